This is an optimization exercise on Yosys and OpenROAD, whose aim is small area, not a production implementation.
In this exercise RTL edits were held to simulation tests only and were not proved equivalent to the original.
Runs are listed by start time; runs that overlapped did not see each other's results, and the first one shown may already differ from the original design.
Some runs may be left out. An edit can pass the tests and still lose a function that they never use.
Power and IR drop assume default switching activity.

## flow/run.sh

```bash
#!/bin/bash
# synth_recipe.tcl (not shown) runs the flow's synth.tcl, then flattens the netlist and writes it again
# the make line also repeats each setting of config.mk as NAME=value (left out here)
make -C /OpenROAD-flow-scripts/flow DESIGN_CONFIG=/design/flow/config.mk WORK_HOME=/design/flow/orfs CLKGATE_MAP_FILE= SYNTH_SCRIPT=/design/flow/synth_recipe.tcl finish
```

## flow/config.mk

```make
export PLATFORM = sky130hd
export DESIGN_NAME = maze_mem
export DESIGN_NICKNAME = maze_mem
export VERILOG_FILES = /design/flow/design.v
export SDC_FILE = /design/flow/constraint.sdc
export NUM_CORES = 4
export LEC_CHECK = 0
export CAP_MARGIN = 20
export CORE_MARGIN = 2
export CORE_UTILIZATION = 50
export SLEW_MARGIN = 20
```

## flow/constraint.sdc

```tcl
create_clock -name core_clock -period 8.0 [get_ports {clk}]
set_input_delay 1.6000 -clock core_clock [delete_from_list [all_inputs] [get_ports {clk}]]
set_output_delay 1.6000 -clock core_clock [all_outputs]
set_load 0.01 [all_outputs]
```

## flow/design.v

```verilog
package maze_pkg;
  localparam int MAZE_WIDTH = 5;
  localparam int LOAD_BYTES = (1 << (2 * MAZE_WIDTH)) / 8;
  localparam int PATH_CNT_W = 2 * MAZE_WIDTH + 1;
  typedef enum logic [1:0] {
    IDLE     = 2'd0,
    LOAD     = 2'd1,
    SERVE    = 2'd2,
    FINISHED = 2'd3
  } maze_state_e;
endpackage
module maze_bitram #(
  parameter int addr_w = 12
) (
  input  logic              clk,
  input  logic              rst_n,
  input  logic              byte_we,
  input  logic [addr_w-4:0] byte_addr,
  input  logic [7:0]        byte_data,
  input  logic              bit_re,
  input  logic              bit_set,
  input  logic [addr_w-1:0] bit_addr,
  output logic              bit_q,
  output logic              bit_cur
);
  logic [7:0] mem [0:(1 << (addr_w - 3)) - 1];
  always_ff @(posedge clk) begin
    if (byte_we) begin
      mem[byte_addr] <= byte_data;
    end else if (bit_set) begin
      mem[bit_addr[addr_w-1:3]][bit_addr[2:0]] <= 1'b1;
    end
  end
  assign bit_cur = mem[bit_addr[addr_w-1:3]][bit_addr[2:0]];
  always_ff @(posedge clk or negedge rst_n) begin
    if (!rst_n) begin
      bit_q <= 1'b0;
    end else if (bit_re) begin
      bit_q <= bit_cur;
    end
  end
endmodule
import maze_pkg::*;
module maze_mem #(
  parameter int maze_width = MAZE_WIDTH
) (
  input  logic                    clk,
  input  logic                    rst_n,
  input  logic                    load_start,
  input  logic                    load_valid,
  input  logic [7:0]              load_data,
  output logic                    load_ready,
  output logic                    solver_rst_n,
  input  logic [maze_width-1:0]   row,
  input  logic [maze_width-1:0]   col,
  input  logic                    maze_oe,
  input  logic                    maze_we,
  output logic                    maze_in,
  input  logic                    done,
  output logic [2*maze_width:0]   path_count,
  output logic                    we_on_wall
);
  localparam int CELL_W = 2 * maze_width;
  localparam int BYTE_W = CELL_W - 3;
  maze_pkg::maze_state_e state, state_nxt;
  logic [BYTE_W-1:0] byte_cnt;
  logic              accept;
  logic              last_byte;
  logic              serve;
  logic              enter_load;
  logic [CELL_W-1:0] cell_addr;
  logic              wall_cur;
  assign cell_addr  = {row, col};
  assign accept     = load_valid && load_ready;
  assign last_byte  = accept && (&byte_cnt);
  assign enter_load = (state != LOAD) && (state_nxt == LOAD);
  always_ff @(posedge clk or negedge rst_n) begin
    if (!rst_n) begin
      state <= IDLE;
    end else begin
      state <= state_nxt;
    end
  end
  always_comb begin
    state_nxt = state;
    case (state)
      IDLE:     if (load_start) state_nxt = LOAD;
      LOAD:     if (last_byte)  state_nxt = SERVE;
      SERVE:    if (done)       state_nxt = FINISHED;
      FINISHED: if (load_start) state_nxt = LOAD;
      default:                  state_nxt = IDLE;
    endcase
  end
  always_comb begin
    load_ready   = 1'b0;
    solver_rst_n = 1'b0;
    serve        = 1'b0;
    case (state)
      LOAD:  load_ready = 1'b1;
      SERVE: begin
        solver_rst_n = 1'b1;
        serve        = 1'b1;
      end
      default: ;
    endcase
  end
  always_ff @(posedge clk or negedge rst_n) begin
    if (!rst_n) begin
      byte_cnt <= '0;
    end else if (enter_load) begin
      byte_cnt <= '0;
    end else if (accept) begin
      byte_cnt <= byte_cnt + 1'b1;
    end
  end
  maze_bitram #(.addr_w(CELL_W)) u_wall (
    .clk       (clk),
    .rst_n     (rst_n),
    .byte_we   (accept),
    .byte_addr (byte_cnt),
    .byte_data (load_data),
    .bit_re    (serve && maze_oe),
    .bit_set   (1'b0),
    .bit_addr  (cell_addr),
    .bit_q     (maze_in),
    .bit_cur   (wall_cur)
  );
  logic path_cur;
  logic path_q_unused;
  logic mark_ok;
  logic new_mark;
  assign mark_ok  = serve && maze_we && !wall_cur;
  assign new_mark = mark_ok && !path_cur;
  maze_bitram #(.addr_w(CELL_W)) u_path (
    .clk       (clk),
    .rst_n     (rst_n),
    .byte_we   (accept),
    .byte_addr (byte_cnt),
    .byte_data (8'h00),
    .bit_re    (1'b0),
    .bit_set   (mark_ok),
    .bit_addr  (cell_addr),
    .bit_q     (path_q_unused),
    .bit_cur   (path_cur)
  );
  always_ff @(posedge clk or negedge rst_n) begin
    if (!rst_n) begin
      path_count <= '0;
      we_on_wall <= 1'b0;
    end else if (enter_load) begin
      path_count <= '0;
      we_on_wall <= 1'b0;
    end else begin
      if (new_mark && !(&path_count)) begin
        path_count <= path_count + 1'b1;
      end
      if (serve && maze_we && wall_cur) begin
        we_on_wall <= 1'b1;
      end
    end
  end
endmodule
```

==> results by group, run 1 <==
Outcome
  • Outcome: no timing/DRC/antenna violations

Yosys
  • #FFs+latches synth: roughly 2100
  • Synth unique cells: 73
  • Ys flop type: edfxtp_1
  • Ys async rst share: 0.0106
  • Synthesized cell area: between 80000 and 90000 µm²
  • Post-Syn Instances: between 5000 and 6000
  • Yosys Warn Count: 2
  • Average cell area after synthesis: around 17 µm²
  • Post-synth EDFFs: between 2000 and 2500
  • Register area share after synthesis: 0.714

Die
  • Row count: 153
  • Core area: 173000 µm²
  • Chip width: approximately 420 µm
  • Die H: roughly 420 µm
  • Ports: 40
  • Initial Util: 0.502
  • Die area: around 180000 µm²

Routing
  • Top layer in use: met5
  • Met1 wire length: between 90000 and 100000 µm
  • Post-route ant nets: 0
  • Met3 Routed Length: roughly 21000 µm
  • WL per Instance: between 30 and 40 µm
  • Vias: a little under 50000
  • Routed WL: 242000 µm
  • Via-to-Cell Ratio: between 6 and 7
  • Iteration-0 DRC count of the detailed router: between 6000 and 7000
  • DRC viols: 0
  • Met2 routed WL: roughly 120000 µm
  • DR pass1 iterations: 8

Pwr
  • Sw frac: 0.264
  • Combinational share of power: 0.119
  • Int Pwr: about 18 mW
  • Switching power: between 6 and 7 mW
  • Tot Pwr: approximately 24 mW
  • Pwr Density: about 250 nW/µm²
  • Worst-case vdd ir drop: approximately 230 µV
  • Clock share of power: 0.386
  • Leakage power: between 20 and 30 nW
  • Seq pwr share: 0.495

Final layout
  • Diode count: 0
  • Final design utilization: 0.558
  • Synth-to-Final Area Change: 11.2%
  • Layout cell share with drive strength beyond 1: 0.185
  • Final net count: approximately 5200

Critical path
  • CP arrival: about 7.3 ns
  • Startpoint types: input pin
  • Critical Path Max Stage Delay: around 0.99 ns
  • WS Path Type: input pin to flip-flop
  • CP Max Fanout: 40
  • Delay-heaviest family, CP: buffers and inverters
  • Critical Path RT: around 8.6 ns
  • Crit path cell chain: clkdlybuf4s50_1, nand2b_1, nor2_1, buf_4, o311ai_0, a211oi_1, nor4_1, and3_1, a211oi_2, o21ai_4, buf_4, mux2_2, buf_12, nor2_1
  • Buf/Inv on CP: 4
  • CP Capture Type: flip-flop
  • CP max stage cell: clkdlybuf4s50_1

Timing
  • Worst rel slew slack: 0.234
  • Final hold violation count: 0
  • RSZ-0062 raised after global routing: no
  • Setup-failing EPs final: 0
  • Max Freq: between 100 and 150 MHz
  • Post-layout min period: roughly 6.8 ns
  • Total negative slack: 0 ns
  • Fin. max-slew vios: 0
  • Worst Skew: 0.0350 ns
  • Period utilization: 0.846
  • Worst-Margin Slew: ~1.1 ns
  • PnR worst setup slack: between 1 and 1.5 ns

Clocking
  • Clock Pin Slew Worst Setup and Hold Paths: about 0.060 ns
  • Postcts setup bufs: 0
  • Maximum buffer depth of the clock tree: 3
  • CTS tree: built
  • Clk latency of the worst-skew pair: between 0.8 and 0.9 ns
  • H-tree depth: 4
  • # clock sinks: between 2000 and 2500
  • Cts hold-fix bufs: 0
  • Post-CTS Resized: 0
  • Cts bufs inserted: approximately 210
  • Root Buffer Master: clkbuf_16

Global routing
  • Grt ovf: 0
  • Total track usage: 0.272
  • Largest net degree at the start of global routing: 129
  • Vias in the first global route: 48600
  • First-pass GRT wire length: about 350000 µm
  • Initial antenna violation count: 5

Placement
  • HPWL after detailed placement: 143000 µm
  • Place WS: just under 0.6 ns
  • Placer Congestion: 0.904
  • Port Buffers: 39

Min path
  • Class of the worst hold path: flip-flop to flip-flop

Job
  • Max-cap check violation count: 0
==> worst reg2reg max path: cells and delay by family (launching register included) <==
kind / cells / cell delay [ns]
DFF: 1 / 0.37
AOI/OAI and AO/OA: 4 / 1.25
and+or+nand+nor: 3 / 0.59
muxes: 3 / 1.91
buffers and inverters: 2 / 0.62
==> metal layers <==
metal | vias up | GRT usage
li1 | 20700 | -
met1 | 26200 | 0.386
met2 | 2391 | 0.429
met3 | 434 | 0.0522
met4 | 6 | 0.0839
met5 | - | 0
==> flip-flops by register name (all words and copies together), names as in the netlist <==
| register | flops |
|---|---|
| byte_cnt | 7 |
| path_count | 11 |
| state | 2 |
| u_path.mem | 1024 |
| u_wall.bit_q | 1 |
| u_wall.mem | 1024 |
| we_on_wall | 1 |
==> Yosys cell counts (22+ instances only) <==
cell	count	area [µm²]
a21oi_1	75	375
a22oi_1	135	1010
buf_1	45	169
buf_2	143	716
buf_4	27	203
buf_6	43	484
clkbuf_1	239	897
dfrtp_1	22	551
edfxtp_1	2048	61500
mux2i_1	248	2480
mux4_2	424	9550
nand2_1	147	552
nand3_1	43	215
nor2_1	598	2240
nor3_1	649	3250
o21ai_0	28	140
o22ai_1	42	263
==> power groups by stage <==
stage / sequential (mW) / clock [mW] / combinational, mW
2_1_floorplan: 12.2 / 0 / 1.58
4_1_cts: 12.0 / 9.48 / 2.85
3_3_place_gp: 12.2 / 0 / 2.83
6_report: 12.0 / 9.37 / 2.87
3_5_place_dp: 12.2 / 0 / 2.85
5_1_grt: 12.0 / 9.92 / 3.00
==> cells in the final DEF (no fill, tap or decap), types with 23 or more instances in the layout <==
| master | netlist | final |
|---|---|---|
| a21oi_1 | 75 | 71 |
| a22oi_1 | 135 | 135 |
| buf_12 | 0 | 49 |
| buf_4 | 27 | 168 |
| clkbuf_1 | 239 | 60 |
| clkbuf_16 | 0 | 213 |
| clkdlybuf4s50_1 | 0 | 26 |
| clkinv_1 | 1 | 57 |
| clkinv_2 | 0 | 29 |
| edfxtp_1 | 2048 | 2048 |
| mux2_2 | 11 | 23 |
| mux2i_1 | 248 | 242 |
| mux4_2 | 424 | 424 |
| nand2_1 | 147 | 142 |
| nand3_1 | 43 | 43 |
| nor2_1 | 598 | 589 |
| nor3_1 | 649 | 649 |
| o21ai_0 | 28 | 28 |
| o22ai_1 | 42 | 42 |
==> metrics by stage <==
stage	hold slack, ns	std cells	area (µm²)
finish	0.502	7706	96700
detailed placement	0.498	7320	90200
global route	0.552	7706	96700
global placement	0.495	7320	90200
CTS	0.513	7706	96700
floorplan	0.494	5245	86900
==> worst paths after layout <==
kind	end	cells after the start	start	slack (ns)
setup / recovery	u_path.mem[97][6]	14	row[3]	1.23
hold / removal	we_on_wall	2	we_on_wall	0.50
setup reg to reg	u_path.mem[97][6]	12	u_wall.mem[111][4]	3.00
hold reg to reg	we_on_wall	2	we_on_wall	0.50
max in group asynchronous	byte_cnt[0]	2	rst_n	6.58
min in group asynchronous	we_on_wall	2	rst_n	1.13
==> logic make-up (layout without fill, tap and decap cells) <==
logic type      Yosys count  count (layout)  share of synthesized area
compound gates          414             414                     0.0338
buf+inv                 512             648                     0.0291
simple gates           1540            1540                     0.0800
flops                  2070            2070                      0.714
mux                     699             699                      0.142
fa+ha+maj                 4               4                   0.000576
xor+xnor                  6               6                   0.000605
==> final cells by class <==
| cell class | count | area, µm² |
|---|---|---|
| clock buffer | 275 | 5580 |
| inverter | 15 | 61.3 |
| timing repair buffer | 247 | 2550 |
| fill | 13600 | 76600 |
| sequential | 2070 | 62000 |
| tap | 2325 | 2910 |
| multi-input combinational | 2663 | 22600 |
| clock inverter | 111 | 910 |
==> run 2, diff against run 1 <==
==> flow/design.v (replaced) <==
package maze_pkg;
  localparam int MAZE_WIDTH = 5;
  localparam int LOAD_BYTES = (1 << (2 * MAZE_WIDTH)) / 8;
  localparam int PATH_CNT_W = 2 * MAZE_WIDTH + 1;
  typedef enum logic [1:0] {
    IDLE     = 2'd0,
    LOAD     = 2'd1,
    SERVE    = 2'd2,
    FINISHED = 2'd3
  } maze_state_e;
endpackage
import maze_pkg::*;
module maze_mem #(
  parameter int maze_width = MAZE_WIDTH
) (
  input  logic                    clk,
  input  logic                    rst_n,
  input  logic                    load_start,
  input  logic                    load_valid,
  input  logic [7:0]              load_data,
  output logic                    load_ready,
  output logic                    solver_rst_n,
  input  logic [maze_width-1:0]   row,
  input  logic [maze_width-1:0]   col,
  input  logic                    maze_oe,
  input  logic                    maze_we,
  output logic                    maze_in,
  input  logic                    done,
  output logic [2*maze_width:0]   path_count,
  output logic                    we_on_wall
);
  maze_pkg::maze_state_e state, state_nxt;
  logic [6:0] byte_cnt;
  logic       accept, last_byte, enter_load, serve;
  assign accept     = load_valid && load_ready;
  assign last_byte  = accept && (&byte_cnt);
  assign enter_load = (state != LOAD) && (state_nxt == LOAD);
  always_ff @(posedge clk or negedge rst_n) begin
    if (!rst_n) state <= IDLE;
    else        state <= state_nxt;
  end
  always_comb begin
    state_nxt = state;
    case (state)
      IDLE:     if (load_start) state_nxt = LOAD;
      LOAD:     if (last_byte)  state_nxt = SERVE;
      SERVE:    if (done)       state_nxt = FINISHED;
      FINISHED: if (load_start) state_nxt = LOAD;
      default:                  state_nxt = IDLE;
    endcase
  end
  assign load_ready   = (state == LOAD);
  assign serve        = (state == SERVE);
  assign solver_rst_n = serve;
  always_ff @(posedge clk or negedge rst_n) begin
    if (!rst_n) begin
      byte_cnt <= '0;
    end else if (enter_load) begin
      byte_cnt <= '0;
    end else if (accept) begin
      byte_cnt <= byte_cnt + 1'b1;
    end
  end
  logic [6:0] an;    
  logic [2:0] ak;    
  assign an = {row, col[4:3]};
  assign ak = col[2:0];
  logic [12:0] mem [0:128-1];
  logic        pw_valid;
  logic [6:0]  pw_addr;
  logic [12:0] pw_data;
  logic [12:0] v;
  assign v = (pw_valid && pw_addr == an) ? pw_data : mem[an];
  logic [1:0] dg;
  always_comb begin
    dg = 2'd0;
    case ({ak, v[7:0]})
      11'd1: dg = 2'd1;
      11'd2: dg = 2'd2;
      11'd4: dg = 2'd1;
      11'd5: dg = 2'd2;
      11'd7: dg = 2'd1;
      11'd8: dg = 2'd2;
      11'd10: dg = 2'd1;
      11'd11: dg = 2'd2;
      11'd13: dg = 2'd1;
      11'd14: dg = 2'd2;
      11'd16: dg = 2'd1;
      11'd17: dg = 2'd2;
      11'd19: dg = 2'd1;
      11'd20: dg = 2'd2;
      11'd22: dg = 2'd1;
      11'd23: dg = 2'd2;
      11'd25: dg = 2'd1;
      11'd26: dg = 2'd2;
      11'd28: dg = 2'd1;
      11'd29: dg = 2'd2;
      11'd31: dg = 2'd1;
      11'd32: dg = 2'd2;
      11'd34: dg = 2'd1;
      11'd35: dg = 2'd2;
      11'd37: dg = 2'd1;
      11'd38: dg = 2'd2;
      11'd40: dg = 2'd1;
      11'd41: dg = 2'd2;
      11'd43: dg = 2'd1;
      11'd44: dg = 2'd2;
      11'd46: dg = 2'd1;
      11'd47: dg = 2'd2;
      11'd49: dg = 2'd1;
      11'd50: dg = 2'd2;
      11'd52: dg = 2'd1;
      11'd53: dg = 2'd2;
      11'd55: dg = 2'd1;
      11'd56: dg = 2'd2;
      11'd58: dg = 2'd1;
      11'd59: dg = 2'd2;
      11'd61: dg = 2'd1;
      11'd62: dg = 2'd2;
      11'd64: dg = 2'd1;
      11'd65: dg = 2'd2;
      11'd67: dg = 2'd1;
      11'd68: dg = 2'd2;
      11'd70: dg = 2'd1;
      11'd71: dg = 2'd2;
      11'd73: dg = 2'd1;
      11'd74: dg = 2'd2;
      11'd76: dg = 2'd1;
      11'd77: dg = 2'd2;
      11'd79: dg = 2'd1;
      11'd80: dg = 2'd2;
      11'd82: dg = 2'd1;
      11'd83: dg = 2'd2;
      11'd85: dg = 2'd1;
      11'd86: dg = 2'd2;
      11'd88: dg = 2'd1;
      11'd89: dg = 2'd2;
      11'd91: dg = 2'd1;
      11'd92: dg = 2'd2;
      11'd94: dg = 2'd1;
      11'd95: dg = 2'd2;
      11'd97: dg = 2'd1;
      11'd98: dg = 2'd2;
      11'd100: dg = 2'd1;
      11'd101: dg = 2'd2;
      11'd103: dg = 2'd1;
      11'd104: dg = 2'd2;
      11'd106: dg = 2'd1;
      11'd107: dg = 2'd2;
      11'd109: dg = 2'd1;
      11'd110: dg = 2'd2;
      11'd112: dg = 2'd1;
      11'd113: dg = 2'd2;
      11'd115: dg = 2'd1;
      11'd116: dg = 2'd2;
      11'd118: dg = 2'd1;
      11'd119: dg = 2'd2;
      11'd121: dg = 2'd1;
      11'd122: dg = 2'd2;
      11'd124: dg = 2'd1;
      11'd125: dg = 2'd2;
      11'd127: dg = 2'd1;
      11'd128: dg = 2'd2;
      11'd130: dg = 2'd1;
      11'd131: dg = 2'd2;
      11'd133: dg = 2'd1;
      11'd134: dg = 2'd2;
      11'd136: dg = 2'd1;
      11'd137: dg = 2'd2;
      11'd139: dg = 2'd1;
      11'd140: dg = 2'd2;
      11'd142: dg = 2'd1;
      11'd143: dg = 2'd2;
      11'd145: dg = 2'd1;
      11'd146: dg = 2'd2;
      11'd148: dg = 2'd1;
      11'd149: dg = 2'd2;
      11'd151: dg = 2'd1;
      11'd152: dg = 2'd2;
      11'd154: dg = 2'd1;
      11'd155: dg = 2'd2;
      11'd157: dg = 2'd1;
      11'd158: dg = 2'd2;
      11'd160: dg = 2'd1;
      11'd161: dg = 2'd2;
      11'd163: dg = 2'd1;
      11'd164: dg = 2'd2;
      11'd166: dg = 2'd1;
      11'd167: dg = 2'd2;
      11'd169: dg = 2'd1;
      11'd170: dg = 2'd2;
      11'd172: dg = 2'd1;
      11'd173: dg = 2'd2;
      11'd175: dg = 2'd1;
      11'd176: dg = 2'd2;
      11'd178: dg = 2'd1;
      11'd179: dg = 2'd2;
      11'd181: dg = 2'd1;
      11'd182: dg = 2'd2;
      11'd184: dg = 2'd1;
      11'd185: dg = 2'd2;
      11'd187: dg = 2'd1;
      11'd188: dg = 2'd2;
      11'd190: dg = 2'd1;
      11'd191: dg = 2'd2;
      11'd193: dg = 2'd1;
      11'd194: dg = 2'd2;
      11'd196: dg = 2'd1;
      11'd197: dg = 2'd2;
      11'd199: dg = 2'd1;
      11'd200: dg = 2'd2;
      11'd202: dg = 2'd1;
      11'd203: dg = 2'd2;
      11'd205: dg = 2'd1;
      11'd206: dg = 2'd2;
      11'd208: dg = 2'd1;
      11'd209: dg = 2'd2;
      11'd211: dg = 2'd1;
      11'd212: dg = 2'd2;
      11'd214: dg = 2'd1;
      11'd215: dg = 2'd2;
      11'd217: dg = 2'd1;
      11'd218: dg = 2'd2;
      11'd220: dg = 2'd1;
      11'd221: dg = 2'd2;
      11'd223: dg = 2'd1;
      11'd224: dg = 2'd2;
      11'd226: dg = 2'd1;
      11'd227: dg = 2'd2;
      11'd229: dg = 2'd1;
      11'd230: dg = 2'd2;
      11'd232: dg = 2'd1;
      11'd233: dg = 2'd2;
      11'd235: dg = 2'd1;
      11'd236: dg = 2'd2;
      11'd238: dg = 2'd1;
      11'd239: dg = 2'd2;
      11'd241: dg = 2'd1;
      11'd242: dg = 2'd2;
      11'd259: dg = 2'd1;
      11'd260: dg = 2'd1;
      11'd261: dg = 2'd1;
      11'd262: dg = 2'd2;
      11'd263: dg = 2'd2;
      11'd264: dg = 2'd2;
      11'd268: dg = 2'd1;
      11'd269: dg = 2'd1;
      11'd270: dg = 2'd1;
      11'd271: dg = 2'd2;
      11'd272: dg = 2'd2;
      11'd273: dg = 2'd2;
      11'd277: dg = 2'd1;
      11'd278: dg = 2'd1;
      11'd279: dg = 2'd1;
      11'd280: dg = 2'd2;
      11'd281: dg = 2'd2;
      11'd282: dg = 2'd2;
      11'd286: dg = 2'd1;
      11'd287: dg = 2'd1;
      11'd288: dg = 2'd1;
      11'd289: dg = 2'd2;
      11'd290: dg = 2'd2;
      11'd291: dg = 2'd2;
      11'd295: dg = 2'd1;
      11'd296: dg = 2'd1;
      11'd297: dg = 2'd1;
      11'd298: dg = 2'd2;
      11'd299: dg = 2'd2;
      11'd300: dg = 2'd2;
      11'd304: dg = 2'd1;
      11'd305: dg = 2'd1;
      11'd306: dg = 2'd1;
      11'd307: dg = 2'd2;
      11'd308: dg = 2'd2;
      11'd309: dg = 2'd2;
      11'd313: dg = 2'd1;
      11'd314: dg = 2'd1;
      11'd315: dg = 2'd1;
      11'd316: dg = 2'd2;
      11'd317: dg = 2'd2;
      11'd318: dg = 2'd2;
      11'd322: dg = 2'd1;
      11'd323: dg = 2'd1;
      11'd324: dg = 2'd1;
      11'd325: dg = 2'd2;
      11'd326: dg = 2'd2;
      11'd327: dg = 2'd2;
      11'd331: dg = 2'd1;
      11'd332: dg = 2'd1;
      11'd333: dg = 2'd1;
      11'd334: dg = 2'd2;
      11'd335: dg = 2'd2;
      11'd336: dg = 2'd2;
      11'd340: dg = 2'd1;
      11'd341: dg = 2'd1;
      11'd342: dg = 2'd1;
      11'd343: dg = 2'd2;
      11'd344: dg = 2'd2;
      11'd345: dg = 2'd2;
      11'd349: dg = 2'd1;
      11'd350: dg = 2'd1;
      11'd351: dg = 2'd1;
      11'd352: dg = 2'd2;
      11'd353: dg = 2'd2;
      11'd354: dg = 2'd2;
      11'd358: dg = 2'd1;
      11'd359: dg = 2'd1;
      11'd360: dg = 2'd1;
      11'd361: dg = 2'd2;
      11'd362: dg = 2'd2;
      11'd363: dg = 2'd2;
      11'd367: dg = 2'd1;
      11'd368: dg = 2'd1;
      11'd369: dg = 2'd1;
      11'd370: dg = 2'd2;
      11'd371: dg = 2'd2;
      11'd372: dg = 2'd2;
      11'd376: dg = 2'd1;
      11'd377: dg = 2'd1;
      11'd378: dg = 2'd1;
      11'd379: dg = 2'd2;
      11'd380: dg = 2'd2;
      11'd381: dg = 2'd2;
      11'd385: dg = 2'd1;
      11'd386: dg = 2'd1;
      11'd387: dg = 2'd1;
      11'd388: dg = 2'd2;
      11'd389: dg = 2'd2;
      11'd390: dg = 2'd2;
      11'd394: dg = 2'd1;
      11'd395: dg = 2'd1;
      11'd396: dg = 2'd1;
      11'd397: dg = 2'd2;
      11'd398: dg = 2'd2;
      11'd399: dg = 2'd2;
      11'd403: dg = 2'd1;
      11'd404: dg = 2'd1;
      11'd405: dg = 2'd1;
      11'd406: dg = 2'd2;
      11'd407: dg = 2'd2;
      11'd408: dg = 2'd2;
      11'd412: dg = 2'd1;
      11'd413: dg = 2'd1;
      11'd414: dg = 2'd1;
      11'd415: dg = 2'd2;
      11'd416: dg = 2'd2;
      11'd417: dg = 2'd2;
      11'd421: dg = 2'd1;
      11'd422: dg = 2'd1;
      11'd423: dg = 2'd1;
      11'd424: dg = 2'd2;
      11'd425: dg = 2'd2;
      11'd426: dg = 2'd2;
      11'd430: dg = 2'd1;
      11'd431: dg = 2'd1;
      11'd432: dg = 2'd1;
      11'd433: dg = 2'd2;
      11'd434: dg = 2'd2;
      11'd435: dg = 2'd2;
      11'd439: dg = 2'd1;
      11'd440: dg = 2'd1;
      11'd441: dg = 2'd1;
      11'd442: dg = 2'd2;
      11'd443: dg = 2'd2;
      11'd444: dg = 2'd2;
      11'd448: dg = 2'd1;
      11'd449: dg = 2'd1;
      11'd450: dg = 2'd1;
      11'd451: dg = 2'd2;
      11'd452: dg = 2'd2;
      11'd453: dg = 2'd2;
      11'd457: dg = 2'd1;
      11'd458: dg = 2'd1;
      11'd459: dg = 2'd1;
      11'd460: dg = 2'd2;
      11'd461: dg = 2'd2;
      11'd462: dg = 2'd2;
      11'd466: dg = 2'd1;
      11'd467: dg = 2'd1;
      11'd468: dg = 2'd1;
      11'd469: dg = 2'd2;
      11'd470: dg = 2'd2;
      11'd471: dg = 2'd2;
      11'd475: dg = 2'd1;
      11'd476: dg = 2'd1;
      11'd477: dg = 2'd1;
      11'd478: dg = 2'd2;
      11'd479: dg = 2'd2;
      11'd480: dg = 2'd2;
      11'd484: dg = 2'd1;
      11'd485: dg = 2'd1;
      11'd486: dg = 2'd1;
      11'd487: dg = 2'd2;
      11'd488: dg = 2'd2;
      11'd489: dg = 2'd2;
      11'd493: dg = 2'd1;
      11'd494: dg = 2'd1;
      11'd495: dg = 2'd1;
      11'd496: dg = 2'd2;
      11'd497: dg = 2'd2;
      11'd498: dg = 2'd2;
      11'd521: dg = 2'd1;
      11'd522: dg = 2'd1;
      11'd523: dg = 2'd1;
      11'd524: dg = 2'd1;
      11'd525: dg = 2'd1;
      11'd526: dg = 2'd1;
      11'd527: dg = 2'd1;
      11'd528: dg = 2'd1;
      11'd529: dg = 2'd1;
      11'd530: dg = 2'd2;
      11'd531: dg = 2'd2;
      11'd532: dg = 2'd2;
      11'd533: dg = 2'd2;
      11'd534: dg = 2'd2;
      11'd535: dg = 2'd2;
      11'd536: dg = 2'd2;
      11'd537: dg = 2'd2;
      11'd538: dg = 2'd2;
      11'd548: dg = 2'd1;
      11'd549: dg = 2'd1;
      11'd550: dg = 2'd1;
      11'd551: dg = 2'd1;
      11'd552: dg = 2'd1;
      11'd553: dg = 2'd1;
      11'd554: dg = 2'd1;
      11'd555: dg = 2'd1;
      11'd556: dg = 2'd1;
      11'd557: dg = 2'd2;
      11'd558: dg = 2'd2;
      11'd559: dg = 2'd2;
      11'd560: dg = 2'd2;
      11'd561: dg = 2'd2;
      11'd562: dg = 2'd2;
      11'd563: dg = 2'd2;
      11'd564: dg = 2'd2;
      11'd565: dg = 2'd2;
      11'd575: dg = 2'd1;
      11'd576: dg = 2'd1;
      11'd577: dg = 2'd1;
      11'd578: dg = 2'd1;
      11'd579: dg = 2'd1;
      11'd580: dg = 2'd1;
      11'd581: dg = 2'd1;
      11'd582: dg = 2'd1;
      11'd583: dg = 2'd1;
      11'd584: dg = 2'd2;
      11'd585: dg = 2'd2;
      11'd586: dg = 2'd2;
      11'd587: dg = 2'd2;
      11'd588: dg = 2'd2;
      11'd589: dg = 2'd2;
      11'd590: dg = 2'd2;
      11'd591: dg = 2'd2;
      11'd592: dg = 2'd2;
      11'd602: dg = 2'd1;
      11'd603: dg = 2'd1;
      11'd604: dg = 2'd1;
      11'd605: dg = 2'd1;
      11'd606: dg = 2'd1;
      11'd607: dg = 2'd1;
      11'd608: dg = 2'd1;
      11'd609: dg = 2'd1;
      11'd610: dg = 2'd1;
      11'd611: dg = 2'd2;
      11'd612: dg = 2'd2;
      11'd613: dg = 2'd2;
      11'd614: dg = 2'd2;
      11'd615: dg = 2'd2;
      11'd616: dg = 2'd2;
      11'd617: dg = 2'd2;
      11'd618: dg = 2'd2;
      11'd619: dg = 2'd2;
      11'd629: dg = 2'd1;
      11'd630: dg = 2'd1;
      11'd631: dg = 2'd1;
      11'd632: dg = 2'd1;
      11'd633: dg = 2'd1;
      11'd634: dg = 2'd1;
      11'd635: dg = 2'd1;
      11'd636: dg = 2'd1;
      11'd637: dg = 2'd1;
      11'd638: dg = 2'd2;
      11'd639: dg = 2'd2;
      11'd640: dg = 2'd2;
      11'd641: dg = 2'd2;
      11'd642: dg = 2'd2;
      11'd643: dg = 2'd2;
      11'd644: dg = 2'd2;
      11'd645: dg = 2'd2;
      11'd646: dg = 2'd2;
      11'd656: dg = 2'd1;
      11'd657: dg = 2'd1;
      11'd658: dg = 2'd1;
      11'd659: dg = 2'd1;
      11'd660: dg = 2'd1;
      11'd661: dg = 2'd1;
      11'd662: dg = 2'd1;
      11'd663: dg = 2'd1;
      11'd664: dg = 2'd1;
      11'd665: dg = 2'd2;
      11'd666: dg = 2'd2;
      11'd667: dg = 2'd2;
      11'd668: dg = 2'd2;
      11'd669: dg = 2'd2;
      11'd670: dg = 2'd2;
      11'd671: dg = 2'd2;
      11'd672: dg = 2'd2;
      11'd673: dg = 2'd2;
      11'd683: dg = 2'd1;
      11'd684: dg = 2'd1;
      11'd685: dg = 2'd1;
      11'd686: dg = 2'd1;
      11'd687: dg = 2'd1;
      11'd688: dg = 2'd1;
      11'd689: dg = 2'd1;
      11'd690: dg = 2'd1;
      11'd691: dg = 2'd1;
      11'd692: dg = 2'd2;
      11'd693: dg = 2'd2;
      11'd694: dg = 2'd2;
      11'd695: dg = 2'd2;
      11'd696: dg = 2'd2;
      11'd697: dg = 2'd2;
      11'd698: dg = 2'd2;
      11'd699: dg = 2'd2;
      11'd700: dg = 2'd2;
      11'd710: dg = 2'd1;
      11'd711: dg = 2'd1;
      11'd712: dg = 2'd1;
      11'd713: dg = 2'd1;
      11'd714: dg = 2'd1;
      11'd715: dg = 2'd1;
      11'd716: dg = 2'd1;
      11'd717: dg = 2'd1;
      11'd718: dg = 2'd1;
      11'd719: dg = 2'd2;
      11'd720: dg = 2'd2;
      11'd721: dg = 2'd2;
      11'd722: dg = 2'd2;
      11'd723: dg = 2'd2;
      11'd724: dg = 2'd2;
      11'd725: dg = 2'd2;
      11'd726: dg = 2'd2;
      11'd727: dg = 2'd2;
      11'd737: dg = 2'd1;
      11'd738: dg = 2'd1;
      11'd739: dg = 2'd1;
      11'd740: dg = 2'd1;
      11'd741: dg = 2'd1;
      11'd742: dg = 2'd1;
      11'd743: dg = 2'd1;
      11'd744: dg = 2'd1;
      11'd745: dg = 2'd1;
      11'd746: dg = 2'd2;
      11'd747: dg = 2'd2;
      11'd748: dg = 2'd2;
      11'd749: dg = 2'd2;
      11'd750: dg = 2'd2;
      11'd751: dg = 2'd2;
      11'd752: dg = 2'd2;
      11'd753: dg = 2'd2;
      11'd754: dg = 2'd2;
      11'd795: dg = 2'd1;
      11'd796: dg = 2'd1;
      11'd797: dg = 2'd1;
      11'd798: dg = 2'd1;
      11'd799: dg = 2'd1;
      11'd800: dg = 2'd1;
      11'd801: dg = 2'd1;
      11'd802: dg = 2'd1;
      11'd803: dg = 2'd1;
      11'd804: dg = 2'd1;
      11'd805: dg = 2'd1;
      11'd806: dg = 2'd1;
      11'd807: dg = 2'd1;
      11'd808: dg = 2'd1;
      11'd809: dg = 2'd1;
      11'd810: dg = 2'd1;
      11'd811: dg = 2'd1;
      11'd812: dg = 2'd1;
      11'd813: dg = 2'd1;
      11'd814: dg = 2'd1;
      11'd815: dg = 2'd1;
      11'd816: dg = 2'd1;
      11'd817: dg = 2'd1;
      11'd818: dg = 2'd1;
      11'd819: dg = 2'd1;
      11'd820: dg = 2'd1;
      11'd821: dg = 2'd1;
      11'd822: dg = 2'd2;
      11'd823: dg = 2'd2;
      11'd824: dg = 2'd2;
      11'd825: dg = 2'd2;
      11'd826: dg = 2'd2;
      11'd827: dg = 2'd2;
      11'd828: dg = 2'd2;
      11'd829: dg = 2'd2;
      11'd830: dg = 2'd2;
      11'd831: dg = 2'd2;
      11'd832: dg = 2'd2;
      11'd833: dg = 2'd2;
      11'd834: dg = 2'd2;
      11'd835: dg = 2'd2;
      11'd836: dg = 2'd2;
      11'd837: dg = 2'd2;
      11'd838: dg = 2'd2;
      11'd839: dg = 2'd2;
      11'd840: dg = 2'd2;
      11'd841: dg = 2'd2;
      11'd842: dg = 2'd2;
      11'd843: dg = 2'd2;
      11'd844: dg = 2'd2;
      11'd845: dg = 2'd2;
      11'd846: dg = 2'd2;
      11'd847: dg = 2'd2;
      11'd848: dg = 2'd2;
      11'd876: dg = 2'd1;
      11'd877: dg = 2'd1;
      11'd878: dg = 2'd1;
      11'd879: dg = 2'd1;
      11'd880: dg = 2'd1;
      11'd881: dg = 2'd1;
      11'd882: dg = 2'd1;
      11'd883: dg = 2'd1;
      11'd884: dg = 2'd1;
      11'd885: dg = 2'd1;
      11'd886: dg = 2'd1;
      11'd887: dg = 2'd1;
      11'd888: dg = 2'd1;
      11'd889: dg = 2'd1;
      11'd890: dg = 2'd1;
      11'd891: dg = 2'd1;
      11'd892: dg = 2'd1;
      11'd893: dg = 2'd1;
      11'd894: dg = 2'd1;
      11'd895: dg = 2'd1;
      11'd896: dg = 2'd1;
      11'd897: dg = 2'd1;
      11'd898: dg = 2'd1;
      11'd899: dg = 2'd1;
      11'd900: dg = 2'd1;
      11'd901: dg = 2'd1;
      11'd902: dg = 2'd1;
      11'd903: dg = 2'd2;
      11'd904: dg = 2'd2;
      11'd905: dg = 2'd2;
      11'd906: dg = 2'd2;
      11'd907: dg = 2'd2;
      11'd908: dg = 2'd2;
      11'd909: dg = 2'd2;
      11'd910: dg = 2'd2;
      11'd911: dg = 2'd2;
      11'd912: dg = 2'd2;
      11'd913: dg = 2'd2;
      11'd914: dg = 2'd2;
      11'd915: dg = 2'd2;
      11'd916: dg = 2'd2;
      11'd917: dg = 2'd2;
      11'd918: dg = 2'd2;
      11'd919: dg = 2'd2;
      11'd920: dg = 2'd2;
      11'd921: dg = 2'd2;
      11'd922: dg = 2'd2;
      11'd923: dg = 2'd2;
      11'd924: dg = 2'd2;
      11'd925: dg = 2'd2;
      11'd926: dg = 2'd2;
      11'd927: dg = 2'd2;
      11'd928: dg = 2'd2;
      11'd929: dg = 2'd2;
      11'd957: dg = 2'd1;
      11'd958: dg = 2'd1;
      11'd959: dg = 2'd1;
      11'd960: dg = 2'd1;
      11'd961: dg = 2'd1;
      11'd962: dg = 2'd1;
      11'd963: dg = 2'd1;
      11'd964: dg = 2'd1;
      11'd965: dg = 2'd1;
      11'd966: dg = 2'd1;
      11'd967: dg = 2'd1;
      11'd968: dg = 2'd1;
      11'd969: dg = 2'd1;
      11'd970: dg = 2'd1;
      11'd971: dg = 2'd1;
      11'd972: dg = 2'd1;
      11'd973: dg = 2'd1;
      11'd974: dg = 2'd1;
      11'd975: dg = 2'd1;
      11'd976: dg = 2'd1;
      11'd977: dg = 2'd1;
      11'd978: dg = 2'd1;
      11'd979: dg = 2'd1;
      11'd980: dg = 2'd1;
      11'd981: dg = 2'd1;
      11'd982: dg = 2'd1;
      11'd983: dg = 2'd1;
      11'd984: dg = 2'd2;
      11'd985: dg = 2'd2;
      11'd986: dg = 2'd2;
      11'd987: dg = 2'd2;
      11'd988: dg = 2'd2;
      11'd989: dg = 2'd2;
      11'd990: dg = 2'd2;
      11'd991: dg = 2'd2;
      11'd992: dg = 2'd2;
      11'd993: dg = 2'd2;
      11'd994: dg = 2'd2;
      11'd995: dg = 2'd2;
      11'd996: dg = 2'd2;
      11'd997: dg = 2'd2;
      11'd998: dg = 2'd2;
      11'd999: dg = 2'd2;
      11'd1000: dg = 2'd2;
      11'd1001: dg = 2'd2;
      11'd1002: dg = 2'd2;
      11'd1003: dg = 2'd2;
      11'd1004: dg = 2'd2;
      11'd1005: dg = 2'd2;
      11'd1006: dg = 2'd2;
      11'd1007: dg = 2'd2;
      11'd1008: dg = 2'd2;
      11'd1009: dg = 2'd2;
      11'd1010: dg = 2'd2;
      11'd1105: dg = 2'd1;
      11'd1106: dg = 2'd1;
      11'd1107: dg = 2'd1;
      11'd1108: dg = 2'd1;
      11'd1109: dg = 2'd1;
      11'd1110: dg = 2'd1;
      11'd1111: dg = 2'd1;
      11'd1112: dg = 2'd1;
      11'd1113: dg = 2'd1;
      11'd1114: dg = 2'd1;
      11'd1115: dg = 2'd1;
      11'd1116: dg = 2'd1;
      11'd1117: dg = 2'd1;
      11'd1118: dg = 2'd1;
      11'd1119: dg = 2'd1;
      11'd1120: dg = 2'd1;
      11'd1121: dg = 2'd1;
      11'd1122: dg = 2'd1;
      11'd1123: dg = 2'd1;
      11'd1124: dg = 2'd1;
      11'd1125: dg = 2'd1;
      11'd1126: dg = 2'd1;
      11'd1127: dg = 2'd1;
      11'd1128: dg = 2'd1;
      11'd1129: dg = 2'd1;
      11'd1130: dg = 2'd1;
      11'd1131: dg = 2'd1;
      11'd1132: dg = 2'd1;
      11'd1133: dg = 2'd1;
      11'd1134: dg = 2'd1;
      11'd1135: dg = 2'd1;
      11'd1136: dg = 2'd1;
      11'd1137: dg = 2'd1;
      11'd1138: dg = 2'd1;
      11'd1139: dg = 2'd1;
      11'd1140: dg = 2'd1;
      11'd1141: dg = 2'd1;
      11'd1142: dg = 2'd1;
      11'd1143: dg = 2'd1;
      11'd1144: dg = 2'd1;
      11'd1145: dg = 2'd1;
      11'd1146: dg = 2'd1;
      11'd1147: dg = 2'd1;
      11'd1148: dg = 2'd1;
      11'd1149: dg = 2'd1;
      11'd1150: dg = 2'd1;
      11'd1151: dg = 2'd1;
      11'd1152: dg = 2'd1;
      11'd1153: dg = 2'd1;
      11'd1154: dg = 2'd1;
      11'd1155: dg = 2'd1;
      11'd1156: dg = 2'd1;
      11'd1157: dg = 2'd1;
      11'd1158: dg = 2'd1;
      11'd1159: dg = 2'd1;
      11'd1160: dg = 2'd1;
      11'd1161: dg = 2'd1;
      11'd1162: dg = 2'd1;
      11'd1163: dg = 2'd1;
      11'd1164: dg = 2'd1;
      11'd1165: dg = 2'd1;
      11'd1166: dg = 2'd1;
      11'd1167: dg = 2'd1;
      11'd1168: dg = 2'd1;
      11'd1169: dg = 2'd1;
      11'd1170: dg = 2'd1;
      11'd1171: dg = 2'd1;
      11'd1172: dg = 2'd1;
      11'd1173: dg = 2'd1;
      11'd1174: dg = 2'd1;
      11'd1175: dg = 2'd1;
      11'd1176: dg = 2'd1;
      11'd1177: dg = 2'd1;
      11'd1178: dg = 2'd1;
      11'd1179: dg = 2'd1;
      11'd1180: dg = 2'd1;
      11'd1181: dg = 2'd1;
      11'd1182: dg = 2'd1;
      11'd1183: dg = 2'd1;
      11'd1184: dg = 2'd1;
      11'd1185: dg = 2'd1;
      11'd1186: dg = 2'd2;
      11'd1187: dg = 2'd2;
      11'd1188: dg = 2'd2;
      11'd1189: dg = 2'd2;
      11'd1190: dg = 2'd2;
      11'd1191: dg = 2'd2;
      11'd1192: dg = 2'd2;
      11'd1193: dg = 2'd2;
      11'd1194: dg = 2'd2;
      11'd1195: dg = 2'd2;
      11'd1196: dg = 2'd2;
      11'd1197: dg = 2'd2;
      11'd1198: dg = 2'd2;
      11'd1199: dg = 2'd2;
      11'd1200: dg = 2'd2;
      11'd1201: dg = 2'd2;
      11'd1202: dg = 2'd2;
      11'd1203: dg = 2'd2;
      11'd1204: dg = 2'd2;
      11'd1205: dg = 2'd2;
      11'd1206: dg = 2'd2;
      11'd1207: dg = 2'd2;
      11'd1208: dg = 2'd2;
      11'd1209: dg = 2'd2;
      11'd1210: dg = 2'd2;
      11'd1211: dg = 2'd2;
      11'd1212: dg = 2'd2;
      11'd1213: dg = 2'd2;
      11'd1214: dg = 2'd2;
      11'd1215: dg = 2'd2;
      11'd1216: dg = 2'd2;
      11'd1217: dg = 2'd2;
      11'd1218: dg = 2'd2;
      11'd1219: dg = 2'd2;
      11'd1220: dg = 2'd2;
      11'd1221: dg = 2'd2;
      11'd1222: dg = 2'd2;
      11'd1223: dg = 2'd2;
      11'd1224: dg = 2'd2;
      11'd1225: dg = 2'd2;
      11'd1226: dg = 2'd2;
      11'd1227: dg = 2'd2;
      11'd1228: dg = 2'd2;
      11'd1229: dg = 2'd2;
      11'd1230: dg = 2'd2;
      11'd1231: dg = 2'd2;
      11'd1232: dg = 2'd2;
      11'd1233: dg = 2'd2;
      11'd1234: dg = 2'd2;
      11'd1235: dg = 2'd2;
      11'd1236: dg = 2'd2;
      11'd1237: dg = 2'd2;
      11'd1238: dg = 2'd2;
      11'd1239: dg = 2'd2;
      11'd1240: dg = 2'd2;
      11'd1241: dg = 2'd2;
      11'd1242: dg = 2'd2;
      11'd1243: dg = 2'd2;
      11'd1244: dg = 2'd2;
      11'd1245: dg = 2'd2;
      11'd1246: dg = 2'd2;
      11'd1247: dg = 2'd2;
      11'd1248: dg = 2'd2;
      11'd1249: dg = 2'd2;
      11'd1250: dg = 2'd2;
      11'd1251: dg = 2'd2;
      11'd1252: dg = 2'd2;
      11'd1253: dg = 2'd2;
      11'd1254: dg = 2'd2;
      11'd1255: dg = 2'd2;
      11'd1256: dg = 2'd2;
      11'd1257: dg = 2'd2;
      11'd1258: dg = 2'd2;
      11'd1259: dg = 2'd2;
      11'd1260: dg = 2'd2;
      11'd1261: dg = 2'd2;
      11'd1262: dg = 2'd2;
      11'd1263: dg = 2'd2;
      11'd1264: dg = 2'd2;
      11'd1265: dg = 2'd2;
      11'd1266: dg = 2'd2;
      default: ;
    endcase
    case (ak)
      3'd5: case (v[12:8])
          5'd0: dg = 2'd0;
          5'd1: dg = 2'd1;
          5'd2: dg = 2'd2;
          5'd3: dg = 2'd0;
          5'd4: dg = 2'd1;
          5'd5: dg = 2'd2;
          5'd6: dg = 2'd0;
          5'd7: dg = 2'd1;
          5'd8: dg = 2'd2;
          5'd9: dg = 2'd0;
          5'd10: dg = 2'd1;
          5'd11: dg = 2'd2;
          5'd12: dg = 2'd0;
          5'd13: dg = 2'd1;
          5'd14: dg = 2'd2;
          5'd15: dg = 2'd0;
          5'd16: dg = 2'd1;
          5'd17: dg = 2'd2;
          5'd18: dg = 2'd0;
          5'd19: dg = 2'd1;
          5'd20: dg = 2'd2;
          5'd21: dg = 2'd0;
          5'd22: dg = 2'd1;
          5'd23: dg = 2'd2;
          5'd24: dg = 2'd0;
          5'd25: dg = 2'd1;
          5'd26: dg = 2'd2;
          default: dg = 2'd0;
        endcase
      3'd6: case (v[12:8])
          5'd0: dg = 2'd0;
          5'd1: dg = 2'd0;
          5'd2: dg = 2'd0;
          5'd3: dg = 2'd1;
          5'd4: dg = 2'd1;
          5'd5: dg = 2'd1;
          5'd6: dg = 2'd2;
          5'd7: dg = 2'd2;
          5'd8: dg = 2'd2;
          5'd9: dg = 2'd0;
          5'd10: dg = 2'd0;
          5'd11: dg = 2'd0;
          5'd12: dg = 2'd1;
          5'd13: dg = 2'd1;
          5'd14: dg = 2'd1;
          5'd15: dg = 2'd2;
          5'd16: dg = 2'd2;
          5'd17: dg = 2'd2;
          5'd18: dg = 2'd0;
          5'd19: dg = 2'd0;
          5'd20: dg = 2'd0;
          5'd21: dg = 2'd1;
          5'd22: dg = 2'd1;
          5'd23: dg = 2'd1;
          5'd24: dg = 2'd2;
          5'd25: dg = 2'd2;
          5'd26: dg = 2'd2;
          default: dg = 2'd0;
        endcase
      3'd7: case (v[12:8])
          5'd0: dg = 2'd0;
          5'd1: dg = 2'd0;
          5'd2: dg = 2'd0;
          5'd3: dg = 2'd0;
          5'd4: dg = 2'd0;
          5'd5: dg = 2'd0;
          5'd6: dg = 2'd0;
          5'd7: dg = 2'd0;
          5'd8: dg = 2'd0;
          5'd9: dg = 2'd1;
          5'd10: dg = 2'd1;
          5'd11: dg = 2'd1;
          5'd12: dg = 2'd1;
          5'd13: dg = 2'd1;
          5'd14: dg = 2'd1;
          5'd15: dg = 2'd1;
          5'd16: dg = 2'd1;
          5'd17: dg = 2'd1;
          5'd18: dg = 2'd2;
          5'd19: dg = 2'd2;
          5'd20: dg = 2'd2;
          5'd21: dg = 2'd2;
          5'd22: dg = 2'd2;
          5'd23: dg = 2'd2;
          5'd24: dg = 2'd2;
          5'd25: dg = 2'd2;
          5'd26: dg = 2'd2;
          default: dg = 2'd0;
        endcase
      default: ;
    endcase
  end
  logic wall_cur, mark_cur, mark_ok, new_mark;
  assign wall_cur = dg[1];
  assign mark_cur = dg[0];
  assign mark_ok  = serve && maze_we && !wall_cur;
  assign new_mark = mark_ok && !mark_cur;
  logic [7:0] inc_lo;
  logic [4:0] inc_hi;
  always_comb begin
    inc_lo = 8'd0;
    inc_hi = 5'd0;
    case (ak)
      3'd0: inc_lo = 8'd1;
      3'd1: inc_lo = 8'd3;
      3'd2: inc_lo = 8'd9;
      3'd3: inc_lo = 8'd27;
      3'd4: inc_lo = 8'd81;
      3'd5: inc_hi = 5'd1;
      3'd6: inc_hi = 5'd3;
      default: inc_hi = 5'd9;
    endcase
  end
  logic [6:0]  enc_lo;
  logic [3:0]  enc_hi;
  logic [12:0] wdata;
  assign enc_lo = 7'(load_data[0]) + 7'(load_data[1]) * 7'd3 + 7'(load_data[2]) * 7'd9
                + 7'(load_data[3]) * 7'd27 + 7'(load_data[4]) * 7'd81;
  assign enc_hi = 4'(load_data[5]) + 4'(load_data[6]) * 4'd3 + 4'(load_data[7]) * 4'd9;
  assign wdata  = load_ready ? {enc_hi, 1'b0, enc_lo, 1'b0}
                             : {v[12:8] + inc_hi, v[7:0] + inc_lo};
  logic [6:0] wa;
  logic       wen;
  assign wa  = load_ready ? byte_cnt : an;
  assign wen = load_ready ? accept : new_mark;
  always_ff @(posedge clk) begin
    if (pw_valid) mem[pw_addr] <= pw_data;
  end
  always_ff @(posedge clk or negedge rst_n) begin
    if (!rst_n) pw_valid <= 1'b0;
    else        pw_valid <= wen;
  end
  always_ff @(posedge clk) begin
    pw_addr <= wa;
    pw_data <= wdata;
  end
  always_ff @(posedge clk or negedge rst_n) begin
    if (!rst_n) begin
      maze_in <= 1'b0;
    end else if (serve && maze_oe) begin
      maze_in <= wall_cur;
    end
  end
  always_ff @(posedge clk or negedge rst_n) begin
    if (!rst_n) begin
      path_count <= '0;
      we_on_wall <= 1'b0;
    end else if (enter_load) begin
      path_count <= '0;
      we_on_wall <= 1'b0;
    end else begin
      if (new_mark && !(&path_count)) begin
        path_count <= path_count + 1'b1;
      end
      if (serve && maze_we && wall_cur) begin
        we_on_wall <= 1'b1;
      end
    end
  end
endmodule
--- a/flow/config.mk
+++ b/flow/config.mk
@@ -6,6 +6,8 @@
 export NUM_CORES = 4
 export LEC_CHECK = 0
+export ABC_AREA = 1
 export CAP_MARGIN = 20
 export CORE_MARGIN = 2
 export CORE_UTILIZATION = 50
+export CTS_BUF_LIST = sky130_fd_sc_hd__clkbuf_4
 export SLEW_MARGIN = 20
==> run 2 against run 1 <==
Against the previous run:
- area after synthesis down 18%
- global-route usage is 0.40 points higher
- critical path depth up 15
- core utilization is 0.18 points higher
- register-to-register slack worse by 0.21 ns
==> results by group, run 2 <==
Global routing
  • Grt ovf: 0 (unchanged)
  • Initial antenna violation count: 7 (was 5)
  • First-pass GRT wire length: 303000 µm (was 351000 µm)
  • Vias in the first global route: 47700 (was 48600)
  • Largest net degree at the start of global routing: 133 (was 129)
  • Total track usage: 0.276 (was 0.272)

Pwr
  • Worst-case vdd ir drop: 237 µV (was 232 µV)
  • Leakage power: 28.2 nW (was 29.3 nW)
  • Clock share of power: 0.322 (was 0.386)
  • Combinational share of power: 0.129 (was 0.119)
  • Pwr Density: 276 nW/µm² (was 251 nW/µm²)
  • Int Pwr: 15.5 mW (was 17.8 mW)
  • Seq pwr share: 0.549 (was 0.495)
  • Switching power: 6.44 mW (was 6.40 mW)
  • Sw frac: 0.294 (was 0.264)

Yosys
  • Register area share after synthesis: 0.713 (was 0.714)
  • Ys async rst share: 0.0135 (was 0.0106)
  • Synth area leaders: edfxtp_1, nand3_1, nand2_1 (was edfxtp_1, mux4_2, nor3_1)
  • Top cell type's share of synthesized area: 0.699 (was 0.708)
  • Yosys Warn Count: 1 (was 2)
  • Commonest cells post-synth: edfxtp_1, nand2_1, nand3_1 (was edfxtp_1, nor3_1, nor2_1)
  • Synth unique cells: 55 (was 73)
  • Most frequent cell after synthesis: edfxtp_1 (unchanged)
  • Post-synth EDFFs: 1664 (was 2048)
  • Synthesized cell area: 71500 µm² (was 86900 µm²)
  • #FFs+latches synth: 1707 (was 2070)
  • Average cell area after synthesis: 11.7 µm² (was 16.6 µm²)
  • Ys flop type: edfxtp_1 (unchanged)
  • Area leader, netlist: edfxtp_1 (unchanged)
  • Post-Syn Instances: 6091 (was 5245)

Timing
  • Max Freq: 164 MHz (was 148 MHz)
  • RSZ-0062 raised after global routing: no (unchanged)
  • Setup-failing EPs final: 0 (unchanged)
  • PnR worst setup slack: 1.90 ns (was 1.23 ns)
  • Worst rel slew slack: 0.265 (was 0.234)
  • Total negative slack: 0 ns (unchanged)
  • Worst-Margin Slew: 1.10 ns (was 1.15 ns)
  • Final hold violation count: 0 (unchanged)
  • Post-layout min period: 6.10 ns (was 6.77 ns)
  • Period utilization: 0.763 (was 0.846)
  • Fin. max-slew vios: 0 (unchanged)
  • Worst Skew: 0.106 ns (was 0.0350 ns)

Final layout
  • Synth-to-Final Area Change: 11.1% (was 11.2%)
  • Top reg by flops: mem
  • Final design utilization: 0.560 (was 0.558)
  • Most frequent cells in the layout: edfxtp_1, nand2_1, nand3_1 (was edfxtp_1, nor3_1, nor2_1)
  • Leading cell type in the layout, fill and taps excluded: edfxtp_1 (unchanged)
  • Non-Filler Instances: 8602 (was 7706)
  • Final net count: 6466 (was 5235)
  • Layout cell share with drive strength beyond 1: 0.141 (was 0.185)
  • Max reg flops: 1664
  • Largest registers: mem: 1664 flops, pw_data: 13 flops, path_count: 11 flops (was u_path.mem: 1024 flops, u_wall.mem: 1024 flops, path_count: 11 flops)
  • Post-route cell area: 79400 µm² (was 96700 µm²)

Critical path
  • Critical Path RT: 9.27 ns (was 8.57 ns)
  • Delay-heaviest family, CP: simple AND/OR/NAND/NOR gates (was buffers and inverters)
  • WS Path Type: input pin to flip-flop (unchanged)
  • Critical Path Max Stage Delay: 0.65 ns (was 0.99 ns)
  • CP arrival: 7.37 ns (was 7.33 ns)
  • Buf/Inv on CP: 4 (unchanged)
  • Startpoint types: input pin (unchanged)
  • CP Max Fanout: 132 (was 40)
  • Critical Path Stages: 29 (was 14)
  • Worst r2r path cells: 23 (was 12)
  • CP max stage cell: o221ai_1 (was clkdlybuf4s50_1)
  • CP Capture Type: flip-flop (unchanged)

Clocking
  • Clk latency of the worst-skew pair: 1.35 ns (was 0.85 ns)
  • # clock sinks: 1707 (was 2070)
  • Cts hold-fix bufs: 0 (unchanged)
  • Post-CTS Resized: 0 (unchanged)
  • Postcts setup bufs: 0 (unchanged)
  • Clock Pin Slew Worst Setup and Hold Paths: 0.07 ns (was 0.06 ns)
  • Cts bufs inserted: 442 (was 209)
  • H-tree depth: 5 (was 4)
  • Root Buffer Master: clkbuf_4 (was clkbuf_16)
  • CTS tree: built (unchanged)
  • Maximum buffer depth of the clock tree: 4 (was 3)

Die
  • Row count: 138 (was 153)
  • Initial Util: 0.504 (was 0.502)
  • Chip width: 382 µm (was 421 µm)
  • Ports: 40 (unchanged)
  • Core area: 142000 µm² (was 173000 µm²)
  • Die H: 382 µm (was 421 µm)
  • Die area: 146000 µm² (was 177000 µm²)

Routing
  • WL per Instance: 23.6 µm (was 31.4 µm)
  • Iteration-0 DRC count of the detailed router: 5393 (was 6131)
  • DRC viols: 0 (unchanged)
  • Vias: 49500 (was 49700)
  • Post-route ant nets: 0 (unchanged)
  • Via-to-Cell Ratio: 5.75 (was 6.46)
  • Routed WL: 203000 µm (was 242000 µm)
  • DR pass1 iterations: 6 (was 8)

Min path
  • Class of the worst hold path: input pin to async pin (was flip-flop to flip-flop)

Placement
  • Placed insts: 7847 (was 7320)
  • Placer Congestion: 0.883 (was 0.904)
  • Port Buffers: 39 (unchanged)
  • Post-DP Area: 74100 µm² (was 90200 µm²)
  • HPWL after detailed placement: 116000 µm (was 143000 µm)
  • Place WS: 0.681 ns (was 0.597 ns)

Job
  • Max-cap check violation count: 0 (unchanged)

Outcome
  • Outcome: no timing/DRC/antenna violations (unchanged)
[run 2: cell types whose count changed after synthesis, moves of 50 or more]
cell      before   now
nand2_1      147  1268
nand3_1       43   957
nor3_1       649    19
o21ai_0       28   460
mux4_2       424     0
edfxtp_1    2048  1664
mux2i_1      248     1
o22ai_1       42   211
a22oi_1      135     0
clkbuf_1     239   111
inv_1         13   123
nor2_1       598   669
buf_4         27    77
[run 2: routing by layer]
metal | part of all wire | up-vias | GRT usage
met5 | 0 | - | 0
met4 | 0.027 | 0 | 0.0934
met3 | 0.082 | 339 | 0.0510
met2 | 0.48 | 2076 | 0.442
met1 | 0.41 | 24300 | 0.382
li1 | - | 22800 | -
[run 2: cell type report]
type	count	area, µm²
Antenna cell	9	22.5
Clock buffer	627	4710
Clock inverter	117	512
Fill cell	12100	62400
Inverter	133	538
Multi-Input combinational cell	3857	17900
Sequential cell	1707	51000
Tap cell	1890	2360
Timing Repair Buffer	262	2320
[run 2: final timing paths]
check | startpoint | endpoint | slack, ns
worst max register to register | pw_valid | path_count[2] | 2.79
worst max-delay path | col[3] | path_count[2] | 1.90
max in group asynchronous | rst_n | byte_cnt[0] | 7.30
worst min register to register | we_on_wall | we_on_wall | 0.50
worst min-delay path | rst_n | we_on_wall | 0.24
min in group core_clock | we_on_wall | we_on_wall | 0.50
[run 2: per-stage QoR]
step	hold slack (ns)	total power [mW]
floorplan	0.468	13.4
finish	0.235	21.9
global route	0.214	22.8
CTS	0.149	22.0
global placement	0.479	15.0
detailed placement	0.485	15.0
[run 2: kinds of logic (layout without fill, tap and decap cells)]
kind of cell               after synthesis  after routing  share of synthesized area
adders and majority gates               38             38                    0.00739
other                                    0              9                          0
and+or+nand+nor                       2956           2956                      0.175
buffers and inverters                  527           1139                     0.0372
AOI/OAI and AO/OA                      849            849                     0.0661
muxes                                    1              1                   0.000140
DFF                                   1707           1707                      0.713
xor gates and xnor gates                13             13                    0.00159
[run 2: power by group through the flow]
stage          registers [mW]  logic (mW)  clock network [mW]
6_report                 12.0        2.84                7.05
3_3_place_gp             12.3        2.71                   0
5_1_grt                  12.1        3.05                7.65
2_1_floorplan            12.2        1.21                   0
4_1_cts                  12.1        2.74                7.20
3_5_place_dp             12.3        2.73                   0
[run 2: worst register-to-register path: cells and delay by family (launching register included)]
family	cells	cell delay (ns)
AND/OR/NAND/NOR	16	2.46
buffers and inverters	2	0.21
AO/OA/AOI/OAI	4	1.23
adder cells (fa/ha/maj)	1	0.32
flip-flops	1	0.90
==> run 3, diff against run 2 <==
--- a/flow/config.mk
+++ b/flow/config.mk
@@ -6,8 +6,9 @@
 export NUM_CORES = 4
 export LEC_CHECK = 0
-export ABC_AREA = 1
 export CAP_MARGIN = 20
 export CORE_MARGIN = 2
 export CORE_UTILIZATION = 50
-export CTS_BUF_LIST = sky130_fd_sc_hd__clkbuf_4
+export CTS_BUF_LIST = sky130_fd_sc_hd__clkbuf_8
+export CTS_CLUSTER_DIAMETER = 80
+export CTS_CLUSTER_SIZE = 16
 export SLEW_MARGIN = 20
==> run 3 against run 2 <==
Against the previous run:
- still clean on timing, DRC and antenna
- routed wire length is 2.9% higher
- power decreased by 13%
- sequential power is essentially flat
- area after synthesis fell by 1.9%
- sequential share of layout area grew 2.7 points
- combinational power grew 7%
- global-route usage rose by 1.9 points
- final cell count decreased by 32%
- synthesized cell count down 40%
- critical endpoint is now path_count[8]
- largest power group unchanged
==> results by group, run 3 <==
Yosys
  • Xor/xnor cell area share of the yosys netlist: 0.00325 (was 0.00159)
  • Average cell area after synthesis: 19.1 µm² (was 11.7 µm²)
  • Compound-cell area share of the yosys netlist: 0.0440 (was 0.0661)
  • Commonest cells post-synth: edfxtp_1, mux4_2, nor2_1 (was edfxtp_1, nand2_1, nand3_1)
  • Post-Syn Instances: 3674 (was 6091)
  • Synthesized cell area: 70100 µm² (was 71500 µm²)
  • Top cell type's share of synthesized area: 0.713 (was 0.699)
  • Main combinational cell family by area after synthesis: multiplexers (was simple AND/OR/NAND/NOR gates)
  • Area leader, netlist: edfxtp_1 (unchanged)
  • Register area share after synthesis: 0.727 (was 0.713)
  • Synthesized-area fraction occupied by and/or/nand/nor cells: 0.0421 (was 0.175)
  • Synth unique cells: 103 (was 55)
  • Most frequent cell after synthesis: edfxtp_1 (unchanged)
  • Synth area leaders: edfxtp_1, mux4_2, mux2i_1 (was edfxtp_1, nand3_1, nand2_1)
  • Ys flop type: edfxtp_1 (unchanged)
  • Post-synth EDFFs: 1664 (unchanged)
  • Yosys Warn Count: 1 (unchanged)
  • Ys async rst share: 0.0135 (unchanged)
  • #FFs+latches synth: 1707 (unchanged)
  • Post-synthesis adder-cell area fraction: 0.00753 (was 0.00739)
  • Post-synthesis mux area share: 0.154 (was 0.000140)

Routing
  • Post-route ant nets: 0 (unchanged)
  • WL per Instance: 35.7 µm (was 23.6 µm)
  • Routed WL: 209000 µm (was 203000 µm)
  • Iteration-0 DRC count of the detailed router: 5480 (was 5393)
  • Via-to-Cell Ratio: 6.56 (was 5.75)
  • DR pass1 iterations: 6 (unchanged)
  • DRC viols: 0 (unchanged)
  • Vias: 38300 (was 49500)

Pwr
  • Pwr Density: 251 nW/µm² (was 276 nW/µm²)
  • Worst-case vdd ir drop: 218 µV (was 237 µV)
  • Leakage power: 24.4 nW (was 28.2 nW)

Timing
  • Final hold violation count: 0 (unchanged)
  • RSZ-0062 raised after global routing: no (unchanged)
  • Setup-failing EPs final: 0 (unchanged)
  • Total negative slack: 0 ns (unchanged)
  • Post-layout min period: 6.98 ns (was 6.10 ns)
  • Worst rel slew slack: 0.207 (was 0.265)
  • Worst Skew: 0.0681 ns (was 0.106 ns)
  • Fin. max-slew vios: 0 (unchanged)
  • Max Freq: 143 MHz (was 164 MHz)
  • Period utilization: 0.872 (was 0.763)
  • Worst-Margin Slew: 1.19 ns (was 1.10 ns)

Final layout
  • Final net count: 3993 (was 6466)
  • Largest registers: mem: 1664 flops, pw_data: 13 flops, path_count: 11 flops (unchanged)
  • Synth-to-Final Area Change: 8.68% (was 11.1%)
  • Post-route cell area: 76200 µm² (was 79400 µm²)
  • Top reg by flops: mem (unchanged)
  • Final design utilization: 0.547 (was 0.560)
  • Fillers: 10700 (was 12100)
  • Leading cell type in the layout, fill and taps excluded: edfxtp_1 (unchanged)
  • Max reg flops: 1664 (unchanged)
  • Most frequent cells in the layout: edfxtp_1, mux4_2, buf_4 (was edfxtp_1, nand2_1, nand3_1)
  • Layout cell share with drive strength beyond 1: 0.239 (was 0.141)

Clocking
  • Postcts setup bufs: 0 (unchanged)
  • Cts bufs inserted: 120 (was 442)
  • # clock sinks: 1707 (unchanged)
  • Cts hold-fix bufs: 0 (unchanged)
  • CTS tree: built (unchanged)
  • Root Buffer Master: clkbuf_8 (was clkbuf_4)
  • Post-CTS Resized: 0 (unchanged)
  • H-tree depth: 3 (was 5)
  • Maximum buffer depth of the clock tree: 3 (was 4)
  • Clk latency of the worst-skew pair: 0.92 ns (was 1.35 ns)
  • Clock Pin Slew Worst Setup and Hold Paths: 0.09 ns (was 0.07 ns)

Critical path
  • Critical R2R Capture: path_count[8] (was path_count[2])
  • Crit path launch: row[0] (was col[3])
  • Worst r2r path cells: 17 (was 23)
  • Startpoint types: input pin (unchanged)
  • CP Capture Type: flip-flop (unchanged)
  • Critical Path RT: 8.78 ns (was 9.27 ns)
  • CP arrival: 7.76 ns (was 7.37 ns)
  • WS Path Type: input pin to flip-flop (unchanged)
  • Reg2Reg Launch Point: pw_addr[6] (was pw_valid)
  • CP Max Fanout: 52 (was 132)
  • Reg2reg setup slack: 1.91 ns (was 2.79 ns)

Die
  • Core area: 139000 µm² (was 142000 µm²)
  • Die area: 143000 µm² (was 146000 µm²)
  • Ports: 40 (unchanged)
  • Die H: 378 µm (was 382 µm)
  • Row count: 137 (was 138)
  • Chip width: 378 µm (was 382 µm)
  • Initial Util: 0.503 (was 0.504)

Placement
  • Post-DP Area: 74200 µm² (was 74100 µm²)
  • HPWL after detailed placement: 135000 µm (was 116000 µm)
  • Placer Congestion: 0.925 (was 0.883)
  • Port Buffers: 39 (unchanged)

Global routing
  • Initial antenna violation count: 9 (was 7)
  • Grt ovf: 0 (unchanged)
  • Total track usage: 0.295 (was 0.276)
  • Vias in the first global route: 38000 (was 47700)
  • First-pass GRT wire length: 295000 µm (was 303000 µm)
  • Largest net degree at the start of global routing: 113 (was 133)

Min path
  • Min-delay src: we_on_wall
  • Min-Delay Endpoint: we_on_wall
  • Class of the worst hold path: flip-flop to flip-flop (was input pin to async pin)
  • Hold depth: 2

Outcome
  • Outcome: no timing/DRC/antenna violations (unchanged)

Job
  • Max-cap check violation count: 0 (unchanged)
==> run 3: cell count changes after synthesis, sizes merged, moves of 49 or more <==
| cell | previous run | this run |
|---|---|---|
| o21ai | 509 | 54 |
| mux4 | 0 | 371 |
| mux2i | 1 | 191 |
| inv | 131 | 45 |
| o22ai | 211 | 11 |
| buf | 281 | 159 |
| nand2 | 1280 | 124 |
| clkbuf | 113 | 64 |
| a22oi | 0 | 67 |
| nand3 | 960 | 63 |
| nor2 | 673 | 222 |
==> run 3: worst max-delay path by stage <==
stage / slack (ns) / endpoint / cells after the start
after global placement: 0.29 / path_count[6] / 20
after detailed placement: 0.28 / path_count[8] / 19
after floorplan: 0.18 / path_count[7] / 25
final: 1.02 / path_count[8] / 19
after global routing: 0.85 / path_count[8] / 19
after CTS: 1.19 / path_count[8] / 19
==> run 3: metal layers <==
metal	track usage	up-vias	wire, µm
met5	0	-	49
met4	0.0953	8	7740
met3	0.0626	377	18400
met2	0.450	2002	95900
met1	0.427	20500	86700
li1	-	15500	-
==> run 3: critical path, stage by stage <==
cell and delay (ns):
buf_8 0.50, buf_12 0.29, nor2b_1 0.27, a2111oi_1 0.49, buf_4 0.23, o22ai_1 0.16, nor4_1 0.83, a22oi_1 0.33
ha_1 0.45, mux2i_1 0.09, nor4b_1 0.17, nor4_1 0.33, o211ai_1 0.23, o2111ai_1 0.15, nor4_1 0.11, or4_1 0.53
buf_4 0.19, or4_1 0.51, a21oi_1 0.21
==> run 3: metrics by stage <==
step / setup slack, ns / power [mW] / cells / hold WS, ns
finish: 1.02 / 19.1 / 5844 / 0.515
global route: 0.845 / 19.7 / 5843 / 0.542
global placement: 0.288 / 14.9 / 5682 / 0.478
floorplan: 0.179 / 13.4 / 3674 / 0.474
detailed placement: 0.278 / 15.1 / 5682 / 0.495
CTS: 1.19 / 19.1 / 5839 / 0.518
==> run 3: cell type report <==
class,instances,area [µm²],share of cell area
timing repair buffer,357,3030,0.0398
tap,1876,2350,0.0308
clock inverter,37,249,0.00327
clock buffer,120,1650,0.0217
inverter,48,180,0.00236
sequential,1707,51000,0.669
multi-input combinational,1696,17700,0.233
antenna,3,7.51,0.0000985
==> run 3: kinds of logic (layout without fill, tap and decap cells) <==
| group | count (synthesis) | in the layout |
|---|---|---|
| muxes | 603 | 603 |
| DFF | 1707 | 1707 |
| buffers and inverters | 271 | 562 |
| AOI/OAI and AO/OA | 413 | 413 |
| and+or+nand+nor | 616 | 616 |
| xor gates and xnor gates | 26 | 26 |
| other | 0 | 3 |
| adders and majority gates | 38 | 38 |
==> run 3: power breakdown <==
part | switching [mW] | internal (mW) | leakage (nW)
Combinational | 2.26 | 0.769 | 7.88
Clock | 2.74 | 1.42 | 1.04
Sequential | 0.628 | 11.3 | 15.5
Total | 5.63 | 13.5 | 24.4
==> run 4: too many edits to list; what changed since run 3 <==
flow/design.v: 1051 -> 2537 lines; modules unchanged: 0
  maze_mem: edited, 1039 -> 2501 lines, shown in part
  mm_aoi3: new, 6 lines
  mm_nand4: new, 6 lines
  mm_or4: new, 6 lines
  mm_or3: new, 6 lines
==> module maze_mem, changes in run 4, first 81 of 3295 lines <==
@@ -54,918 +54,2253 @@
   assign an = {row, col[4:3]};
   assign ak = col[2:0];
-  logic [12:0] mem [0:128-1];
+  logic [12:0] m_0;
+  logic [12:0] m_1;
+  logic [12:0] m_2;
+  logic [12:0] m_3;
+  logic [12:0] m_4;
+  logic [12:0] m_5;
+  logic [12:0] m_6;
+  logic [12:0] m_7;
+  logic [12:0] m_8;
+  logic [12:0] m_9;
+  logic [12:0] m_10;
+  logic [12:0] m_11;
+  logic [12:0] m_12;
+  logic [12:0] m_13;
+  logic [12:0] m_14;
+  logic [12:0] m_15;
+  logic [12:0] m_16;
+  logic [12:0] m_17;
+  logic [12:0] m_18;
+  logic [12:0] m_19;
+  logic [12:0] m_20;
+  logic [12:0] m_21;
+  logic [12:0] m_22;
+  logic [12:0] m_23;
+  logic [12:0] m_24;
+  logic [12:0] m_25;
+  logic [12:0] m_26;
+  logic [12:0] m_27;
+  logic [12:0] m_28;
+  logic [12:0] m_29;
+  logic [12:0] m_30;
+  logic [12:0] m_31;
+  logic [12:0] m_32;
+  logic [12:0] m_33;
+  logic [12:0] m_34;
+  logic [12:0] m_35;
+  logic [12:0] m_36;
+  logic [12:0] m_37;
+  logic [12:0] m_38;
+  logic [12:0] m_39;
+  logic [12:0] m_40;
+  logic [12:0] m_41;
+  logic [12:0] m_42;
+  logic [12:0] m_43;
+  logic [12:0] m_44;
+  logic [12:0] m_45;
+  logic [12:0] m_46;
+  logic [12:0] m_47;
+  logic [12:0] m_48;
+  logic [12:0] m_49;
+  logic [12:0] m_50;
+  logic [12:0] m_51;
+  logic [12:0] m_52;
+  logic [12:0] m_53;
+  logic [12:0] m_54;
+  logic [12:0] m_55;
+  logic [12:0] m_56;
+  logic [12:0] m_57;
+  logic [12:0] m_58;
+  logic [12:0] m_59;
+  logic [12:0] m_60;
+  logic [12:0] m_61;
+  logic [12:0] m_62;
+  logic [12:0] m_63;
+  logic [12:0] m_64;
+  logic [12:0] m_65;
+  logic [12:0] m_66;
+  logic [12:0] m_67;
+  logic [12:0] m_68;
+  logic [12:0] m_69;
+  logic [12:0] m_70;
+  logic [12:0] m_71;
+  logic [12:0] m_72;
+  logic [12:0] m_73;
+  logic [12:0] m_74;
+  logic [12:0] m_75;
+  logic [12:0] m_76;
==> module mm_aoi3 as of run 4 <==
module mm_aoi3 (
  input  logic a0, s0, a1, s1, a2, s2,
  output logic y
);
  assign y = ~((a0 & s0) | (a1 & s1) | (a2 & s2));
endmodule
==> module mm_nand4 as of run 4 <==
module mm_nand4 (
  input  logic a, b, c, d,
  output logic y
);
  assign y = ~(a & b & c & d);
endmodule
==> module mm_or4 as of run 4 <==
module mm_or4 (
  input  logic a, b, c, d,
  output logic y
);
  assign y = a | b | c | d;
endmodule
==> module mm_or3 as of run 4 <==
module mm_or3 (
  input  logic a, b, c,
  output logic y
);
  assign y = a | b | c;
endmodule
--- a/flow/config.mk
+++ b/flow/config.mk
@@ -13,2 +13,3 @@
 export CTS_CLUSTER_SIZE = 16
 export SLEW_MARGIN = 20
+export SYNTH_HIERARCHICAL = 1
==> run 4 against run 3 <==
Against the previous run:
- sequential share of layout area increased by 1.1 points
- area after synthesis down 6.9%
- register-to-register slack gained 0.07 ns
- power shrank 1.6%
- fmax down 11%
- clock power is 2% lower
- largest power group unchanged
==> results by group, run 4 <==
Outcome
  • Outcome: no timing/DRC/antenna violations (unchanged)

Timing
  • Fin. max-slew vios: 0 (unchanged)
  • Worst-Margin Slew: 1.18 ns (was 1.19 ns)
  • Max Freq: 128 MHz (was 143 MHz)
  • Final hold violation count: 0 (unchanged)
  • Post-layout min period: 7.81 ns (was 6.98 ns)
  • Worst rel slew slack: 0.203 (was 0.207)
  • Setup-failing EPs final: 0 (unchanged)
  • Worst Skew: 0.0664 ns (was 0.0681 ns)
  • PnR worst setup slack: 0.191 ns (was 1.02 ns)
  • Period utilization: 0.976 (was 0.872)

Yosys
  • Yosys Warn Count: 10 (was 1)
  • Synthesized cell area: 65200 µm² (was 70100 µm²)
  • Synth area leaders: edfxtp_1, a222oi_1, nor2_1 (was edfxtp_1, mux4_2, mux2i_1)
  • Ys flop type: edfxtp_1 (unchanged)
  • Commonest cells post-synth: edfxtp_1, a222oi_1, nor2_1 (was edfxtp_1, mux4_2, nor2_1)
  • Most frequent cell after synthesis: edfxtp_1 (unchanged)
  • #FFs+latches synth: 1707 (unchanged)
  • Area leader, netlist: edfxtp_1 (unchanged)
  • Post-Syn Instances: 3711 (was 3674)
  • Synth unique cells: 86 (was 103)
  • Ys async rst share: 0.0135 (unchanged)
  • Average cell area after synthesis: 17.6 µm² (was 19.1 µm²)
  • Top cell type's share of synthesized area: 0.766 (was 0.713)
  • Register area share after synthesis: 0.781 (was 0.727)
  • Post-synth EDFFs: 1664 (unchanged)

Clocking
  • Cts hold-fix bufs: 0 (unchanged)
  • H-tree depth: 3 (unchanged)
  • Root Buffer Master: clkbuf_8 (unchanged)
  • Postcts setup bufs: 0 (unchanged)
  • Clk latency of the worst-skew pair: 0.93 ns (was 0.92 ns)
  • Clock Pin Slew Worst Setup and Hold Paths: 0.10 ns (was 0.09 ns)
  • Cts bufs inserted: 118 (was 120)
  • Post-CTS Resized: 0 (unchanged)
  • CTS tree: built (unchanged)
  • Maximum buffer depth of the clock tree: 3 (unchanged)
  • # clock sinks: 1707 (unchanged)

Critical path
  • CP arrival: 8.66 ns (was 7.76 ns)
  • CP Capture Type: flip-flop (unchanged)
  • Critical Path Stages: 24 (was 19)
  • Worst r2r path cells: 19 (was 17)
  • Buf/Inv on CP: 4 (unchanged)
  • Reg2reg setup slack: 1.98 ns (was 1.91 ns)
  • WS Path Type: input pin to flip-flop (unchanged)
  • Critical Path RT: 8.85 ns (was 8.78 ns)
  • Critical R2R Capture: path_count[8] (unchanged)
  • Most used cell, CP: buf_4 (was nor4_1)
  • Startpoint types: input pin (unchanged)
  • Crit path capture: path_count[7] (was path_count[8])
  • Reg2Reg Launch Point: m_57[1] (was pw_addr[6])
  • Crit path launch: row[0] (unchanged)
  • CP max stage cell: or4_1 (was nor4_1)
  • Delay-heaviest family, CP: simple AND/OR/NAND/NOR gates (unchanged)
  • CP Max Fanout: 8 (was 52)
  • Critical Path Max Stage Delay: 0.71 ns (was 0.83 ns)
  • Crit path cell chain: clkdlybuf4s50_1, nor2b_1, nand3_1, buf_4, nor2_1, buf_4, a222oi_1, nand4_1, or4_1, or3_1, nand2_1, nand2_1, ha_1, mux2_2, mux2i_1, o21ai_0, a221oi_1, a311oi_2, nor4b_1, nor4b_2, buf_4, nand3_1, or3_1, a21oi_1 (was buf_8, buf_12, nor2b_1, a2111oi_1, buf_4, o22ai_1, nor4_1, a22oi_1, ha_1, mux2i_1, nor4b_1, nor4_1, o211ai_1, o2111ai_1, nor4_1, or4_1, buf_4, or4_1, a21oi_1)

Min path
  • Class of the worst hold path: flip-flop to flip-flop (unchanged)
  • Hold depth: 1 (was 2)

Global routing
  • Vias in the first global route: 39700 (was 38000)
  • Total track usage: 0.289 (was 0.295)
  • Initial antenna violation count: 8 (was 9)
  • First-pass GRT wire length: 279000 µm (was 295000 µm)
  • Largest net degree at the start of global routing: 95 (was 113)
  • Grt ovf: 0 (unchanged)

Routing
  • Routed WL: 195000 µm (was 209000 µm)
  • Post-route ant nets: 0 (unchanged)
  • DRC viols: 0 (unchanged)
  • Vias: 41500 (was 38300)
  • Via-to-Cell Ratio: 6.63 (was 6.56)
  • DR pass1 iterations: 10 (was 6)
  • Iteration-0 DRC count of the detailed router: 7632 (was 5480)
  • WL per Instance: 31.1 µm (was 35.7 µm)

Placement
  • Placed insts: 6090 (was 5682)
  • Place WS: -0.600 ns (was 0.278 ns)
  • HPWL after detailed placement: 130000 µm (was 135000 µm)
  • Port Buffers: 39 (unchanged)
  • Placer Congestion: 0.967 (was 0.925)
  • Post-DP Area: 73000 µm² (was 74200 µm²)

Final layout
  • Non-Filler Instances: 6254 (was 5844)
  • Final net count: 4531 (was 3993)
  • Layout cell share with drive strength beyond 1: 0.203 (was 0.239)
  • Synth-to-Final Area Change: 14.9% (was 8.68%)
  • Final design utilization: 0.579 (was 0.547)
  • Fillers: 10100 (was 10700)
  • Register area: 51000 µm² (unchanged)
  • Post-route cell area: 75000 µm² (was 76200 µm²)
  • Multi-input logic area: 13800 µm² (was 17700 µm²)
  • Most frequent cells in the layout: edfxtp_1, buf_4, a222oi_1 (was edfxtp_1, mux4_2, buf_4)
  • Leading cell type in the layout, fill and taps excluded: edfxtp_1 (unchanged)

Die
  • Row count: 132 (was 137)
  • Chip width: 365 µm (was 378 µm)
  • Ports: 40 (unchanged)
  • Initial Util: 0.504 (was 0.503)
  • Die area: 133000 µm² (was 143000 µm²)
  • Core area: 129000 µm² (was 139000 µm²)
  • Die H: 365 µm (was 378 µm)

Job
  • Max-cap check violation count: 0 (unchanged)

Pwr
  • Tot Pwr: 18.8 mW (was 19.1 mW)
  • Worst-case vdd ir drop: 263 µV (was 218 µV)
  • Pwr Density: 251 nW/µm² (about the same)
  • Leakage power: 24.6 nW (was 24.4 nW)
## run 4: changes by cell type after synthesis, sizes merged, moves of 105 or more
cell    change
nand4     +135
nor2      +105
a222oi    +558
mux2i     -139
buf       -108
mux4      -371
## run 4: worst register-to-register path: cells and delay by family, from the launching register on
kind,cells,cell delay (ns)
compound gates,5,1.07
simple gates,4,2.15
mux,6,1.43
fa+ha+maj,1,0.35
buf+inv,3,0.54
flops,1,0.38
## run 4: routing by layer
layer,vias to the layer above,GRT usage,share of wire
met1,21200,0.417,0.41
met2,2306,0.454,0.47
met4,4,0.0867,0.030
met3,305,0.0510,0.098
met5,-,0,0.00012
li1,17700,-,-
## run 4: where the power goes
part / internal [mW] / total, mW / switching [mW]
logic: 0.702 / 2.78 / 2.08
registers: 11.2 / 11.9 / 0.709
clock network: 1.40 / 4.09 / 2.68
total: 13.3 / 18.8 / 5.48
## run 4: logic make-up (layout without fill, tap and decap cells)
kind of cell             after synthesis  in the layout  share of synthesized area
flip-flops                          1707           1707                      0.781
AO/OA/AOI/OAI                        853            853                      0.117
AND/OR/NAND/NOR                      833            833                     0.0649
buffers and inverters                167            910                     0.0116
multiplexers                          81             81                     0.0130
adder cells (fa/ha/maj)               39             39                    0.00809
XOR/XNOR                              29             29                    0.00470
other                                  2             60                   0.000115
## run 4: area by class of cell
class                           count  area share
Tap cell                         1742      0.0291
Timing Repair Buffer              710      0.0785
Clock inverter                     36     0.00320
Multi-Input combinational cell   1887       0.185
Clock buffer                      119      0.0218
Antenna cell                        8    0.000267
Sequential cell                  1707       0.680
Inverter                           45     0.00225
## run 4: how the worst min path moves through the flow
stage / start / end / slack, ns
after CTS: we_on_wall / we_on_wall / 0.51
after detailed placement: we_on_wall / we_on_wall / 0.49
after floorplan: byte_cnt[2] / pw_addr[2] / 0.51
final: we_on_wall / we_on_wall / 0.51
after global placement: we_on_wall / we_on_wall / 0.48
after global routing: we_on_wall / we_on_wall / 0.55
## run 4: stage by stage
stage               hold slack, ns  setup TNS (ns)
global route                 0.548         -0.0139
detailed placement           0.494           -7.42
CTS                          0.514               0
finish                       0.506               0
global placement             0.481           -6.69
floorplan                    0.509               0
## run 4: per-module statistics from Yosys (local to each module, per instance)
module | copies in the design | flops+latches | cells
mm_or4 | 39 | 0 | 1
mm_nand4 | 143 | 0 | 1
maze_mem | 1 | 1707 | 2957
mm_or3 | 13 | 0 | 1
mm_aoi3 | 559 | 0 | 1
## Run 5: large edit since run 4, in outline
flow/design.v: 2537 -> 3523 lines; modules unchanged: 4
  maze_mem: edited, 2501 -> 3327 lines, shown in part
  mm_cell: new, 89 lines
  mm_enc: new, 53 lines
  mm_nor2: new, 6 lines
  mm_nand2: new, 6 lines
  mm_a22o: new, 6 lines
==> module maze_mem, changes in run 5, first 33 of 3938 lines <==
@@ -182,6 +182,139 @@
   logic [12:0] m_126;
   logic [12:0] m_127;
-  logic [128-1:0] rsel;
-  always_comb for (int i = 0; i < 128; i++) rsel[i] = (an == 7'(i));
+  logic [127:0] rsel;
+  logic [15:0] rhi_n;
+  logic [7:0]  rlo_n;
+  always_comb begin
+    for (int i = 0; i < 16; i++) rhi_n[i] = !(an[6:3] == 4'(i));
+    for (int i = 0; i < 8; i++)  rlo_n[i] = !(an[2:0] == 3'(i));
+  end
+  mm_nor2 u_rsel_0 (.a(rhi_n[0]), .b(rlo_n[0]), .y(rsel[0]));
+  mm_nor2 u_rsel_1 (.a(rhi_n[0]), .b(rlo_n[1]), .y(rsel[1]));
+  mm_nor2 u_rsel_2 (.a(rhi_n[0]), .b(rlo_n[2]), .y(rsel[2]));
+  mm_nor2 u_rsel_3 (.a(rhi_n[0]), .b(rlo_n[3]), .y(rsel[3]));
+  mm_nor2 u_rsel_4 (.a(rhi_n[0]), .b(rlo_n[4]), .y(rsel[4]));
+  mm_nor2 u_rsel_5 (.a(rhi_n[0]), .b(rlo_n[5]), .y(rsel[5]));
+  mm_nor2 u_rsel_6 (.a(rhi_n[0]), .b(rlo_n[6]), .y(rsel[6]));
+  mm_nor2 u_rsel_7 (.a(rhi_n[0]), .b(rlo_n[7]), .y(rsel[7]));
+  mm_nor2 u_rsel_8 (.a(rhi_n[1]), .b(rlo_n[0]), .y(rsel[8]));
+  mm_nor2 u_rsel_9 (.a(rhi_n[1]), .b(rlo_n[1]), .y(rsel[9]));
+  mm_nor2 u_rsel_10 (.a(rhi_n[1]), .b(rlo_n[2]), .y(rsel[10]));
+  mm_nor2 u_rsel_11 (.a(rhi_n[1]), .b(rlo_n[3]), .y(rsel[11]));
+  mm_nor2 u_rsel_12 (.a(rhi_n[1]), .b(rlo_n[4]), .y(rsel[12]));
+  mm_nor2 u_rsel_13 (.a(rhi_n[1]), .b(rlo_n[5]), .y(rsel[13]));
+  mm_nor2 u_rsel_14 (.a(rhi_n[1]), .b(rlo_n[6]), .y(rsel[14]));
+  mm_nor2 u_rsel_15 (.a(rhi_n[1]), .b(rlo_n[7]), .y(rsel[15]));
+  mm_nor2 u_rsel_16 (.a(rhi_n[2]), .b(rlo_n[0]), .y(rsel[16]));
+  mm_nor2 u_rsel_17 (.a(rhi_n[2]), .b(rlo_n[1]), .y(rsel[17]));
+  mm_nor2 u_rsel_18 (.a(rhi_n[2]), .b(rlo_n[2]), .y(rsel[18]));
+  mm_nor2 u_rsel_19 (.a(rhi_n[2]), .b(rlo_n[3]), .y(rsel[19]));
+  mm_nor2 u_rsel_20 (.a(rhi_n[2]), .b(rlo_n[4]), .y(rsel[20]));
==> module mm_cell as of run 5 <==
module mm_cell (
  input  logic [12:0] v,
  input  logic [2:0]  k,
  output logic        wall,
  output logic        mark,
  output logic [12:0] v_set
);
  logic [7:0] a;
  logic [4:0] b;
  logic [4:0] wa;
  logic [2:0] wb;
  assign a = v[7:0];
  assign b = v[12:8];
  always_comb begin
    casez (a)
      8'b000?????: wa = 5'b00000;
      8'b0010????: wa = 5'b00001;
      8'b0011????: wa = 5'b00010;
      8'b0100????: wa = 5'b00100;
      8'b0101????: wa = 5'b01000;
      8'b0110????: wa = 5'b10000;
      8'b01110???: wa = 5'b00011;
      8'b01111???: wa = 5'b00101;
      8'b10000???: wa = 5'b01001;
      8'b10001???: wa = 5'b10001;
      8'b10010???: wa = 5'b00110;
      8'b10011???: wa = 5'b01010;
      8'b10100???: wa = 5'b10010;
      8'b10101???: wa = 5'b01100;
      8'b10110???: wa = 5'b10100;
      8'b10111???: wa = 5'b11000;
      8'b110000??: wa = 5'b00111;
      8'b110001??: wa = 5'b01011;
      8'b110010??: wa = 5'b10011;
      8'b110011??: wa = 5'b01101;
      8'b110100??: wa = 5'b10101;
      8'b110101??: wa = 5'b11001;
      8'b110110??: wa = 5'b01110;
      8'b110111??: wa = 5'b10110;
      8'b111000??: wa = 5'b11010;
      8'b111001??: wa = 5'b11100;
      8'b1110100?: wa = 5'b01111;
      8'b1110101?: wa = 5'b10111;
      8'b1110110?: wa = 5'b11011;
      8'b1110111?: wa = 5'b11101;
      8'b1111000?: wa = 5'b11110;
      8'b11110010: wa = 5'b11111;
      default: wa = 5'b0;
    endcase
    casez (b)
      5'b00???: wb = 3'b000;
      5'b010??: wb = 3'b001;
      5'b011??: wb = 3'b010;
      5'b100??: wb = 3'b100;
      5'b1010?: wb = 3'b011;
      5'b1011?: wb = 3'b101;
      5'b1100?: wb = 3'b110;
      5'b11010: wb = 3'b111;
      default: wb = 3'b0;
    endcase
  end
  logic       hi;
  logic [1:0] kb;
  logic [2:0] rank;
  assign hi = (k >= 3'd5);
  assign kb = 2'(k - 3'd5);
  always_comb begin
    rank = 3'd0;
    if (!hi) begin
      for (int i = 0; i < 5; i++)
        if (3'(i) < k && !wa[i]) rank = rank + 3'd1;
    end else begin
      for (int i = 0; i < 3; i++)
        if (2'(i) < kb && !wb[i]) rank = rank + 3'd1;
    end
  end
  always_comb begin
    v_set = v;
    if (!hi) begin
      wall = wa[k];
      mark = a[rank];
      v_set[rank] = 1'b1;
    end else begin
      wall = wb[kb];
      mark = b[rank];
      v_set[8 + rank] = 1'b1;
    end
  end
endmodule
==> module mm_enc as of run 5 <==
module mm_enc (
  input  logic [7:0]  walls,
  output logic [12:0] code
);
  always_comb begin
    case (walls[4:0])
      5'd0: code[7:0] = 8'd0;
      5'd1: code[7:0] = 8'd32;
      5'd2: code[7:0] = 8'd48;
      5'd3: code[7:0] = 8'd112;
      5'd4: code[7:0] = 8'd64;
      5'd5: code[7:0] = 8'd120;
      5'd6: code[7:0] = 8'd144;
      5'd7: code[7:0] = 8'd192;
      5'd8: code[7:0] = 8'd80;
      5'd9: code[7:0] = 8'd128;
      5'd10: code[7:0] = 8'd152;
      5'd11: code[7:0] = 8'd196;
      5'd12: code[7:0] = 8'd168;
      5'd13: code[7:0] = 8'd204;
      5'd14: code[7:0] = 8'd216;
      5'd15: code[7:0] = 8'd232;
      5'd16: code[7:0] = 8'd96;
      5'd17: code[7:0] = 8'd136;
      5'd18: code[7:0] = 8'd160;
      5'd19: code[7:0] = 8'd200;
      5'd20: code[7:0] = 8'd176;
      5'd21: code[7:0] = 8'd208;
      5'd22: code[7:0] = 8'd220;
      5'd23: code[7:0] = 8'd234;
      5'd24: code[7:0] = 8'd184;
      5'd25: code[7:0] = 8'd212;
      5'd26: code[7:0] = 8'd224;
      5'd27: code[7:0] = 8'd236;
      5'd28: code[7:0] = 8'd228;
      5'd29: code[7:0] = 8'd238;
      5'd30: code[7:0] = 8'd240;
      5'd31: code[7:0] = 8'd242;
      default: code[7:0] = 8'd0;
    endcase
    case (walls[7:5])
      3'd0: code[12:8] = 5'd0;
      3'd1: code[12:8] = 5'd8;
      3'd2: code[12:8] = 5'd12;
      3'd3: code[12:8] = 5'd20;
      3'd4: code[12:8] = 5'd16;
      3'd5: code[12:8] = 5'd22;
      3'd6: code[12:8] = 5'd24;
      3'd7: code[12:8] = 5'd26;
      default: code[12:8] = 5'd0;
    endcase
  end
endmodule
==> module mm_nor2 as of run 5 <==
module mm_nor2 (
  input  logic a, b,
  output logic y
);
  assign y = ~(a | b);
endmodule
==> module mm_nand2 as of run 5 <==
module mm_nand2 (
  input  logic a, b,
  output logic y
);
  assign y = ~(a & b);
endmodule
==> module mm_a22o as of run 5 <==
module mm_a22o (
  input  logic a1, a2, b1, b2,
  output logic y
);
  assign y = (a1 & a2) | (b1 & b2);
endmodule
--- a/flow/config.mk
+++ b/flow/config.mk
@@ -8,7 +8,7 @@
 export CAP_MARGIN = 20
 export CORE_MARGIN = 2
-export CORE_UTILIZATION = 50
+export CORE_UTILIZATION = 60
 export CTS_BUF_LIST = sky130_fd_sc_hd__clkbuf_8
-export CTS_CLUSTER_DIAMETER = 80
+export CTS_CLUSTER_DIAMETER = 70
 export CTS_CLUSTER_SIZE = 16
 export SLEW_MARGIN = 20
==> run 5 against run 4 <==
Against the previous run:
- still clean
- routed wire length grew 11%
- sequential power shrank 8%
- clock power is essentially flat
- core utilization grew 8.1 points
- fmax grew 2.1%
- die area shrank 22%
- global-route usage grew 11 points
- combinational power grew to 2.7 times the previous value
- cell area shrank 12%
- critical path type is now flip-flop to output pin
==> results by group, run 5 <==
Clocking
  • Maximum buffer depth of the clock tree: 3 (unchanged)
  • Cts hold-fix bufs: 0 (unchanged)
  • Root Buffer Master: clkbuf_8 (unchanged)
  • Clk latency of the worst-skew pair: 0.86 ns (was 0.93 ns)
  • # clock sinks: 1713 (was 1707)
  • Clock Pin Slew Worst Setup and Hold Paths: 0.09 ns (was 0.10 ns)
  • Cts bufs inserted: 119 (was 118)
  • CTS tree: built (unchanged)
  • H-tree depth: 3 (unchanged)

Critical path
  • Startpoint types: flip-flop (was input pin)
  • Critical Path Stages: 23 (was 24)
  • Worst r2r path cells: 25 (was 19)
  • CP arrival: 6.05 ns (was 8.66 ns)
  • Reg2Reg Launch Point: r_v[7] (was m_57[1])
  • Buf/Inv on CP: 5 (was 4)
  • Most used cell, CP: inv_1 (was buf_4)
  • Crit path cell chain: buf_4, nor4bb_2, nand4_1, o311ai_0, a21oi_1, o21ai_0, inv_1, ha_1, or3_4, and2_1, inv_1, ha_1, nand3_1, o31ai_2, mux2_2, inv_1, o2111ai_1, o2bb2ai_1, or3b_4, nor2_1, and3_1, mux2_2, clkdlybuf4s50_1 (was clkdlybuf4s50_1, nor2b_1, nand3_1, buf_4, nor2_1, buf_4, a222oi_1, nand4_1, or4_1, or3_1, nand2_1, nand2_1, ha_1, mux2_2, mux2i_1, o21ai_0, a221oi_1, a311oi_2, nor4b_1, nor4b_2, buf_4, nand3_1, or3_1, a21oi_1)
  • Critical R2R Capture: m_43[0] (was path_count[8])
  • CP Max Fanout: 16 (was 8)
  • Crit path launch: r_v[7] (was row[0])
  • Delay-heaviest family, CP: simple AND/OR/NAND/NOR gates (unchanged)
  • Critical Path RT: 6.40 ns (was 8.85 ns)
  • Critical Path Max Stage Delay: 0.48 ns (was 0.71 ns)
  • CP Capture Type: output pin (was flip-flop)
  • Reg2reg setup slack: 0.97 ns (was 1.98 ns)
  • CP max stage cell: clkdlybuf4s50_1 (was or4_1)
  • WS Path Type: flip-flop to output pin (was input pin to flip-flop)

Min path
  • Min-Delay Endpoint: m_12[12] (was we_on_wall)
  • Min-delay src: m_12[12] (was we_on_wall)
  • Hold depth: 1 (unchanged)
  • Class of the worst hold path: flip-flop to flip-flop (unchanged)

Pwr
  • Leakage power: 24.7 nW (was 24.6 nW)
  • Pwr Density: 337 nW/µm² (was 251 nW/µm²)
  • Worst-case vdd ir drop: 856 µV (was 263 µV)

Die
  • Core area: 100000 µm² (was 129000 µm²)
  • Initial Util: 0.607 (was 0.504)
  • Die H: 323 µm (was 365 µm)
  • Chip width: 323 µm (was 365 µm)
  • Die area: 104000 µm² (was 133000 µm²)
  • Ports: 40 (unchanged)
  • Row count: 116 (was 132)

Routing
  • DRC viols: 0 (unchanged)
  • Routed WL: 217000 µm (was 195000 µm)
  • Met2 routed WL: 91300 µm (was 90800 µm)
  • Top layer in use: met5 (unchanged)
  • Met1 wire length: 87100 µm (was 79000 µm)
  • DR pass1 iterations: 13 (was 10)
  • Post-route ant nets: 0 (unchanged)
  • Iteration-0 DRC count of the detailed router: 9903 (was 7632)
  • Vias: 51700 (was 41500)
  • Via-to-Cell Ratio: 7.62 (was 6.63)
  • WL per Instance: 31.9 µm (was 31.1 µm)
  • Met3 Routed Length: 27000 µm (was 19000 µm)

Placement
  • HPWL after detailed placement: 131000 µm (was 130000 µm)
  • Port Buffers: 39 (unchanged)
  • Placed insts: 6627 (was 6090)
  • Placer Congestion: 0.922 (was 0.967)
  • Post-DP Area: 64400 µm² (was 73000 µm²)

Timing
  • Max Freq: 131 MHz (was 128 MHz)
  • Post-layout min period: 7.65 ns (was 7.81 ns)
  • Final hold violation count: 0 (unchanged)
  • Worst rel slew slack: 0.161 (was 0.203)
  • Fin. max-slew vios: 0 (unchanged)
  • Total negative slack: 0 ns (unchanged)
  • Worst Skew: 0.0713 ns (was 0.0664 ns)
  • Worst hold slack: 0.493 ns (was 0.506 ns)
  • Period utilization: 0.956 (was 0.976)
  • Setup-failing EPs final: 0 (unchanged)
  • RSZ-0062 raised after global routing: no
  • Worst-Margin Slew: 1.26 ns (was 1.18 ns)

Yosys
  • Post-Syn Instances: 5085 (was 3711)
  • Synth unique cells: 85 (was 86)
  • Most frequent cell after synthesis: dfxtp_1 (was edfxtp_1)
  • Yosys Warn Count: 12 (was 10)
  • Commonest cells post-synth: dfxtp_1, a22o_1, a222oi_1 (was edfxtp_1, a222oi_1, nor2_1)
  • Synth area leaders: dfxtp_1, a22o_1, a222oi_1 (was edfxtp_1, a222oi_1, nor2_1)
  • Register area share after synthesis: 0.564 (was 0.781)
  • Post-synth EDFFs: 0 (was 1664)
  • Ys async rst share: 0.0152 (was 0.0135)
  • Top cell type's share of synthesized area: 0.554 (was 0.766)
  • Synthesized cell area: 61000 µm² (was 65200 µm²)
  • Ys flop type: dfxtp_1 (was edfxtp_1)
  • Average cell area after synthesis: 12.0 µm² (was 17.6 µm²)
  • Area leader, netlist: dfxtp_1 (was edfxtp_1)
  • #FFs+latches synth: 1713 (was 1707)

Final layout
  • Post-route cell area: 66300 µm² (was 75000 µm²)
  • Synth-to-Final Area Change: 8.71% (was 14.9%)
  • Layout cell share with drive strength beyond 1: 0.0643 (was 0.203)
  • Most frequent cells in the layout: dfxtp_1, a22o_1, a222oi_1 (was edfxtp_1, buf_4, a222oi_1)
  • Non-Filler Instances: 6782 (was 6254)
  • Leading cell type in the layout, fill and taps excluded: dfxtp_1 (was edfxtp_1)
  • Final net count: 5449 (was 4531)

Global routing
  • Vias in the first global route: 47800 (was 39700)
  • Largest net degree at the start of global routing: 110 (was 95)
  • First-pass GRT wire length: 318000 µm (was 279000 µm)
  • Total track usage: 0.401 (was 0.289)
  • Grt ovf: 0 (unchanged)
  • Initial antenna violation count: 16 (was 8)

Outcome
  • Outcome: no timing/DRC/antenna violations (unchanged)

Job
  • Max-cap check violation count: 0 (unchanged)
-- run 5: area by class of cell --
type,count,area [µm²]
diodes,10,25.0
clock buffers,124,1710
clock inverters,17,109
fillers,8031,34100
inverters,46,174
multi-input cells,3337,26700
flip-flops and latches,1713,34400
well taps,1357,1700
repair buffers,178,1470
-- run 5: where the power goes --
part	total, mW	switching (mW)	leakage, nW	internal [mW]
Combinational	7.38	5.36	9.78	2.02
Sequential	10.9	0.900	14.0	9.98
Clock	4.11	2.71	0.964	1.40
Total	22.4	8.97	24.7	13.4
-- run 5: routing by layer --
metal,vias up,track usage
met3,593,0.110
met2,3295,0.575
met1,25600,0.563
met5,-,0
li1,22200,-
met4,18,0.181
-- run 5: per-stage QoR --
step	power, mW	util	setup slack (ns)
6_report	22.4	0.660	0.355
5_1_grt	23.1	0.660	0.0141
3_5_place_dp	18.2	0.641	0.926
4_1_cts	22.1	0.659	0.0197
3_3_place_gp	18.1	0.641	0.986
2_1_floorplan	15.0	-	1.93
-- run 5: repair_timing --
action | 4_1_cts | 5_1_grt
setup endpoints to repair | 0 | 11
gates resized for setup | 0 | 5
setup buffers | 0 | 2
hold endpoints to repair | 0 | 0
-- run 5: Yosys stat by module (local to each module, per instance) --
module / cells / flops+latches / copies in the design
mm_or3: 1 / 0 / 13
mm_nand2: 1 / 0 / 128
mm_a22o: 1 / 0 / 1664
maze_mem: 2004 / 1713 / 1
mm_cell: 213 / 0 / 1
mm_enc: 66 / 0 / 1
mm_nand4: 1 / 0 / 143
mm_nor2: 1 / 0 / 256
mm_or4: 1 / 0 / 39
mm_aoi3: 1 / 0 / 559
-- run 5: worst max path at each step --
stage / to
CTS: path_count[9]
detailed placement: path_count[9]
finish: path_count[6]
global placement: path_count[9]
global route: path_count[6]
floorplan: path_count[6]
-- run 5: logic make-up after synthesis --
group | after synthesis | share of synthesized area
xor gates and xnor gates | 19 | 0.00273
DFF | 1713 | 0.564
other | 3 | 0.000185
buffers and inverters | 86 | 0.00628
and+or+nand+nor | 836 | 0.0669
muxes | 51 | 0.00939
adders and majority gates | 29 | 0.00595
AOI/OAI and AO/OA | 2348 | 0.344
-- run 5: worst reg2reg max path, cell delays in order, from the launching register on --
cell	delay, ns
dfxtp_1	0.32
buf_4	0.19
nor4bb_2	0.36
nand4_1	0.19
o311ai_0	0.14
a21oi_1	0.10
o21ai_0	0.12
inv_1	0.08
ha_1	0.30
or3_4	0.41
and2_1	0.16
inv_1	0.05
ha_1	0.22
nand3_1	0.08
o31ai_2	0.10
mux2_2	0.35
inv_1	0.17
o2111ai_1	0.13
o2bb2ai_1	0.20
or3b_4	0.44
o21ai_4	0.25
nor2b_1	0.33
nand3_2	0.79
buf_4	0.52
nor2_1	0.75
a22o_1	0.25
==> run 6, diff against run 5 <==
--- a/flow/design.v
+++ b/flow/design.v
@@ -373,5 +373,5 @@
   mm_aoi3 u_l1_0_40 (.a0(m_120[0]), .s0(rsel[120]), .a1(m_121[0]), .s1(rsel[121]), .a2(m_122[0]), .s2(rsel[122]), .y(l1[0][40]));
   mm_aoi3 u_l1_0_41 (.a0(m_123[0]), .s0(rsel[123]), .a1(m_124[0]), .s1(rsel[124]), .a2(m_125[0]), .s2(rsel[125]), .y(l1[0][41]));
-  mm_aoi3 u_l1_0_42 (.a0(m_126[0]), .s0(rsel[126]), .a1(m_127[0]), .s1(rsel[127]), .a2(1'b0), .s2(1'b0), .y(l1[0][42]));
+  mm_aoi2 u_l1_0_42 (.a0(m_126[0]), .s0(rsel[126]), .a1(m_127[0]), .s1(rsel[127]), .y(l1[0][42]));
   mm_aoi3 u_l1_1_0 (.a0(m_0[1]), .s0(rsel[0]), .a1(m_1[1]), .s1(rsel[1]), .a2(m_2[1]), .s2(rsel[2]), .y(l1[1][0]));
   mm_aoi3 u_l1_1_1 (.a0(m_3[1]), .s0(rsel[3]), .a1(m_4[1]), .s1(rsel[4]), .a2(m_5[1]), .s2(rsel[5]), .y(l1[1][1]));
@@ -416,5 +416,5 @@
   mm_aoi3 u_l1_1_40 (.a0(m_120[1]), .s0(rsel[120]), .a1(m_121[1]), .s1(rsel[121]), .a2(m_122[1]), .s2(rsel[122]), .y(l1[1][40]));
   mm_aoi3 u_l1_1_41 (.a0(m_123[1]), .s0(rsel[123]), .a1(m_124[1]), .s1(rsel[124]), .a2(m_125[1]), .s2(rsel[125]), .y(l1[1][41]));
-  mm_aoi3 u_l1_1_42 (.a0(m_126[1]), .s0(rsel[126]), .a1(m_127[1]), .s1(rsel[127]), .a2(1'b0), .s2(1'b0), .y(l1[1][42]));
+  mm_aoi2 u_l1_1_42 (.a0(m_126[1]), .s0(rsel[126]), .a1(m_127[1]), .s1(rsel[127]), .y(l1[1][42]));
   mm_aoi3 u_l1_2_0 (.a0(m_0[2]), .s0(rsel[0]), .a1(m_1[2]), .s1(rsel[1]), .a2(m_2[2]), .s2(rsel[2]), .y(l1[2][0]));
   mm_aoi3 u_l1_2_1 (.a0(m_3[2]), .s0(rsel[3]), .a1(m_4[2]), .s1(rsel[4]), .a2(m_5[2]), .s2(rsel[5]), .y(l1[2][1]));
@@ -459,5 +459,5 @@
   mm_aoi3 u_l1_2_40 (.a0(m_120[2]), .s0(rsel[120]), .a1(m_121[2]), .s1(rsel[121]), .a2(m_122[2]), .s2(rsel[122]), .y(l1[2][40]));
   mm_aoi3 u_l1_2_41 (.a0(m_123[2]), .s0(rsel[123]), .a1(m_124[2]), .s1(rsel[124]), .a2(m_125[2]), .s2(rsel[125]), .y(l1[2][41]));
-  mm_aoi3 u_l1_2_42 (.a0(m_126[2]), .s0(rsel[126]), .a1(m_127[2]), .s1(rsel[127]), .a2(1'b0), .s2(1'b0), .y(l1[2][42]));
+  mm_aoi2 u_l1_2_42 (.a0(m_126[2]), .s0(rsel[126]), .a1(m_127[2]), .s1(rsel[127]), .y(l1[2][42]));
   mm_aoi3 u_l1_3_0 (.a0(m_0[3]), .s0(rsel[0]), .a1(m_1[3]), .s1(rsel[1]), .a2(m_2[3]), .s2(rsel[2]), .y(l1[3][0]));
   mm_aoi3 u_l1_3_1 (.a0(m_3[3]), .s0(rsel[3]), .a1(m_4[3]), .s1(rsel[4]), .a2(m_5[3]), .s2(rsel[5]), .y(l1[3][1]));
@@ -502,5 +502,5 @@
   mm_aoi3 u_l1_3_40 (.a0(m_120[3]), .s0(rsel[120]), .a1(m_121[3]), .s1(rsel[121]), .a2(m_122[3]), .s2(rsel[122]), .y(l1[3][40]));
   mm_aoi3 u_l1_3_41 (.a0(m_123[3]), .s0(rsel[123]), .a1(m_124[3]), .s1(rsel[124]), .a2(m_125[3]), .s2(rsel[125]), .y(l1[3][41]));
-  mm_aoi3 u_l1_3_42 (.a0(m_126[3]), .s0(rsel[126]), .a1(m_127[3]), .s1(rsel[127]), .a2(1'b0), .s2(1'b0), .y(l1[3][42]));
+  mm_aoi2 u_l1_3_42 (.a0(m_126[3]), .s0(rsel[126]), .a1(m_127[3]), .s1(rsel[127]), .y(l1[3][42]));
   mm_aoi3 u_l1_4_0 (.a0(m_0[4]), .s0(rsel[0]), .a1(m_1[4]), .s1(rsel[1]), .a2(m_2[4]), .s2(rsel[2]), .y(l1[4][0]));
   mm_aoi3 u_l1_4_1 (.a0(m_3[4]), .s0(rsel[3]), .a1(m_4[4]), .s1(rsel[4]), .a2(m_5[4]), .s2(rsel[5]), .y(l1[4][1]));
@@ -545,5 +545,5 @@
   mm_aoi3 u_l1_4_40 (.a0(m_120[4]), .s0(rsel[120]), .a1(m_121[4]), .s1(rsel[121]), .a2(m_122[4]), .s2(rsel[122]), .y(l1[4][40]));
   mm_aoi3 u_l1_4_41 (.a0(m_123[4]), .s0(rsel[123]), .a1(m_124[4]), .s1(rsel[124]), .a2(m_125[4]), .s2(rsel[125]), .y(l1[4][41]));
-  mm_aoi3 u_l1_4_42 (.a0(m_126[4]), .s0(rsel[126]), .a1(m_127[4]), .s1(rsel[127]), .a2(1'b0), .s2(1'b0), .y(l1[4][42]));
+  mm_aoi2 u_l1_4_42 (.a0(m_126[4]), .s0(rsel[126]), .a1(m_127[4]), .s1(rsel[127]), .y(l1[4][42]));
   mm_aoi3 u_l1_5_0 (.a0(m_0[5]), .s0(rsel[0]), .a1(m_1[5]), .s1(rsel[1]), .a2(m_2[5]), .s2(rsel[2]), .y(l1[5][0]));
   mm_aoi3 u_l1_5_1 (.a0(m_3[5]), .s0(rsel[3]), .a1(m_4[5]), .s1(rsel[4]), .a2(m_5[5]), .s2(rsel[5]), .y(l1[5][1]));
@@ -588,5 +588,5 @@
   mm_aoi3 u_l1_5_40 (.a0(m_120[5]), .s0(rsel[120]), .a1(m_121[5]), .s1(rsel[121]), .a2(m_122[5]), .s2(rsel[122]), .y(l1[5][40]));
   mm_aoi3 u_l1_5_41 (.a0(m_123[5]), .s0(rsel[123]), .a1(m_124[5]), .s1(rsel[124]), .a2(m_125[5]), .s2(rsel[125]), .y(l1[5][41]));
-  mm_aoi3 u_l1_5_42 (.a0(m_126[5]), .s0(rsel[126]), .a1(m_127[5]), .s1(rsel[127]), .a2(1'b0), .s2(1'b0), .y(l1[5][42]));
+  mm_aoi2 u_l1_5_42 (.a0(m_126[5]), .s0(rsel[126]), .a1(m_127[5]), .s1(rsel[127]), .y(l1[5][42]));
   mm_aoi3 u_l1_6_0 (.a0(m_0[6]), .s0(rsel[0]), .a1(m_1[6]), .s1(rsel[1]), .a2(m_2[6]), .s2(rsel[2]), .y(l1[6][0]));
   mm_aoi3 u_l1_6_1 (.a0(m_3[6]), .s0(rsel[3]), .a1(m_4[6]), .s1(rsel[4]), .a2(m_5[6]), .s2(rsel[5]), .y(l1[6][1]));
@@ -631,5 +631,5 @@
   mm_aoi3 u_l1_6_40 (.a0(m_120[6]), .s0(rsel[120]), .a1(m_121[6]), .s1(rsel[121]), .a2(m_122[6]), .s2(rsel[122]), .y(l1[6][40]));
   mm_aoi3 u_l1_6_41 (.a0(m_123[6]), .s0(rsel[123]), .a1(m_124[6]), .s1(rsel[124]), .a2(m_125[6]), .s2(rsel[125]), .y(l1[6][41]));
-  mm_aoi3 u_l1_6_42 (.a0(m_126[6]), .s0(rsel[126]), .a1(m_127[6]), .s1(rsel[127]), .a2(1'b0), .s2(1'b0), .y(l1[6][42]));
+  mm_aoi2 u_l1_6_42 (.a0(m_126[6]), .s0(rsel[126]), .a1(m_127[6]), .s1(rsel[127]), .y(l1[6][42]));
   mm_aoi3 u_l1_7_0 (.a0(m_0[7]), .s0(rsel[0]), .a1(m_1[7]), .s1(rsel[1]), .a2(m_2[7]), .s2(rsel[2]), .y(l1[7][0]));
   mm_aoi3 u_l1_7_1 (.a0(m_3[7]), .s0(rsel[3]), .a1(m_4[7]), .s1(rsel[4]), .a2(m_5[7]), .s2(rsel[5]), .y(l1[7][1]));
@@ -674,5 +674,5 @@
   mm_aoi3 u_l1_7_40 (.a0(m_120[7]), .s0(rsel[120]), .a1(m_121[7]), .s1(rsel[121]), .a2(m_122[7]), .s2(rsel[122]), .y(l1[7][40]));
   mm_aoi3 u_l1_7_41 (.a0(m_123[7]), .s0(rsel[123]), .a1(m_124[7]), .s1(rsel[124]), .a2(m_125[7]), .s2(rsel[125]), .y(l1[7][41]));
-  mm_aoi3 u_l1_7_42 (.a0(m_126[7]), .s0(rsel[126]), .a1(m_127[7]), .s1(rsel[127]), .a2(1'b0), .s2(1'b0), .y(l1[7][42]));
+  mm_aoi2 u_l1_7_42 (.a0(m_126[7]), .s0(rsel[126]), .a1(m_127[7]), .s1(rsel[127]), .y(l1[7][42]));
   mm_aoi3 u_l1_8_0 (.a0(m_0[8]), .s0(rsel[0]), .a1(m_1[8]), .s1(rsel[1]), .a2(m_2[8]), .s2(rsel[2]), .y(l1[8][0]));
   mm_aoi3 u_l1_8_1 (.a0(m_3[8]), .s0(rsel[3]), .a1(m_4[8]), .s1(rsel[4]), .a2(m_5[8]), .s2(rsel[5]), .y(l1[8][1]));
@@ -717,5 +717,5 @@
   mm_aoi3 u_l1_8_40 (.a0(m_120[8]), .s0(rsel[120]), .a1(m_121[8]), .s1(rsel[121]), .a2(m_122[8]), .s2(rsel[122]), .y(l1[8][40]));
   mm_aoi3 u_l1_8_41 (.a0(m_123[8]), .s0(rsel[123]), .a1(m_124[8]), .s1(rsel[124]), .a2(m_125[8]), .s2(rsel[125]), .y(l1[8][41]));
-  mm_aoi3 u_l1_8_42 (.a0(m_126[8]), .s0(rsel[126]), .a1(m_127[8]), .s1(rsel[127]), .a2(1'b0), .s2(1'b0), .y(l1[8][42]));
+  mm_aoi2 u_l1_8_42 (.a0(m_126[8]), .s0(rsel[126]), .a1(m_127[8]), .s1(rsel[127]), .y(l1[8][42]));
   mm_aoi3 u_l1_9_0 (.a0(m_0[9]), .s0(rsel[0]), .a1(m_1[9]), .s1(rsel[1]), .a2(m_2[9]), .s2(rsel[2]), .y(l1[9][0]));
   mm_aoi3 u_l1_9_1 (.a0(m_3[9]), .s0(rsel[3]), .a1(m_4[9]), .s1(rsel[4]), .a2(m_5[9]), .s2(rsel[5]), .y(l1[9][1]));
@@ -760,5 +760,5 @@
   mm_aoi3 u_l1_9_40 (.a0(m_120[9]), .s0(rsel[120]), .a1(m_121[9]), .s1(rsel[121]), .a2(m_122[9]), .s2(rsel[122]), .y(l1[9][40]));
   mm_aoi3 u_l1_9_41 (.a0(m_123[9]), .s0(rsel[123]), .a1(m_124[9]), .s1(rsel[124]), .a2(m_125[9]), .s2(rsel[125]), .y(l1[9][41]));
-  mm_aoi3 u_l1_9_42 (.a0(m_126[9]), .s0(rsel[126]), .a1(m_127[9]), .s1(rsel[127]), .a2(1'b0), .s2(1'b0), .y(l1[9][42]));
+  mm_aoi2 u_l1_9_42 (.a0(m_126[9]), .s0(rsel[126]), .a1(m_127[9]), .s1(rsel[127]), .y(l1[9][42]));
   mm_aoi3 u_l1_10_0 (.a0(m_0[10]), .s0(rsel[0]), .a1(m_1[10]), .s1(rsel[1]), .a2(m_2[10]), .s2(rsel[2]), .y(l1[10][0]));
   mm_aoi3 u_l1_10_1 (.a0(m_3[10]), .s0(rsel[3]), .a1(m_4[10]), .s1(rsel[4]), .a2(m_5[10]), .s2(rsel[5]), .y(l1[10][1]));
@@ -803,5 +803,5 @@
   mm_aoi3 u_l1_10_40 (.a0(m_120[10]), .s0(rsel[120]), .a1(m_121[10]), .s1(rsel[121]), .a2(m_122[10]), .s2(rsel[122]), .y(l1[10][40]));
   mm_aoi3 u_l1_10_41 (.a0(m_123[10]), .s0(rsel[123]), .a1(m_124[10]), .s1(rsel[124]), .a2(m_125[10]), .s2(rsel[125]), .y(l1[10][41]));
-  mm_aoi3 u_l1_10_42 (.a0(m_126[10]), .s0(rsel[126]), .a1(m_127[10]), .s1(rsel[127]), .a2(1'b0), .s2(1'b0), .y(l1[10][42]));
+  mm_aoi2 u_l1_10_42 (.a0(m_126[10]), .s0(rsel[126]), .a1(m_127[10]), .s1(rsel[127]), .y(l1[10][42]));
   mm_aoi3 u_l1_11_0 (.a0(m_0[11]), .s0(rsel[0]), .a1(m_1[11]), .s1(rsel[1]), .a2(m_2[11]), .s2(rsel[2]), .y(l1[11][0]));
   mm_aoi3 u_l1_11_1 (.a0(m_3[11]), .s0(rsel[3]), .a1(m_4[11]), .s1(rsel[4]), .a2(m_5[11]), .s2(rsel[5]), .y(l1[11][1]));
@@ -846,5 +846,5 @@
   mm_aoi3 u_l1_11_40 (.a0(m_120[11]), .s0(rsel[120]), .a1(m_121[11]), .s1(rsel[121]), .a2(m_122[11]), .s2(rsel[122]), .y(l1[11][40]));
   mm_aoi3 u_l1_11_41 (.a0(m_123[11]), .s0(rsel[123]), .a1(m_124[11]), .s1(rsel[124]), .a2(m_125[11]), .s2(rsel[125]), .y(l1[11][41]));
-  mm_aoi3 u_l1_11_42 (.a0(m_126[11]), .s0(rsel[126]), .a1(m_127[11]), .s1(rsel[127]), .a2(1'b0), .s2(1'b0), .y(l1[11][42]));
+  mm_aoi2 u_l1_11_42 (.a0(m_126[11]), .s0(rsel[126]), .a1(m_127[11]), .s1(rsel[127]), .y(l1[11][42]));
   mm_aoi3 u_l1_12_0 (.a0(m_0[12]), .s0(rsel[0]), .a1(m_1[12]), .s1(rsel[1]), .a2(m_2[12]), .s2(rsel[2]), .y(l1[12][0]));
   mm_aoi3 u_l1_12_1 (.a0(m_3[12]), .s0(rsel[3]), .a1(m_4[12]), .s1(rsel[4]), .a2(m_5[12]), .s2(rsel[5]), .y(l1[12][1]));
@@ -889,5 +889,5 @@
   mm_aoi3 u_l1_12_40 (.a0(m_120[12]), .s0(rsel[120]), .a1(m_121[12]), .s1(rsel[121]), .a2(m_122[12]), .s2(rsel[122]), .y(l1[12][40]));
   mm_aoi3 u_l1_12_41 (.a0(m_123[12]), .s0(rsel[123]), .a1(m_124[12]), .s1(rsel[124]), .a2(m_125[12]), .s2(rsel[125]), .y(l1[12][41]));
-  mm_aoi3 u_l1_12_42 (.a0(m_126[12]), .s0(rsel[126]), .a1(m_127[12]), .s1(rsel[127]), .a2(1'b0), .s2(1'b0), .y(l1[12][42]));
+  mm_aoi2 u_l1_12_42 (.a0(m_126[12]), .s0(rsel[126]), .a1(m_127[12]), .s1(rsel[127]), .y(l1[12][42]));
   logic [10:0] l2 [0:12];
   mm_nand4 u_l2_0_0 (.a(l1[0][0]), .b(l1[0][1]), .c(l1[0][2]), .d(l1[0][3]), .y(l2[0][0]));
@@ -901,5 +901,5 @@
   mm_nand4 u_l2_0_8 (.a(l1[0][32]), .b(l1[0][33]), .c(l1[0][34]), .d(l1[0][35]), .y(l2[0][8]));
   mm_nand4 u_l2_0_9 (.a(l1[0][36]), .b(l1[0][37]), .c(l1[0][38]), .d(l1[0][39]), .y(l2[0][9]));
-  mm_nand4 u_l2_0_10 (.a(l1[0][40]), .b(l1[0][41]), .c(l1[0][42]), .d(1'b1), .y(l2[0][10]));
+  mm_nand3 u_l2_0_10 (.a(l1[0][40]), .b(l1[0][41]), .c(l1[0][42]), .y(l2[0][10]));
   mm_nand4 u_l2_1_0 (.a(l1[1][0]), .b(l1[1][1]), .c(l1[1][2]), .d(l1[1][3]), .y(l2[1][0]));
   mm_nand4 u_l2_1_1 (.a(l1[1][4]), .b(l1[1][5]), .c(l1[1][6]), .d(l1[1][7]), .y(l2[1][1]));
@@ -912,5 +912,5 @@
   mm_nand4 u_l2_1_8 (.a(l1[1][32]), .b(l1[1][33]), .c(l1[1][34]), .d(l1[1][35]), .y(l2[1][8]));
   mm_nand4 u_l2_1_9 (.a(l1[1][36]), .b(l1[1][37]), .c(l1[1][38]), .d(l1[1][39]), .y(l2[1][9]));
-  mm_nand4 u_l2_1_10 (.a(l1[1][40]), .b(l1[1][41]), .c(l1[1][42]), .d(1'b1), .y(l2[1][10]));
+  mm_nand3 u_l2_1_10 (.a(l1[1][40]), .b(l1[1][41]), .c(l1[1][42]), .y(l2[1][10]));
   mm_nand4 u_l2_2_0 (.a(l1[2][0]), .b(l1[2][1]), .c(l1[2][2]), .d(l1[2][3]), .y(l2[2][0]));
   mm_nand4 u_l2_2_1 (.a(l1[2][4]), .b(l1[2][5]), .c(l1[2][6]), .d(l1[2][7]), .y(l2[2][1]));
@@ -923,5 +923,5 @@
   mm_nand4 u_l2_2_8 (.a(l1[2][32]), .b(l1[2][33]), .c(l1[2][34]), .d(l1[2][35]), .y(l2[2][8]));
   mm_nand4 u_l2_2_9 (.a(l1[2][36]), .b(l1[2][37]), .c(l1[2][38]), .d(l1[2][39]), .y(l2[2][9]));
-  mm_nand4 u_l2_2_10 (.a(l1[2][40]), .b(l1[2][41]), .c(l1[2][42]), .d(1'b1), .y(l2[2][10]));
+  mm_nand3 u_l2_2_10 (.a(l1[2][40]), .b(l1[2][41]), .c(l1[2][42]), .y(l2[2][10]));
   mm_nand4 u_l2_3_0 (.a(l1[3][0]), .b(l1[3][1]), .c(l1[3][2]), .d(l1[3][3]), .y(l2[3][0]));
   mm_nand4 u_l2_3_1 (.a(l1[3][4]), .b(l1[3][5]), .c(l1[3][6]), .d(l1[3][7]), .y(l2[3][1]));
@@ -934,5 +934,5 @@
   mm_nand4 u_l2_3_8 (.a(l1[3][32]), .b(l1[3][33]), .c(l1[3][34]), .d(l1[3][35]), .y(l2[3][8]));
   mm_nand4 u_l2_3_9 (.a(l1[3][36]), .b(l1[3][37]), .c(l1[3][38]), .d(l1[3][39]), .y(l2[3][9]));
-  mm_nand4 u_l2_3_10 (.a(l1[3][40]), .b(l1[3][41]), .c(l1[3][42]), .d(1'b1), .y(l2[3][10]));
+  mm_nand3 u_l2_3_10 (.a(l1[3][40]), .b(l1[3][41]), .c(l1[3][42]), .y(l2[3][10]));
   mm_nand4 u_l2_4_0 (.a(l1[4][0]), .b(l1[4][1]), .c(l1[4][2]), .d(l1[4][3]), .y(l2[4][0]));
   mm_nand4 u_l2_4_1 (.a(l1[4][4]), .b(l1[4][5]), .c(l1[4][6]), .d(l1[4][7]), .y(l2[4][1]));
@@ -945,5 +945,5 @@
   mm_nand4 u_l2_4_8 (.a(l1[4][32]), .b(l1[4][33]), .c(l1[4][34]), .d(l1[4][35]), .y(l2[4][8]));
   mm_nand4 u_l2_4_9 (.a(l1[4][36]), .b(l1[4][37]), .c(l1[4][38]), .d(l1[4][39]), .y(l2[4][9]));
-  mm_nand4 u_l2_4_10 (.a(l1[4][40]), .b(l1[4][41]), .c(l1[4][42]), .d(1'b1), .y(l2[4][10]));
+  mm_nand3 u_l2_4_10 (.a(l1[4][40]), .b(l1[4][41]), .c(l1[4][42]), .y(l2[4][10]));
   mm_nand4 u_l2_5_0 (.a(l1[5][0]), .b(l1[5][1]), .c(l1[5][2]), .d(l1[5][3]), .y(l2[5][0]));
   mm_nand4 u_l2_5_1 (.a(l1[5][4]), .b(l1[5][5]), .c(l1[5][6]), .d(l1[5][7]), .y(l2[5][1]));
@@ -956,5 +956,5 @@
   mm_nand4 u_l2_5_8 (.a(l1[5][32]), .b(l1[5][33]), .c(l1[5][34]), .d(l1[5][35]), .y(l2[5][8]));
   mm_nand4 u_l2_5_9 (.a(l1[5][36]), .b(l1[5][37]), .c(l1[5][38]), .d(l1[5][39]), .y(l2[5][9]));
-  mm_nand4 u_l2_5_10 (.a(l1[5][40]), .b(l1[5][41]), .c(l1[5][42]), .d(1'b1), .y(l2[5][10]));
+  mm_nand3 u_l2_5_10 (.a(l1[5][40]), .b(l1[5][41]), .c(l1[5][42]), .y(l2[5][10]));
   mm_nand4 u_l2_6_0 (.a(l1[6][0]), .b(l1[6][1]), .c(l1[6][2]), .d(l1[6][3]), .y(l2[6][0]));
   mm_nand4 u_l2_6_1 (.a(l1[6][4]), .b(l1[6][5]), .c(l1[6][6]), .d(l1[6][7]), .y(l2[6][1]));
@@ -967,5 +967,5 @@
   mm_nand4 u_l2_6_8 (.a(l1[6][32]), .b(l1[6][33]), .c(l1[6][34]), .d(l1[6][35]), .y(l2[6][8]));
   mm_nand4 u_l2_6_9 (.a(l1[6][36]), .b(l1[6][37]), .c(l1[6][38]), .d(l1[6][39]), .y(l2[6][9]));
-  mm_nand4 u_l2_6_10 (.a(l1[6][40]), .b(l1[6][41]), .c(l1[6][42]), .d(1'b1), .y(l2[6][10]));
+  mm_nand3 u_l2_6_10 (.a(l1[6][40]), .b(l1[6][41]), .c(l1[6][42]), .y(l2[6][10]));
   mm_nand4 u_l2_7_0 (.a(l1[7][0]), .b(l1[7][1]), .c(l1[7][2]), .d(l1[7][3]), .y(l2[7][0]));
   mm_nand4 u_l2_7_1 (.a(l1[7][4]), .b(l1[7][5]), .c(l1[7][6]), .d(l1[7][7]), .y(l2[7][1]));
@@ -978,5 +978,5 @@
   mm_nand4 u_l2_7_8 (.a(l1[7][32]), .b(l1[7][33]), .c(l1[7][34]), .d(l1[7][35]), .y(l2[7][8]));
   mm_nand4 u_l2_7_9 (.a(l1[7][36]), .b(l1[7][37]), .c(l1[7][38]), .d(l1[7][39]), .y(l2[7][9]));
-  mm_nand4 u_l2_7_10 (.a(l1[7][40]), .b(l1[7][41]), .c(l1[7][42]), .d(1'b1), .y(l2[7][10]));
+  mm_nand3 u_l2_7_10 (.a(l1[7][40]), .b(l1[7][41]), .c(l1[7][42]), .y(l2[7][10]));
   mm_nand4 u_l2_8_0 (.a(l1[8][0]), .b(l1[8][1]), .c(l1[8][2]), .d(l1[8][3]), .y(l2[8][0]));
   mm_nand4 u_l2_8_1 (.a(l1[8][4]), .b(l1[8][5]), .c(l1[8][6]), .d(l1[8][7]), .y(l2[8][1]));
@@ -989,5 +989,5 @@
   mm_nand4 u_l2_8_8 (.a(l1[8][32]), .b(l1[8][33]), .c(l1[8][34]), .d(l1[8][35]), .y(l2[8][8]));
   mm_nand4 u_l2_8_9 (.a(l1[8][36]), .b(l1[8][37]), .c(l1[8][38]), .d(l1[8][39]), .y(l2[8][9]));
-  mm_nand4 u_l2_8_10 (.a(l1[8][40]), .b(l1[8][41]), .c(l1[8][42]), .d(1'b1), .y(l2[8][10]));
+  mm_nand3 u_l2_8_10 (.a(l1[8][40]), .b(l1[8][41]), .c(l1[8][42]), .y(l2[8][10]));
   mm_nand4 u_l2_9_0 (.a(l1[9][0]), .b(l1[9][1]), .c(l1[9][2]), .d(l1[9][3]), .y(l2[9][0]));
   mm_nand4 u_l2_9_1 (.a(l1[9][4]), .b(l1[9][5]), .c(l1[9][6]), .d(l1[9][7]), .y(l2[9][1]));
@@ -1000,5 +1000,5 @@
   mm_nand4 u_l2_9_8 (.a(l1[9][32]), .b(l1[9][33]), .c(l1[9][34]), .d(l1[9][35]), .y(l2[9][8]));
   mm_nand4 u_l2_9_9 (.a(l1[9][36]), .b(l1[9][37]), .c(l1[9][38]), .d(l1[9][39]), .y(l2[9][9]));
-  mm_nand4 u_l2_9_10 (.a(l1[9][40]), .b(l1[9][41]), .c(l1[9][42]), .d(1'b1), .y(l2[9][10]));
+  mm_nand3 u_l2_9_10 (.a(l1[9][40]), .b(l1[9][41]), .c(l1[9][42]), .y(l2[9][10]));
   mm_nand4 u_l2_10_0 (.a(l1[10][0]), .b(l1[10][1]), .c(l1[10][2]), .d(l1[10][3]), .y(l2[10][0]));
   mm_nand4 u_l2_10_1 (.a(l1[10][4]), .b(l1[10][5]), .c(l1[10][6]), .d(l1[10][7]), .y(l2[10][1]));
@@ -1011,5 +1011,5 @@
   mm_nand4 u_l2_10_8 (.a(l1[10][32]), .b(l1[10][33]), .c(l1[10][34]), .d(l1[10][35]), .y(l2[10][8]));
   mm_nand4 u_l2_10_9 (.a(l1[10][36]), .b(l1[10][37]), .c(l1[10][38]), .d(l1[10][39]), .y(l2[10][9]));
-  mm_nand4 u_l2_10_10 (.a(l1[10][40]), .b(l1[10][41]), .c(l1[10][42]), .d(1'b1), .y(l2[10][10]));
+  mm_nand3 u_l2_10_10 (.a(l1[10][40]), .b(l1[10][41]), .c(l1[10][42]), .y(l2[10][10]));
   mm_nand4 u_l2_11_0 (.a(l1[11][0]), .b(l1[11][1]), .c(l1[11][2]), .d(l1[11][3]), .y(l2[11][0]));
   mm_nand4 u_l2_11_1 (.a(l1[11][4]), .b(l1[11][5]), .c(l1[11][6]), .d(l1[11][7]), .y(l2[11][1]));
@@ -1022,5 +1022,5 @@
   mm_nand4 u_l2_11_8 (.a(l1[11][32]), .b(l1[11][33]), .c(l1[11][34]), .d(l1[11][35]), .y(l2[11][8]));
   mm_nand4 u_l2_11_9 (.a(l1[11][36]), .b(l1[11][37]), .c(l1[11][38]), .d(l1[11][39]), .y(l2[11][9]));
-  mm_nand4 u_l2_11_10 (.a(l1[11][40]), .b(l1[11][41]), .c(l1[11][42]), .d(1'b1), .y(l2[11][10]));
+  mm_nand3 u_l2_11_10 (.a(l1[11][40]), .b(l1[11][41]), .c(l1[11][42]), .y(l2[11][10]));
   mm_nand4 u_l2_12_0 (.a(l1[12][0]), .b(l1[12][1]), .c(l1[12][2]), .d(l1[12][3]), .y(l2[12][0]));
   mm_nand4 u_l2_12_1 (.a(l1[12][4]), .b(l1[12][5]), .c(l1[12][6]), .d(l1[12][7]), .y(l2[12][1]));
@@ -1033,45 +1033,45 @@
   mm_nand4 u_l2_12_8 (.a(l1[12][32]), .b(l1[12][33]), .c(l1[12][34]), .d(l1[12][35]), .y(l2[12][8]));
   mm_nand4 u_l2_12_9 (.a(l1[12][36]), .b(l1[12][37]), .c(l1[12][38]), .d(l1[12][39]), .y(l2[12][9]));
-  mm_nand4 u_l2_12_10 (.a(l1[12][40]), .b(l1[12][41]), .c(l1[12][42]), .d(1'b1), .y(l2[12][10]));
+  mm_nand3 u_l2_12_10 (.a(l1[12][40]), .b(l1[12][41]), .c(l1[12][42]), .y(l2[12][10]));
   logic [2:0] l3 [0:12];
   mm_or4 u_l3_0_0 (.a(l2[0][0]), .b(l2[0][1]), .c(l2[0][2]), .d(l2[0][3]), .y(l3[0][0]));
   mm_or4 u_l3_0_1 (.a(l2[0][4]), .b(l2[0][5]), .c(l2[0][6]), .d(l2[0][7]), .y(l3[0][1]));
-  mm_or4 u_l3_0_2 (.a(l2[0][8]), .b(l2[0][9]), .c(l2[0][10]), .d(1'b0), .y(l3[0][2]));
+  mm_or3 u_l3_0_2 (.a(l2[0][8]), .b(l2[0][9]), .c(l2[0][10]), .y(l3[0][2]));
   mm_or4 u_l3_1_0 (.a(l2[1][0]), .b(l2[1][1]), .c(l2[1][2]), .d(l2[1][3]), .y(l3[1][0]));
   mm_or4 u_l3_1_1 (.a(l2[1][4]), .b(l2[1][5]), .c(l2[1][6]), .d(l2[1][7]), .y(l3[1][1]));
-  mm_or4 u_l3_1_2 (.a(l2[1][8]), .b(l2[1][9]), .c(l2[1][10]), .d(1'b0), .y(l3[1][2]));
+  mm_or3 u_l3_1_2 (.a(l2[1][8]), .b(l2[1][9]), .c(l2[1][10]), .y(l3[1][2]));
   mm_or4 u_l3_2_0 (.a(l2[2][0]), .b(l2[2][1]), .c(l2[2][2]), .d(l2[2][3]), .y(l3[2][0]));
   mm_or4 u_l3_2_1 (.a(l2[2][4]), .b(l2[2][5]), .c(l2[2][6]), .d(l2[2][7]), .y(l3[2][1]));
-  mm_or4 u_l3_2_2 (.a(l2[2][8]), .b(l2[2][9]), .c(l2[2][10]), .d(1'b0), .y(l3[2][2]));
+  mm_or3 u_l3_2_2 (.a(l2[2][8]), .b(l2[2][9]), .c(l2[2][10]), .y(l3[2][2]));
   mm_or4 u_l3_3_0 (.a(l2[3][0]), .b(l2[3][1]), .c(l2[3][2]), .d(l2[3][3]), .y(l3[3][0]));
   mm_or4 u_l3_3_1 (.a(l2[3][4]), .b(l2[3][5]), .c(l2[3][6]), .d(l2[3][7]), .y(l3[3][1]));
-  mm_or4 u_l3_3_2 (.a(l2[3][8]), .b(l2[3][9]), .c(l2[3][10]), .d(1'b0), .y(l3[3][2]));
+  mm_or3 u_l3_3_2 (.a(l2[3][8]), .b(l2[3][9]), .c(l2[3][10]), .y(l3[3][2]));
   mm_or4 u_l3_4_0 (.a(l2[4][0]), .b(l2[4][1]), .c(l2[4][2]), .d(l2[4][3]), .y(l3[4][0]));
   mm_or4 u_l3_4_1 (.a(l2[4][4]), .b(l2[4][5]), .c(l2[4][6]), .d(l2[4][7]), .y(l3[4][1]));
-  mm_or4 u_l3_4_2 (.a(l2[4][8]), .b(l2[4][9]), .c(l2[4][10]), .d(1'b0), .y(l3[4][2]));
+  mm_or3 u_l3_4_2 (.a(l2[4][8]), .b(l2[4][9]), .c(l2[4][10]), .y(l3[4][2]));
   mm_or4 u_l3_5_0 (.a(l2[5][0]), .b(l2[5][1]), .c(l2[5][2]), .d(l2[5][3]), .y(l3[5][0]));
   mm_or4 u_l3_5_1 (.a(l2[5][4]), .b(l2[5][5]), .c(l2[5][6]), .d(l2[5][7]), .y(l3[5][1]));
-  mm_or4 u_l3_5_2 (.a(l2[5][8]), .b(l2[5][9]), .c(l2[5][10]), .d(1'b0), .y(l3[5][2]));
+  mm_or3 u_l3_5_2 (.a(l2[5][8]), .b(l2[5][9]), .c(l2[5][10]), .y(l3[5][2]));
   mm_or4 u_l3_6_0 (.a(l2[6][0]), .b(l2[6][1]), .c(l2[6][2]), .d(l2[6][3]), .y(l3[6][0]));
   mm_or4 u_l3_6_1 (.a(l2[6][4]), .b(l2[6][5]), .c(l2[6][6]), .d(l2[6][7]), .y(l3[6][1]));
-  mm_or4 u_l3_6_2 (.a(l2[6][8]), .b(l2[6][9]), .c(l2[6][10]), .d(1'b0), .y(l3[6][2]));
+  mm_or3 u_l3_6_2 (.a(l2[6][8]), .b(l2[6][9]), .c(l2[6][10]), .y(l3[6][2]));
   mm_or4 u_l3_7_0 (.a(l2[7][0]), .b(l2[7][1]), .c(l2[7][2]), .d(l2[7][3]), .y(l3[7][0]));
   mm_or4 u_l3_7_1 (.a(l2[7][4]), .b(l2[7][5]), .c(l2[7][6]), .d(l2[7][7]), .y(l3[7][1]));
-  mm_or4 u_l3_7_2 (.a(l2[7][8]), .b(l2[7][9]), .c(l2[7][10]), .d(1'b0), .y(l3[7][2]));
+  mm_or3 u_l3_7_2 (.a(l2[7][8]), .b(l2[7][9]), .c(l2[7][10]), .y(l3[7][2]));
   mm_or4 u_l3_8_0 (.a(l2[8][0]), .b(l2[8][1]), .c(l2[8][2]), .d(l2[8][3]), .y(l3[8][0]));
   mm_or4 u_l3_8_1 (.a(l2[8][4]), .b(l2[8][5]), .c(l2[8][6]), .d(l2[8][7]), .y(l3[8][1]));
-  mm_or4 u_l3_8_2 (.a(l2[8][8]), .b(l2[8][9]), .c(l2[8][10]), .d(1'b0), .y(l3[8][2]));
+  mm_or3 u_l3_8_2 (.a(l2[8][8]), .b(l2[8][9]), .c(l2[8][10]), .y(l3[8][2]));
   mm_or4 u_l3_9_0 (.a(l2[9][0]), .b(l2[9][1]), .c(l2[9][2]), .d(l2[9][3]), .y(l3[9][0]));
   mm_or4 u_l3_9_1 (.a(l2[9][4]), .b(l2[9][5]), .c(l2[9][6]), .d(l2[9][7]), .y(l3[9][1]));
-  mm_or4 u_l3_9_2 (.a(l2[9][8]), .b(l2[9][9]), .c(l2[9][10]), .d(1'b0), .y(l3[9][2]));
+  mm_or3 u_l3_9_2 (.a(l2[9][8]), .b(l2[9][9]), .c(l2[9][10]), .y(l3[9][2]));
   mm_or4 u_l3_10_0 (.a(l2[10][0]), .b(l2[10][1]), .c(l2[10][2]), .d(l2[10][3]), .y(l3[10][0]));
   mm_or4 u_l3_10_1 (.a(l2[10][4]), .b(l2[10][5]), .c(l2[10][6]), .d(l2[10][7]), .y(l3[10][1]));
-  mm_or4 u_l3_10_2 (.a(l2[10][8]), .b(l2[10][9]), .c(l2[10][10]), .d(1'b0), .y(l3[10][2]));
+  mm_or3 u_l3_10_2 (.a(l2[10][8]), .b(l2[10][9]), .c(l2[10][10]), .y(l3[10][2]));
   mm_or4 u_l3_11_0 (.a(l2[11][0]), .b(l2[11][1]), .c(l2[11][2]), .d(l2[11][3]), .y(l3[11][0]));
   mm_or4 u_l3_11_1 (.a(l2[11][4]), .b(l2[11][5]), .c(l2[11][6]), .d(l2[11][7]), .y(l3[11][1]));
-  mm_or4 u_l3_11_2 (.a(l2[11][8]), .b(l2[11][9]), .c(l2[11][10]), .d(1'b0), .y(l3[11][2]));
+  mm_or3 u_l3_11_2 (.a(l2[11][8]), .b(l2[11][9]), .c(l2[11][10]), .y(l3[11][2]));
   mm_or4 u_l3_12_0 (.a(l2[12][0]), .b(l2[12][1]), .c(l2[12][2]), .d(l2[12][3]), .y(l3[12][0]));
   mm_or4 u_l3_12_1 (.a(l2[12][4]), .b(l2[12][5]), .c(l2[12][6]), .d(l2[12][7]), .y(l3[12][1]));
-  mm_or4 u_l3_12_2 (.a(l2[12][8]), .b(l2[12][9]), .c(l2[12][10]), .d(1'b0), .y(l3[12][2]));
+  mm_or3 u_l3_12_2 (.a(l2[12][8]), .b(l2[12][9]), .c(l2[12][10]), .y(l3[12][2]));
   mm_or3 u_l4_0 (.a(l3[0][0]), .b(l3[0][1]), .c(l3[0][2]), .y(rd[0]));
   mm_or3 u_l4_1 (.a(l3[1][0]), .b(l3[1][1]), .c(l3[1][2]), .y(rd[1]));
@@ -3486,4 +3486,16 @@
   assign y = ~((a0 & s0) | (a1 & s1) | (a2 & s2));
 endmodule
+module mm_aoi2 (
+  input  logic a0, s0, a1, s1,
+  output logic y
+);
+  assign y = ~((a0 & s0) | (a1 & s1));
+endmodule
+module mm_nand3 (
+  input  logic a, b, c,
+  output logic y
+);
+  assign y = ~(a & b & c);
+endmodule
 module mm_nand4 (
   input  logic a, b, c, d,
--- a/flow/config.mk
+++ b/flow/config.mk
@@ -8,5 +8,5 @@
 export CAP_MARGIN = 20
 export CORE_MARGIN = 2
-export CORE_UTILIZATION = 60
+export CORE_UTILIZATION = 70
 export CTS_BUF_LIST = sky130_fd_sc_hd__clkbuf_8
 export CTS_CLUSTER_DIAMETER = 70
==> run 6 against run 5 <==
Against the previous run:
- worst setup slack better by 0.075 ns
- sequential cell count stayed put
- critical path depth stayed put
- core utilization is 9.3 points higher
- cell area is 1.6% lower
- area after synthesis is 0.19% higher
- largest cell class unchanged
- highest routed layer unchanged
==> results by group, run 6 <==
Outcome
  • Outcome: no timing/DRC/antenna violations (unchanged)

Timing
  • Post-layout min period: 7.57 ns (was 7.65 ns)
  • Total negative slack: 0 ns (unchanged)
  • PnR worst setup slack: 0.430 ns (was 0.355 ns)
  • Final hold violation count: 0 (unchanged)
  • Worst Skew: 0.0571 ns (was 0.0713 ns)
  • Max Freq: 132 MHz (was 131 MHz)
  • Worst rel slew slack: 0.152 (was 0.161)
  • Fin. max-slew vios: 0 (unchanged)
  • RSZ-0062 raised after global routing: no (unchanged)
  • Setup-failing EPs final: 0 (unchanged)
  • Period utilization: 0.946 (was 0.956)
  • Worst-Margin Slew: 1.27 ns (was 1.26 ns)

Pwr
  • Seq pwr share: 0.517 (was 0.486)
  • Clock share of power: 0.206 (was 0.184)
  • Tot Pwr: 19.5 mW (was 22.4 mW)
  • Pwr Density: 299 nW/µm² (was 337 nW/µm²)
  • Sw frac: 0.371 (was 0.401)
  • Worst-case vdd ir drop: 408 µV (was 856 µV)
  • Combinational share of power: 0.277 (was 0.330)
  • Switching power: 7.24 mW (was 8.97 mW)
  • Leakage power: 24.1 nW (was 24.7 nW)
  • Int Pwr: 12.3 mW (was 13.4 mW)

Routing
  • Post-route ant nets: 0 (unchanged)
  • WL per Instance: 32.2 µm (was 31.9 µm)
  • Routed WL: 208000 µm (was 217000 µm)
  • DR pass1 iterations: 14 (was 13)
  • Iteration-0 DRC count of the detailed router: 11000 (was 9903)
  • Via-to-Cell Ratio: 8.08 (was 7.62)
  • DRC viols: 0 (unchanged)
  • Vias: 52100 (was 51700)

Global routing
  • Vias in the first global route: 47700 (was 47800)
  • First-pass GRT wire length: 307000 µm (was 318000 µm)
  • Largest net degree at the start of global routing: 130 (was 110)
  • Grt ovf: 0 (unchanged)
  • Initial antenna violation count: 18 (was 16)
  • Total track usage: 0.442 (was 0.401)

Yosys
  • Post-Syn Instances: 5093 (was 5085)
  • Register area share after synthesis: 0.563 (was 0.564)
  • Most frequent cell after synthesis: dfxtp_1 (unchanged)
  • Commonest cells post-synth: dfxtp_1, a22o_1, a222oi_1 (unchanged)
  • Synthesized cell area: 61100 µm² (was 61000 µm²)
  • Yosys Warn Count: 12 (unchanged)
  • Average cell area after synthesis: 12.0 µm² (about the same)
  • Ys flop type: dfxtp_1 (unchanged)
  • Top cell type's share of synthesized area: 0.552 (was 0.554)
  • #FFs+latches synth: 1713 (unchanged)
  • Ys async rst share: 0.0152 (unchanged)
  • Post-synth EDFFs: 0 (unchanged)
  • Area leader, netlist: dfxtp_1 (unchanged)
  • Synth unique cells: 87 (was 85)
  • Synth area leaders: dfxtp_1, a22o_1, a222oi_1 (unchanged)

Clocking
  • Maximum buffer depth of the clock tree: 3 (unchanged)
  • Root Buffer Master: clkbuf_8 (unchanged)
  • # clock sinks: 1713 (unchanged)
  • Cts bufs inserted: 117 (was 119)
  • Clock Pin Slew Worst Setup and Hold Paths: 0.10 ns (was 0.09 ns)
  • CTS tree: built (unchanged)
  • H-tree depth: 3 (unchanged)
  • Clk latency of the worst-skew pair: 0.86 ns (about the same)

Placement
  • Port Buffers: 39 (unchanged)
  • Place WS: 0.930 ns (was 0.926 ns)
  • HPWL after detailed placement: 126000 µm (was 131000 µm)
  • Placer Congestion: 0.936 (was 0.922)
  • Post-DP Area: 63400 µm² (was 64400 µm²)

Critical path
  • CP max stage cell: clkdlybuf4s50_1 (unchanged)
  • CP Max Fanout: 13 (was 16)
  • Critical Path Max Stage Delay: 0.48 ns (about the same)
  • Crit path cell chain: or3b_1, a211o_1, nand2_1, a21oi_1, o21ai_0, a21oi_1, o21ai_0, ha_1, nor2b_1, nand4_1, nor3_4, nor2_1, ha_1, nand3_1, o31ai_4, or4b_1, nand3_1, o22ai_2, or3b_4, nor2_1, and3_1, mux2_2, clkdlybuf4s50_1 (was buf_4, nor4bb_2, nand4_1, o311ai_0, a21oi_1, o21ai_0, inv_1, ha_1, or3_4, and2_1, inv_1, ha_1, nand3_1, o31ai_2, mux2_2, inv_1, o2111ai_1, o2bb2ai_1, or3b_4, nor2_1, and3_1, mux2_2, clkdlybuf4s50_1)
  • CP arrival: 5.97 ns (was 6.05 ns)
  • Crit path launch: r_v[4] (was r_v[7])
  • WS Path Type: flip-flop to output pin (unchanged)
  • Startpoint types: flip-flop (unchanged)
  • Reg2Reg Launch Point: r_v[4] (was r_v[7])
  • Critical Path RT: 6.40 ns (about the same)
  • CP Capture Type: output pin (unchanged)

Final layout
  • Final net count: 5322 (was 5449)
  • Post-route cell area: 65300 µm² (was 66300 µm²)
  • Leading cell type in the layout, fill and taps excluded: dfxtp_1 (unchanged)
  • Synth-to-Final Area Change: 6.81% (was 8.71%)
  • Layout cell share with drive strength beyond 1: 0.0521 (was 0.0643)
  • Most frequent cells in the layout: dfxtp_1, a22o_1, a222oi_1 (unchanged)

Job
  • Max-cap check violation count: 0 (unchanged)

Die
  • Row count: 108 (was 116)
  • Chip width: 300 µm (was 323 µm)
  • Core area: 86600 µm² (was 100000 µm²)
  • Die H: 300 µm (was 323 µm)
  • Die area: 89700 µm² (was 104000 µm²)
  • Initial Util: 0.706 (was 0.607)
  • Ports: 40 (unchanged)

Min path
  • Min-delay src: m_44[12] (was m_12[12])
  • Class of the worst hold path: flip-flop to flip-flop (unchanged)
-- run 6: cell count changes after synthesis, sizes merged, moves of 6 or more --
cell and delta:
a222oi -13, nand4 -12, a22oi +15, nand3 +11
nor2 +6, or4 -14, or3 +12
-- run 6: worst max-delay path, delay by kind of cell, from the launching register on --
kind | cells | cell delay [ns]
fa+ha+maj | 2 | 0.47
simple gates | 12 | 2.49
buf+inv | 1 | 0.48
mux | 1 | 0.34
compound gates | 7 | 0.89
flops | 1 | 0.44
-- run 6: power by group through the flow --
stage	Clock (mW)	Combinational, mW	Sequential [mW]
floorplan	0	3.02	10.0
global placement	0	5.07	10.2
detailed placement	0	5.16	10.2
CTS	4.00	5.17	10.1
global route	4.32	5.54	10.2
finish	4.03	5.41	10.1
-- run 6: path summary, 6_finish.rpt --
kind	end	slack (ns)	cells past startpoint
max reg2reg	m_110[5]	1.24	23
min	m_44[12]	0.49	1
min in group asynchronous	byte_cnt[1]	1.12	2
min reg2reg	m_44[12]	0.49	1
max	path_count[6]	0.43	23
max in group asynchronous	maze_in_q	6.63	2
-- run 6: layout make-up --
class                           count  area (µm²)
Clock buffer                      122        1680
Clock inverter                     11        70.1
Sequential cell                  1713       34400
Timing Repair Buffer               97         871
Multi-Input combinational cell   3298       26600
Tap cell                         1155        1450
Fill cell                        5981       21300
Antenna cell                       12        30.0
Inverter                           41         154
-- run 6: cells by family after synthesis --
family                     share of synthesized area
buffers and inverters                        0.00616
muxes                                        0.00962
adders and majority gates                    0.00594
DFF                                            0.563
other                                      0.0000613
xor gates and xnor gates                     0.00325
and+or+nand+nor                               0.0673
AOI/OAI and AO/OA                              0.345
-- run 6: per-module statistics from Yosys, one instance, submodules excluded, excerpt --
module    cells inside  flops+latches  area [µm²]  copies in the design
mm_aoi2              1              0        12.5                    13
mm_a22o              1              0        8.76                  1664
mm_or4               1              0        7.51                    26
mm_nand4             1              0        6.26                   130
mm_or3               1              0        6.26                    26
mm_nand2             1              0        3.75                   128
mm_nor2              1              0        3.75                   256
-- run 6: stage by stage --
step,hold WS [ns],cells,util
4_1_cts,0.494,6433,0.752
3_3_place_gp,0.465,6300,0.732
3_5_place_dp,0.470,6300,0.732
5_1_grt,0.504,6444,0.754
2_1_floorplan,0.455,5094,-
6_report,0.494,6449,0.754
-- run 6: metal layers --
| metal | wire, µm | up-vias | GRT usage | part of all wire |
|---|---|---|---|---|
| met2 | 87300 | 4184 | 0.629 | 0.42 |
| met5 | 54 | - | 0 | 0.00026 |
| met1 | 78000 | 25300 | 0.615 | 0.38 |
| met3 | 30500 | 672 | 0.127 | 0.15 |
| met4 | 12100 | 8 | 0.224 | 0.058 |
| li1 | - | 22000 | - | - |
-- run 6: what timing repair did --
action	in CTS	in global routing
endpoints found under the setup margin	0	11
setup buffers	0	0
hold buffers	0	0
resized for setup	0	6
hold endpoints to repair	0	0
==> run 7: too many edits to list; what changed since run 6 <==
flow/design.v: 3535 -> 3404 lines; modules unchanged: 11
  maze_mem: edited, 3327 -> 3196 lines, shown in part
==> module maze_mem, changes in run 7, first 51 of 3736 lines <==
@@ -41,8 +41,6 @@
   assign serve        = (state == SERVE);
   assign solver_rst_n = serve;
-  always_ff @(posedge clk or negedge rst_n) begin
-    if (!rst_n) begin
-      byte_cnt <= '0;
-    end else if (enter_load) begin
+  always_ff @(posedge clk) begin
+    if (enter_load) begin
       byte_cnt <= '0;
     end else if (accept) begin
@@ -1098,10 +1096,8 @@
     if (!rst_n) begin
       r_valid <= 1'b0;
-      r_load  <= 1'b0;
       r_oe    <= 1'b0;
       r_we    <= 1'b0;
     end else begin
       r_valid <= accept;
-      r_load  <= load_ready;
       r_oe    <= serve && maze_oe;
       r_we    <= serve && maze_we;
@@ -1109,4 +1105,5 @@
   end
   always_ff @(posedge clk) begin
+    r_load <= load_ready;
     r_addr <= load_ready ? byte_cnt : an;
     r_k    <= ak;
@@ -1114,7 +1111,7 @@
   end
   logic [127:0] wsel;
-  logic [127:0] wkeep_n;
+  logic [15:0] wkeep_n;
   logic [15:0] whi, whi_n;
-  logic [7:0]  wlo_n, wld;
+  logic [7:0]  wlo_n;
   always_comb begin
     for (int i = 0; i < 16; i++) whi[i] = (r_addr[6:3] == 4'(i));
@@ -1122,263 +1119,135 @@
     for (int i = 0; i < 8; i++) begin
       wlo_n[i] = !(w_valid && r_addr[2:0] == 3'(i));
-      wld[i]   = r_valid && r_load && r_addr[2:0] == 3'(i);
     end
+    for (int i = 0; i < 16; i++) wkeep_n[i] = !(whi[i] && r_valid && r_load && r_addr[2:0] == 3'd0);
   end
   mm_nor2  u_wsel_0 (.a(whi_n[0]), .b(wlo_n[0]), .y(wsel[0]));
-  mm_nand2 u_wkeep_0 (.a(whi[0]), .b(wld[0]), .y(wkeep_n[0]));
   mm_nor2  u_wsel_1 (.a(whi_n[0]), .b(wlo_n[1]), .y(wsel[1]));
-  mm_nand2 u_wkeep_1 (.a(whi[0]), .b(wld[1]), .y(wkeep_n[1]));
   mm_nor2  u_wsel_2 (.a(whi_n[0]), .b(wlo_n[2]), .y(wsel[2]));
-  mm_nand2 u_wkeep_2 (.a(whi[0]), .b(wld[2]), .y(wkeep_n[2]));
==> run 7 against run 6 <==
Against the previous run:
- clock skew shrank 0.031 ns
- worst hold slack worse by 0.0012 ns
- synthesized cell count down 2.4%
- core utilization grew 0.85 points
- cell area decreased by 0.12%
- largest power group unchanged
==> results by group, run 7 <==
Outcome
  • Outcome: no timing/DRC/antenna violations (unchanged)

Routing
  • Routed WL: 196000 µm (was 208000 µm)
  • WL per Instance: 30.8 µm (was 32.2 µm)
  • DRC viols: 0 (unchanged)
  • Iteration-0 DRC count of the detailed router: 10100 (was 11000)
  • Post-route ant nets: 0 (unchanged)
  • Vias: 51000 (was 52100)
  • Via-to-Cell Ratio: 8.03 (was 8.08)
  • DR pass1 iterations: 17 (was 14)

Yosys
  • Top cell type's share of synthesized area: 0.559 (was 0.552)
  • Ys async rst share: 0.0105 (was 0.0152)
  • Yosys Warn Count: 12 (unchanged)
  • Commonest cells post-synth: dfxtp_1, a22o_1, a222oi_1 (unchanged)
  • Area leader, netlist: dfxtp_1 (unchanged)
  • Ys flop type: dfxtp_1 (unchanged)
  • Post-synth EDFFs: 0 (unchanged)
  • Average cell area after synthesis: 12.2 µm² (was 12.0 µm²)
  • Synthesized cell area: 60700 µm² (was 61100 µm²)
  • Synth area leaders: dfxtp_1, a22o_1, a222oi_1 (unchanged)
  • Most frequent cell after synthesis: dfxtp_1 (unchanged)
  • Synth unique cells: 91 (was 87)
  • Register area share after synthesis: 0.567 (was 0.563)
  • #FFs+latches synth: 1713 (unchanged)
  • Post-Syn Instances: 4973 (was 5093)

Min path
  • Min-Delay Endpoint: m_60[3] (was m_44[12])
  • Class of the worst hold path: flip-flop to flip-flop (unchanged)
  • Min-delay src: m_60[3] (was m_44[12])
  • Hold depth: 1 (unchanged)

Final layout
  • Most frequent cells in the layout: dfxtp_1, a22o_1, a222oi_1 (unchanged)
  • Fillers: 5790 (was 5981)
  • Synth-to-Final Area Change: 7.50% (was 6.81%)
  • Layout cell share with drive strength beyond 1: 0.0646 (was 0.0521)
  • Final net count: 5242 (was 5322)
  • Post-route cell area: 65200 µm² (was 65300 µm²)
  • Non-Filler Instances: 6352 (was 6449)
  • Leading cell type in the layout, fill and taps excluded: dfxtp_1 (unchanged)

Clocking
  • # clock sinks: 1713 (unchanged)
  • Maximum buffer depth of the clock tree: 3 (unchanged)
  • H-tree depth: 3 (unchanged)
  • Clk latency of the worst-skew pair: 0.84 ns (was 0.86 ns)
  • Root Buffer Master: clkbuf_8 (unchanged)
  • CTS tree: built (unchanged)
  • Cts bufs inserted: 117 (unchanged)
  • Clock Pin Slew Worst Setup and Hold Paths: 0.10 ns (about the same)

Pwr
  • Clock share of power: 0.236 (was 0.206)
  • Seq pwr share: 0.549 (was 0.517)
  • Sw frac: 0.340 (was 0.371)
  • Combinational share of power: 0.215 (was 0.277)
  • Switching power: 5.75 mW (was 7.24 mW)
  • Worst-case vdd ir drop: 448 µV (was 408 µV)
  • Int Pwr: 11.2 mW (was 12.3 mW)
  • Leakage power: 24.1 nW (about the same)
  • Pwr Density: 259 nW/µm² (was 299 nW/µm²)

Timing
  • Worst Skew: 0.0261 ns (was 0.0571 ns)
  • Worst rel slew slack: 0.105 (was 0.152)
  • Post-layout min period: 7.60 ns (was 7.57 ns)
  • Fin. max-slew vios: 0 (unchanged)
  • Period utilization: 0.950 (was 0.946)
  • RSZ-0062 raised after global routing: yes (was no)
  • Max Freq: 132 MHz (about the same)
  • Worst hold slack: 0.492 ns (was 0.494 ns)
  • Worst-Margin Slew: 1.34 ns (was 1.27 ns)
  • Setup-failing EPs final: 0 (unchanged)
  • Final hold violation count: 0 (unchanged)

Job
  • Max-cap check violation count: 0 (unchanged)

Global routing
  • Largest net degree at the start of global routing: 130 (unchanged)
  • Initial antenna violation count: 15 (was 18)
  • First-pass GRT wire length: 293000 µm (was 307000 µm)
  • Vias in the first global route: 46600 (was 47700)
  • Total track usage: 0.417 (was 0.442)
  • Grt ovf: 0 (unchanged)

Placement
  • Placer Congestion: 0.932 (was 0.936)
  • Port Buffers: 39 (unchanged)
  • HPWL after detailed placement: 116000 µm (was 126000 µm)
  • Placed insts: 6209 (was 6300)
  • Post-DP Area: 63300 µm² (was 63400 µm²)

Critical path
  • Startpoint types: flip-flop (unchanged)
  • Worst r2r path cells: 25 (was 23)
  • Reg2reg setup slack: 1.34 ns (was 1.24 ns)
  • CP Capture Type: output pin (unchanged)
  • Critical R2R Capture: m_56[5] (was m_110[5])
  • CP Max Fanout: 8 (was 13)
  • Critical Path RT: 6.40 ns (about the same)
  • Reg2Reg Launch Point: r_v[5] (was r_v[4])
  • CP arrival: 6.00 ns (was 5.97 ns)
  • WS Path Type: flip-flop to output pin (unchanged)

Die
  • Core area: 85500 µm² (was 86600 µm²)
  • Die area: 89000 µm² (was 89700 µm²)
  • Row count: 107 (was 108)
  • Initial Util: 0.709 (was 0.706)
  • Ports: 40 (unchanged)
  • Die H: 298 µm (was 300 µm)
  • Chip width: 298 µm (was 300 µm)
==> run 7: changes by cell type after synthesis, moves of 10 or more <==
cell	before	now
nor2b_1	39	27
nand3_1	46	36
inv_1	39	24
nand2_1	189	79
o31ai_1	3	13
a21oi_1	22	40
mux2i_1	19	8
==> run 7: layer usage <==
layer / global-route usage / part of all wire / up-vias
met5: 0 / 0.00061 / -
met4: 0.194 / 0.050 / 12
met3: 0.0957 / 0.13 / 543
met2: 0.596 / 0.43 / 3648
met1: 0.601 / 0.40 / 25100
li1: - / - / 21700
==> run 7: how the worst max path moves through the flow <==
| stage | endpoint | from | slack, ns |
|---|---|---|---|
| 6_report | path_count[5] | r_v[5] | 0.40 |
| 5_1_grt | path_count[5] | r_v[2] | -0.02 |
| 4_1_cts | path_count[7] | r_v[7] | 0.16 |
| 3_5_place_dp | path_count[7] | r_v[7] | 1.09 |
| 3_3_place_gp | path_count[7] | r_v[4] | 1.04 |
| 2_1_floorplan | path_count[7] | r_v[4] | 1.97 |
==> run 7: area by class of cell <==
class,instances,area [µm²],area share
antenna,8,20.0,0.000307
clock buffer,120,1650,0.0253
clock inverter,10,63.8,0.000978
inverter,25,93.8,0.00144
multi-input combinational,3192,26400,0.404
sequential,1713,34400,0.527
tap,1144,1430,0.0219
timing repair buffer,140,1180,0.0181
==> run 7: Yosys stat by module, one instance, submodules excluded <==
module / cells / flip-flops and latches / cell area, µm²
maze_mem: 2010 / 1713 / 36300
mm_enc: 66 / 0 / 475
mm_a22o: 1 / 0 / 8.76
mm_nor2: 1 / 0 / 3.75
mm_nand4: 1 / 0 / 6.26
mm_cell: 223 / 0 / 1540
mm_or4: 1 / 0 / 7.51
mm_aoi2: 1 / 0 / 12.5
mm_nand3: 1 / 0 / 5.00
mm_aoi3: 1 / 0 / 10.0
mm_or3: 1 / 0 / 6.26
==> run 7: repair_timing <==
| action | in CTS | in global routing |
|---|---|---|
| resized for setup | 0 | 13 |
| hold buffers | 0 | 0 |
| setup buffers | 0 | 1 |
| endpoints found under the setup margin | 0 | 10 |
==> run 7: logic make-up after synthesis <==
| kind of cell | share of synthesized area |
|---|---|
| AOI/OAI and AO/OA | 0.351 |
| xor gates and xnor gates | 0.00342 |
| adders and majority gates | 0.00577 |
| buffers and inverters | 0.00516 |
| DFF | 0.567 |
| muxes | 0.00707 |
| other | 0.0000618 |
| and+or+nand+nor | 0.0611 |
==> run 7: power groups by stage <==
stage | logic [mW] | registers, mW | clock network (mW)
3_3_place_gp | 3.40 | 9.43 | 0
5_1_grt | 3.73 | 9.32 | 4.29
4_1_cts | 3.47 | 9.26 | 3.99
3_5_place_dp | 3.47 | 9.45 | 0
2_1_floorplan | 2.03 | 9.35 | 0
6_report | 3.63 | 9.27 | 4.00
==> run 7: per-stage QoR <==
step	worst slack [ns]	setup TNS, ns	total power, mW	util
3_3_place_gp	1.04	0	12.8	0.740
2_1_floorplan	1.97	0	11.4	-
3_5_place_dp	1.09	0	12.9	0.740
5_1_grt	-0.0190	-0.0276	17.3	0.762
4_1_cts	0.163	0	16.7	0.760
6_report	0.404	0	16.9	0.762
==> run 7: worst max-delay path, stage by stage (launching register included) <==
cell and delay (ns):
dfxtp_4 0.40, or3b_1 0.35, a211o_1 0.33, nand2_1 0.10, a21oi_1 0.04, o21ai_0 0.08, a21oi_1 0.08, o21ai_0 0.11
ha_1 0.19, nor2b_1 0.15, nand4_1 0.16, nor3_4 0.22, nor2_1 0.06, ha_1 0.26, nand3_1 0.10, o31ai_4 0.13
or4b_1 0.46, nand3_1 0.11, o22ai_2 0.12, nor3b_4 0.38, nand4_4 0.18, or4_1 0.52, nand2_1 0.09, clkdlybuf4s50_1 0.53
==> run 8, diff against run 7 <==
--- a/flow/config.mk
+++ b/flow/config.mk
@@ -6,5 +6,5 @@
 export NUM_CORES = 4
 export LEC_CHECK = 0
-export CAP_MARGIN = 20
+export CAP_MARGIN = 10
 export CORE_MARGIN = 2
 export CORE_UTILIZATION = 70
@@ -12,4 +12,5 @@
 export CTS_CLUSTER_DIAMETER = 70
 export CTS_CLUSTER_SIZE = 16
-export SLEW_MARGIN = 20
+export GPL_TIMING_DRIVEN = 0
+export SLEW_MARGIN = 10
 export SYNTH_HIERARCHICAL = 1
==> run 8 against run 7 <==
Against the previous run:
- still clean on timing, DRC and antenna
- area after synthesis unchanged
- first-iteration DRC count shrank 2.7%
- cell area grew 0.87%
- synthesized cell count stayed put
- clock-buffer cell count up 1
- worst setup slack lost 0.17 ns
- non-clock buffer count is 4 lower
- worst hold slack worse by 0.0015 ns
- fmax shrank 2.1%
- sequential cell count did not move
- largest power group unchanged
==> results by group, run 8 <==
Outcome
  • Outcome: no timing/DRC/antenna violations (unchanged)

Min path
  • Min-Delay Endpoint: m_87[1] (was m_60[3])
  • Min-delay src: m_87[1] (was m_60[3])
  • Class of the worst hold path: flip-flop to flip-flop (unchanged)
  • Hold depth: 1 (unchanged)

Die
  • Die H: 298 µm (unchanged)
  • Initial Util: 0.709 (unchanged)
  • Chip width: 298 µm (unchanged)
  • Ports: 40 (unchanged)
  • Core area: 85500 µm² (unchanged)
  • Die area: 89000 µm² (unchanged)
  • Row count: 107 (unchanged)

Critical path
  • Reg2reg setup slack: 0.71 ns (was 1.34 ns)
  • Critical Path Stages: 24 (was 23)
  • Worst r2r path cells: 28 (was 25)
  • CP Max Fanout: 10 (was 8)
  • Buf/Inv on CP: 2 (was 1)
  • Critical R2R Capture: m_98[6] (was m_56[5])
  • CP max stage cell: clkdlybuf4s50_1 (unchanged)
  • WS Path Type: flip-flop to output pin (unchanged)
  • Delay-heaviest family, CP: simple AND/OR/NAND/NOR gates (unchanged)
  • Critical Path RT: 6.40 ns (about the same)
  • Critical Path Max Stage Delay: 0.53 ns (about the same)
  • Reg2Reg Launch Point: r_v[2] (was r_v[5])
  • Crit path cell chain: buf_6, or2_1, a2111o_1, nand2_1, a21oi_1, o21ai_0, a21oi_1, o21ai_1, ha_1, nor2b_1, nand4_1, nor3_4, nor2_1, ha_1, nand3_1, o31ai_4, or4b_1, nand3_1, o22ai_2, nor3b_4, nand4_4, or4_1, nand2_1, clkdlybuf4s50_1 (was or3b_1, a211o_1, nand2_1, a21oi_1, o21ai_0, a21oi_1, o21ai_0, ha_1, nor2b_1, nand4_1, nor3_4, nor2_1, ha_1, nand3_1, o31ai_4, or4b_1, nand3_1, o22ai_2, nor3b_4, nand4_4, or4_1, nand2_1, clkdlybuf4s50_1)
  • CP Capture Type: output pin (unchanged)
  • CP arrival: 6.16 ns (was 6.00 ns)
  • Startpoint types: flip-flop (unchanged)

Final layout
  • Fillers: 5662 (was 5790)
  • Leading cell type in the layout, fill and taps excluded: dfxtp_1 (unchanged)
  • Register area: 34400 µm² (about the same)
  • Layout cell share with drive strength beyond 1: 0.0591 (was 0.0646)
  • Final design utilization: 0.769 (was 0.762)
  • Most frequent cells in the layout: dfxtp_1, a22o_1, a222oi_1 (unchanged)
  • Final net count: 5238 (was 5242)
  • Multi-input logic area: 26300 µm² (was 26400 µm²)
  • Synth-to-Final Area Change: 8.43% (was 7.50%)

Yosys
  • Register area share after synthesis: 0.567 (unchanged)
  • Commonest cells post-synth: dfxtp_1, a22o_1, a222oi_1 (unchanged)
  • Most frequent cell after synthesis: dfxtp_1 (unchanged)
  • Synth area leaders: dfxtp_1, a22o_1, a222oi_1 (unchanged)
  • Synth unique cells: 91 (unchanged)
  • Ys async rst share: 0.0105 (unchanged)
  • Average cell area after synthesis: 12.2 µm² (unchanged)
  • #FFs+latches synth: 1713 (unchanged)
  • Post-synth EDFFs: 0 (unchanged)
  • Top cell type's share of synthesized area: 0.559 (unchanged)
  • Yosys Warn Count: 12 (unchanged)
  • Synthesized cell area: 60700 µm² (unchanged)
  • Area leader, netlist: dfxtp_1 (unchanged)
  • Post-Syn Instances: 4973 (unchanged)
  • Ys flop type: dfxtp_1 (unchanged)

Routing
  • Routed WL: 195000 µm (was 196000 µm)
  • Post-route ant nets: 0 (unchanged)
  • Vias: 50900 (was 51000)
  • Iteration-0 DRC count of the detailed router: 9800 (was 10100)
  • DR pass1 iterations: 13 (was 17)
  • DRC viols: 0 (unchanged)
  • Via-to-Cell Ratio: 8.02 (was 8.03)
  • WL per Instance: 30.7 µm (was 30.8 µm)

Pwr
  • Combinational share of power: 0.229 (was 0.215)
  • Seq pwr share: 0.539 (was 0.549)
  • Worst-case vdd ir drop: 507 µV (was 448 µV)
  • Int Pwr: 11.3 mW (was 11.2 mW)
  • Switching power: 5.82 mW (was 5.75 mW)
  • Sw frac: 0.339 (was 0.340)
  • Pwr Density: 261 nW/µm² (was 259 nW/µm²)
  • Clock share of power: 0.232 (was 0.236)
  • Leakage power: 24.4 nW (was 24.1 nW)

Timing
  • Worst-Margin Slew: 1.29 ns (was 1.34 ns)
  • Worst Skew: 0.0322 ns (was 0.0261 ns)
  • Setup-failing EPs final: 0 (unchanged)
  • Fin. max-slew vios: 0 (unchanged)
  • Post-layout min period: 7.76 ns (was 7.60 ns)
  • PnR worst setup slack: 0.238 ns (was 0.404 ns)
  • Worst rel slew slack: 0.137 (was 0.105)
  • Max Freq: 129 MHz (was 132 MHz)
  • Worst hold slack: 0.491 ns (was 0.492 ns)
  • Final hold violation count: 0 (unchanged)
  • Period utilization: 0.970 (was 0.950)

Clocking
  • Clk latency of the worst-skew pair: 0.83 ns (was 0.84 ns)
  • Cts hold-fix bufs: 0 (unchanged)
  • Clock Pin Slew Worst Setup and Hold Paths: 0.09 ns (was 0.10 ns)
  • # clock sinks: 1713 (unchanged)
  • CTS tree: built (unchanged)
  • H-tree depth: 3 (unchanged)
  • Maximum buffer depth of the clock tree: 3 (unchanged)
  • Cts bufs inserted: 117 (unchanged)
  • Root Buffer Master: clkbuf_8 (unchanged)

Placement
  • HPWL after detailed placement: 120000 µm (was 116000 µm)
  • Place WS: 0.814 ns (was 1.09 ns)
  • Placer Congestion: 0.905 (was 0.932)
  • Port Buffers: 32 (was 39)

Job
  • Max-cap check violation count: 0 (unchanged)

Global routing
  • First-pass GRT wire length: 292000 µm (was 293000 µm)
  • Grt ovf: 0 (unchanged)
  • Initial antenna violation count: 21 (was 15)
  • Vias in the first global route: 46800 (was 46600)
  • Largest net degree at the start of global routing: 102 (was 130)
  • Total track usage: 0.417 (about the same)
[run 8: cell counts after synthesis]
Identical to the previous run, type by type.
[run 8: what timing repair did]
action,4_1_cts,5_1_grt
setup buffers,0,9
gates resized for setup,2,7
endpoints found under the hold margin,0,0
endpoints found under the setup margin,2,4
pin swaps,0,4
[run 8: area by class of cell]
class	count	area share
buffer	44	0.00340
clock inverter	9	0.000951
timing repair buffer	92	0.0236
multi-input combinational	3192	0.400
tap	1144	0.0218
sequential	1713	0.523
inverter	25	0.00143
antenna	10	0.000380
clock buffer	121	0.0253
[run 8: power groups by stage]
stage,Combinational [mW],Clock [mW],Sequential [mW]
2_1_floorplan,2.03,0,9.35
6_report,3.93,3.98,9.25
3_5_place_dp,3.75,0,9.43
5_1_grt,4.02,4.27,9.30
3_3_place_gp,3.22,0,9.41
4_1_cts,3.76,3.98,9.24
[run 8: logic make-up after synthesis]
family                     Yosys count  share of synthesized area
other                                1                  0.0000618
xor gates and xnor gates            22                    0.00342
muxes                               37                    0.00707
buffers and inverters               69                    0.00516
adders and majority gates           28                    0.00577
and+or+nand+nor                    729                     0.0611
DFF                               1713                      0.567
AOI/OAI and AO/OA                 2374                      0.351
[run 8: worst max path at each step]
| stage | to | from |
|---|---|---|
| after global placement | m_15[0] | r_v[5] |
| after global routing | path_count[7] | r_v[4] |
| after CTS | path_count[5] | r_v[4] |
| after floorplan | path_count[7] | r_v[4] |
| after detailed placement | path_count[5] | r_v[5] |
| final | path_count[7] | r_v[2] |
[run 8: metrics by stage]
| step | area [µm²] | total power [mW] | setup TNS, ns | instances |
|---|---|---|---|---|
| floorplan | 60700 | 11.4 | 0 | 4974 |
| global placement | 62400 | 12.6 | -21.27 | 6150 |
| detailed placement | 63900 | 13.2 | 0 | 6200 |
| CTS | 65700 | 17.0 | 0 | 6330 |
| global route | 65800 | 17.6 | -0.0304 | 6343 |
| finish | 65800 | 17.2 | 0 | 6350 |
[run 8: worst reg2reg max path, delay by kind of cell (launching register included)]
family	cells	cell delay (ns)
flops	1	0.41
compound gates	9	1.70
buf+inv	4	0.93
fa+ha+maj	2	0.43
simple gates	13	3.78
[run 8: metal layers]
layer / track usage / up-vias / routed length (µm)
met5: 0 / - / 94
met4: 0.193 / 14 / 9780
met3: 0.0996 / 550 / 25700
met2: 0.599 / 3627 / 82700
met1: 0.596 / 25000 / 76900
li1: - / 21700 / -
[run 8: Yosys stat by module, one instance, submodules excluded, a selection]
module    flip-flops and latches  copies in the design  cell area [µm²]  cells inside
mm_nand4                       0                   130             6.26             1
mm_aoi2                        0                    13             12.5             1
mm_a22o                        0                  1664             8.76             1
mm_or3                         0                    26             6.26             1
mm_aoi3                        0                   546             10.0             1
mm_enc                         0                     1              475            66
mm_or4                         0                    26             7.51             1
mm_cell                        0                     1             1540           223
==> run 9, diff against run 8 <==
--- a/flow/config.mk
+++ b/flow/config.mk
@@ -6,11 +6,10 @@
 export NUM_CORES = 4
 export LEC_CHECK = 0
-export CAP_MARGIN = 10
+export CAP_MARGIN = 20
 export CORE_MARGIN = 2
-export CORE_UTILIZATION = 70
+export CORE_UTILIZATION = 75
 export CTS_BUF_LIST = sky130_fd_sc_hd__clkbuf_8
 export CTS_CLUSTER_DIAMETER = 70
 export CTS_CLUSTER_SIZE = 16
-export GPL_TIMING_DRIVEN = 0
-export SLEW_MARGIN = 10
+export SLEW_MARGIN = 20
 export SYNTH_HIERARCHICAL = 1
==> run 9 against run 8 <==
Against the previous run:
- final cell count is 1.6% lower
- clock power is 1% higher
- core utilization is 4.1 points higher
- via count is 0.23% higher
- critical endpoint is now path_count[5]
- routed wire length is 0.91% lower
- sequential cell count stayed put
- synthesized cell count stayed put
- critical path depth is 1 lower
==> results by group, run 9 <==
Yosys
  • Yosys Warn Count: 12 (unchanged)
  • Ys async rst share: 0.0105 (unchanged)
  • Area leader, netlist: dfxtp_1 (unchanged)
  • Post-Syn Instances: 4973 (unchanged)
  • Top cell type's share of synthesized area: 0.559 (unchanged)
  • Post-synth EDFFs: 0 (unchanged)
  • Synthesized cell area: 60700 µm² (unchanged)
  • Register area share after synthesis: 0.567 (unchanged)
  • Synth unique cells: 91 (unchanged)
  • Ys flop type: dfxtp_1 (unchanged)
  • Synth area leaders: dfxtp_1, a22o_1, a222oi_1 (unchanged)
  • Most frequent cell after synthesis: dfxtp_1 (unchanged)
  • Commonest cells post-synth: dfxtp_1, a22o_1, a222oi_1 (unchanged)
  • Average cell area after synthesis: 12.2 µm² (unchanged)
  • #FFs+latches synth: 1713 (unchanged)

Job
  • Max-cap check violation count: 0 (unchanged)

Die
  • Ports: 40 (unchanged)
  • Row count: 104 (was 107)
  • Initial Util: 0.756 (was 0.709)
  • Die H: 288 µm (was 298 µm)
  • Core area: 80300 µm² (was 85500 µm²)
  • Chip width: 288 µm (was 298 µm)
  • Die area: 83200 µm² (was 89000 µm²)

Routing
  • WL per Instance: 31.0 µm (was 30.7 µm)
  • DRC viols: 0 (unchanged)
  • Post-route ant nets: 0 (unchanged)
  • Routed WL: 193000 µm (was 195000 µm)
  • Top layer in use: met5 (unchanged)
  • DR pass1 iterations: 15 (was 13)
  • Met1 wire length: 73600 µm (was 76900 µm)
  • Via-to-Cell Ratio: 8.17 (was 8.02)
  • Met3 Routed Length: 28700 µm (was 25700 µm)
  • Met2 routed WL: 81200 µm (was 82700 µm)
  • Iteration-0 DRC count of the detailed router: 11000 (was 9800)
  • Vias: 51100 (was 50900)

Min path
  • Hold depth: 1 (unchanged)
  • Class of the worst hold path: flip-flop to flip-flop (unchanged)

Pwr
  • Combinational share of power: 0.219 (was 0.229)
  • Leakage power: 24.1 nW (was 24.4 nW)
  • Clock share of power: 0.237 (was 0.232)
  • Worst-case vdd ir drop: 387 µV (was 507 µV)
  • Seq pwr share: 0.544 (was 0.539)
  • Switching power: 5.77 mW (was 5.82 mW)
  • Pwr Density: 262 nW/µm² (was 261 nW/µm²)
  • Sw frac: 0.339 (about the same)
  • Int Pwr: 11.2 mW (was 11.3 mW)

Global routing
  • Grt ovf: 0 (unchanged)
  • Vias in the first global route: 46700 (was 46800)
  • First-pass GRT wire length: 288000 µm (was 292000 µm)
  • Largest net degree at the start of global routing: 130 (was 102)
  • Total track usage: 0.444 (was 0.417)
  • Initial antenna violation count: 13 (was 21)

Clocking
  • H-tree depth: 3 (unchanged)
  • Clk latency of the worst-skew pair: 0.83 ns (about the same)
  • Clock Pin Slew Worst Setup and Hold Paths: 0.10 ns (was 0.09 ns)
  • CTS tree: built (unchanged)
  • Maximum buffer depth of the clock tree: 3 (unchanged)
  • # clock sinks: 1713 (unchanged)
  • Postcts setup bufs: 0 (unchanged)
  • Cts hold-fix bufs: 0 (unchanged)
  • Cts bufs inserted: 118 (was 117)
  • Root Buffer Master: clkbuf_8 (unchanged)

Critical path
  • CP Max Fanout: 11 (was 10)
  • Critical Path RT: 6.40 ns (about the same)
  • Worst r2r path cells: 24 (was 28)
  • CP arrival: 6.02 ns (was 6.16 ns)
  • WS Path Type: flip-flop to output pin (unchanged)
  • CP Capture Type: output pin (unchanged)
  • Startpoint types: flip-flop (unchanged)

Final layout
  • Final net count: 5222 (was 5238)
  • Synth-to-Final Area Change: 7.15% (was 8.43%)
  • Layout cell share with drive strength beyond 1: 0.0598 (was 0.0591)
  • Most frequent cells in the layout: dfxtp_1, a22o_1, a222oi_1 (unchanged)
  • Post-route cell area: 65000 µm² (was 65800 µm²)
  • Register area: 34400 µm² (about the same)
  • Leading cell type in the layout, fill and taps excluded: dfxtp_1 (unchanged)
  • Multi-input logic area: 26300 µm² (about the same)
  • Fillers: 5003 (was 5662)

Placement
  • Post-DP Area: 63100 µm² (was 63900 µm²)
  • Port Buffers: 39 (was 32)
  • HPWL after detailed placement: 115000 µm (was 120000 µm)
  • Placer Congestion: 0.970 (was 0.905)

Timing
  • Fin. max-slew vios: 0 (unchanged)
  • Post-layout min period: 7.62 ns (was 7.76 ns)
  • Worst-Margin Slew: 1.21 ns (was 1.29 ns)
  • Final hold violation count: 0 (unchanged)
  • Setup-failing EPs final: 0 (unchanged)
  • Max Freq: 131 MHz (was 129 MHz)
  • RSZ-0062 raised after global routing: no
  • Period utilization: 0.953 (was 0.970)
  • Total negative slack: 0 ns (unchanged)
  • Worst Skew: 0.0552 ns (was 0.0322 ns)
  • Worst rel slew slack: 0.190 (was 0.137)

Outcome
  • Outcome: no timing/DRC/antenna violations (unchanged)
[run 9: cell types whose count changed in the layout (fill, tap and decap cells not counted), moves of 6 or more]
cell	previous run	this run
clkbuf_1	25	0
buf_4	14	76
buf_16	30	2
buf_8	12	0
nor2_1	296	290
buf_2	9	0
clkdlybuf4s50_1	31	39
[run 9: logic make-up after synthesis]
family,synth area share
compound gates,0.351
flops,0.567
simple gates,0.0611
buf+inv,0.00516
mux,0.00707
fa+ha+maj,0.00577
xor+xnor,0.00342
other cells,0.0000618
[run 9: critical path, stage by stage, from the launching register on]
cell and delay (ns):
dfxtp_2 0.46, or3b_1 0.37, a211o_1 0.33, nand2_1 0.10, a21oi_1 0.04, o21ai_0 0.08
a21oi_1 0.09, o21ai_0 0.15, ha_1 0.19, nor2b_1 0.11, nand4_1 0.12, nor3_2 0.23
nor2_1 0.08, ha_1 0.28, nand3_1 0.11, o31ai_4 0.13, or4b_1 0.46, nand3_1 0.11
o22ai_2 0.12, nor3b_4 0.35, nand4_4 0.19, or4_1 0.52, nand2_1 0.09, clkdlybuf4s50_1 0.54
[run 9: per-stage QoR]
step,instances,hold WS [ns],power [mW],util,setup WS [ns]
final,6249,0.491,17.0,0.810,0.379
after global routing,6244,0.504,17.4,0.809,0.0562
after CTS,6235,0.492,16.8,0.808,0.126
after detailed placement,6104,0.470,13.0,0.786,1.01
after global placement,6104,0.465,12.9,0.786,1.02
after floorplan,4974,0.455,11.4,-,1.97
[run 9: what timing repair did]
item | in CTS | in global routing
hold endpoints to repair | 0 | 0
endpoints found under the setup margin | 0 | 2
resized for setup | 0 | 2
[run 9: modules after synthesis, one instance, submodules excluded, excerpt]
module    cells inside  cell area, µm²  copies in the design  flip-flops and latches
maze_mem          2010           36300                     1                    1713
mm_a22o              1            8.76                  1664                       0
mm_aoi2              1            12.5                    13                       0
mm_cell            223            1540                     1                       0
mm_enc              66             475                     1                       0
mm_nand3             1            5.00                    13                       0
mm_nand4             1            6.26                   130                       0
mm_nor2              1            3.75                   256                       0
mm_or4               1            7.51                    26                       0
[run 9: routing by layer]
layer  vias up  GRT usage
met5         -     0.0125
met4        12      0.206
met2      3953      0.624
li1      21700          -
met1     24800      0.626
met3       644      0.134
[run 9: path summary, 6_finish.rpt]
kind                                 end  slack [ns]  startpoint
setup / recovery           path_count[5]        0.38      r_v[5]
hold / removal                   m_74[5]        0.49     m_74[5]
setup reg to reg                 m_32[2]        1.18      r_v[5]
hold reg to reg                  m_74[5]        0.49     m_74[5]
max in group asynchronous           r_oe        6.13       rst_n
min in group asynchronous     count_q[4]        1.28       rst_n
[run 9: power groups by stage]
stage	clock (mW)	sequential (mW)	combinational (mW)
6_report	4.03	9.26	3.73
5_1_grt	4.31	9.30	3.80
2_1_floorplan	0	9.35	2.03
3_3_place_gp	0	9.41	3.45
4_1_cts	4.02	9.24	3.54
3_5_place_dp	0	9.43	3.53
[run 9: cell type report]
type / count / share of cell area
antenna: 9 / 0.000346
clock buffer: 123 / 0.0260
clock inverter: 8 / 0.00139
inverter: 25 / 0.00144
multi-input combinational: 3192 / 0.405
sequential: 1713 / 0.529
tap: 1060 / 0.0204
timing repair buffer: 119 / 0.0162
==> run 10, diff against run 9 <==
--- a/flow/config.mk
+++ b/flow/config.mk
@@ -8,5 +8,5 @@
 export CAP_MARGIN = 20
 export CORE_MARGIN = 2
-export CORE_UTILIZATION = 75
+export CORE_UTILIZATION = 65
 export CTS_BUF_LIST = sky130_fd_sc_hd__clkbuf_8
 export CTS_CLUSTER_DIAMETER = 70
==> run 10 against run 9 <==
Against the previous run:
- first-iteration DRC count fell by 10%
- sequential power hardly changed
- via count shrank 1.5%
- worst setup slack got worse by 0.063 ns
- routed wire length grew 2.0%
- global-route usage fell by 4.9 points
- non-clock buffer count up 34
- sequential share of layout area shrank 0.39 points
- final cell count grew 3.6%
- area after synthesis stayed put
- sequential cell count stayed put
- largest power group unchanged
==> results by group, run 10 <==
Pwr
  • Switching power: 5.75 mW (was 5.77 mW)
  • Seq pwr share: 0.546 (was 0.544)
  • Clock share of power: 0.236 (was 0.237)
  • Tot Pwr: 16.9 mW (was 17.0 mW)
  • Leakage power: 24.2 nW (was 24.1 nW)
  • Worst-case vdd ir drop: 481 µV (was 387 µV)
  • Int Pwr: 11.2 mW (about the same)
  • Sw frac: 0.340 (was 0.339)
  • Combinational share of power: 0.217 (was 0.219)
  • Pwr Density: 258 nW/µm² (was 262 nW/µm²)

Yosys
  • Synthesized cell area: 60700 µm² (unchanged)
  • Post-synth EDFFs: 0 (unchanged)
  • Most frequent cell after synthesis: dfxtp_1 (unchanged)
  • Area leader, netlist: dfxtp_1 (unchanged)
  • Ys async rst share: 0.0105 (unchanged)
  • #FFs+latches synth: 1713 (unchanged)
  • Commonest cells post-synth: dfxtp_1, a22o_1, a222oi_1 (unchanged)
  • Register area share after synthesis: 0.567 (unchanged)
  • Top cell type's share of synthesized area: 0.559 (unchanged)
  • Yosys Warn Count: 12 (unchanged)
  • Average cell area after synthesis: 12.2 µm² (unchanged)
  • Post-Syn Instances: 4973 (unchanged)
  • Synth area leaders: dfxtp_1, a22o_1, a222oi_1 (unchanged)
  • Synth unique cells: 91 (unchanged)
  • Ys flop type: dfxtp_1 (unchanged)

Final layout
  • Most frequent cells in the layout: dfxtp_1, a22o_1, a222oi_1 (unchanged)
  • Non-Filler Instances: 6474 (was 6249)
  • Final net count: 5255 (was 5222)
  • Layout cell share with drive strength beyond 1: 0.0668 (was 0.0598)
  • Fillers: 6996 (was 5003)
  • Final design utilization: 0.705 (was 0.810)
  • Register area: 34400 µm² (about the same)
  • Synth-to-Final Area Change: 7.95% (was 7.15%)
  • Multi-input logic area: 26400 µm² (was 26300 µm²)
  • Leading cell type in the layout, fill and taps excluded: dfxtp_1 (unchanged)

Die
  • Initial Util: 0.653 (was 0.756)
  • Chip width: 310 µm (was 288 µm)
  • Die area: 95800 µm² (was 83200 µm²)
  • Row count: 112 (was 104)
  • Core area: 92900 µm² (was 80300 µm²)
  • Die H: 310 µm (was 288 µm)
  • Ports: 40 (unchanged)

Routing
  • Post-route ant nets: 0 (unchanged)
  • Met2 routed WL: 82700 µm (was 81200 µm)
  • Top layer in use: met5 (unchanged)
  • Iteration-0 DRC count of the detailed router: 9901 (was 11000)
  • Via-to-Cell Ratio: 7.77 (was 8.17)
  • Routed WL: 197000 µm (was 193000 µm)
  • Met1 wire length: 82700 µm (was 73600 µm)
  • Met3 Routed Length: 23600 µm (was 28700 µm)
  • WL per Instance: 30.5 µm (was 31.0 µm)
  • DR pass1 iterations: 14 (was 15)
  • DRC viols: 0 (unchanged)
  • Vias: 50300 (was 51100)

Critical path
  • Worst r2r path cells: 27 (was 24)
  • Critical R2R Capture: m_120[10] (was m_32[2])
  • Critical Path RT: 6.40 ns (about the same)
  • CP arrival: 6.08 ns (was 6.02 ns)
  • Reg2Reg Launch Point: r_v[7] (was r_v[5])
  • CP Capture Type: output pin (unchanged)
  • Startpoint types: flip-flop (unchanged)
  • WS Path Type: flip-flop to output pin (unchanged)
  • Reg2reg setup slack: 1.19 ns (was 1.18 ns)
  • CP Max Fanout: 14 (was 11)

Clocking
  • Root Buffer Master: clkbuf_8 (unchanged)
  • Maximum buffer depth of the clock tree: 3 (unchanged)
  • Clk latency of the worst-skew pair: 0.84 ns (was 0.83 ns)
  • Cts bufs inserted: 117 (was 118)
  • # clock sinks: 1713 (unchanged)
  • CTS tree: built (unchanged)
  • Clock Pin Slew Worst Setup and Hold Paths: 0.10 ns (about the same)
  • H-tree depth: 3 (unchanged)

Timing
  • Worst hold slack: 0.493 ns (was 0.491 ns)
  • Period utilization: 0.960 (was 0.953)
  • Total negative slack: 0 ns (unchanged)
  • Worst Skew: 0.0283 ns (was 0.0552 ns)
  • Worst rel slew slack: 0.171 (was 0.190)
  • Post-layout min period: 7.68 ns (was 7.62 ns)
  • Max Freq: 130 MHz (was 131 MHz)
  • Setup-failing EPs final: 0 (unchanged)
  • Fin. max-slew vios: 0 (unchanged)
  • Worst-Margin Slew: 1.24 ns (was 1.21 ns)
  • Final hold violation count: 0 (unchanged)

Global routing
  • Largest net degree at the start of global routing: 130 (unchanged)
  • Grt ovf: 0 (unchanged)
  • Initial antenna violation count: 14 (was 13)
  • Vias in the first global route: 44700 (was 46700)
  • Total track usage: 0.394 (was 0.444)
  • First-pass GRT wire length: 291000 µm (was 288000 µm)

Placement
  • Placed insts: 6327 (was 6104)
  • Port Buffers: 39 (unchanged)
  • Placer Congestion: 0.873 (was 0.970)
  • HPWL after detailed placement: 117000 µm (was 115000 µm)

Job
  • Max-cap check violation count: 0 (unchanged)

Min path
  • Hold depth: 1 (unchanged)
  • Min-delay src: m_21[2] (was m_74[5])
  • Class of the worst hold path: flip-flop to flip-flop (unchanged)
  • Min-Delay Endpoint: m_21[2] (was m_74[5])

Outcome
  • Outcome: no timing/DRC/antenna violations (unchanged)
==> run 10: cell counts after synthesis <==
No cell type changed its count.
==> run 10: final cells by class <==
class	instances	share of cell area
Sequential cell	1713	0.525
Clock buffer	118	0.0248
Timing Repair Buffer	153	0.0199
Tap cell	1254	0.0240
Inverter	25	0.00143
Clock inverter	12	0.00149
Multi-Input combinational cell	3192	0.403
Antenna cell	7	0.000267
==> run 10: cells by family (layout without fill, tap and decap cells) <==
logic type	Yosys count	in the layout	synth area share
compound gates	2374	2374	0.351
flops	1713	1713	0.567
simple gates	729	729	0.0611
buf+inv	69	308	0.00516
mux	37	37	0.00707
fa+ha+maj	28	28	0.00577
xor+xnor	22	22	0.00342
other cells	1	9	0.0000618
==> run 10: worst max-delay path, cell delays in order (launching register included) <==
cell	delay, ns
dfxtp_4	0.44
buf_6	0.17
nand2_1	0.08
a2111o_1	0.47
nand2_1	0.12
a21oi_1	0.05
o21ai_0	0.08
a21oi_1	0.08
o21ai_0	0.13
ha_1	0.19
nor2b_1	0.12
nand4_1	0.16
nor3_4	0.24
nor2_1	0.06
ha_1	0.26
nand3_1	0.11
o31ai_4	0.13
or4b_1	0.48
nand3_1	0.12
o22ai_2	0.12
nor3b_4	0.34
nand4_4	0.17
or4_1	0.51
nand2_1	0.09
clkdlybuf4s50_1	0.53
==> run 10: repair_timing <==
| item | CTS | global route |
|---|---|---|
| gates resized for setup | 1 | 6 |
| setup buffers | 0 | 3 |
| pin swaps | 0 | 3 |
| hold buffers | 0 | 0 |
| endpoints found under the setup margin | 2 | 9 |
==> run 10: per-module statistics from Yosys, one instance, submodules excluded, a selection <==
module	times used	cell area [µm²]	cells inside	flops+latches
mm_nor2	256	3.75	1	0
mm_enc	1	475	66	0
mm_cell	1	1540	223	0
mm_or4	26	7.51	1	0
mm_or3	26	6.26	1	0
mm_aoi2	13	12.5	1	0
maze_mem	1	36300	2010	1713
mm_aoi3	546	10.0	1	0
mm_nand4	130	6.26	1	0
mm_a22o	1664	8.76	1	0
==> run 10: through the flow <==
stage | setup WS [ns] | area, µm²
after floorplan | 1.97 | 60700
after global placement | 0.935 | 63500
after detailed placement | 0.866 | 63500
after CTS | 0.0844 | 65200
after global routing | -0.00863 | 65500
final | 0.316 | 65500
==> run 10: layer usage <==
| layer | GRT usage | up-vias |
|---|---|---|
| met5 | 0 | - |
| met4 | 0.154 | 10 |
| met3 | 0.0841 | 432 |
| met2 | 0.549 | 3315 |
| met1 | 0.594 | 24800 |
| li1 | - | 21700 |
==> run 10: power groups by stage <==
stage / clock network, mW / logic [mW] / registers (mW)
after floorplan: 0 / 2.03 / 9.35
after global placement: 0 / 3.48 / 9.41
after detailed placement: 0 / 3.54 / 9.42
after CTS: 4.03 / 3.54 / 9.23
after global routing: 4.32 / 3.78 / 9.29
final: 4.00 / 3.67 / 9.24
==> run 10: worst max-delay path by stage <==
| stage | end | slack (ns) | cells after the start | from |
|---|---|---|---|---|
| detailed placement | path_count[7] | 0.87 | 24 | r_v[7] |
| floorplan | path_count[7] | 1.97 | 23 | r_v[4] |
| global route | path_count[5] | -0.009 | 24 | r_v[7] |
| finish | path_count[5] | 0.32 | 24 | r_v[7] |
| global placement | path_count[7] | 0.94 | 24 | r_v[7] |
| CTS | path_count[7] | 0.08 | 24 | r_v[7] |
==> run 11, diff against run 10 <==
--- a/flow/config.mk
+++ b/flow/config.mk
@@ -8,7 +8,7 @@
 export CAP_MARGIN = 20
 export CORE_MARGIN = 2
-export CORE_UTILIZATION = 65
+export CORE_UTILIZATION = 75
 export CTS_BUF_LIST = sky130_fd_sc_hd__clkbuf_8
-export CTS_CLUSTER_DIAMETER = 70
+export CTS_CLUSTER_DIAMETER = 60
 export CTS_CLUSTER_SIZE = 16
 export SLEW_MARGIN = 20
==> run 11 against run 10 <==
Against the previous run:
- fmax is 0.20% higher
- still clean
- routed wire length decreased by 2.0%
- synthesized cell count stayed put
- first-iteration DRC count grew 7.8%
- area after synthesis did not move
- cell area is 0.77% lower
==> results by group, run 11 <==
Die
  • Chip width: 288 µm (was 310 µm)
  • Die area: 83200 µm² (was 95800 µm²)
  • Core area: 80300 µm² (was 92900 µm²)
  • Row count: 104 (was 112)
  • Ports: 40 (unchanged)
  • Initial Util: 0.756 (was 0.653)
  • Die H: 288 µm (was 310 µm)

Timing
  • Period utilization: 0.959 (was 0.960)
  • Worst hold slack: 0.492 ns (was 0.493 ns)
  • Fin. max-slew vios: 0 (unchanged)
  • Post-layout min period: 7.67 ns (was 7.68 ns)
  • Worst rel slew slack: 0.146 (was 0.171)
  • Worst Skew: 0.0606 ns (was 0.0283 ns)
  • Total negative slack: 0 ns (unchanged)
  • Max Freq: 130 MHz (about the same)
  • Worst-Margin Slew: 1.28 ns (was 1.24 ns)
  • RSZ-0062 raised after global routing: no
  • Final hold violation count: 0 (unchanged)
  • Setup-failing EPs final: 0 (unchanged)

Global routing
  • Initial antenna violation count: 15 (was 14)
  • Vias in the first global route: 46700 (was 44700)
  • First-pass GRT wire length: 288000 µm (was 291000 µm)
  • Largest net degree at the start of global routing: 130 (unchanged)
  • Grt ovf: 0 (unchanged)
  • Total track usage: 0.444 (was 0.394)

Clocking
  • Postcts setup bufs: 0 (unchanged)
  • # clock sinks: 1713 (unchanged)
  • Maximum buffer depth of the clock tree: 3 (unchanged)
  • Cts hold-fix bufs: 0 (unchanged)
  • Root Buffer Master: clkbuf_8 (unchanged)
  • CTS tree: built (unchanged)
  • H-tree depth: 3 (unchanged)
  • Post-CTS Resized: 0 (was 1)
  • Clk latency of the worst-skew pair: 0.84 ns (about the same)
  • Cts bufs inserted: 119 (was 117)
  • Clock Pin Slew Worst Setup and Hold Paths: 0.11 ns (was 0.10 ns)

Yosys
  • Synth unique cells: 91 (unchanged)
  • Area leader, netlist: dfxtp_1 (unchanged)
  • Ys flop type: dfxtp_1 (unchanged)
  • Ys async rst share: 0.0105 (unchanged)
  • Synth area leaders: dfxtp_1, a22o_1, a222oi_1 (unchanged)
  • #FFs+latches synth: 1713 (unchanged)
  • Register area share after synthesis: 0.567 (unchanged)
  • Post-synth EDFFs: 0 (unchanged)
  • Synthesized cell area: 60700 µm² (unchanged)
  • Most frequent cell after synthesis: dfxtp_1 (unchanged)
  • Top cell type's share of synthesized area: 0.559 (unchanged)
  • Post-Syn Instances: 4973 (unchanged)
  • Commonest cells post-synth: dfxtp_1, a22o_1, a222oi_1 (unchanged)
  • Yosys Warn Count: 12 (unchanged)
  • Average cell area after synthesis: 12.2 µm² (unchanged)

Min path
  • Min-delay src: m_15[3] (was m_21[2])
  • Class of the worst hold path: flip-flop to flip-flop (unchanged)
  • Min-Delay Endpoint: m_15[3] (was m_21[2])
  • Hold depth: 1 (unchanged)

Routing
  • Routed WL: 193000 µm (was 197000 µm)
  • Post-route ant nets: 0 (unchanged)
  • Vias: 51100 (was 50300)
  • Iteration-0 DRC count of the detailed router: 10700 (was 9901)
  • DR pass1 iterations: 14 (unchanged)
  • Via-to-Cell Ratio: 8.18 (was 7.77)
  • WL per Instance: 30.9 µm (was 30.5 µm)
  • DRC viols: 0 (unchanged)

Pwr
  • Sw frac: 0.340 (about the same)
  • Pwr Density: 262 nW/µm² (was 258 nW/µm²)
  • Leakage power: 24.1 nW (was 24.2 nW)
  • Clock share of power: 0.238 (was 0.236)
  • Worst-case vdd ir drop: 359 µV (was 481 µV)
  • Seq pwr share: 0.544 (was 0.546)
  • Combinational share of power: 0.218 (was 0.217)
  • Switching power: 5.78 mW (was 5.75 mW)
  • Tot Pwr: 17.0 mW (was 16.9 mW)
  • Int Pwr: 11.2 mW (about the same)

Placement
  • Placer Congestion: 0.970 (was 0.873)
  • HPWL after detailed placement: 115000 µm (was 117000 µm)
  • Port Buffers: 39 (unchanged)

Final layout
  • Layout cell share with drive strength beyond 1: 0.0598 (was 0.0668)
  • Synth-to-Final Area Change: 7.12% (was 7.95%)
  • Final net count: 5221 (was 5255)
  • Fillers: 4994 (was 6996)
  • Most frequent cells in the layout: dfxtp_1, a22o_1, a222oi_1 (unchanged)
  • Leading cell type in the layout, fill and taps excluded: dfxtp_1 (unchanged)

Critical path
  • CP arrival: 6.07 ns (was 6.08 ns)
  • Buf/Inv on CP: 1 (was 2)
  • Critical R2R Capture: m_32[7] (was m_120[10])
  • Critical Path RT: 6.40 ns (about the same)
  • Critical Path Max Stage Delay: 0.54 ns (was 0.53 ns)
  • Reg2reg setup slack: 1.14 ns (was 1.19 ns)
  • CP Capture Type: output pin (unchanged)
  • CP max stage cell: clkdlybuf4s50_1 (unchanged)
  • Delay-heaviest family, CP: simple AND/OR/NAND/NOR gates (unchanged)
  • Crit path cell chain: or3b_1, a211o_1, nand2_1, a21oi_1, o21ai_0, a21oi_1, o21ai_0, ha_1, nor2b_1, nand4_1, nor3_2, nor2_1, ha_1, nand3_1, o31ai_4, or4b_1, nand3_1, o22ai_2, nor3b_4, nand4_4, or4_1, nand2_1, clkdlybuf4s50_1 (was buf_6, nand2_1, a2111o_1, nand2_1, a21oi_1, o21ai_0, a21oi_1, o21ai_0, ha_1, nor2b_1, nand4_1, nor3_4, nor2_1, ha_1, nand3_1, o31ai_4, or4b_1, nand3_1, o22ai_2, nor3b_4, nand4_4, or4_1, nand2_1, clkdlybuf4s50_1)
  • Startpoint types: flip-flop (unchanged)
  • Worst r2r path cells: 24 (was 27)
  • WS Path Type: flip-flop to output pin (unchanged)
  • CP Max Fanout: 11 (was 14)
  • Reg2Reg Launch Point: r_v[5] (was r_v[7])

Outcome
  • Outcome: no timing/DRC/antenna violations (unchanged)

Job
  • Max-cap check violation count: 0 (unchanged)
run 11: cell counts after synthesis:
No cell type changed its count.
run 11: cells by family (layout without fill, tap and decap cells):
logic type	after synthesis	after routing	synth area share
fa+ha+maj	28	28	0.00577
other cells	1	12	0.0000618
mux	37	37	0.00707
compound gates	2374	2374	0.351
simple gates	729	729	0.0611
buf+inv	69	280	0.00516
flops	1713	1713	0.567
xor+xnor	22	22	0.00342
run 11: worst max path at each step:
stage | startpoint | endpoint | slack [ns] | cells past startpoint
2_1_floorplan | r_v[4] | path_count[7] | 1.97 | 23
3_3_place_gp | r_v[5] | path_count[7] | 1.02 | 23
3_5_place_dp | r_v[5] | path_count[5] | 1.01 | 23
4_1_cts | r_v[5] | path_count[5] | 0.1 | 23
5_1_grt | r_v[5] | path_count[7] | 0.03 | 23
6_report | r_v[5] | path_count[5] | 0.33 | 23
run 11: per-module statistics from Yosys (local to each module, per instance):
module | flip-flops and latches | times used
mm_nor2 | 0 | 256
mm_nand4 | 0 | 130
mm_cell | 0 | 1
mm_nand3 | 0 | 13
mm_aoi2 | 0 | 13
mm_or3 | 0 | 26
mm_a22o | 0 | 1664
mm_enc | 0 | 1
mm_aoi3 | 0 | 546
mm_or4 | 0 | 26
maze_mem | 1713 | 1
run 11: cell type report:
cell class,count,area [µm²],area share
antenna,10,25.0,0.000385
inverter,25,93.8,0.00144
tap,1060,1330,0.0204
clock buffer,124,1710,0.0263
clock inverter,14,96.3,0.00148
sequential,1713,34400,0.529
multi-input combinational,3192,26300,0.405
timing repair buffer,117,1020,0.0157
run 11: per-layer routing:
layer  up-vias  part of all wire  track usage
met1     24800              0.38        0.628
met4        10             0.055        0.211
met3       677              0.15        0.128
met2      3930              0.42        0.624
met5         -           0.00084       0.0108
li1      21700                 -            -
run 11: power groups by stage:
stage                     registers [mW]  logic [mW]  clock network, mW
final                               9.25        3.70               4.04
after detailed placement            9.43        3.53                  0
after CTS                           9.24        3.54               4.02
after floorplan                     9.35        2.03                  0
after global routing                9.30        3.78               4.30
after global placement              9.41        3.45                  0
run 11: stage by stage:
| step | utilization | instances | worst slack, ns | cell area, µm² |
|---|---|---|---|---|
| floorplan | - | 4974 | 1.97 | 60700 |
| global placement | 0.786 | 6104 | 1.02 | 63100 |
| detailed placement | 0.786 | 6104 | 1.01 | 63100 |
| CTS | 0.808 | 6242 | 0.0991 | 64900 |
| global route | 0.809 | 6247 | 0.0318 | 65000 |
| finish | 0.809 | 6255 | 0.332 | 65000 |
run 11: worst register-to-register path: stages, from the launching register on:
cell	delay, ns
dfxtp_2	0.46
or3b_1	0.37
a211o_1	0.33
nand2_1	0.10
a21oi_1	0.04
o21ai_0	0.07
a21oi_1	0.08
o21ai_0	0.15
ha_1	0.19
nor2b_1	0.11
nand4_1	0.12
nor3_2	0.23
nor2_1	0.08
ha_1	0.28
nand3_1	0.11
o31ai_4	0.13
or4b_1	0.46
nand3_1	0.11
o22ai_2	0.12
nor3b_4	0.35
or2b_1	0.35
a21oi_1	0.32
nand2_1	0.77
nor2_1	1.19
a22o_1	0.24
==> run 12, diff against run 11 <==
--- a/flow/config.mk
+++ b/flow/config.mk
@@ -8,7 +8,7 @@
 export CAP_MARGIN = 20
 export CORE_MARGIN = 2
-export CORE_UTILIZATION = 75
+export CORE_UTILIZATION = 72
 export CTS_BUF_LIST = sky130_fd_sc_hd__clkbuf_8
-export CTS_CLUSTER_DIAMETER = 60
+export CTS_CLUSTER_DIAMETER = 70
 export CTS_CLUSTER_SIZE = 16
 export SLEW_MARGIN = 20
==> run 12 against run 11 <==
Against the previous run:
- still clean
- area after synthesis unchanged
- worst setup slack improved by 0.021 ns
- via count fell by 0.77%
- power fell by 0.67%
- non-clock buffer count fell by 29
- clock power hardly changed
- combinational power decreased by 3%
- core utilization fell by 3.4 points
- final cell count down 0.37%
- critical path type unchanged
- highest routed layer unchanged
==> results by group, run 12 <==
Die
  • Core area: 83600 µm² (was 80300 µm²)
  • Initial Util: 0.726 (was 0.756)
  • Chip width: 294 µm (was 288 µm)
  • Row count: 106 (was 104)
  • Ports: 40 (unchanged)
  • Die H: 294 µm (was 288 µm)
  • Die area: 86600 µm² (was 83200 µm²)

Placement
  • Placed insts: 6089 (was 6104)
  • Placer Congestion: 0.974 (was 0.970)
  • Port Buffers: 39 (unchanged)
  • HPWL after detailed placement: 113000 µm (was 115000 µm)

Critical path
  • WS Path Type: flip-flop to output pin (unchanged)
  • CP Capture Type: output pin (unchanged)
  • Critical Path RT: 6.40 ns (about the same)
  • CP Max Fanout: 18 (was 11)
  • Startpoint types: flip-flop (unchanged)
  • CP arrival: 6.05 ns (was 6.07 ns)
  • Worst r2r path cells: 26 (was 24)

Clocking
  • H-tree depth: 3 (unchanged)
  • Cts hold-fix bufs: 0 (unchanged)
  • Clk latency of the worst-skew pair: 0.83 ns (was 0.84 ns)
  • Maximum buffer depth of the clock tree: 3 (unchanged)
  • Root Buffer Master: clkbuf_8 (unchanged)
  • Clock Pin Slew Worst Setup and Hold Paths: 0.09 ns (was 0.11 ns)
  • CTS tree: built (unchanged)
  • Cts bufs inserted: 118 (was 119)
  • # clock sinks: 1713 (unchanged)

Final layout
  • Non-Filler Instances: 6232 (was 6255)
  • Fillers: 5508 (was 4994)
  • Leading cell type in the layout, fill and taps excluded: dfxtp_1 (unchanged)
  • Final net count: 5191 (was 5221)
  • Multi-input logic area: 26400 µm² (was 26300 µm²)
  • Register area: 34400 µm² (about the same)
  • Synth-to-Final Area Change: 6.78% (was 7.12%)
  • Most frequent cells in the layout: dfxtp_1, a22o_1, a222oi_1 (unchanged)
  • Final design utilization: 0.775 (was 0.809)
  • Layout cell share with drive strength beyond 1: 0.0548 (was 0.0598)

Min path
  • Hold depth: 1 (unchanged)
  • Class of the worst hold path: flip-flop to flip-flop (unchanged)

Timing
  • Total negative slack: 0 ns (unchanged)
  • Post-layout min period: 7.65 ns (was 7.67 ns)
  • Max Freq: 131 MHz (was 130 MHz)
  • Final hold violation count: 0 (unchanged)
  • Worst-Margin Slew: 1.26 ns (was 1.28 ns)
  • Period utilization: 0.956 (was 0.959)
  • Fin. max-slew vios: 0 (unchanged)
  • Setup-failing EPs final: 0 (unchanged)
  • Worst Skew: 0.0408 ns (was 0.0606 ns)
  • Worst rel slew slack: 0.157 (was 0.146)
  • RSZ-0062 raised after global routing: no (unchanged)

Pwr
  • Pwr Density: 261 nW/µm² (was 262 nW/µm²)
  • Tot Pwr: 16.9 mW (was 17.0 mW)
  • Worst-case vdd ir drop: 643 µV (was 359 µV)
  • Leakage power: 23.9 nW (was 24.1 nW)

Global routing
  • Grt ovf: 0 (unchanged)
  • First-pass GRT wire length: 288000 µm (about the same)
  • Initial antenna violation count: 12 (was 15)
  • Vias in the first global route: 45900 (was 46700)
  • Total track usage: 0.426 (was 0.444)
  • Largest net degree at the start of global routing: 130 (unchanged)

Yosys
  • Average cell area after synthesis: 12.2 µm² (unchanged)
  • Ys flop type: dfxtp_1 (unchanged)
  • Most frequent cell after synthesis: dfxtp_1 (unchanged)
  • Post-Syn Instances: 4973 (unchanged)
  • Yosys Warn Count: 12 (unchanged)
  • Area leader, netlist: dfxtp_1 (unchanged)
  • Post-synth EDFFs: 0 (unchanged)
  • Commonest cells post-synth: dfxtp_1, a22o_1, a222oi_1 (unchanged)
  • Synthesized cell area: 60700 µm² (unchanged)
  • #FFs+latches synth: 1713 (unchanged)
  • Register area share after synthesis: 0.567 (unchanged)
  • Synth unique cells: 91 (unchanged)
  • Ys async rst share: 0.0105 (unchanged)
  • Top cell type's share of synthesized area: 0.559 (unchanged)
  • Synth area leaders: dfxtp_1, a22o_1, a222oi_1 (unchanged)

Outcome
  • Outcome: no timing/DRC/antenna violations (unchanged)

Routing
  • Via-to-Cell Ratio: 8.14 (was 8.18)
  • DR pass1 iterations: 15 (was 14)
  • Vias: 50800 (was 51100)
  • DRC viols: 0 (unchanged)
  • Post-route ant nets: 0 (unchanged)
  • Iteration-0 DRC count of the detailed router: 10200 (was 10700)
  • WL per Instance: 30.9 µm (about the same)
  • Routed WL: 192000 µm (was 193000 µm)

Job
  • Max-cap check violation count: 0 (unchanged)
-- run 12: changes by cell type in the layout (fill, tap and decap cells not counted), sizes merged --
| cell | delta |
|---|---|
| clkinv | -1 |
| buf | -29 |
| clkbuf | -5 |
| inv | -4 |
| clkinvlp | +2 |
| bufinv | +1 |
| diode | -7 |
-- run 12: cell families after synthesis --
family                   count (synthesis)  share of synthesized area
flip-flops                            1713                      0.567
multiplexers                            37                    0.00707
AND/OR/NAND/NOR                        729                     0.0611
other                                    1                  0.0000618
buffers and inverters                   69                    0.00516
XOR/XNOR                                22                    0.00342
AO/OA/AOI/OAI                         2374                      0.351
adder cells (fa/ha/maj)                 28                    0.00577
-- run 12: through the flow --
step	setup slack [ns]	hold WS (ns)	area [µm²]
after CTS	0.0953	0.491	64600
after detailed placement	0.971	0.470	62800
after global routing	0.0146	0.502	64800
after global placement	1.01	0.465	62800
after floorplan	1.97	0.455	60700
final	0.353	0.490	64800
-- run 12: Yosys stat by module (local to each module, per instance) --
module	area (µm²)	flops+latches
mm_a22o	8.76	0
mm_cell	1540	0
mm_aoi3	10.0	0
mm_enc	475	0
maze_mem	36300	1713
mm_or3	6.26	0
mm_nor2	3.75	0
mm_nand4	6.26	0
mm_or4	7.51	0
mm_aoi2	12.5	0
mm_nand3	5.00	0
-- run 12: what timing repair did --
item / 4_1_cts / 5_1_grt
setup endpoints to repair: 0 / 10
setup buffers: 0 / 2
gates resized for setup: 0 / 5
-- run 12: final timing paths --
check	start	to	slack, ns
max in group asynchronous	rst_n	maze_in_q	6.20
worst max register to register	r_v[4]	m_64[0]	1.17
worst min-delay path	m_21[0]	m_21[0]	0.49
worst min register to register	m_21[0]	m_21[0]	0.49
worst max-delay path	r_v[4]	path_count[7]	0.35
min in group asynchronous	rst_n	count_q[4]	1.28
-- run 12: metal layers --
layer | up-vias | wire (µm) | GRT usage
li1 | 21600 | - | -
met1 | 24700 | 75600 | 0.619
met5 | - | 50 | 0
met4 | 8 | 10500 | 0.212
met2 | 3831 | 79500 | 0.584
met3 | 580 | 26700 | 0.112
-- run 12: layout make-up --
| type | count | share of cell area |
|---|---|---|
| clock buffer | 119 | 0.0253 |
| multi-input combinational | 3192 | 0.407 |
| sequential | 1713 | 0.531 |
| clock inverter | 12 | 0.00197 |
| antenna | 3 | 0.000116 |
| timing repair buffer | 88 | 0.0124 |
| tap | 1080 | 0.0209 |
| inverter | 25 | 0.00145 |
-- run 12: where the power goes --
| part | switching (mW) | internal (mW) |
|---|---|---|
| clock | 2.63 | 1.38 |
| combinational | 2.79 | 0.809 |
| sequential | 0.309 | 8.97 |
| total | 5.73 | 11.2 |
-- run 12: worst max-delay path, cell delays in order (launching register included) --
cell	delay (ns)
dfxtp_2	0.42
or3b_1	0.38
a211o_1	0.33
nand2_1	0.10
a21oi_1	0.05
o21ai_0	0.08
a21oi_1	0.07
o21ai_0	0.15
ha_1	0.19
nor2b_1	0.13
nand4_1	0.12
nor3_2	0.26
nor2_1	0.08
ha_1	0.28
nand3_1	0.11
o31ai_4	0.13
or4b_1	0.46
nand3_1	0.11
o22ai_2	0.12
nor3b_4	0.35
nand4_4	0.18
or4_1	0.53
nand2_1	0.10
clkdlybuf4s50_1	0.54

[re-timing with driven ports]
How much do the figures lean on ideal ports? The routed layouts below were timed once more, with nothing changed but the port constraints.
Step 1: set_driving_cell puts a clkbuf_16 on clk and a buf_2 on each other input, an assumption about the parent block.
Step 2 adds t to the input delays and takes it off the output delays; t is the mean of the earliest and latest rising clock arrival at the registers after step 1. Input paths then give back, and output paths get back, about the clock's delay inside the block.
Three values: no drivers, after step 1, after step 2; two values: the first two.
run	shift t [ns]	setup slack, ns	worst data-port slew with drivers (ns)
run 1	0.918	1.232 / 1.266 / 0.348	0.11
run 2	1.375	1.895 / 1.908 / 0.533	0.15
run 3	0.954	1.024 / 1.044 / 0.091	0.10
run 4	0.963	0.191 / 0.167 / -0.796	0.14
run 5	0.895	0.355 / 0.287 / 0.971	0.06
run 6	0.911	0.430 / 0.353 / 1.214	0.12
run 7	0.897	0.404 / 0.333 / 1.188	0.13
run 8	0.879	0.238 / 0.170 / 0.713	0.12
run 9	0.871	0.379 / 0.310 / 1.110	0.13
run 10	0.904	0.316 / 0.246 / 0.997	0.10
run 11	0.879	0.332 / 0.263 / 1.142	0.15
run 12	0.875	0.353 / 0.286 / 1.162	0.14
With both steps, setup timing fails in run 4, where it was met with ideal ports. For run 2, which loses most, drivers alone change the setup slack by +0.013 ns; drivers and shift together by -1.362 ns.
